Context: an optimization exercise on an open-source flow, tuned for small area, a short achievable clock period and few clock cycles per item. The choices shown serve that exercise and are no tape-out recipe.
Where RTL was checked, it was by simulation tests only, not by an equivalence proof against the original.
Runs are listed by start time; runs that overlapped did not see each other's results, and the first one shown may already differ from the original design.
Not every run is shown, and edits may drop behaviour that the tests do not exercise.
The RTL of runs 7, 8, 13, 14 and 16 was laid out without a check of its function.

==> flow/design.v <==
module window_line_buffer_kxk #(
  parameter int DATA_WIDTH = 32,
  parameter int K          = 3,
  parameter int MAX_WIDTH  = 64,
  parameter int CNT_W      = 8
) (
  input  logic                         clk,
  input  logic                         rst,
  input  logic                         frame_start,
  input  logic [CNT_W-1:0]             cfg_width,
  input  logic [CNT_W-1:0]             cfg_height,
  input  logic                         cfg_stride2,
  input  logic                         s_valid,
  output logic                         s_ready,
  input  logic [DATA_WIDTH-1:0]        s_data,
  output logic                         m_valid,
  input  logic                         m_ready,
  output logic [K*K*DATA_WIDTH-1:0]    m_window,
  output logic                         m_last,
  output logic                         frame_done,
  output logic                         cfg_err
);
  localparam int AW = (MAX_WIDTH > 1) ? $clog2(MAX_WIDTH) : 1;
  localparam logic [CNT_W-1:0] KM1 = CNT_W'(K - 1);
  localparam logic K_ODD = ((K % 2) == 1);
  localparam logic [1:0] S_IDLE  = 2'd0;
  localparam logic [1:0] S_RUN   = 2'd1;
  localparam logic [1:0] S_FLUSH = 2'd2;
  logic [1:0]            r_state;
  logic [CNT_W-1:0]      r_w;
  logic [CNT_W-1:0]      r_h;
  logic                  r_s2;
  logic [CNT_W-1:0]      r_row;
  logic [CNT_W-1:0]      r_col;
  logic [DATA_WIDTH-1:0] r_mem [K-1][MAX_WIDTH];
  logic [DATA_WIDTH-1:0] r_win [K][K];
  logic [DATA_WIDTH-1:0] w_col [K];
  logic [AW-1:0]         w_addr;
  logic                  w_acc;
  logic                  w_emit;
  logic                  w_par_ok;
  logic                  w_last_px;
  logic                  w_last_win;
  logic                  w_cfg_ok;
  logic                  w_take;
  logic [CNT_W-1:0]      w_last_row;
  logic [CNT_W-1:0]      w_last_col;
  assign s_ready = (r_state == S_RUN) && (!m_valid || m_ready);
  assign w_acc   = s_valid && s_ready;
  assign w_take  = m_valid && m_ready;
  assign w_addr  = r_col[AW-1:0];
  assign w_cfg_ok = (int'(cfg_width) >= K) &&
                    (int'(cfg_width) <= MAX_WIDTH) &&
                    (int'(cfg_height) >= K);
  assign w_par_ok = !r_s2 ||
                    ((r_row[0] ^ K_ODD) && (r_col[0] ^ K_ODD));
  assign w_emit = w_acc && (r_row >= KM1) &&
                  (r_col >= KM1) && w_par_ok;
  assign w_last_row = r_h - CNT_W'(1) -
                      CNT_W'(r_s2 && (r_h[0] ^ K_ODD));
  assign w_last_col = r_w - CNT_W'(1) -
                      CNT_W'(r_s2 && (r_w[0] ^ K_ODD));
  assign w_last_win = (r_row == w_last_row) &&
                      (r_col == w_last_col);
  assign w_last_px  = (r_row == r_h - CNT_W'(1)) &&
                      (r_col == r_w - CNT_W'(1));
  always_comb begin
    for (int r = 0; r < K - 1; r++) begin
      w_col[r] = r_mem[K-2-r][w_addr];
    end
    w_col[K-1] = s_data;
  end
  always_comb begin
    m_window = '0;
    for (int r = 0; r < K; r++) begin
      for (int c = 0; c < K; c++) begin
        m_window[(r*K+c)*DATA_WIDTH +: DATA_WIDTH] = r_win[r][c];
      end
    end
  end
  always_ff @(posedge clk) begin
    if (w_acc) begin
      r_mem[0][w_addr] <= s_data;
      for (int j = 1; j < K - 1; j++) begin
        r_mem[j][w_addr] <= r_mem[j-1][w_addr];
      end
    end
  end
  always_ff @(posedge clk or posedge rst) begin
    if (rst) begin
      r_state    <= S_IDLE;
      r_w        <= '0;
      r_h        <= '0;
      r_s2       <= 1'b0;
      r_row      <= '0;
      r_col      <= '0;
      m_valid    <= 1'b0;
      m_last     <= 1'b0;
      frame_done <= 1'b0;
      cfg_err    <= 1'b0;
      for (int r = 0; r < K; r++) begin
        for (int c = 0; c < K; c++) begin
          r_win[r][c] <= '0;
        end
      end
    end else begin
      frame_done <= 1'b0;
      if (frame_start) begin
        r_w     <= cfg_width;
        r_h     <= cfg_height;
        r_s2    <= cfg_stride2;
        r_row   <= '0;
        r_col   <= '0;
        m_valid <= 1'b0;
        m_last  <= 1'b0;
        cfg_err <= !w_cfg_ok;
        r_state <= w_cfg_ok ? S_RUN : S_IDLE;
      end else begin
        frame_done <= w_take && m_last;
        if (w_acc) begin
          m_valid <= w_emit;
          m_last  <= w_emit && w_last_win;
        end else if (m_ready) begin
          m_valid <= 1'b0;
          m_last  <= 1'b0;
        end
        if (w_acc) begin
          for (int r = 0; r < K; r++) begin
            for (int c = 0; c < K - 1; c++) begin
              r_win[r][c] <= r_win[r][c+1];
            end
            r_win[r][K-1] <= w_col[r];
          end
          if (r_col == r_w - CNT_W'(1)) begin
            r_col <= '0;
            r_row <= r_row + CNT_W'(1);
          end else begin
            r_col <= r_col + CNT_W'(1);
          end
        end
        case (r_state)
          S_RUN: begin
            if (w_acc && w_last_px) r_state <= S_FLUSH;
          end
          S_FLUSH: begin
            if (!m_valid || m_ready) r_state <= S_IDLE;
          end
          default: r_state <= S_IDLE;
        endcase
      end
    end
  end
endmodule
==> flow/run.sh <==
#!/bin/bash
# synth_recipe.tcl (not shown) runs the flow's synth.tcl, then flattens the netlist and writes it again
# the make line also repeats each setting of config.mk as NAME=value (left out here)
make -C /OpenROAD-flow-scripts/flow DESIGN_CONFIG=/design/flow/config.mk WORK_HOME=/design/flow/orfs CLKGATE_MAP_FILE= SYNTH_SCRIPT=/design/flow/synth_recipe.tcl finish
==> flow/config.mk <==
export PLATFORM = sky130hd
export DESIGN_NAME = window_line_buffer_kxk
export DESIGN_NICKNAME = window_line_buffer_kxk
export VERILOG_FILES = /design/flow/design.v
export SDC_FILE = /design/flow/constraint.sdc
export NUM_CORES = 4
export LEC_CHECK = 0
export CAP_MARGIN = 20
export CORE_MARGIN = 2
export CORE_UTILIZATION = 30
export PLACE_DENSITY = 0.5
export SLEW_MARGIN = 20
==> flow/constraint.sdc <==
create_clock -name core_clock -period 6.0 [get_ports {clk}]
set_input_delay 1.2000 -clock core_clock [delete_from_list [all_inputs] [get_ports {clk}]]
set_output_delay 1.2000 -clock core_clock [all_outputs]
set_load 0.01 [all_outputs]
==> metrics.md, run 1 <==
| Metric | Value |
|---|---|
| Vias per inst | 5.91 |
| Clk sink count | 4423 |
| CP Capture Type | flop |
| Worst Tran Pin Value | 1190 ps |
| Final TNS setup | 0 ps |
| IO buf count | 346 |
| Total CTS buffers | 454 |
| Post-synthesis sequential area ratio | 77.2% |
| Flops & latches, synth | 4423 |
| Total grt overflow | 0 |
| Post_cts resized | 0 |
| CTS tree | done |
| Clk latency of the worst-skew pair | 1080 ps |
| Ys Warns | 3 |
| Post-route setup slack | 1020 ps |
| Post-synth EDFFs | 4096 |
| Core area | 565000 um^2 |
| Final setup vio count | 0 |
| # H-tree levels | 5 |
| Top cells by area, synth | edfxtp_1 (72%), dfrtp_1 (4.8%), mux4_2 (4.2%) |
| Worst path bufs/invs | 3 |
| Synth Flop Type | edfxtp_1 |
| Die Ht | 757 um |
| Synthesized instance count | 9583 |
| Routed WL | 715 mm |
| FF-to-FF setup slack | 1020 ps |
| Clock Path Buffers | 4 |
| Die Wd | 757 um |
| Crit path max fanout | 65 |
| Crit path DAT | 5880 ps |
| Nets@finish | 10300 |
| Synth-to-layout area growth | 18.3% |
| Drt drc | 0 |
| Multi-input gate area | 36400 um^2 |
| Status | timing/DRC/antenna clean |
| Post-synth top cells | edfxtp_1 (4096), nand2_1 (943), mux2i_1 (475) |
| Synth cell types | 80 |
| Avg Inst Size Synth | 17.7 um^2 |
| Post-CTS Setup Repair Bufs | 0 |
| WP data required | 6900 ps |
| Layout cell share with drive strength beyond 1 | 19.0% |
| Final Cell Area | 201000 um^2 |
| # fillers | 52700 |
| RSZ-0062 raised after global routing | false |
| Hold Path Class | flop to flop |
| Critical path's slowest cell | dfrtp_4 |
| Initial core utilization | 30.1% |
| Startpoint types | flop |
| Worst Reg-to-Reg Cells | 9 |
| Most common cell in the netlist | edfxtp_1 |
| Total track usage | 24.1% |
| WL/cell | 39.3 um |
| Largest net degree at the start of global routing | 180 |
| Final HPWL DP | 403 mm |
| Crit path max-delay family | buffers and inverters |
| Fin crit share | 83.0% |
| Worst rel slew slack | 20.1% |
| Ys async rst share | 7.39% |
| Max-cap violations | 0 |
| Clk Tree Root Cell | clkbuf_16 |
| Ports | 347 |
| CP cell instances | inv_8 > buf_4 > a221oi_1 > a21oi_1 > nor4_1 > o221a_2 > a21oi_4 > buf_12 > mux2_2 |
| Crit path kind | flop to flop |
| WHS Path Cells | 2 |
| Initial antenna violation count | 93 |
| Area share of the largest cell type after synthesis | 72.4% |
| Post-synth top area cell | edfxtp_1 |
| Hold_buf cts | 0 |
| R2R Path Start | r_col[1] |
| DIE AREA | 573000 um^2 |
| First-pass GRT wire length | 938 mm |
| Hold path start | r_win[6][23] |
| Post-DP Area | 186000 um^2 |
| Starting DRT DRC Count | 19300 |
| Post-place setup slack | 1240 ps |
| Minimum clock period after layout | 4980 ps |
| Reg2reg end | r_win[5][11] |
| Syn_nets | 9643 |
| Drt pass-1 iters | 6 |
| Via count | 108000 |
| Max frequency | 0.201 GHz |
| Worst min-delay path endpoint | r_win[6][23] |
| Pins Over Slew Limit | 0 |
| Sequential cell area | 131000 um^2 |
| Post-route ant nets | 0 |
| Vias in the first global route | 100000 |
| CP peak stage delay | 1000 ps |
| Clock transition at path regs | 60 ps |
| Post-Synthesis Cell Area | 170000 um^2 |
| Row count | 276 |
| Gp weighted congestion | 0.849 |
| Final Hold Vio Count | 0 |
| Worst Skew | 98.0 ps |
| Fin util | 35.6% |
-- how the worst max path moves through the flow --
stage	start	endpoint	depth (start not counted)	slack, ps
after global placement	m_ready	r_mem[79][1]	8	1090
after detailed placement	r_col[1]	r_mem[90][14]	9	1240
after CTS	r_col[1]	r_mem[90][14]	9	1200
final	r_col[1]	r_win[5][11]	9	1020
after global routing	r_col[1]	r_mem[69][14]	9	1060
after floorplan	rst	cfg_err	1	440
-- layer usage --
metal | vias up | GRT usage (%) | share of wire, %
met2 | 8686 | 35.9 | 43
met3 | 1486 | 6.31 | 13
met4 | 44 | 9.70 | 4.7
met5 | - | 0 | 0.042
met1 | 57300 | 33.4 | 39
li1 | 40200 | - | -
-- state kept, by name (all words and copies together) (netlist names) --
| signal | flops |
|---|---|
| r_s2 | 1 |
| r_w | 8 |
| r_win | 288 |
| r_row | 8 |
| m_last | 1 |
| cfg_err | 1 |
| r_state | 2 |
| frame_done | 1 |
| m_valid | 1 |
| r_col | 8 |
| r_mem | 4096 |
| r_h | 8 |
-- worst reg2reg max path: cells and delay by family (launching register included) --
kind                   cells  cell delay, ps
AO/OA/AOI/OAI              4            1000
multiplexers               1             550
buffers and inverters      3            1390
flip-flops                 1            1000
AND/OR/NAND/NOR            1             880
-- final cells by class --
| cell class | instances | area share [%] |
|---|---|---|
| sequential | 4423 | 65.3 |
| multi-input combinational | 4499 | 18.1 |
| clock buffer | 578 | 6.00 |
| tap | 7506 | 4.67 |
| timing repair buffer | 881 | 4.52 |
| clock inverter | 270 | 1.35 |
| inverter | 16 | 0.0429 |
| antenna | 33 | 0.0411 |
-- logic make-up (layout without fill, tap and decap cells) --
family / after synthesis / count (layout) / share of synthesized area [%]
buffers and inverters: 661 / 1745 / 2.01
adder cells (fa/ha/maj): 6 / 6 / 0.0442
AND/OR/NAND/NOR: 1507 / 1507 / 3.59
other: 0 / 33 / 0
multiplexers: 1098 / 1098 / 9.04
XOR/XNOR: 31 / 31 / 0.160
flip-flops: 4423 / 4423 / 77.2
AO/OA/AOI/OAI: 1857 / 1857 / 7.97
-- cells in the final DEF, fill, tap and decap left out, types with 297 or more instances in the layout --
master           synthesis  routed
edfxtp_1              4096    4096
nand2_1                943     931
mux2i_1                475     475
a221oi_1               467     467
clkbuf_16                0     458
buf_4                  103     393
dfrtp_1                327     321
mux4_2                 319     319
clkdlybuf4s50_1          0     314
mux2_2                 300     300
nor2_1                 376     297
-- through the flow --
step | hold slack, ps | instances
finish | 471 | 18200
global route | 498 | 18200
CTS | 445 | 18200
detailed placement | 461 | 17300
global placement | 456 | 17300
floorplan | 468 | 9583
Testbench counts, summed over its fixed seeds: cycles 95,189, items 95,003.
Power of run 1 is not shown: the default activity estimate is doubtful for this run.
==> run 2: changes to the inputs <==
==> flow/design.v (replaced) <==
module window_line_buffer_kxk #(
  parameter int DATA_WIDTH = 32,
  parameter int K          = 3,
  parameter int MAX_WIDTH  = 64,
  parameter int CNT_W      = 8
) (
  input  logic                         clk,
  input  logic                         rst,
  input  logic                         frame_start,
  input  logic [CNT_W-1:0]             cfg_width,
  input  logic [CNT_W-1:0]             cfg_height,
  input  logic                         cfg_stride2,
  input  logic                         s_valid,
  output logic                         s_ready,
  input  logic [DATA_WIDTH-1:0]        s_data,
  output logic                         m_valid,
  input  logic                         m_ready,
  output logic [K*K*DATA_WIDTH-1:0]    m_window,
  output logic                         m_last,
  output logic                         frame_done,
  output logic                         cfg_err
);
  localparam int DW = DATA_WIDTH;
  localparam int NSEG = 6;
  logic [5:0]      r_wm1;      
  logic [7:0]      r_hm1;      
  logic            r_s2;
  logic [NSEG-1:0] r_use;      
  logic            w_cfg_ok;
  logic [7:0]      w_dly;
  logic [7:0]      w_rest;
  assign w_cfg_ok = (cfg_width >= CNT_W'(3)) && (cfg_width <= CNT_W'(64)) &&
                    (cfg_height >= CNT_W'(3));
  assign w_dly    = cfg_width - 8'd3;
  assign w_rest   = (w_dly >= 8'd30) ? (w_dly - 8'd30) : w_dly;
  always_ff @(posedge clk) begin
    if (frame_start) begin
      r_wm1 <= 6'(cfg_width - 8'd1);
      r_hm1 <= cfg_height - 8'd1;
      r_s2  <= cfg_stride2;
      r_use <= {w_dly >= 8'd30, w_rest[4:0]};
    end
  end
  logic       r_run;        
  logic       r_sready;
  logic [5:0] r_icol;
  logic [7:0] r_irow;
  logic       w_push;
  logic       w_col_last;
  logic       w_row_last;
  logic       w_emit;
  logic       w_lastwin;
  assign s_ready = r_sready;
  assign w_push  = s_valid && r_sready;
  assign w_col_last = (r_icol == r_wm1);
  assign w_row_last = (r_irow == r_hm1);
  assign w_emit     = (r_irow >= 8'd2) && (r_icol >= 6'd2) &&
                      (!r_s2 || (!r_irow[0] && !r_icol[0]));
  assign w_lastwin  = w_emit &&
      ({r_icol[5:1], r_icol[0] | r_s2} == {r_wm1[5:1], r_wm1[0] | r_s2}) &&
      ({r_irow[7:1], r_irow[0] | r_s2} == {r_hm1[7:1], r_hm1[0] | r_s2});
  always_ff @(posedge clk) begin
    if (frame_start) begin
      r_icol <= '0;
      r_irow <= '0;
    end else if (w_push) begin
      if (w_col_last) begin
        r_icol <= '0;
        r_irow <= r_irow + 8'd1;
      end else begin
        r_icol <= r_icol + 6'd1;
      end
    end
  end
  logic [DW-1:0] r_fd [2];
  logic [1:0]    r_fe;         
  logic [1:0]    r_fl;         
  logic          r_wp;
  logic          r_rp;
  logic [1:0]    r_cnt;
  logic          w_pop;
  logic [DW-1:0] w_head;
  logic [1:0]    w_cnt_n;
  logic          w_run_n;
  assign w_pop   = (r_cnt != 2'd0) && (!m_valid || m_ready);
  assign w_head  = r_fd[r_rp];
  assign w_cnt_n = r_cnt + 2'(w_push) - 2'(w_pop);
  assign w_run_n = r_run && !(w_push && w_col_last && w_row_last);
  always_ff @(posedge clk) begin
    if (w_push) begin
      r_fd[r_wp] <= s_data;
      r_fe[r_wp] <= w_emit;
      r_fl[r_wp] <= w_lastwin;
    end
  end
  always_ff @(posedge clk or posedge rst) begin
    if (rst) begin
      r_run      <= 1'b0;
      r_sready   <= 1'b0;
      r_wp       <= 1'b0;
      r_rp       <= 1'b0;
      r_cnt      <= 2'd0;
      m_valid    <= 1'b0;
      m_last     <= 1'b0;
      frame_done <= 1'b0;
      cfg_err    <= 1'b0;
    end else if (frame_start) begin
      r_run      <= w_cfg_ok;
      r_sready   <= w_cfg_ok;
      r_wp       <= 1'b0;
      r_rp       <= 1'b0;
      r_cnt      <= 2'd0;
      m_valid    <= 1'b0;
      m_last     <= 1'b0;
      frame_done <= 1'b0;
      cfg_err    <= !w_cfg_ok;
    end else begin
      r_run      <= w_run_n;
      r_sready   <= w_run_n && (w_cnt_n != 2'd2);
      r_cnt      <= w_cnt_n;
      if (w_push) r_wp <= !r_wp;
      if (w_pop)  r_rp <= !r_rp;
      frame_done <= m_valid && m_ready && m_last;
      if (w_pop) begin
        m_valid <= r_fe[r_rp];
        m_last  <= r_fl[r_rp];
      end else if (m_ready) begin
        m_valid <= 1'b0;
        m_last  <= 1'b0;
      end
    end
  end
  logic [DW-1:0] r_tap [9];
  logic [DW-1:0] w_dl_in  [2];
  logic [DW-1:0] w_dl_out [2];
  assign w_dl_in[0] = r_tap[2];
  assign w_dl_in[1] = r_tap[5];
  for (genvar l = 0; l < 2; l++) begin : g_line
    logic [DW-1:0] w_si [NSEG+1];
    assign w_si[0] = w_dl_in[l];
    for (genvar s = 0; s < NSEG; s++) begin : g_seg
      localparam int L = (s == 5) ? 30 : (1 << s);
      logic [DW-1:0] r_sr [L];
      always_ff @(posedge clk) begin
        if (w_pop) begin
          r_sr[0] <= w_si[s];
          for (int k = 1; k < L; k++) r_sr[k] <= r_sr[k-1];
        end
      end
      assign w_si[s+1] = r_use[s] ? r_sr[L-1] : w_si[s];
    end
    assign w_dl_out[l] = w_si[NSEG];
  end
  always_ff @(posedge clk) begin
    if (w_pop) begin
      r_tap[0] <= w_head;
      r_tap[1] <= r_tap[0];
      r_tap[2] <= r_tap[1];
      r_tap[3] <= w_dl_out[0];
      r_tap[4] <= r_tap[3];
      r_tap[5] <= r_tap[4];
      r_tap[6] <= w_dl_out[1];
      r_tap[7] <= r_tap[6];
      r_tap[8] <= r_tap[7];
    end
  end
  always_comb begin
    for (int q = 0; q < 9; q++) m_window[q*DW +: DW] = r_tap[8-q];
  end
endmodule
--- a/flow/config.mk
+++ b/flow/config.mk
@@ -7,6 +7,6 @@
 export LEC_CHECK = 0
 export CAP_MARGIN = 20
 export CORE_MARGIN = 2
-export CORE_UTILIZATION = 30
-export PLACE_DENSITY = 0.5
+export CORE_UTILIZATION = 60
+export PLACE_DENSITY = 0.7
 export SLEW_MARGIN = 20
==> metrics.md, run 2 <==
| Metric | Value |
|---|---|
| Drt pass-1 iters | 7 (+1) |
| Hold Path Class | flop to flop |
| Die Ht | 480 um (-37%) |
| Max-cap violations | 0 (unchanged) |
| Total track usage | 16.9% (-7.2 points) |
| Nets@finish | 6214 (-40%) |
| Synth-to-layout area growth | 15.7% |
| # H-tree levels | 5 (unchanged) |
| Critical path's slowest cell | clkdlybuf4s50_1 |
| Most common cell after layout, fill and taps aside | edfxtp_1 |
| Layout cell share with drive strength beyond 1 | 13.2% (-5.8 points) |
| Initial antenna violation count | 9 (-90%) |
| Gp weighted congestion | 0.759 (-11%) |
| Clock transition at path regs | 60 ps (about the same) |
| Top cells by area, synth | edfxtp_1 (94%), mux2_2 (1.3%), mux2i_1 (0.47%) |
| Pins Over Slew Limit | 0 (unchanged) |
| WL/cell | 20.8 um (-47%) |
| Most common cell in the netlist | edfxtp_1 |
| Clk latency of the worst-skew pair | 980 ps (-100 ps) |
| Avg Inst Size Synth | 25.3 um^2 (+43%) |
| Worst path bufs/invs | 1 (-2) |
| Post-synth EDFFs | 4280 (+4.5%) |
| Largest Register | g_line.g_seg.r_sr |
| Final setup vio count | 0 (unchanged) |
| Initial core utilization | 60.5% (+30 points) |
| Clock Path Buffers | 4 (unchanged) |
| Final TNS setup | 0 ps (unchanged) |
| Status | timing/DRC/antenna clean |
| WP data required | 4800 ps (-2100 ps) |
| Ports | 347 (unchanged) |
| Ys Warns | 18 (+15) |
| Fin util | 70.0% (+34 points) |
| Post-synth top cells | edfxtp_1 (4280), mux2_2 (163), nand2_1 (138) |
| First-pass GRT wire length | 297 mm (-68%) |
| FF-to-FF setup slack | 2970 ps (+1950 ps) |
| Area share of the largest cell type after synthesis | 94.4% (+22 points) |
| # fillers | 12900 (-76%) |
| Crit path max-delay family | buffers and inverters |
| Startpoint types | flop |
| Routed WL | 197 mm (-72%) |
| Worst Tran Pin Value | 1060 ps (-132 ps) |
| CP cell instances | clkdlybuf4s50_1 |
| Core area | 225000 um^2 (-60%) |
| Post-Synthesis Cell Area | 136000 um^2 (-20%) |
| Crit path kind | flop to primary output |
| Via count | 50700 (-53%) |
| Final HPWL DP | 97.7 mm (-76%) |
| Hold path start | g_line[0].g_seg[5].r_sr[3][15] |
| Starting DRT DRC Count | 5188 (-73%) |
| Crit path DAT | 2130 ps (-3750 ps) |
| Final Non-Filler Cells | 9455 (-48%) |
| Worst rel slew slack | 29.1% (+8.9 points) |
| Top Registers | g_line.g_seg.r_sr: 3904 flops, r_tap: 288 flops, r_fd: 64 flops |
| Ys async rst share | 0.232% (-7.2 points) |
| Final Hold Vio Count | 0 (unchanged) |
| Post-synthesis sequential area ratio | 94.8% (+18 points) |
| Post-route ant nets | 0 (unchanged) |
| Fin crit share | 55.5% (-27 points) |
| Vias in the first global route | 50100 (-50%) |
| Max reg flops | 3904 (-4.7%) |
| RSZ-0062 raised after global routing | false |
| Synthesized instance count | 5381 (-44%) |
| CP peak stage delay | 610 ps (-390 ps) |
| DIE AREA | 231000 um^2 (-60%) |
| Flops & latches, synth | 4304 (-2.7%) |
| Vias per inst | 5.36 (-9.4%) |
| Minimum clock period after layout | 3330 ps (-1650 ps) |
| IO buf count | 346 (unchanged) |
| Total grt overflow | 0 (unchanged) |
| Post-route setup slack | 2670 ps (+1650 ps) |
| Die Wd | 480 um (-37%) |
| Clk sink count | 4304 (-2.7%) |
| CP Capture Type | primary output |
| Worst Skew | 64.4 ps (-33.6 ps) |
| Post_cts resized | 0 (unchanged) |
| Placed cells | 8724 (-50%) |
| Max frequency | 0.300 GHz (+49%) |
| CTS tree | done |
| Post-CTS Setup Repair Bufs | 0 (unchanged) |
| Synth Flop Type | edfxtp_1 |
| Largest net degree at the start of global routing | 215 (+19%) |
| Commonest cells after routing, fill and taps aside | edfxtp_1 (4280), clkbuf_16 (420), clkdlybuf4s50_1 (346), mux2_2 (163), nand2_1 (138) |
| Hold_buf cts | 0 (unchanged) |
| Total CTS buffers | 413 (-9.0%) |
| Drt drc | 0 (unchanged) |
| Syn_nets | 5447 (-44%) |
| R2R Path Start | r_use[0] |
| Synth cell types | 46 (-43%) |
| Post-place setup slack | 1890 ps (+649 ps) |
| Post-synth top area cell | edfxtp_1 |
| Clk Tree Root Cell | clkbuf_16 |
| Crit path max fanout | 3 (-95%) |
| Row count | 174 (-37%) |
| Origin of the worst setup path | r_tap[2][19] |
run 2: cells by family after synthesis:
logic type,share of synthesized area (%)
xor gates and xnor gates,0.251
muxes,1.82
AOI/OAI and AO/OA,1.38
adders and majority gates,0.110
DFF,94.8
buffers and inverters,0.508
and+or+nand+nor,1.13
run 2: area by class of cell:
| class | count | area, um^2 | area share (%) |
|---|---|---|---|
| Tap cell | 2992 | 3740 | 2.38 |
| Clock inverter | 241 | 2560 | 1.63 |
| Timing Repair Buffer | 442 | 4640 | 2.95 |
| Inverter | 82 | 308 | 0.195 |
| Antenna cell | 2 | 5.00 | 0.00318 |
| Sequential cell | 4304 | 129000 | 81.9 |
| Clock buffer | 487 | 10800 | 6.83 |
| Multi-Input combinational cell | 905 | 6420 | 4.07 |
run 2: final timing paths:
| kind | endpoint | depth (start not counted) |
|---|---|---|
| max in group asynchronous | cfg_err | 2 |
| worst max register to register | r_tap[6][3] | 6 |
| worst min register to register | g_line[0].g_seg[5].r_sr[4][15] | 0 |
| worst min-delay path | g_line[0].g_seg[5].r_sr[4][15] | 0 |
| worst max-delay path | m_window[211] | 1 |
| min in group asynchronous | frame_done | 2 |
run 2: through the flow:
stage          instance area, um^2  hold slack, ps
2_1_floorplan               136000             400
3_3_place_gp                144000             400
3_5_place_dp                144000             405
4_1_cts                     157000             377
5_1_grt                     157000             375
6_report                    157000             379
run 2: routing by layer:
metal / track usage (%) / wire [um] / up-vias
met3: 3.71 / 11000 / 334
met4: 5.13 / 4320 / 4
met5: 0 / 24 / -
met1: 26.6 / 93600 / 26100
li1: - / - / 23000
met2: 24.1 / 87800 / 1277
Testbench counts for the RTL of run 2, summed over its fixed seeds: cycles 95,280, items 95,003.
Power of run 2 is not shown: the default activity estimate is doubtful for this run.
==> run 3: changes to the inputs <==
--- a/flow/config.mk
+++ b/flow/config.mk
@@ -9,4 +9,5 @@
 export CORE_MARGIN = 2
 export CORE_UTILIZATION = 60
 export PLACE_DENSITY = 0.7
+export SETUP_SLACK_MARGIN = 4.0
 export SLEW_MARGIN = 20
==> metrics.md, run 3 <==
| Metric | Value |
|---|---|
| Synth Flop Type | edfxtp_1 |
| Final HPWL DP | 97.7 mm (unchanged) |
| R2R Path Start | m_valid |
| Fin crit share | 58.0% (+2.5 points) |
| Clock Path Buffers | 4 (unchanged) |
| Most common cell after layout, fill and taps aside | edfxtp_1 |
| Core area | 225000 um^2 (unchanged) |
| CP cell instances | clkdlybuf4s50_1 > or4_4 > nor4_2 > a2111o_1 > o21ai_1 |
| Worst rel slew slack | 4.63% (-24 points) |
| Commonest cells after routing, fill and taps aside | edfxtp_1 (4280), buf_16 (644), buf_6 (619), clkbuf_16 (488), buf_4 (391) |
| Die Ht | 480 um (unchanged) |
| Synthesized instance count | 5381 (unchanged) |
| Crit path DAT | 4390 ps (+2260 ps) |
| # H-tree levels | 5 (unchanged) |
| Clk Tree Root Cell | clkbuf_16 |
| Origin of the worst setup path | cfg_height[4] |
| Clock transition at path regs | 90 ps (+30 ps) |
| Routed WL | 473 mm (+140%) |
| Via count | 75400 (+49%) |
| Avg Inst Size Synth | 25.3 um^2 (unchanged) |
| Worst Tran Pin Value | 1420 ps (+357 ps) |
| DIE AREA | 231000 um^2 (unchanged) |
| Largest Register | g_line.g_seg.r_sr |
| Drt drc | 0 (unchanged) |
| Clk sink count | 4304 (unchanged) |
| Nets@finish | 8290 (+33%) |
| Final setup vio count | 0 (unchanged) |
| Top cells by area, synth | edfxtp_1 (94%), mux2_2 (1.3%), mux2i_1 (0.47%) |
| Startpoint types | input pin |
| Area share of the largest cell type after synthesis | 94.4% (unchanged) |
| Post-synth top area cell | edfxtp_1 |
| Crit path max-delay family | simple AND/OR/NAND/NOR gates |
| Die Wd | 480 um (unchanged) |
| Drt pass-1 iters | 8 (+1) |
| Status | timing/DRC/antenna clean |
| Flops & latches, synth | 4304 (unchanged) |
| Post-synth EDFFs | 4280 (unchanged) |
| Gp weighted congestion | 0.759 (unchanged) |
| Final Hold Vio Count | 0 (unchanged) |
| CTS tree | done |
| Layout cell share with drive strength beyond 1 | 41.8% (+29 points) |
| Total grt overflow | 0 (unchanged) |
| Pins Over Slew Limit | 0 (unchanged) |
| IO buf count | 346 (unchanged) |
| WL/cell | 41.0 um (+97%) |
| Worst Skew | 112 ps (+47.8 ps) |
| Row count | 174 (unchanged) |
| Final TNS setup | 0 ps (unchanged) |
| Total CTS buffers | 413 (unchanged) |
| Post-synthesis sequential area ratio | 94.8% (unchanged) |
| Initial core utilization | 60.5% (unchanged) |
| Hold_buf cts | 0 (unchanged) |
| Most common cell in the netlist | edfxtp_1 |
| Post-Synthesis Cell Area | 136000 um^2 (unchanged) |
| CP Capture Type | flop |
| Post-route ant nets | 0 (unchanged) |
| Clk latency of the worst-skew pair | 1090 ps (+110 ps) |
| Post-synth top cells | edfxtp_1 (4280), mux2_2 (163), nand2_1 (138) |
| RSZ-0062 raised after global routing | true |
| Max frequency | 0.287 GHz (-4.3%) |
| Initial antenna violation count | 30 (+21) |
| Total track usage | 32.2% (+15 points) |
| Ports | 347 (unchanged) |
| Crit path kind | input pin to flop |
| Synth cell types | 46 (unchanged) |
| Minimum clock period after layout | 3480 ps (+149 ps) |
| First-pass GRT wire length | 524 mm (+77%) |
| Largest net degree at the start of global routing | 117 (-46%) |
| Synth-to-layout area growth | 44.7% |
| Syn_nets | 5447 (unchanged) |
| Ys Warns | 18 (unchanged) |
| Vias per inst | 6.53 (+22%) |
| Crit path max fanout | 3 (unchanged) |
| Worst path bufs/invs | 1 (unchanged) |
| Critical path's slowest cell | nor4_2 |
| Hold Path Class | flop to flop |
| Ys async rst share | 0.232% (unchanged) |
| Max-cap violations | 0 (unchanged) |
| Vias in the first global route | 69100 (+38%) |
| CP peak stage delay | 1110 ps (+500 ps) |
| Max reg flops | 3904 (unchanged) |
| Starting DRT DRC Count | 13300 (+160%) |
| Top Registers | g_line.g_seg.r_sr: 3904 flops, r_tap: 288 flops, r_fd: 64 flops |
| WP data required | 6910 ps (+2110 ps) |
| Hold path start | g_line[0].g_seg[5].r_sr[8][12] |
run 3: logic make-up after synthesis:
| logic type | synth area share, % |
|---|---|
| flops | 94.8 |
| compound gates | 1.38 |
| fa+ha+maj | 0.110 |
| buf+inv | 0.508 |
| xor+xnor | 0.251 |
| mux | 1.82 |
| simple gates | 1.13 |
run 3: repair_timing:
action	4_1_cts	5_1_grt
pin swaps	72	79
gates resized for setup	3081	815
cloned	582	70
setup endpoints to repair	4819	4838
setup buffers	935	490
run 3: worst register-to-register path: stages, from the launching register on:
cell       delay (ps)
dfrtp_1           440
buf_6             140
buf_6             110
buf_6             110
buf_6             120
buf_6             120
nand2b_4           80
o21a_4            170
buf_12            110
buf_12            120
buf_6             100
buf_6              80
buf_6              90
buf_6             110
buf_8             110
buf_16            150
buf_6             140
buf_12            140
buf_12            140
clkbuf_16         150
run 3: metal layers:
| metal | track usage [%] | vias to the layer above | share of wire [%] |
|---|---|---|---|
| met1 | 45.1 | 38500 | 34 |
| met3 | 5.12 | 1764 | 12 |
| li1 | - | 27500 | - |
| met2 | 52.6 | 7667 | 48 |
| met5 | 0 | - | 0.099 |
| met4 | 11.1 | 36 | 6.7 |
run 3: final cells by class:
class	instances	area, um^2
Sequential cell	4304	129000
Timing Repair Buffer	2515	40800
Fill cell	6881	28100
Clock buffer	487	10800
Multi-Input combinational cell	908	9700
Tap cell	2992	3740
Clock inverter	241	2560
Inverter	82	332
Antenna cell	14	35.0
run 3: worst paths after layout:
path	slack, ps	to	cells after the start
max in group asynchronous	4950	r_cnt[0]	2
min	360	g_line[0].g_seg[5].r_sr[9][12]	0
max	2520	r_sready	5
max reg2reg	2910	g_line[1].g_seg[5].r_sr[22][9]	19
min reg2reg	360	g_line[0].g_seg[5].r_sr[9][12]	0
min in group asynchronous	560	frame_done	2
run 3: stage by stage:
stage	hold WS [ps]	std cells	util (%)	area, um^2	setup WS [ps]
finish	362	11500	87.5	197000	2520
global route	394	11500	87.5	197000	2660
CTS	377	11000	83.4	188000	2990
detailed placement	405	8724	64.0	144000	1890
global placement	400	8724	64.0	144000	1950
floorplan	400	5381	-	136000	-28620
Power of run 3 is not shown: the default activity estimate is doubtful for this run.
==> run 4: changes to the inputs <==
--- a/flow/config.mk
+++ b/flow/config.mk
@@ -7,7 +7,9 @@
 export LEC_CHECK = 0
 export CAP_MARGIN = 20
 export CORE_MARGIN = 2
-export CORE_UTILIZATION = 60
-export PLACE_DENSITY = 0.7
-export SETUP_SLACK_MARGIN = 4.0
+export CORE_UTILIZATION = 70
+export CTS_CLUSTER_DIAMETER = 60
+export CTS_CLUSTER_SIZE = 24
+export PLACE_DENSITY = 0.75
+export SETUP_SLACK_MARGIN = 2.9
 export SLEW_MARGIN = 20
==> metrics.md, run 4 <==
| Metric | Value |
|---|---|
| Post-route ant nets | 0 (unchanged) |
| WP data required | 4800 ps (-2110 ps) |
| Post-synth top cells | edfxtp_1 (4280), mux2_2 (163), nand2_1 (138) |
| Via count | 49400 (-34%) |
| R2R Path Start | r_use[0] |
| Crit path kind | flop to primary output |
| Syn_nets | 5447 (unchanged) |
| Largest net degree at the start of global routing | 206 (+76%) |
| Post-synthesis sequential area ratio | 94.8% (unchanged) |
| Hold_buf cts | 0 (unchanged) |
| Clk Tree Root Cell | clkbuf_16 |
| Most common cell after layout, fill and taps aside | edfxtp_1 |
| Max-cap violations | 0 (unchanged) |
| Die Ht | 445 um (-7.4%) |
| First-pass GRT wire length | 291 mm (-45%) |
| Area share of the largest cell type after synthesis | 94.4% (unchanged) |
| Met1 Resource Use GR | 31.3% (-14 points) |
| Hold Path Class | flop to flop |
| Nets@finish | 6060 (-27%) |
| Clk sink count | 4304 (unchanged) |
| Met2 GRT Util | 29.7% (-23 points) |
| Vias in the first global route | 48200 (-30%) |
| Ys async rst share | 0.232% (unchanged) |
| Total track usage | 19.7% (-13 points) |
| CP cell instances | clkdlybuf4s50_1 |
| Vias per inst | 5.74 (-12%) |
| Layout cell share with drive strength beyond 1 | 9.80% (-32 points) |
| Clock Path Buffers | 3 (-1) |
| Drt drc | 0 (unchanged) |
| Initial core utilization | 70.5% (+10 points) |
| Reg2reg end | r_tap[3][13] |
| DIE AREA | 198000 um^2 (-14%) |
| Worst path bufs/invs | 1 (unchanged) |
| Top Registers | g_line.g_seg.r_sr: 3904 flops, r_tap: 288 flops, r_fd: 64 flops |
| Minimum clock period after layout | 3010 ps (-472 ps) |
| Crit path DAT | 1810 ps (-2580 ps) |
| Simple-Gate Fraction of Synth Area | 1.13% (unchanged) |
| # fillers | 9424 (+37%) |
| Post-synth EDFFs | 4280 (unchanged) |
| Synth Flop Type | edfxtp_1 |
| Worst Reg-to-Reg Cells | 6 (-13) |
| GR Util met3 | 3.13% (-2.0 points) |
| Compound-Gate Fraction of Synth Area | 1.38% (unchanged) |
| Clock transition at path regs | 110 ps (+20 ps) |
| Commonest cells after routing, fill and taps aside | edfxtp_1 (4280), clkdlybuf4s50_1 (243), clkbuf_16 (223), mux2_2 (163), nand2_1 (138) |
| Pins Over Slew Limit | 0 (unchanged) |
| CP Capture Type | primary output |
| Clk latency of the worst-skew pair | 860 ps (-230 ps) |
| Largest Register | g_line.g_seg.r_sr |
| Worst Tran Pin Value | 1170 ps (-252 ps) |
| Startpoint types | flop |
| Final Hold Vio Count | 0 (unchanged) |
| RSZ-0062 raised after global routing | false |
| Routed WL | 195 mm (-59%) |
| Core area | 193000 um^2 (-14%) |
| Crit path max fanout | 3 (unchanged) |
| Gp weighted congestion | 0.762 (+0.37%) |
| Adder-cell share of the synthesized area | 0.110% (unchanged) |
| Total CTS buffers | 213 (-48%) |
| Crit path max-delay family | buffers and inverters |
| CTS tree | done |
| Largest family of logic cells by synthesized area | multiplexers |
| Synth cell types | 46 (unchanged) |
| Initial antenna violation count | 8 (-73%) |
| Final HPWL DP | 100 mm (+2.7%) |
| Drt pass-1 iters | 5 (-3) |
| Fin crit share | 50.2% (-7.9 points) |
| Origin of the worst setup path | r_tap[5][19] |
| Max reg flops | 3904 (unchanged) |
| Ports | 347 (unchanged) |
| End of the critical path | m_window[115] |
| Xor/xnor share of the synthesized area | 0.251% (unchanged) |
| Starting DRT DRC Count | 5262 (-60%) |
| Layer with the highest usage | met1 |
| Post-synth top area cell | edfxtp_1 |
| Worst Skew | 27.6 ps (-84.7 ps) |
| Flops & latches, synth | 4304 (unchanged) |
| Most common cell in the netlist | edfxtp_1 |
| Ys Warns | 18 (unchanged) |
| Row count | 161 (-7.5%) |
| Final setup vio count | 0 (unchanged) |
| Status | timing/DRC/antenna clean |
| Crit path depth | 1 (-4) |
| CP peak stage delay | 550 ps (-560 ps) |
| Synth-to-layout area growth | 10.4% |
| Synthesized instance count | 5381 (unchanged) |
| Total grt overflow | 0 (unchanged) |
| WL/cell | 22.6 um (-45%) |
| Avg Inst Size Synth | 25.3 um^2 (unchanged) |
| Final TNS setup | 0 ps (unchanged) |
| Top cells by area, synth | edfxtp_1 (94%), mux2_2 (1.3%), mux2i_1 (0.47%) |
| FF-to-FF setup slack | 3150 ps (+240 ps) |
| Max frequency | 0.332 GHz (+16%) |
| Die Wd | 445 um (-7.4%) |
| IO buf count | 346 (unchanged) |
| Post-synthesis mux area share | 1.82% (unchanged) |
| Worst rel slew slack | 22.2% (+18 points) |
| Post-Synthesis Cell Area | 136000 um^2 (unchanged) |
| # H-tree levels | 4 (-1) |
| Critical path's slowest cell | clkdlybuf4s50_1 |
-- run 4: worst min path at each step --
stage / from / endpoint / slack, ps / cells past startpoint
2_1_floorplan: g_line[0].g_seg[1].r_sr[0][0] / g_line[0].g_seg[1].r_sr[1][0] / 400 / 0
5_1_grt: g_line[0].g_seg[5].r_sr[18][4] / g_line[0].g_seg[5].r_sr[19][4] / 410 / 0
6_report: g_line[0].g_seg[4].r_sr[11][19] / g_line[0].g_seg[4].r_sr[12][19] / 410 / 0
3_5_place_dp: g_line[0].g_seg[1].r_sr[0][16] / g_line[0].g_seg[1].r_sr[1][16] / 400 / 0
4_1_cts: g_line[1].g_seg[4].r_sr[2][28] / g_line[1].g_seg[4].r_sr[3][28] / 410 / 0
3_3_place_gp: g_line[1].g_seg[5].r_sr[26][25] / g_line[1].g_seg[5].r_sr[27][25] / 400 / 0
-- run 4: layer usage --
metal  vias to the layer above  wire length, um
met3                       247             9520
met1                     25600            90000
met5                         -               13
li1                      22400                -
met2                      1166            91400
met4                         2             3830
-- run 4: cells by family after synthesis --
family | Yosys count
XOR/XNOR | 39
multiplexers | 227
buffers and inverters | 172
AO/OA/AOI/OAI | 298
flip-flops | 4304
adder cells (fa/ha/maj) | 12
AND/OR/NAND/NOR | 329
-- run 4: cell type report --
cell class | count | area [um^2] | area share, %
diodes | 1 | 2.50 | 0.00167
clock buffers | 245 | 5660 | 3.77
clock inverters | 65 | 742 | 0.494
inverters | 82 | 308 | 0.205
multi-input cells | 906 | 6430 | 4.28
flip-flops and latches | 4304 | 129000 | 85.9
well taps | 2526 | 3160 | 2.10
repair buffers | 487 | 4910 | 3.27
-- run 4: through the flow --
| step | cells | hold WS, ps | utilization, % | setup WS [ps] | area, um^2 |
|---|---|---|---|---|---|
| finish | 8616 | 405 | 77.9 | 2990 | 150000 |
| CTS | 8613 | 406 | 77.8 | 2690 | 150000 |
| global route | 8616 | 412 | 77.9 | 2900 | 150000 |
| detailed placement | 8250 | 405 | 74.4 | 1800 | 144000 |
| global placement | 8250 | 400 | 74.4 | 1890 | 144000 |
| floorplan | 5381 | 400 | - | -28620 | 136000 |
-- run 4: timing repair --
action	CTS	global route
endpoints found under the setup margin	612	6
setup buffers	52	1
gates resized for setup	98	7
cloned	1	0
Power of run 4 is not shown: the default activity estimate is doubtful for this run.
==> run 5: changes to the inputs <==
--- a/flow/config.mk
+++ b/flow/config.mk
@@ -8,8 +8,6 @@
 export CAP_MARGIN = 20
 export CORE_MARGIN = 2
 export CORE_UTILIZATION = 70
-export CTS_CLUSTER_DIAMETER = 60
-export CTS_CLUSTER_SIZE = 24
 export PLACE_DENSITY = 0.75
 export SETUP_SLACK_MARGIN = 2.9
 export SLEW_MARGIN = 20
==> metrics.md, run 5 <==
| Metric | Value |
|---|---|
| Minimum clock period after layout | 3040 ps (+30.8 ps) |
| Die Ht | 445 um (unchanged) |
| CTS tree | done |
| Top cells by area, synth | edfxtp_1 (94%), mux2_2 (1.3%), mux2i_1 (0.47%) |
| Commonest cells after routing, fill and taps aside | edfxtp_1 (4280), clkbuf_16 (411), dlygate4sd2_1 (243), mux2_2 (163), nand2_1 (138) |
| Gp weighted congestion | 0.762 (unchanged) |
| Synthesized instance count | 5381 (unchanged) |
| Area share of the largest cell type after synthesis | 94.4% (unchanged) |
| Via count | 52600 (+6.5%) |
| Most common cell in the netlist | edfxtp_1 |
| Post-Synthesis Cell Area | 136000 um^2 (unchanged) |
| Post-synth top cells | edfxtp_1 (4280), mux2_2 (163), nand2_1 (138) |
| Vias per inst | 5.84 (+1.8%) |
| Drt pass-1 iters | 6 (+1) |
| Clock Path Buffers | 4 (+1) |
| Reg2reg end | r_tap[6][28] |
| WL/cell | 25.6 um (+13%) |
| Post-synth EDFFs | 4280 (unchanged) |
| Crit path kind | flop to flop |
| Total track usage | 23.3% (+3.7 points) |
| Nets@finish | 6239 (+3.0%) |
| Origin of the worst setup path | r_use[0] |
| First-pass GRT wire length | 339 mm (+17%) |
| Fin crit share | 50.7% (+0.51 points) |
| Final setup vio count | 0 (unchanged) |
| R2R Path Start | r_use[0] |
| Post-synthesis sequential area ratio | 94.8% (unchanged) |
| Avg Inst Size Synth | 25.3 um^2 (unchanged) |
| Worst Reg-to-Reg Cells | 6 (unchanged) |
| Ys Warns | 18 (unchanged) |
| Total grt overflow | 0 (unchanged) |
| Clk latency of the worst-skew pair | 970 ps (+110 ps) |
| Clock transition at path regs | 80 ps (-30 ps) |
| Die Wd | 445 um (unchanged) |
| Max frequency | 0.329 GHz (-1.0%) |
| Layout cell share with drive strength beyond 1 | 13.2% (+3.4 points) |
| Most common cell after layout, fill and taps aside | edfxtp_1 |
| Hold_buf cts | 0 (unchanged) |
| Startpoint types | flop |
| IO buf count | 346 (unchanged) |
| Final HPWL DP | 100 mm (unchanged) |
| RSZ-0062 raised after global routing | false |
| Largest net degree at the start of global routing | 206 (unchanged) |
| Synth-to-layout area growth | 14.7% |
| Clk sink count | 4304 (unchanged) |
| Max reg flops | 3904 (unchanged) |
| Total CTS buffers | 403 (+89%) |
| Post-route ant nets | 0 (unchanged) |
| Routed WL | 230 mm (+18%) |
| Max-cap violations | 0 (unchanged) |
| End of the critical path | r_tap[6][28] |
| Starting DRT DRC Count | 6222 (+18%) |
| CP Capture Type | flop |
| Syn_nets | 5447 (unchanged) |
| Hold Path Class | flop to flop |
| Clk Tree Root Cell | clkbuf_16 |
| Initial antenna violation count | 10 (+2) |
| Status | timing/DRC/antenna clean |
| Worst Tran Pin Value | 1180 ps (+9.71 ps) |
| Crit path max fanout | 39 (+36) |
| Drt drc | 0 (unchanged) |
| Initial core utilization | 70.5% (unchanged) |
| Vias in the first global route | 53700 (+11%) |
| Ports | 347 (unchanged) |
| # H-tree levels | 5 (+1) |
| Synth Flop Type | edfxtp_1 |
| Ys async rst share | 0.232% (unchanged) |
| WP data required | 6800 ps (+2000 ps) |
| Worst rel slew slack | 21.6% (-0.65 points) |
| FF-to-FF setup slack | 2960 ps (-190 ps) |
| Flops & latches, synth | 4304 (unchanged) |
| Top Registers | g_line.g_seg.r_sr: 3904 flops, r_tap: 288 flops, r_fd: 64 flops |
| Worst Skew | 51.9 ps (+24.3 ps) |
| Row count | 161 (unchanged) |
| DIE AREA | 198000 um^2 (unchanged) |
| Final TNS setup | 0 ps (unchanged) |
| Core area | 193000 um^2 (unchanged) |
| Pins Over Slew Limit | 0 (unchanged) |
| Largest Register | g_line.g_seg.r_sr |
| Post-synth top area cell | edfxtp_1 |
| Crit path DAT | 3840 ps (+2030 ps) |
| Final Hold Vio Count | 0 (unchanged) |
| Synth cell types | 46 (unchanged) |
run 5: changes by cell type in the layout (fill, tap and decap cells not counted), moves of 3 or more:
cell	change
buf_4	-11
inv_8	-13
dlygate4sd2_1	+145
clkinv_1	+71
clkdlybuf4s15_1	+3
clkinv_4	-3
clkbuf_1	+63
clkdlybuf4s50_1	-153
bufinv_16	+25
clkinv_2	+75
clkbuf_16	+188
run 5: critical path, cell delays in order (launching register included):
cell      delay, ps
edfxtp_1        340
buf_4           680
mux2_2          330
mux2i_1         140
o21a_1          280
o31ai_1         760
mux2_2          290
run 5: worst min-delay path by stage:
stage / from / end / slack, ps / cells after the start
after floorplan: g_line[0].g_seg[1].r_sr[0][0] / g_line[0].g_seg[1].r_sr[1][0] / 400 / 0
after global placement: g_line[1].g_seg[5].r_sr[26][25] / g_line[1].g_seg[5].r_sr[27][25] / 400 / 0
after detailed placement: g_line[0].g_seg[1].r_sr[0][16] / g_line[0].g_seg[1].r_sr[1][16] / 400 / 0
after CTS: g_line[1].g_seg[5].r_sr[15][23] / g_line[1].g_seg[5].r_sr[16][23] / 390 / 0
after global routing: g_line[1].g_seg[5].r_sr[15][23] / g_line[1].g_seg[5].r_sr[16][23] / 400 / 0
final: g_line[0].g_seg[3].r_sr[6][25] / g_line[0].g_seg[3].r_sr[7][25] / 390 / 0
run 5: cells by family after synthesis:
| family | Yosys count | synth area share [%] |
|---|---|---|
| buf+inv | 172 | 0.508 |
| mux | 227 | 1.82 |
| fa+ha+maj | 12 | 0.110 |
| flops | 4304 | 94.8 |
| compound gates | 298 | 1.38 |
| xor+xnor | 39 | 0.251 |
| simple gates | 329 | 1.13 |
run 5: repair_timing:
item | in CTS | in global routing
cloned | 1 | 0
hold endpoints to repair | 0 | 0
setup endpoints to repair | 506 | 302
setup buffers | 39 | 3
gates resized for setup | 256 | 10
pin swaps | 0 | 0
run 5: area by class of cell:
class	instances	area [um^2]
flip-flops and latches	4304	129000
fillers	8494	36900
clock buffers	496	10600
multi-input cells	906	6430
repair buffers	476	4650
well taps	2526	3160
clock inverters	216	1900
inverters	82	308
diodes	3	7.51
run 5: routing by layer:
layer / up-vias / share of wire, % / track usage, %
met5: - / 0.016 / 0
met3: 415 / 6.2 / 4.49
met4: 6 / 2.6 / 7.26
met1: 27300 / 42 / 34.5
met2: 1913 / 49 / 36.4
li1: 23000 / - / -
run 5: per-stage QoR:
stage / util (%) / hold WS [ps] / instances / area, um^2 / setup slack [ps]
6_report: 80.9 / 391 / 9009 / 156000 / 2960
5_1_grt: 80.9 / 403 / 9007 / 156000 / 2900
4_1_cts: 80.8 / 392 / 9002 / 156000 / 2860
3_5_place_dp: 74.4 / 405 / 8250 / 144000 / 1800
3_3_place_gp: 74.4 / 400 / 8250 / 144000 / 1890
2_1_floorplan: - / 400 / 5381 / 136000 / -28620
Power of run 5 is not shown: the default activity estimate is doubtful for this run.
==> run 6: changes to the inputs <==
==> flow/flow/run.sh (new file) <==
#!/bin/bash
set -uo pipefail
export BUFFER_PORTS_ARGS="-buffer_cell sky130_fd_sc_hd__buf_4"
bash standard.sh > standard_flow.log 2>&1
==> flow/standard.sh (new file) <==
#!/bin/bash
# synth_recipe.tcl (not shown) runs the flow's synth.tcl, then flattens the netlist and writes it again
# the make line also repeats each setting of config.mk as NAME=value (left out here)
make -C /OpenROAD-flow-scripts/flow DESIGN_CONFIG=/design/flow/config.mk WORK_HOME=/design/flow/orfs CLKGATE_MAP_FILE= SYNTH_SCRIPT=/design/flow/synth_recipe.tcl "${@:-finish}"
--- a/flow/config.mk
+++ b/flow/config.mk
@@ -8,6 +8,8 @@
 export CAP_MARGIN = 20
 export CORE_MARGIN = 2
 export CORE_UTILIZATION = 70
+export CTS_CLUSTER_DIAMETER = 60
+export CTS_CLUSTER_SIZE = 24
 export PLACE_DENSITY = 0.75
 export SETUP_SLACK_MARGIN = 2.9
 export SLEW_MARGIN = 20
removed: flow/run.sh
==> metrics.md, run 6 <==
| Metric | Value |
|---|---|
| Status | timing/DRC/antenna clean |
| Avg Inst Size Synth | 25.3 um^2 (unchanged) |
| Max reg flops | 3904 (unchanged) |
| Pins Over Slew Limit | 0 (unchanged) |
| Top Registers | g_line.g_seg.r_sr: 3904 flops, r_tap: 288 flops, r_fd: 64 flops |
| Crit path DAT | 3650 ps (-190 ps) |
| Commonest cells after routing, fill and taps aside | edfxtp_1 (4280), buf_4 (390), clkbuf_16 (223), mux2_2 (163), nand2_1 (138) |
| Minimum clock period after layout | 2930 ps (-113 ps) |
| Post-Synthesis Cell Area | 136000 um^2 (unchanged) |
| Initial antenna violation count | 8 (-2) |
| Crit path kind | flop to flop |
| Routed WL | 195 mm (-15%) |
| Drt drc | 0 (unchanged) |
| Final TNS setup | 0 ps (unchanged) |
| Top cells by area, synth | edfxtp_1 (94%), mux2_2 (1.3%), mux2i_1 (0.47%) |
| Total track usage | 19.7% (-3.6 points) |
| Max-cap violations | 0 (unchanged) |
| Post-synth EDFFs | 4280 (unchanged) |
| Clk Tree Root Cell | clkbuf_16 |
| Clk sink count | 4304 (unchanged) |
| Post-route setup slack | 3070 ps (+113 ps) |
| Die Wd | 445 um (unchanged) |
| Area share of the largest cell type after synthesis | 94.4% (unchanged) |
| Hold Slack | 321 ps (-70.5 ps) |
| Startpoint types | flop |
| IO buf count | 346 (unchanged) |
| Final setup vio count | 0 (unchanged) |
| Core area | 193000 um^2 (unchanged) |
| Post-place setup slack | 2400 ps (+598 ps) |
| Worst Skew | 23.7 ps (-28.2 ps) |
| Final Hold Vio Count | 0 (unchanged) |
| Total CTS buffers | 213 (-47%) |
| Fin crit share | 48.8% (-1.9 points) |
| Initial core utilization | 70.5% (unchanged) |
| Origin of the worst setup path | r_use[0] |
| Hold Path Class | input pin to asynchronous set/reset pin |
| Row count | 161 (unchanged) |
| Worst Tran Pin Value | 1130 ps (-41.9 ps) |
| DIE AREA | 198000 um^2 (unchanged) |
| Max frequency | 0.342 GHz (+3.9%) |
| Via count | 49400 (-6.2%) |
| End of the critical path | r_tap[3][30] |
| Gp weighted congestion | 0.742 (-2.7%) |
| CP Capture Type | flop |
| Synth-to-layout area growth | 9.54% |
| R2R Path Start | r_use[0] |
| CTS tree | done |
| Synth cell types | 46 (unchanged) |
| Most common cell in the netlist | edfxtp_1 |
| Clock Path Buffers | 3 (-1) |
| Flops & latches, synth | 4304 (unchanged) |
| Clock transition at path regs | 90 ps (about the same) |
| Vias in the first global route | 47700 (-11%) |
| Ys async rst share | 0.232% (unchanged) |
| Vias per inst | 5.78 (-1.1%) |
| Largest net degree at the start of global routing | 190 (-7.8%) |
| Total grt overflow | 0 (unchanged) |
| Layout cell share with drive strength beyond 1 | 14.7% (+1.5 points) |
| Reg2reg end | r_tap[3][30] |
| Fin util | 77.3% (-3.6 points) |
| Syn_nets | 5447 (unchanged) |
| Hold_buf cts | 0 (unchanged) |
| Drt pass-1 iters | 6 (unchanged) |
| Ports | 347 (unchanged) |
| Starting DRT DRC Count | 5491 (-12%) |
| Largest Register | g_line.g_seg.r_sr |
| WP data required | 6720 ps (-80 ps) |
| Multi-input gate area | 6420 um^2 (-0.21%) |
| Ys Warns | 18 (unchanged) |
| First-pass GRT wire length | 291 mm (-14%) |
| Sequential cell area | 129000 um^2 (unchanged) |
| Post-synthesis sequential area ratio | 94.8% (unchanged) |
| # H-tree levels | 4 (-1) |
| Post-synth top area cell | edfxtp_1 |
| Worst Reg-to-Reg Cells | 6 (unchanged) |
| Crit path max fanout | 37 (-5.1%) |
| Synthesized instance count | 5381 (unchanged) |
| Post-synth top cells | edfxtp_1 (4280), mux2_2 (163), nand2_1 (138) |
| Most common cell after layout, fill and taps aside | edfxtp_1 |
| Final HPWL DP | 101 mm (+0.96%) |
| # fillers | 9382 (+10%) |
| FF-to-FF setup slack | 3070 ps (+110 ps) |
| Die Ht | 445 um (unchanged) |
| Worst rel slew slack | 24.4% (+2.8 points) |
| WL/cell | 22.9 um (-11%) |
| RSZ-0062 raised after global routing | false |
| Synth Flop Type | edfxtp_1 |
| Post-route ant nets | 0 (unchanged) |
| Clk latency of the worst-skew pair | 860 ps (-110 ps) |
| Nets@finish | 6001 (-3.8%) |
[run 6: repair_timing]
action | 4_1_cts | 5_1_grt
setup buffers | 0 | 0
endpoints found under the setup margin | 0 | 9
resized for setup | 0 | 1
[run 6: per-stage QoR]
| step | cells | cell area [um^2] |
|---|---|---|
| 2_1_floorplan | 5381 | 136000 |
| 3_3_place_gp | 8245 | 143000 |
| 3_5_place_dp | 8246 | 143000 |
| 4_1_cts | 8549 | 149000 |
| 5_1_grt | 8550 | 149000 |
| 6_report | 8551 | 149000 |
[run 6: layout make-up]
cell class                      count  area share, %
Clock buffer                      234           3.77
Inverter                           82          0.206
Sequential cell                  4304           86.5
Tap cell                         2526           2.12
Timing Repair Buffer              429           2.49
Multi-Input combinational cell    905           4.30
Clock inverter                     69          0.561
Antenna cell                        2        0.00336
[run 6: metal layers]
layer,part of all wire [%],global-route usage (%)
met5,0.0067,0
met4,1.9,4.65
met3,5.5,3.31
met2,46,29.3
met1,46,31.7
[run 6: worst min-delay path by stage]
stage                                   startpoint                             end  slack (ps)
floorplan            g_line[0].g_seg[1].r_sr[0][0]   g_line[0].g_seg[1].r_sr[1][0]         400
global placement    g_line[0].g_seg[4].r_sr[2][23]  g_line[0].g_seg[4].r_sr[3][23]         400
detailed placement  g_line[0].g_seg[2].r_sr[0][22]  g_line[0].g_seg[2].r_sr[1][22]         400
CTS                                            rst                          m_last         250
global route                                   rst                          m_last         310
finish                                         rst                          m_last         320
[run 6: worst max-delay path, stage by stage, from the launching register on]
cell,delay (ps)
edfxtp_1,550
buf_6,590
mux2_2,300
mux2i_1,130
o21a_1,250
o31ai_1,630
mux2_2,310
[run 6: cell families (layout without fill, tap and decap cells)]
group,count (synthesis),in the layout,synth area share (%)
other,0,2,0
AO/OA/AOI/OAI,298,298,1.38
XOR/XNOR,39,39,0.251
adder cells (fa/ha/maj),12,12,0.110
buffers and inverters,172,814,0.508
flip-flops,4304,4304,94.8
multiplexers,227,227,1.82
AND/OR/NAND/NOR,329,329,1.13
Power of run 6 is not shown: the default activity estimate is doubtful for this run.
==> run 7: changes to the inputs <==
--- a/flow/design.v
+++ b/flow/design.v
@@ -21,25 +21,29 @@
   output logic                         cfg_err
 );
   localparam int DW = DATA_WIDTH;
-  localparam int NSEG = 6;
+  localparam int NSEG = 6;    
   logic [5:0]      r_wm1;      
   logic [7:0]      r_hm1;      
   logic            r_s2;
   logic [NSEG-1:0] r_use;      
+  logic            r_w3;       
   logic            w_cfg_ok;
-  logic [7:0]      w_dly;
-  logic [7:0]      w_rest;
+  logic [5:0]      w_dly;
+  logic [5:0]      w_rest;
   assign w_cfg_ok = (cfg_width >= CNT_W'(3)) && (cfg_width <= CNT_W'(64)) &&
                     (cfg_height >= CNT_W'(3));
-  assign w_dly    = cfg_width - 8'd3;
-  assign w_rest   = (w_dly >= 8'd30) ? (w_dly - 8'd30) : w_dly;
+  assign w_dly    = r_wm1 - 6'd3;    
+  assign w_rest   = (w_dly >= 6'd29) ? (w_dly - 6'd29) : w_dly;
   always_ff @(posedge clk) begin
     if (frame_start) begin
       r_wm1 <= 6'(cfg_width - 8'd1);
       r_hm1 <= cfg_height - 8'd1;
       r_s2  <= cfg_stride2;
-      r_use <= {w_dly >= 8'd30, w_rest[4:0]};
     end
+  end
+  always_ff @(posedge clk) begin
+    r_use <= {w_dly >= 6'd29, w_rest[4:0]};
+    r_w3  <= (r_wm1 == 6'd2);
   end
   logic       r_run;        
   logic       r_sready;
@@ -137,9 +141,9 @@
   assign w_dl_in[1] = r_tap[5];
   for (genvar l = 0; l < 2; l++) begin : g_line
     logic [DW-1:0] w_si [NSEG+1];
-    assign w_si[0] = w_dl_in[l];
+    logic [DW-1:0] r_fix;
     for (genvar s = 0; s < NSEG; s++) begin : g_seg
-      localparam int L = (s == 5) ? 30 : (1 << s);
+      localparam int L = (s == 5) ? 29 : (1 << s);
       logic [DW-1:0] r_sr [L];
       always_ff @(posedge clk) begin
         if (w_pop) begin
@@ -147,9 +151,17 @@
           for (int k = 1; k < L; k++) r_sr[k] <= r_sr[k-1];
         end
       end
-      assign w_si[s+1] = r_use[s] ? r_sr[L-1] : w_si[s];
+      if (s == 2) begin : g_fix
+        always_ff @(posedge clk) begin
+          if (w_pop) r_fix <= r_use[s] ? r_sr[L-1] : w_si[s];
+        end
+        assign w_si[s+1] = r_fix;
+      end else begin : g_byp
+        assign w_si[s+1] = r_use[s] ? r_sr[L-1] : w_si[s];
+      end
     end
-    assign w_dl_out[l] = w_si[NSEG];
+    assign w_si[0]     = w_dl_in[l];
+    assign w_dl_out[l] = r_w3 ? w_dl_in[l] : w_si[NSEG];
   end
   always_ff @(posedge clk) begin
     if (w_pop) begin
--- a/flow/config.mk
+++ b/flow/config.mk
@@ -11,5 +11,5 @@
 export CTS_CLUSTER_DIAMETER = 60
 export CTS_CLUSTER_SIZE = 24
 export PLACE_DENSITY = 0.75
-export SETUP_SLACK_MARGIN = 2.9
+export SETUP_SLACK_MARGIN = 3.3
 export SLEW_MARGIN = 20
==> metrics.md, run 7 <==
| Metric | Value |
|---|---|
| Worst path bufs/invs | 1 (unchanged) |
| Initial antenna violation count | 7 (-1) |
| Initial core utilization | 70.5% (about the same) |
| IO buf count | 346 (unchanged) |
| Ys async rst share | 0.232% (about the same) |
| Worst Reg-to-Reg Cells | 4 (-2) |
| First-pass GRT wire length | 322 mm (+11%) |
| Ports | 347 (unchanged) |
| Crit path depth | 1 (-5) |
| Syn_nets | 5313 (-2.5%) |
| Final TNS setup | 0 ps (unchanged) |
| Routed WL | 235 mm (+20%) |
| Post-Synthesis Cell Area | 136000 um^2 (-0.14%) |
| Final setup vio count | 0 (unchanged) |
| CTS tree | done |
| Crit path DAT | 1640 ps (-2010 ps) |
| Clock Path Buffers | 3 (unchanged) |
| Layout cell share with drive strength beyond 1 | 20.3% (+5.6 points) |
| Clk Tree Root Cell | clkbuf_16 |
| Drt pass-1 iters | 5 (-1) |
| # H-tree levels | 4 (unchanged) |
| Synthesized instance count | 5246 (-2.5%) |
| Synth Flop Type | edfxtp_1 |
| DIE AREA | 198000 um^2 (-0.14%) |
| Vias in the first global route | 49500 (+3.8%) |
| Startpoint types | flop |
| CP peak stage delay | 560 ps (-70 ps) |
| Clock transition at path regs | 100 ps (about the same) |
| WL/cell | 27.1 um (+18%) |
| Max-cap violations | 0 (unchanged) |
| Hold_buf cts | 0 (unchanged) |
| Crit path max-delay family | flip-flops |
| Total track usage | 22.6% (+2.9 points) |
| Die Ht | 445 um (about the same) |
| Total grt overflow | 0 (unchanged) |
| Post-synth top area cell | edfxtp_1 |
| Final HPWL DP | 112 mm (+11%) |
| Via count | 51300 (+3.9%) |
| Top routing layer used | met4 |
| Pins Over Slew Limit | 0 (unchanged) |
| Largest net degree at the start of global routing | 186 (-2.1%) |
| Met2 WL | 117 mm (+29%) |
| Crit path kind | flop to primary output |
| Drt drc | 0 (unchanged) |
| Worst rel slew slack | 33.6% (+9.2 points) |
| Area share of the largest cell type after synthesis | 94.4% (about the same) |
| Top Registers | g_line.g_seg.r_sr: 3840 flops, r_tap: 288 flops |
| Worst Skew | 43.1 ps (+19.5 ps) |
| Die Wd | 445 um (about the same) |
| Post-synth top cells | edfxtp_1 (4275), mux2_2 (292), nand2_1 (136) |
| Nets@finish | 6114 (+1.9%) |
| CP Capture Type | primary output |
| Minimum clock period after layout | 2840 ps (-90.4 ps) |
| Max frequency | 0.352 GHz (+3.2%) |
| Clk latency of the worst-skew pair | 890 ps (+30 ps) |
| Clk sink count | 4306 (+0.046%) |
| Vias per inst | 5.93 (+2.6%) |
| Worst Tran Pin Value | 996 ps (-139 ps) |
| Fin crit share | 47.3% (-1.5 points) |
| Status | timing/DRC/antenna clean |
| Hold Path Class | input pin to asynchronous set/reset pin |
| Commonest cells after routing, fill and taps aside | edfxtp_1 (4275), buf_4 (403), mux2_2 (292), clkbuf_16 (219), buf_6 (213) |
| Gp weighted congestion | 0.759 (+2.3%) |
| Top cells by area, synth | edfxtp_1 (94%), mux2_2 (2.4%), o21ai_0 (0.49%) |
| Core area | 193000 um^2 (-0.10%) |
| Post-synth EDFFs | 4275 (-0.12%) |
| RSZ-0062 raised after global routing | true |
| Avg Inst Size Synth | 25.9 um^2 (+2.4%) |
| Ys Warns | 18 (unchanged) |
| Critical path's slowest cell | edfxtp_1 |
| Starting DRT DRC Count | 6204 (+13%) |
| Synth cell types | 50 (+8.7%) |
| Flops & latches, synth | 4306 (+0.046%) |
| Post-synthesis sequential area ratio | 94.9% (+0.13 points) |
| Largest Register | g_line.g_seg.r_sr |
| Crit path max fanout | 2 (-95%) |
| Wire length on met1 | 95.8 mm (+5.9%) |
| Synth-to-layout area growth | 11.5% |
| Post-route ant nets | 0 (unchanged) |
| Max reg flops | 3840 (-1.6%) |
| Row count | 161 (unchanged) |
| WP data required | 4800 ps (-1920 ps) |
| Most common cell in the netlist | edfxtp_1 |
| Routed wl met3 | 14.7 mm (+36%) |
| CP cell instances | buf_6 |
| Most common cell after layout, fill and taps aside | edfxtp_1 |
| Final Hold Vio Count | 0 (unchanged) |
| Total CTS buffers | 211 (-0.94%) |
## run 7: changes by cell type in the layout (fill, tap and decap cells not counted), moves of 6 or more
cell / before / now
nor2b_1: 66 / 2
o21ai_0: 71 / 133
o31ai_1: 69 / 2
buf_12: 37 / 43
a21oi_1: 76 / 14
buf_4: 390 / 403
o21a_1: 66 / 1
dfxtp_4: 0 / 6
clkbuf_1: 11 / 20
buf_6: 1 / 213
mux2_2: 163 / 292
nor2_1: 82 / 25
## run 7: final timing paths
kind                                               start                       endpoint  slack [ps]
max reg2reg                                     r_use[0]            g_line[0].r_fix[26]        3250
min reg2reg                g_line[0].g_seg[4].r_sr[7][4]  g_line[0].g_seg[4].r_sr[8][4]         400
min                                                  rst                        cfg_err         320
min in group core_clock    g_line[0].g_seg[4].r_sr[7][4]  g_line[0].g_seg[4].r_sr[8][4]         400
max                                         r_tap[3][28]                  m_window[188]        3160
max in group asynchronous                            rst                           r_rp        5370
## run 7: layer usage
layer	global-route usage (%)	up-vias
met4	6.88	0
met3	3.13	327
met2	36.0	2039
met5	0	-
li1	-	22300
met1	33.6	26600
## run 7: metrics by stage
stage / utilization [%] / hold slack (ps) / setup WS (ps) / std cells / area, um^2
2_1_floorplan: - / 400 / -28660 / 5246 / 136000
3_5_place_dp: 74.0 / 405 / 2240 / 8142 / 143000
4_1_cts: 78.3 / 260 / 3110 / 8598 / 151000
3_3_place_gp: 74.0 / 400 / 2270 / 8142 / 143000
6_report: 78.6 / 315 / 3160 / 8663 / 152000
5_1_grt: 78.6 / 307 / 3120 / 8661 / 152000
## run 7: kinds of logic (layout without fill, tap and decap cells)
family | count (synthesis) | in the layout | synth area share [%]
flops | 4306 | 4306 | 94.9
other cells | 0 | 2 | 0
compound gates | 166 | 167 | 0.645
fa+ha+maj | 13 | 13 | 0.120
xor+xnor | 39 | 39 | 0.257
buf+inv | 158 | 1046 | 0.458
simple gates | 208 | 208 | 0.696
mux | 356 | 356 | 2.89
## run 7: area by class of cell
class / count / area [um^2]
multi-input cells: 783 / 6310
clock inverters: 62 / 795
clock buffers: 239 / 5560
flip-flops and latches: 4306 / 129000
diodes: 2 / 5.00
well taps: 2526 / 3160
repair buffers: 662 / 6370
inverters: 83 / 314
fillers: 8645 / 41200
## run 7: timing repair
| action | 4_1_cts | 5_1_grt |
|---|---|---|
| pin swaps | 0 | 0 |
| setup endpoints to repair | 1313 | 205 |
| setup buffers | 154 | 63 |
| hold endpoints to repair | 0 | 0 |
| cloned | 1 | 0 |
| resized for setup | 188 | 25 |
Power of run 7 is not shown: the default activity estimate is doubtful for this run.
==> run 8: changes to the inputs <==
--- a/flow/config.mk
+++ b/flow/config.mk
@@ -7,9 +7,9 @@
 export LEC_CHECK = 0
 export CAP_MARGIN = 20
 export CORE_MARGIN = 2
-export CORE_UTILIZATION = 70
+export CORE_UTILIZATION = 80
 export CTS_CLUSTER_DIAMETER = 60
 export CTS_CLUSTER_SIZE = 24
-export PLACE_DENSITY = 0.75
-export SETUP_SLACK_MARGIN = 3.3
+export PLACE_DENSITY = 0.85
+export SETUP_SLACK_MARGIN = 3.4
 export SLEW_MARGIN = 20
==> metrics.md, run 8 <==
| Metric | Value |
|---|---|
| Clock Path Buffers | 3 (unchanged) |
| Die Wd | 416 um (-6.4%) |
| Die Ht | 416 um (-6.4%) |
| Post-DP Area | 142000 um^2 (-0.44%) |
| Post_cts resized | 307 (+63%) |
| IO buf count | 346 (unchanged) |
| Hold_buf cts | 0 (unchanged) |
| Area share of the largest cell type after synthesis | 94.4% (unchanged) |
| Top cells by area, synth | edfxtp_1 (94%), mux2_2 (2.4%), o21ai_0 (0.49%) |
| Ys async rst share | 0.232% (unchanged) |
| Post-Synthesis Cell Area | 136000 um^2 (unchanged) |
| Post-synth top area cell | edfxtp_1 |
| Initial core utilization | 80.4% (+9.9 points) |
| Post-CTS Setup Repair Bufs | 201 (+31%) |
| Ys Warns | 18 (unchanged) |
| Total CTS buffers | 204 (-3.3%) |
| Halt Reason | [ERROR DPL-0033] detailed placement checks failed during check placement. |
| Flops & latches, synth | 4306 (unchanged) |
| Avg Inst Size Synth | 25.9 um^2 (unchanged) |
| Post-synth top cells | edfxtp_1 (4275), mux2_2 (292), nand2_1 (136) |
| Post-synth EDFFs | 4275 (unchanged) |
| Gp weighted congestion | 0.780 (+2.8%) |
| Post-synthesis sequential area ratio | 94.9% (unchanged) |
| Syn_nets | 5313 (unchanged) |
| Clk sink count | 4306 (unchanged) |
| Stop stage | clock tree synthesis |
| Row count | 151 (-6.2%) |
| Clk Tree Root Cell | clkbuf_16 |
| # H-tree levels | 4 (unchanged) |
| Synth cell types | 50 (unchanged) |
| Status | aborted with a tool error |
| Synthesized instance count | 5246 (unchanged) |
| Synth Flop Type | edfxtp_1 |
| Most common cell in the netlist | edfxtp_1 |
| Final HPWL DP | 133 mm (+19%) |
| Ports | 347 (unchanged) |
run 8: cell counts after synthesis:
Identical to the previous run, type by type.
run 8: worst min path at each step:
stage,slack (ps),end,cells after the start
3_5_place_dp,400,g_line[0].g_seg[1].r_sr[1][28],0
3_3_place_gp,400,g_line[1].g_seg[4].r_sr[12][1],0
2_1_floorplan,400,g_line[0].g_seg[1].r_sr[1][0],0
run 8: metrics by stage:
stage	setup slack, ps	instances
3_5_place_dp	2160	7808
3_3_place_gp	2240	7807
2_1_floorplan	-28660	5246
run 8: cells by family after synthesis:
kind of cell             count (synthesis)  share of synthesized area, %
buffers and inverters                  158                         0.458
XOR/XNOR                                39                         0.257
multiplexers                           356                          2.89
AO/OA/AOI/OAI                          166                         0.645
flip-flops                            4306                          94.9
adder cells (fa/ha/maj)                 13                         0.120
AND/OR/NAND/NOR                        208                         0.696
==> run 9: changes to the inputs <==
--- a/flow/design.v
+++ b/flow/design.v
@@ -25,8 +25,8 @@
   logic [5:0]      r_wm1;      
   logic [7:0]      r_hm1;      
   logic            r_s2;
-  logic [NSEG-1:0] r_use;      
-  logic            r_w3;       
+  logic [NSEG-1:0] r_use [4];
+  logic [3:0]      r_w3;
   logic            w_cfg_ok;
   logic [5:0]      w_dly;
   logic [5:0]      w_rest;
@@ -42,8 +42,12 @@
     end
   end
   always_ff @(posedge clk) begin
-    r_use <= {w_dly >= 6'd29, w_rest[4:0]};
-    r_w3  <= (r_wm1 == 6'd2);
+    r_use[0] <= {w_dly >= 6'd29, w_rest[4:0]};
+    r_w3[0]  <= (r_wm1 == 6'd2);
+    for (int q = 1; q < 4; q++) begin
+      r_use[q] <= r_use[q-1];
+      r_w3[q]  <= r_w3[q-1];
+    end
   end
   logic       r_run;        
   logic       r_sready;
@@ -140,28 +144,33 @@
   assign w_dl_in[0] = r_tap[2];
   assign w_dl_in[1] = r_tap[5];
   for (genvar l = 0; l < 2; l++) begin : g_line
-    logic [DW-1:0] w_si [NSEG+1];
-    logic [DW-1:0] r_fix;
-    for (genvar s = 0; s < NSEG; s++) begin : g_seg
-      localparam int L = (s == 5) ? 29 : (1 << s);
-      logic [DW-1:0] r_sr [L];
-      always_ff @(posedge clk) begin
-        if (w_pop) begin
-          r_sr[0] <= w_si[s];
-          for (int k = 1; k < L; k++) r_sr[k] <= r_sr[k-1];
+    for (genvar h = 0; h < 2; h++) begin : g_half
+      localparam int HW = DW / 2;
+      localparam int Q  = 2 * l + h;    
+      logic [HW-1:0] w_si [NSEG+1];
+      logic [HW-1:0] r_fix;
+      for (genvar s = 0; s < NSEG; s++) begin : g_seg
+        localparam int L = (s == 5) ? 29 : (1 << s);
+        logic [HW-1:0] r_sr [L];
+        always_ff @(posedge clk) begin
+          if (w_pop) begin
+            r_sr[0] <= w_si[s];
+            for (int k = 1; k < L; k++) r_sr[k] <= r_sr[k-1];
+          end
+        end
+        if (s == 2) begin : g_fix
+          always_ff @(posedge clk) begin
+            if (w_pop) r_fix <= r_use[Q][s] ? r_sr[L-1] : w_si[s];
+          end
+          assign w_si[s+1] = r_fix;
+        end else begin : g_byp
+          assign w_si[s+1] = r_use[Q][s] ? r_sr[L-1] : w_si[s];
         end
       end
-      if (s == 2) begin : g_fix
-        always_ff @(posedge clk) begin
-          if (w_pop) r_fix <= r_use[s] ? r_sr[L-1] : w_si[s];
-        end
-        assign w_si[s+1] = r_fix;
-      end else begin : g_byp
-        assign w_si[s+1] = r_use[s] ? r_sr[L-1] : w_si[s];
-      end
+      assign w_si[0] = w_dl_in[l][h*HW +: HW];
+      assign w_dl_out[l][h*HW +: HW] = r_w3[Q] ? w_dl_in[l][h*HW +: HW]
+                                                : w_si[NSEG];
     end
-    assign w_si[0]     = w_dl_in[l];
-    assign w_dl_out[l] = r_w3 ? w_dl_in[l] : w_si[NSEG];
   end
   always_ff @(posedge clk) begin
     if (w_pop) begin
--- a/flow/config.mk
+++ b/flow/config.mk
@@ -7,9 +7,9 @@
 export LEC_CHECK = 0
 export CAP_MARGIN = 20
 export CORE_MARGIN = 2
-export CORE_UTILIZATION = 80
+export CORE_UTILIZATION = 70
 export CTS_CLUSTER_DIAMETER = 60
 export CTS_CLUSTER_SIZE = 24
-export PLACE_DENSITY = 0.85
+export PLACE_DENSITY = 0.75
 export SETUP_SLACK_MARGIN = 3.4
 export SLEW_MARGIN = 20
==> metrics.md, run 9 <==
| Metric | Value |
|---|---|
| Commonest cells after routing, fill and taps aside | edfxtp_1 (4275), buf_4 (345), buf_6 (296), mux2_2 (294), clkbuf_16 (220) |
| CTS tree | done |
| Die Ht | 445 um (+7.0%) |
| WP data required | 4800 ps |
| Ys Warns | 33 (+15) |
| Synthesized instance count | 5261 (+0.29%) |
| Simple-Gate Fraction of Synth Area | 0.704% (+0.0079 points) |
| First-pass GRT wire length | 316 mm |
| Layout cell share with drive strength beyond 1 | 20.5% |
| Syn_nets | 5328 (+0.28%) |
| Placed cells | 8168 (+4.6%) |
| Crit path DAT | 1610 ps |
| Vias per inst | 5.83 |
| Top Registers | g_line.g_half.g_seg.r_sr: 3840 flops, r_tap: 288 flops |
| Clk latency of the worst-skew pair | 880 ps |
| Status | timing/DRC/antenna clean |
| FF-to-FF setup slack | 3600 ps |
| CP Capture Type | primary output |
| Multi-input gate area | 6320 um^2 |
| Die Wd | 445 um (+7.0%) |
| Synth-to-layout area growth | 11.8% |
| Largest family of logic cells by synthesized area | multiplexers |
| Post-synthesis mux area share | 2.90% (+0.0074 points) |
| Synth Flop Type | edfxtp_1 |
| Worst rel slew slack | 28.2% |
| IO buf count | 346 (unchanged) |
| Clk Tree Root Cell | clkbuf_16 |
| Clock Path Buffers | 3 (unchanged) |
| RSZ-0062 raised after global routing | true |
| Nets@finish | 6146 |
| Vias in the first global route | 48800 |
| R2R Path Start | r_cnt[1] |
| Initial core utilization | 70.2% (-10 points) |
| Crit path max-delay family | flip-flops |
| # H-tree levels | 4 (unchanged) |
| Starting DRT DRC Count | 5656 |
| Final setup vio count | 0 |
| DIE AREA | 198000 um^2 |
| Max-cap violations | 0 |
| Most common cell in the netlist | edfxtp_1 |
| CP peak stage delay | 560 ps |
| Clock transition at path regs | 90 ps |
| Minimum clock period after layout | 2810 ps |
| Synth cell types | 49 (-2.0%) |
| Post-synth top cells | edfxtp_1 (4275), mux2_2 (294), nand2_1 (136) |
| Startpoint types | flop |
| Area share of the largest cell type after synthesis | 94.1% (-0.30 points) |
| Fin crit share | 46.9% |
| Worst Tran Pin Value | 1080 ps |
| Most common cell after layout, fill and taps aside | edfxtp_1 |
| Post-synth top area cell | edfxtp_1 |
| Critical path's slowest cell | edfxtp_1 |
| Largest Register | g_line.g_half.g_seg.r_sr |
| Worst Skew | 36.9 ps |
| Final Hold Vio Count | 0 |
| Adder-cell share of the synthesized area | 0.119% (-0.00038 points) |
| Total CTS buffers | 214 (+4.9%) |
| Xor/xnor share of the synthesized area | 0.268% (+0.011 points) |
| Max reg flops | 3840 |
| Origin of the worst setup path | r_tap[5][16] |
| # fillers | 8860 |
| Hold Path Class | input pin to asynchronous set/reset pin |
| Sequential cell area | 129000 um^2 |
| Compound-Gate Fraction of Synth Area | 0.610% (-0.035 points) |
| Pins Over Slew Limit | 0 |
| WL/cell | 26.1 um |
| Total grt overflow | 0 |
| Worst path bufs/invs | 1 |
| Avg Inst Size Synth | 25.9 um^2 (about the same) |
| Largest net degree at the start of global routing | 195 |
| Via count | 51000 |
| Flops & latches, synth | 4327 (+0.49%) |
| Routed WL | 228 mm |
| Drt pass-1 iters | 5 |
| Crit path kind | flop to primary output |
| Final Non-Filler Cells | 8753 |
| Gp weighted congestion | 0.779 (-0.24%) |
| Total track usage | 22.0% |
| Final HPWL DP | 112 mm (-16%) |
| Post-Synthesis Cell Area | 136000 um^2 (+0.31%) |
| Post-synthesis sequential area ratio | 94.9% (about the same) |
| Max frequency | 0.356 GHz |
| Core area | 194000 um^2 |
| Post-route ant nets | 0 |
| Top cells by area, synth | edfxtp_1 (94%), mux2_2 (2.4%), dfxtp_1 (0.62%) |
| Drt drc | 0 |
| Ys async rst share | 0.231% (-0.0011 points) |
| Ports | 347 (unchanged) |
| Crit path max fanout | 2 |
| Row count | 162 (+7.3%) |
| Post-synth EDFFs | 4275 (unchanged) |
| CP cell instances | buf_6 |
| Initial antenna violation count | 11 |
| Clk sink count | 4327 (+0.49%) |
| Final TNS setup | 0 ps |
==> run 9: cell families after synthesis <==
group / after synthesis
mux: 358
buf+inv: 152
fa+ha+maj: 13
compound gates: 160
simple gates: 211
flops: 4327
xor+xnor: 40
==> run 9: final timing paths <==
| path | end | depth (start not counted) |
|---|---|---|
| hold / removal | m_last | 2 |
| hold reg to reg | r_use[2][5] | 0 |
| setup / recovery | m_window[112] | 1 |
| max in group asynchronous | r_rp | 2 |
| setup reg to reg | g_line[1].g_half[1].g_seg[4].r_sr[1][8] | 4 |
| min in group core_clock | r_use[2][5] | 0 |
==> run 9: area by class of cell <==
cell class	count	share of cell area, %
Timing Repair Buffer	673	4.31
Inverter	80	0.197
Multi-Input combinational cell	783	4.15
Sequential cell	4327	84.9
Clock inverter	60	0.516
Clock buffer	284	3.80
Antenna cell	4	0.00657
Tap cell	2542	2.09
==> run 9: layer usage <==
layer	share of wire, %	wire [um]	track usage, %
met4	3.2	7390	6.49
met1	41	94200	32.5
met2	50	114000	35.4
met5	0.0096	22	0
met3	5.5	12500	3.38
==> run 9: timing repair <==
| item | CTS | global route |
|---|---|---|
| setup buffers | 160 | 76 |
| gates resized for setup | 267 | 29 |
| hold endpoints to repair | 0 | 0 |
| pin swaps | 1 | 0 |
| cloned | 1 | 0 |
| hold buffers | 0 | 0 |
| endpoints found under the setup margin | 1276 | 376 |
==> run 9: metrics by stage <==
stage	setup slack [ps]	hold slack (ps)	instance area (um^2)	util, %
3_5_place_dp	2300	381	143000	73.6
2_1_floorplan	-28610	329	136000	-
6_report	3190	328	152000	78.5
3_3_place_gp	2320	378	143000	73.6
5_1_grt	3140	310	152000	78.5
4_1_cts	3120	264	152000	78.1
Testbench counts for the RTL of run 9, summed over its fixed seeds: cycles 95,280, items 95,003.
Power of run 9 is not shown: the default activity estimate is doubtful for this run.
==> run 10: changes to the inputs <==
==> flow/design.v: back to that of run 2 <==
--- a/flow/config.mk
+++ b/flow/config.mk
@@ -11,5 +11,5 @@
 export CTS_CLUSTER_DIAMETER = 60
 export CTS_CLUSTER_SIZE = 24
 export PLACE_DENSITY = 0.75
-export SETUP_SLACK_MARGIN = 3.4
+export SETUP_SLACK_MARGIN = 3.3
 export SLEW_MARGIN = 20
==> metrics.md, run 10 <==
| Metric | Value |
|---|---|
| Total CTS buffers | 213 (-0.47%) |
| Synth cell types | 46 (-6.1%) |
| Clk latency of the worst-skew pair | 880 ps (about the same) |
| CTS tree | done |
| Hold_buf cts | 0 (unchanged) |
| Initial core utilization | 70.5% (+0.32 points) |
| Met2 GRT Util | 30.9% (-4.5 points) |
| Post-synth EDFFs | 4280 (+0.12%) |
| Largest Register | g_line.g_seg.r_sr |
| GR Util met3 | 3.55% (+0.17 points) |
| Fin crit share | 46.8% (about the same) |
| Die Ht | 445 um (about the same) |
| Ports | 347 (unchanged) |
| Top cells by area, synth | edfxtp_1 (94%), mux2_2 (1.3%), mux2i_1 (0.47%) |
| Vias per inst | 5.77 (-1.0%) |
| Area share of the largest cell type after synthesis | 94.4% (+0.27 points) |
| # H-tree levels | 4 (unchanged) |
| RSZ-0062 raised after global routing | true |
| Post-route setup slack | 3190 ps (+2.56 ps) |
| Worst Skew | 29.5 ps (-7.34 ps) |
| Flops & latches, synth | 4304 (-0.53%) |
| WL/cell | 23.6 um (-9.6%) |
| Avg Inst Size Synth | 25.3 um^2 (-2.4%) |
| Drt drc | 0 (unchanged) |
| Hold Slack | 319 ps (-8.79 ps) |
| Synthesized instance count | 5381 (+2.3%) |
| Worst Tran Pin Value | 1140 ps (+64.8 ps) |
| Max-cap violations | 0 (unchanged) |
| Row count | 161 (-0.62%) |
| Largest net degree at the start of global routing | 190 (-2.6%) |
| Final setup vio count | 0 (unchanged) |
| Critical path's slowest cell | edfxtp_1 |
| Worst rel slew slack | 23.9% (-4.3 points) |
| Core area | 193000 um^2 (-0.62%) |
| Worst path bufs/invs | 1 (unchanged) |
| Clk sink count | 4304 (-0.53%) |
| Status | timing/DRC/antenna clean |
| Max reg flops | 3904 (+1.7%) |
| WP data required | 4800 ps (about the same) |
| CP peak stage delay | 560 ps (about the same) |
| Ys async rst share | 0.232% (+0.0012 points) |
| Synth Flop Type | edfxtp_1 |
| Post-synth top area cell | edfxtp_1 |
| Final TNS setup | 0 ps (unchanged) |
| Max frequency | 0.356 GHz (about the same) |
| Initial antenna violation count | 8 (-3) |
| Crit path max fanout | 2 (unchanged) |
| Drt pass-1 iters | 6 (+1) |
| DIE AREA | 198000 um^2 (-0.17%) |
| Minimum clock period after layout | 2810 ps (-2.56 ps) |
| Via count | 50300 (-1.5%) |
| Routed WL | 205 mm (-10%) |
| Total track usage | 20.4% (-1.6 points) |
| Clk Tree Root Cell | clkbuf_16 |
| Pins Over Slew Limit | 0 (unchanged) |
| Layer with the highest usage | met1 |
| Post-place setup slack | 2400 ps (+95.1 ps) |
| Crit path DAT | 1610 ps (about the same) |
| Clock Path Buffers | 3 (unchanged) |
| Vias in the first global route | 48800 (-0.018%) |
| CP Capture Type | primary output |
| Total grt overflow | 0 (unchanged) |
| Starting DRT DRC Count | 5681 (+0.44%) |
| Startpoint types | flop |
| Final HPWL DP | 101 mm (-10%) |
| Post-Synthesis Cell Area | 136000 um^2 (-0.17%) |
| Final Hold Vio Count | 0 (unchanged) |
| Gp weighted congestion | 0.742 (-4.7%) |
| Die Wd | 445 um (about the same) |
| Final Non-Filler Cells | 8709 (-0.50%) |
| First-pass GRT wire length | 301 mm (-4.9%) |
| Placed cells | 8246 (+0.95%) |
| Worst Reg-to-Reg Cells | 5 (+1) |
| Ys Warns | 18 (-45%) |
| IO buf count | 346 (unchanged) |
| Syn_nets | 5447 (+2.2%) |
| Post-synthesis sequential area ratio | 94.8% (-0.14 points) |
| Post-synth top cells | edfxtp_1 (4280), mux2_2 (163), nand2_1 (138) |
| Crit path max-delay family | flip-flops |
| Crit path kind | flop to primary output |
| Post-route ant nets | 0 (unchanged) |
| Commonest cells after routing, fill and taps aside | edfxtp_1 (4280), buf_4 (301), buf_6 (245), clkbuf_16 (226), mux2_2 (163) |
| Most common cell in the netlist | edfxtp_1 |
| Nets@finish | 6160 (+0.23%) |
| Most common cell after layout, fill and taps aside | edfxtp_1 |
| Met1 Resource Use GR | 32.1% (-0.36 points) |
| Synth-to-layout area growth | 11.2% |
| Hold Path Class | input pin to asynchronous set/reset pin |
| Crit path depth | 1 (unchanged) |
| Clock transition at path regs | 90 ps (about the same) |
| Top Registers | g_line.g_seg.r_sr: 3904 flops, r_tap: 288 flops, r_fd: 64 flops |
| Layout cell share with drive strength beyond 1 | 17.0% (-3.5 points) |
| CP cell instances | buf_6 |
run 10: cell types whose count changed after synthesis, sizes merged, moves of 5 or more:
cell,delta
mux2,-131
o31ai,+68
o21a,+65
nor2b,+64
a21oi,+62
o21ai,-61
nor2,+57
dfxtp,-28
clkbuf,+22
edfxtp,+5
run 10: kinds of logic (layout without fill, tap and decap cells):
logic type | count (synthesis) | count (layout) | synth area share [%]
AOI/OAI and AO/OA | 298 | 298 | 1.38
DFF | 4304 | 4304 | 94.8
and+or+nand+nor | 329 | 329 | 1.13
buffers and inverters | 172 | 973 | 0.508
muxes | 227 | 227 | 1.82
xor gates and xnor gates | 39 | 39 | 0.251
other | 0 | 1 | 0
adders and majority gates | 12 | 12 | 0.110
run 10: worst paths after layout:
check	from	endpoint	slack (ps)
worst max-delay path	r_tap[3][2]	m_window[162]	3190
worst min-delay path	rst	m_last	320
worst max register to register	m_valid	g_line[1].g_seg[5].r_sr[26][28]	3400
worst min register to register	g_line[0].g_seg[4].r_sr[7][23]	g_line[0].g_seg[4].r_sr[8][23]	400
max in group asynchronous	rst	r_rp	5380
min in group core_clock	g_line[0].g_seg[4].r_sr[7][23]	g_line[0].g_seg[4].r_sr[8][23]	400
run 10: per-stage QoR:
step / instance area, um^2 / util [%]
after global placement: 143000 / 73.9
final: 151000 / 78.4
after detailed placement: 143000 / 73.9
after CTS: 151000 / 78.1
after global routing: 151000 / 78.4
after floorplan: 136000 / -
run 10: worst register-to-register path, cell delays in order, from the launching register on:
cell and delay (ps):
dfrtp_2 450, nand2b_4 80, o21a_4 510, buf_16 330, buf_12 330, buf_12 450
run 10: routing by layer:
metal | wire length, um | vias to the layer above
li1 | - | 22600
met1 | 91400 | 25900
met2 | 97000 | 1483
met3 | 12000 | 268
met4 | 4890 | 0
met5 | 0 | -
run 10: final cells by class:
type / count / area (um^2)
Timing Repair Buffer: 588 / 5910
Inverter: 82 / 308
Multi-Input combinational cell: 905 / 6420
Sequential cell: 4304 / 129000
Clock inverter: 69 / 837
Antenna cell: 1 / 2.50
Clock buffer: 234 / 5620
Tap cell: 2526 / 3160
Fill cell: 9094 / 41700
run 10: timing repair:
| action | CTS | global route |
|---|---|---|
| cloned | 0 | 3 |
| endpoints found under the hold margin | 0 | 0 |
| pin swaps | 0 | 0 |
| setup buffers | 111 | 45 |
| gates resized for setup | 228 | 26 |
| endpoints found under the setup margin | 300 | 694 |
Testbench counts for the RTL of run 10, summed over its fixed seeds: cycles 95,280, items 95,003.
Power of run 10 is not shown: the default activity estimate is doubtful for this run.
==> run 11: changes to the inputs <==
==> flow/design.v: back to that of run 9 <==
==> flow/flow/run.sh (replaced) <==
#!/bin/bash
set -uo pipefail
export BUFFER_PORTS_ARGS="-buffer_cell sky130_fd_sc_hd__buf_4"
export PRE_IO_PLACEMENT_TCL="$PWD/flow/pins.tcl"
bash standard.sh > standard_flow.log 2>&1
==> flow/flow/pins.tcl (new file) <==
# Keep the nine window outputs of each pixel bit next to each other on the
# die edge, in chain order, so that each bit slice of the shift chain can
# keep all of its taps near the edge.
set_io_pin_constraint -group -order -pin_names [get_ports {m_window[256] m_window[224] m_window[192] m_window[160] m_window[128] m_window[96] m_window[64] m_window[32] m_window[0]}]
set_io_pin_constraint -group -order -pin_names [get_ports {m_window[257] m_window[225] m_window[193] m_window[161] m_window[129] m_window[97] m_window[65] m_window[33] m_window[1]}]
set_io_pin_constraint -group -order -pin_names [get_ports {m_window[258] m_window[226] m_window[194] m_window[162] m_window[130] m_window[98] m_window[66] m_window[34] m_window[2]}]
set_io_pin_constraint -group -order -pin_names [get_ports {m_window[259] m_window[227] m_window[195] m_window[163] m_window[131] m_window[99] m_window[67] m_window[35] m_window[3]}]
set_io_pin_constraint -group -order -pin_names [get_ports {m_window[260] m_window[228] m_window[196] m_window[164] m_window[132] m_window[100] m_window[68] m_window[36] m_window[4]}]
set_io_pin_constraint -group -order -pin_names [get_ports {m_window[261] m_window[229] m_window[197] m_window[165] m_window[133] m_window[101] m_window[69] m_window[37] m_window[5]}]
set_io_pin_constraint -group -order -pin_names [get_ports {m_window[262] m_window[230] m_window[198] m_window[166] m_window[134] m_window[102] m_window[70] m_window[38] m_window[6]}]
set_io_pin_constraint -group -order -pin_names [get_ports {m_window[263] m_window[231] m_window[199] m_window[167] m_window[135] m_window[103] m_window[71] m_window[39] m_window[7]}]
set_io_pin_constraint -group -order -pin_names [get_ports {m_window[264] m_window[232] m_window[200] m_window[168] m_window[136] m_window[104] m_window[72] m_window[40] m_window[8]}]
set_io_pin_constraint -group -order -pin_names [get_ports {m_window[265] m_window[233] m_window[201] m_window[169] m_window[137] m_window[105] m_window[73] m_window[41] m_window[9]}]
set_io_pin_constraint -group -order -pin_names [get_ports {m_window[266] m_window[234] m_window[202] m_window[170] m_window[138] m_window[106] m_window[74] m_window[42] m_window[10]}]
set_io_pin_constraint -group -order -pin_names [get_ports {m_window[267] m_window[235] m_window[203] m_window[171] m_window[139] m_window[107] m_window[75] m_window[43] m_window[11]}]
set_io_pin_constraint -group -order -pin_names [get_ports {m_window[268] m_window[236] m_window[204] m_window[172] m_window[140] m_window[108] m_window[76] m_window[44] m_window[12]}]
set_io_pin_constraint -group -order -pin_names [get_ports {m_window[269] m_window[237] m_window[205] m_window[173] m_window[141] m_window[109] m_window[77] m_window[45] m_window[13]}]
set_io_pin_constraint -group -order -pin_names [get_ports {m_window[270] m_window[238] m_window[206] m_window[174] m_window[142] m_window[110] m_window[78] m_window[46] m_window[14]}]
set_io_pin_constraint -group -order -pin_names [get_ports {m_window[271] m_window[239] m_window[207] m_window[175] m_window[143] m_window[111] m_window[79] m_window[47] m_window[15]}]
set_io_pin_constraint -group -order -pin_names [get_ports {m_window[272] m_window[240] m_window[208] m_window[176] m_window[144] m_window[112] m_window[80] m_window[48] m_window[16]}]
set_io_pin_constraint -group -order -pin_names [get_ports {m_window[273] m_window[241] m_window[209] m_window[177] m_window[145] m_window[113] m_window[81] m_window[49] m_window[17]}]
set_io_pin_constraint -group -order -pin_names [get_ports {m_window[274] m_window[242] m_window[210] m_window[178] m_window[146] m_window[114] m_window[82] m_window[50] m_window[18]}]
set_io_pin_constraint -group -order -pin_names [get_ports {m_window[275] m_window[243] m_window[211] m_window[179] m_window[147] m_window[115] m_window[83] m_window[51] m_window[19]}]
set_io_pin_constraint -group -order -pin_names [get_ports {m_window[276] m_window[244] m_window[212] m_window[180] m_window[148] m_window[116] m_window[84] m_window[52] m_window[20]}]
set_io_pin_constraint -group -order -pin_names [get_ports {m_window[277] m_window[245] m_window[213] m_window[181] m_window[149] m_window[117] m_window[85] m_window[53] m_window[21]}]
set_io_pin_constraint -group -order -pin_names [get_ports {m_window[278] m_window[246] m_window[214] m_window[182] m_window[150] m_window[118] m_window[86] m_window[54] m_window[22]}]
set_io_pin_constraint -group -order -pin_names [get_ports {m_window[279] m_window[247] m_window[215] m_window[183] m_window[151] m_window[119] m_window[87] m_window[55] m_window[23]}]
set_io_pin_constraint -group -order -pin_names [get_ports {m_window[280] m_window[248] m_window[216] m_window[184] m_window[152] m_window[120] m_window[88] m_window[56] m_window[24]}]
set_io_pin_constraint -group -order -pin_names [get_ports {m_window[281] m_window[249] m_window[217] m_window[185] m_window[153] m_window[121] m_window[89] m_window[57] m_window[25]}]
set_io_pin_constraint -group -order -pin_names [get_ports {m_window[282] m_window[250] m_window[218] m_window[186] m_window[154] m_window[122] m_window[90] m_window[58] m_window[26]}]
set_io_pin_constraint -group -order -pin_names [get_ports {m_window[283] m_window[251] m_window[219] m_window[187] m_window[155] m_window[123] m_window[91] m_window[59] m_window[27]}]
set_io_pin_constraint -group -order -pin_names [get_ports {m_window[284] m_window[252] m_window[220] m_window[188] m_window[156] m_window[124] m_window[92] m_window[60] m_window[28]}]
set_io_pin_constraint -group -order -pin_names [get_ports {m_window[285] m_window[253] m_window[221] m_window[189] m_window[157] m_window[125] m_window[93] m_window[61] m_window[29]}]
set_io_pin_constraint -group -order -pin_names [get_ports {m_window[286] m_window[254] m_window[222] m_window[190] m_window[158] m_window[126] m_window[94] m_window[62] m_window[30]}]
set_io_pin_constraint -group -order -pin_names [get_ports {m_window[287] m_window[255] m_window[223] m_window[191] m_window[159] m_window[127] m_window[95] m_window[63] m_window[31]}]
--- a/flow/config.mk
+++ b/flow/config.mk
@@ -11,5 +11,5 @@
 export CTS_CLUSTER_DIAMETER = 60
 export CTS_CLUSTER_SIZE = 24
 export PLACE_DENSITY = 0.75
-export SETUP_SLACK_MARGIN = 3.3
+export SETUP_SLACK_MARGIN = 3.4
 export SLEW_MARGIN = 20
==> metrics.md, run 11 <==
| Metric | Value |
|---|---|
| Final Hold Vio Count | 0 (unchanged) |
| Crit path max fanout | 2 (unchanged) |
| Worst Skew | 34.2 ps (+4.66 ps) |
| Routed WL | 233 mm (+13%) |
| Max frequency | 0.352 GHz (-0.97%) |
| Synth Flop Type | edfxtp_1 |
| Syn_nets | 5328 (-2.2%) |
| Compound-Gate Fraction of Synth Area | 0.610% (-0.77 points) |
| Total grt overflow | 0 (unchanged) |
| Initial antenna violation count | 11 (+3) |
| CP Capture Type | primary output |
| Total CTS buffers | 211 (-0.94%) |
| Status | timing/DRC/antenna clean |
| Max-cap violations | 0 (unchanged) |
| Clk sink count | 4327 (+0.53%) |
| Clock Path Buffers | 3 (unchanged) |
| RSZ-0062 raised after global routing | true |
| Worst path bufs/invs | 1 (unchanged) |
| Top Registers | g_line.g_half.g_seg.r_sr: 3840 flops, r_tap: 288 flops |
| Xor/xnor share of the synthesized area | 0.268% (+0.017 points) |
| Startpoint types | flop |
| Starting DRT DRC Count | 6284 (+11%) |
| Synth cell types | 49 (+6.5%) |
| CP cell instances | buf_6 |
| IO buf count | 346 (unchanged) |
| Post-synth top area cell | edfxtp_1 |
| Avg Inst Size Synth | 25.9 um^2 (+2.5%) |
| Most common cell in the netlist | edfxtp_1 |
| CTS tree | done |
| DIE AREA | 198000 um^2 (+0.17%) |
| Via count | 51300 (+2.0%) |
| Synth-to-layout area growth | 11.5% |
| Gp weighted congestion | 0.777 (+4.8%) |
| Clk latency of the worst-skew pair | 890 ps (about the same) |
| Layout cell share with drive strength beyond 1 | 19.8% (+2.8 points) |
| Top cells by area, synth | edfxtp_1 (94%), mux2_2 (2.4%), dfxtp_1 (0.62%) |
| Adder-cell share of the synthesized area | 0.119% (+0.0090 points) |
| Synthesized instance count | 5261 (-2.2%) |
| Most common cell after layout, fill and taps aside | edfxtp_1 |
| Final HPWL DP | 111 mm (+9.7%) |
| Largest family of logic cells by synthesized area | multiplexers |
| Worst rel slew slack | 26.7% (+2.8 points) |
| Row count | 162 (+0.62%) |
| Crit path DAT | 1640 ps (+30 ps) |
| CP peak stage delay | 560 ps (about the same) |
| Vias in the first global route | 49500 (+1.6%) |
| Final setup vio count | 0 (unchanged) |
| Max reg flops | 3840 (-1.6%) |
| Minimum clock period after layout | 2840 ps (+27.5 ps) |
| Final TNS setup | 0 ps (unchanged) |
| Worst Tran Pin Value | 1100 ps (-41.9 ps) |
| Hold Path Class | input pin to asynchronous set/reset pin |
| Nets@finish | 6090 (-1.1%) |
| Pins Over Slew Limit | 0 (unchanged) |
| Crit path max-delay family | flip-flops |
| Flops & latches, synth | 4327 (+0.53%) |
| WP data required | 4800 ps (about the same) |
| Die Ht | 445 um (about the same) |
| Post-synth EDFFs | 4275 (-0.12%) |
| Total track usage | 22.6% (+2.1 points) |
| Vias per inst | 5.90 (+2.1%) |
| Ys Warns | 33 (+15) |
| Post-synth top cells | edfxtp_1 (4275), mux2_2 (294), nand2_1 (136) |
| Core area | 194000 um^2 (+0.62%) |
| Largest net degree at the start of global routing | 211 (+11%) |
| Simple-Gate Fraction of Synth Area | 0.704% (-0.42 points) |
| Ys async rst share | 0.231% (-0.0012 points) |
| First-pass GRT wire length | 324 mm (+7.7%) |
| Post-synthesis mux area share | 2.90% (+1.1 points) |
| Initial core utilization | 70.2% (-0.32 points) |
| Die Wd | 445 um (about the same) |
| # H-tree levels | 4 (unchanged) |
| Clk Tree Root Cell | clkbuf_16 |
| Clock transition at path regs | 90 ps (about the same) |
| Post-route ant nets | 0 (unchanged) |
| Post-synthesis sequential area ratio | 94.9% (+0.14 points) |
| # fillers | 8788 (-3.4%) |
| Crit path kind | flop to primary output |
| Drt pass-1 iters | 6 (unchanged) |
| Largest Register | g_line.g_half.g_seg.r_sr |
| Ports | 347 (unchanged) |
| Commonest cells after routing, fill and taps aside | edfxtp_1 (4275), buf_4 (302), mux2_2 (294), buf_6 (291), clkbuf_16 (215) |
| WL/cell | 26.7 um (+13%) |
| Area share of the largest cell type after synthesis | 94.1% (-0.27 points) |
| Fin crit share | 47.3% (+0.46 points) |
| Post-Synthesis Cell Area | 136000 um^2 (+0.17%) |
| Drt drc | 0 (unchanged) |
| Critical path's slowest cell | edfxtp_1 |
## run 11: layout make-up
type	count	area (um^2)	share of cell area [%]
antenna	3	7.51	0.00494
clock buffer	276	5690	3.74
clock inverter	66	961	0.632
inverter	80	300	0.198
multi-input combinational	783	6320	4.15
sequential	4327	129000	85.2
tap	2542	3180	2.09
timing repair buffer	620	6110	4.02
## run 11: cells by family (layout without fill, tap and decap cells)
| family | count (synthesis) | in the layout |
|---|---|---|
| flip-flops | 4327 | 4327 |
| multiplexers | 358 | 358 |
| AND/OR/NAND/NOR | 211 | 211 |
| AO/OA/AOI/OAI | 160 | 161 |
| buffers and inverters | 152 | 1042 |
| XOR/XNOR | 40 | 40 |
| adder cells (fa/ha/maj) | 13 | 13 |
| other | 0 | 3 |
## run 11: final timing paths
check / to / slack [ps] / start / cells past startpoint
min: cfg_err / 310 / rst / 2
min reg2reg: r_use[3][3] / 370 / r_use[2][3] / 0
max: m_window[274] / 3160 / r_tap[0][18] / 1
max in group asynchronous: r_rp / 5380 / rst / 2
min in group core_clock: r_use[3][3] / 370 / r_use[2][3] / 0
max reg2reg: g_line[1].g_half[0].g_seg[5].r_sr[16][4] / 3440 / m_valid / 6
## run 11: metrics by stage
| step | setup slack [ps] | cells | hold slack (ps) | utilization [%] | instance area, um^2 |
|---|---|---|---|---|---|
| after global placement | 2230 | 8150 | 334 | 73.5 | 143000 |
| after detailed placement | 2150 | 8150 | 341 | 73.5 | 143000 |
| after CTS | 3110 | 8620 | 245 | 78.0 | 151000 |
| after global routing | 3110 | 8694 | 291 | 78.3 | 152000 |
| after floorplan | -28610 | 5261 | 329 | - | 136000 |
| final | 3160 | 8697 | 309 | 78.3 | 152000 |
## run 11: layer usage
| metal | vias to the layer above | wire (um) | GRT usage [%] |
|---|---|---|---|
| met1 | 26600 | 96900 | 34.3 |
| met2 | 2003 | 115000 | 36.2 |
| met4 | 0 | 6470 | 5.60 |
| met5 | - | 0 | 0 |
| li1 | 22300 | - | - |
| met3 | 378 | 14200 | 2.94 |
## run 11: timing repair
| action | 4_1_cts | 5_1_grt |
|---|---|---|
| setup buffers | 127 | 74 |
| endpoints found under the setup margin | 2962 | 338 |
| gates cloned | 1 | 0 |
| gates resized for setup | 271 | 24 |
| hold buffers | 0 | 0 |
| pin swaps | 1 | 0 |
Testbench counts for the RTL of run 11, summed over its fixed seeds: cycles 95,280, items 95,003.
Power of run 11 is not shown: the default activity estimate is doubtful for this run.
==> run 12: changes to the inputs <==
==> flow/flow/run.sh (replaced) <==
#!/bin/bash
set -uo pipefail
export BUFFER_PORTS_ARGS="-buffer_cell sky130_fd_sc_hd__buf_4"
export PRE_IO_PLACEMENT_TCL="$PWD/flow/pins.tcl"
export POST_GLOBAL_PLACE_TCL="$PWD/flow/outbuf.tcl"
bash standard.sh > standard_flow.log 2>&1
==> flow/flow/outbuf.tcl (new file) <==
# Move each output port's buffer onto its driving cell (usually the register
# behind the port), so that the register drives only a short wire and the
# buffer drives the long wire to the pin. Detailed placement legalizes it.
set block [ord::get_db_block]
set moved 0
foreach bterm [$block getBTerms] {
  if {[$bterm getIoType] ne "OUTPUT"} { continue }
  set net [$bterm getNet]
  if {$net eq "NULL"} { continue }
  set buf ""
  foreach iterm [$net getITerms] {
    if {[$iterm isOutputSignal]} { set buf [$iterm getInst] }
  }
  if {$buf eq ""} { continue }
  set innet ""
  foreach iterm [$buf getITerms] {
    if {[$iterm isInputSignal] && [$iterm getNet] ne "NULL"} { set innet [$iterm getNet] }
  }
  if {$innet eq ""} { continue }
  set drv ""
  foreach iterm [$innet getITerms] {
    if {[$iterm isOutputSignal]} { set drv [$iterm getInst] }
  }
  if {$drv eq ""} { continue }
  set loc [$drv getLocation]
  $buf setLocation [lindex $loc 0] [lindex $loc 1]
  incr moved
}
puts "outbuf.tcl: moved $moved output buffers next to their drivers"
==> metrics.md, run 12 <==
| Metric | Value |
|---|---|
| Status | timing/DRC/antenna clean |
| Total CTS buffers | 211 (unchanged) |
| Largest Register | g_line.g_half.g_seg.r_sr |
| Fin util | 78.7% (+0.42 points) |
| FF-to-FF setup slack | 3340 ps (-100 ps) |
| Top cells by area, synth | edfxtp_1 (94%), mux2_2 (2.4%), dfxtp_1 (0.62%) |
| Max frequency | 0.361 GHz (+2.5%) |
| Routed WL | 236 mm (+1.4%) |
| Worst Tran Pin Value | 1070 ps (-30.3 ps) |
| Initial antenna violation count | 14 (+3) |
| CP Capture Type | primary output |
| Worst path bufs/invs | 1 (unchanged) |
| Syn_nets | 5328 (unchanged) |
| Die Wd | 445 um (unchanged) |
| R2R Path Start | r_cnt[0] |
| Critical path's slowest cell | edfxtp_1 |
| Top Registers | g_line.g_half.g_seg.r_sr: 3840 flops, r_tap: 288 flops |
| Clk sink count | 4327 (unchanged) |
| Most common cell after layout, fill and taps aside | edfxtp_1 |
| Reg2reg end | g_line[1].g_half[1].g_seg[5].r_sr[28][10] |
| Fin crit share | 46.1% (-1.2 points) |
| Post-synth EDFFs | 4275 (unchanged) |
| Crit path max fanout | 2 (unchanged) |
| Via count | 52000 (+1.4%) |
| Die Ht | 445 um (unchanged) |
| Post-synth top area cell | edfxtp_1 |
| Pins Over Slew Limit | 0 (unchanged) |
| Initial core utilization | 70.2% (unchanged) |
| WP data required | 4800 ps (about the same) |
| Crit path kind | flop to primary output |
| Synth Flop Type | edfxtp_1 |
| Clk latency of the worst-skew pair | 900 ps (about the same) |
| Drt drc | 0 (unchanged) |
| Layout cell share with drive strength beyond 1 | 21.4% (+1.6 points) |
| Final HPWL DP | 118 mm (+6.1%) |
| CP peak stage delay | 490 ps (-70 ps) |
| Synth cell types | 49 (unchanged) |
| Minimum clock period after layout | 2770 ps (-69.6 ps) |
| Clock Path Buffers | 3 (unchanged) |
| Worst Reg-to-Reg Cells | 4 (-2) |
| Clk Tree Root Cell | clkbuf_16 |
| Starting DRT DRC Count | 6282 (-0.032%) |
| Post-synth top cells | edfxtp_1 (4275), mux2_2 (294), nand2_1 (136) |
| Max reg flops | 3840 (unchanged) |
| Startpoint types | flop |
| Final TNS setup | 0 ps (unchanged) |
| Post-route setup slack | 3230 ps (+69.6 ps) |
| Synthesized instance count | 5261 (unchanged) |
| Total grt overflow | 0 (unchanged) |
| IO buf count | 346 (unchanged) |
| Final Hold Vio Count | 0 (unchanged) |
| Nets@finish | 6211 (+2.0%) |
| Max-cap violations | 0 (unchanged) |
| Worst Skew | 38.5 ps (+4.30 ps) |
| # H-tree levels | 4 (unchanged) |
| Post-place setup slack | 2150 ps (-2.43 ps) |
| Core area | 194000 um^2 (unchanged) |
| Most common cell in the netlist | edfxtp_1 |
| Post-Synthesis Cell Area | 136000 um^2 (unchanged) |
| Commonest cells after routing, fill and taps aside | edfxtp_1 (4275), buf_4 (423), mux2_2 (294), buf_6 (289), clkbuf_16 (218) |
| Worst rel slew slack | 28.7% (+2.0 points) |
| Avg Inst Size Synth | 25.9 um^2 (unchanged) |
| CTS tree | done |
| Vias in the first global route | 49200 (-0.71%) |
| DIE AREA | 198000 um^2 (unchanged) |
| Ys async rst share | 0.231% (unchanged) |
| Top routing layer used | met5 |
| Final setup vio count | 0 (unchanged) |
| RSZ-0062 raised after global routing | true |
| Flops & latches, synth | 4327 (unchanged) |
| Drt pass-1 iters | 6 (unchanged) |
| Met2 WL | 114 mm (-0.76%) |
| Hold_buf cts | 0 (unchanged) |
| Crit path DAT | 1570 ps (-70 ps) |
| Synth-to-layout area growth | 12.1% |
| Wire length on met1 | 99.1 mm (+2.2%) |
| Hold Path Class | input pin to asynchronous set/reset pin |
| First-pass GRT wire length | 326 mm (+0.82%) |
| Crit path max-delay family | flip-flops |
| CP cell instances | buf_6 |
| Post-synthesis sequential area ratio | 94.9% (unchanged) |
| Ports | 347 (unchanged) |
| Clock transition at path regs | 90 ps (about the same) |
| Post-route ant nets | 0 (unchanged) |
| Area share of the largest cell type after synthesis | 94.1% (unchanged) |
| Largest net degree at the start of global routing | 211 (unchanged) |
| Total track usage | 22.8% (+0.25 points) |
| Routed wl met3 | 15.3 mm (+8.0%) |
| Ys Warns | 33 (unchanged) |
| Vias per inst | 5.90 (about the same) |
| WL/cell | 26.7 um (about the same) |
| Row count | 162 (unchanged) |
-- run 12: changes by cell type in the layout (fill, tap and decap cells not counted), moves of 3 or more --
cell,change
buf_4,+121
bufinv_16,-6
clkbuf_1,+4
clkbuf_16,+3
clkinv_1,-7
clkinv_2,+8
-- run 12: cell type report --
| type | instances | area [um^2] |
|---|---|---|
| Timing Repair Buffer | 741 | 7040 |
| Sequential cell | 4327 | 129000 |
| Inverter | 80 | 300 |
| Fill cell | 8710 | 41300 |
| Multi-Input combinational cell | 783 | 6320 |
| Clock inverter | 63 | 816 |
| Antenna cell | 3 | 7.51 |
| Tap cell | 2542 | 3180 |
| Clock buffer | 280 | 5730 |
-- run 12: cells by family after synthesis --
family                     Yosys count  share of synthesized area [%]
AOI/OAI and AO/OA                  160                          0.610
and+or+nand+nor                    211                          0.704
adders and majority gates           13                          0.119
muxes                              358                           2.90
xor gates and xnor gates            40                          0.268
buffers and inverters              152                          0.457
DFF                               4327                           94.9
-- run 12: metrics by stage --
step | instances | cell area, um^2 | hold WS (ps)
6_report | 8819 | 153000 | 290
5_1_grt | 8817 | 153000 | 272
4_1_cts | 8692 | 152000 | 225
3_5_place_dp | 8150 | 143000 | 342
3_3_place_gp | 8150 | 143000 | 334
2_1_floorplan | 5261 | 136000 | 329
-- run 12: worst max path at each step --
stage,startpoint,endpoint,slack (ps),depth (start not counted)
finish,r_tap[6][8],m_window[72],3230,1
global route,r_tap[6][8],m_window[72],3180,1
CTS,r_tap[0][14],m_window[270],3200,1
detailed placement,m_ready,g_line[1].g_half[1].g_seg[5].r_sr[14][2],2150,6
global placement,m_ready,g_line[1].g_half[1].g_seg[5].r_sr[18][2],2230,6
floorplan,m_ready,r_sready,-28610,9
-- run 12: what timing repair did --
| item | 4_1_cts | 5_1_grt |
|---|---|---|
| setup endpoints to repair | 3013 | 456 |
| resized for setup | 271 | 22 |
| cloned | 1 | 1 |
| pin swaps | 1 | 0 |
| setup buffers | 198 | 122 |
-- run 12: per-layer routing --
layer | vias to the layer above | GRT usage [%]
li1 | 22600 | -
met1 | 27000 | 35.7
met2 | 2054 | 35.0
met3 | 358 | 3.20
met4 | 2 | 6.47
met5 | - | 0
Power of run 12 is not shown: the default activity estimate is doubtful for this run.
==> run 13: changes to the inputs <==
--- a/flow/design.v
+++ b/flow/design.v
@@ -21,19 +21,18 @@
   output logic                         cfg_err
 );
   localparam int DW = DATA_WIDTH;
-  localparam int NSEG = 6;    
+  localparam int NSEG = 6;
   logic [5:0]      r_wm1;      
   logic [7:0]      r_hm1;      
   logic            r_s2;
   logic [NSEG-1:0] r_use [4];
-  logic [3:0]      r_w3;
   logic            w_cfg_ok;
   logic [5:0]      w_dly;
   logic [5:0]      w_rest;
   assign w_cfg_ok = (cfg_width >= CNT_W'(3)) && (cfg_width <= CNT_W'(64)) &&
                     (cfg_height >= CNT_W'(3));
-  assign w_dly    = r_wm1 - 6'd3;    
-  assign w_rest   = (w_dly >= 6'd29) ? (w_dly - 6'd29) : w_dly;
+  assign w_dly    = r_wm1 - 6'd2;    
+  assign w_rest   = (w_dly >= 6'd30) ? (w_dly - 6'd30) : w_dly;
   always_ff @(posedge clk) begin
     if (frame_start) begin
       r_wm1 <= 6'(cfg_width - 8'd1);
@@ -42,12 +41,8 @@
     end
   end
   always_ff @(posedge clk) begin
-    r_use[0] <= {w_dly >= 6'd29, w_rest[4:0]};
-    r_w3[0]  <= (r_wm1 == 6'd2);
-    for (int q = 1; q < 4; q++) begin
-      r_use[q] <= r_use[q-1];
-      r_w3[q]  <= r_w3[q-1];
-    end
+    r_use[0] <= {w_dly >= 6'd30, w_rest[4:0]};
+    for (int q = 1; q < 4; q++) r_use[q] <= r_use[q-1];
   end
   logic       r_run;        
   logic       r_sready;
@@ -148,9 +143,8 @@
       localparam int HW = DW / 2;
       localparam int Q  = 2 * l + h;    
       logic [HW-1:0] w_si [NSEG+1];
-      logic [HW-1:0] r_fix;
       for (genvar s = 0; s < NSEG; s++) begin : g_seg
-        localparam int L = (s == 5) ? 29 : (1 << s);
+        localparam int L = (s == 5) ? 30 : (1 << s);
         logic [HW-1:0] r_sr [L];
         always_ff @(posedge clk) begin
           if (w_pop) begin
@@ -158,18 +152,10 @@
             for (int k = 1; k < L; k++) r_sr[k] <= r_sr[k-1];
           end
         end
-        if (s == 2) begin : g_fix
-          always_ff @(posedge clk) begin
-            if (w_pop) r_fix <= r_use[Q][s] ? r_sr[L-1] : w_si[s];
-          end
-          assign w_si[s+1] = r_fix;
-        end else begin : g_byp
-          assign w_si[s+1] = r_use[Q][s] ? r_sr[L-1] : w_si[s];
-        end
+        assign w_si[s+1] = r_use[Q][s] ? r_sr[L-1] : w_si[s];
       end
       assign w_si[0] = w_dl_in[l][h*HW +: HW];
-      assign w_dl_out[l][h*HW +: HW] = r_w3[Q] ? w_dl_in[l][h*HW +: HW]
-                                                : w_si[NSEG];
+      assign w_dl_out[l][h*HW +: HW] = w_si[NSEG];
     end
   end
   always_ff @(posedge clk) begin
==> flow/flow/run.sh (replaced) <==
#!/bin/bash
set -uo pipefail
export BUFFER_PORTS_ARGS="-buffer_cell sky130_fd_sc_hd__buf_4"
export POST_GLOBAL_PLACE_TCL="$PWD/flow/outbuf.tcl"
bash standard.sh > standard_flow.log 2>&1
removed: flow/flow/pins.tcl
==> metrics.md, run 13 <==
| Metric | Value |
|---|---|
| Starting DRT DRC Count | 5915 (-5.8%) |
| Clk sink count | 4323 (-0.092%) |
| Synthesized instance count | 5557 (+5.6%) |
| Post-synth top cells | edfxtp_1 (4275), nor2_1 (201), nor2b_1 (141) |
| Worst path bufs/invs | 1 (unchanged) |
| Ys Warns | 33 (unchanged) |
| Initial core utilization | 70.5% (+0.27 points) |
| WP data required | 4800 ps (about the same) |
| Max reg flops | 3904 (+1.7%) |
| Crit path DAT | 1510 ps (-60 ps) |
| Status | timing/DRC/antenna clean |
| CP Capture Type | primary output |
| Most common cell after layout, fill and taps aside | edfxtp_1 |
| Crit path max-delay family | flip-flops |
| Initial antenna violation count | 7 (-7) |
| Flops & latches, synth | 4323 (-0.092%) |
| Max frequency | 0.369 GHz (+2.2%) |
| Total CTS buffers | 210 (-0.47%) |
| Drt pass-1 iters | 8 (+2) |
| Sequential cell area | 129000 um^2 (about the same) |
| # fillers | 8942 (+2.7%) |
| Clk Tree Root Cell | clkbuf_16 |
| Die Wd | 447 um (+0.45%) |
| Final TNS setup | 0 ps (unchanged) |
| CTS tree | done |
| Xor/xnor share of the synthesized area | 0.236% (-0.032 points) |
| Simple-Gate Fraction of Synth Area | 1.88% (+1.2 points) |
| Commonest cells after routing, fill and taps aside | edfxtp_1 (4275), buf_4 (407), buf_6 (303), clkbuf_16 (226), nor2_1 (201) |
| Adder-cell share of the synthesized area | 0.109% (-0.010 points) |
| Fin crit share | 45.1% (-1.0 points) |
| Largest family of logic cells by synthesized area | compound AO/OA/AOI/OAI gates |
| CP peak stage delay | 470 ps (-20 ps) |
| Top cells by area, synth | edfxtp_1 (93%), o31ai_1 (0.75%), nor2b_1 (0.64%) |
| Compound-Gate Fraction of Synth Area | 2.34% (+1.7 points) |
| Routed WL | 223 mm (-5.4%) |
| Synth-to-layout area growth | 12.1% (about the same) |
| Most common cell in the netlist | edfxtp_1 |
| CP cell instances | buf_6 |
| Max-cap violations | 0 (unchanged) |
| Core area | 195000 um^2 (+0.52%) |
| Clock transition at path regs | 90 ps (about the same) |
| Layout cell share with drive strength beyond 1 | 18.6% (-2.8 points) |
| DIE AREA | 200000 um^2 (+0.90%) |
| Row count | 162 (unchanged) |
| Synth Flop Type | edfxtp_1 |
| Final setup vio count | 0 (unchanged) |
| Post-synthesis sequential area ratio | 94.0% (-0.91 points) |
| Area share of the largest cell type after synthesis | 93.3% (-0.84 points) |
| Synth cell types | 48 (-2.0%) |
| Pins Over Slew Limit | 0 (unchanged) |
| FF-to-FF setup slack | 3420 ps (+80 ps) |
| Nets@finish | 6476 (+4.3%) |
| Reg2reg end | g_line[1].g_half[0].g_seg[4].r_sr[8][2] |
| Final HPWL DP | 120 mm (+2.2%) |
| Crit path max fanout | 2 (unchanged) |
| Top Registers | g_line.g_half.g_seg.r_sr: 3904 flops, r_tap: 288 flops, r_fd: 64 flops |
| Post-synth top area cell | edfxtp_1 |
| Post-Synthesis Cell Area | 138000 um^2 (+0.90%) |
| Via count | 53200 (+2.3%) |
| Startpoint types | flop |
| Total track usage | 21.5% (-1.3 points) |
| Minimum clock period after layout | 2710 ps (-59.7 ps) |
| IO buf count | 346 (unchanged) |
| Largest net degree at the start of global routing | 215 (+1.9%) |
| Fin util | 79.0% (+0.29 points) |
| Crit path kind | flop to primary output |
| Clock Path Buffers | 3 (unchanged) |
| Post-synth EDFFs | 4275 (unchanged) |
| Die Ht | 447 um (+0.45%) |
| WL/cell | 24.4 um (-8.9%) |
| Ports | 347 (unchanged) |
| Worst Reg-to-Reg Cells | 5 (+1) |
| R2R Path Start | r_cnt[1] |
| Vias per inst | 5.81 (-1.5%) |
| Origin of the worst setup path | r_tap[1][12] |
| Post-route ant nets | 0 (unchanged) |
| Vias in the first global route | 50600 (+2.8%) |
| Critical path's slowest cell | edfxtp_1 |
| Worst Tran Pin Value | 1100 ps (+34.5 ps) |
| # H-tree levels | 4 (unchanged) |
| Total grt overflow | 0 (unchanged) |
| Hold Path Class | input pin to asynchronous set/reset pin |
| RSZ-0062 raised after global routing | true |
| Worst rel slew slack | 26.1% (-2.6 points) |
| Worst Skew | 39.3 ps (+0.806 ps) |
| Multi-input gate area | 7640 um^2 (+21%) |
| Largest Register | g_line.g_half.g_seg.r_sr |
| Drt drc | 0 (unchanged) |
| Post-synthesis mux area share | 0.967% (-1.9 points) |
| First-pass GRT wire length | 316 mm (-3.1%) |
| Syn_nets | 5623 (+5.5%) |
| Ys async rst share | 0.231% (about the same) |
| Final Hold Vio Count | 0 (unchanged) |
| Avg Inst Size Synth | 24.8 um^2 (-4.5%) |
| Clk latency of the worst-skew pair | 880 ps (-20 ps) |
-- run 13: changes by cell type after synthesis, sizes merged, moves of 64 or more --
cell   change
o31ai    +192
mux2     -191
nor2     +191
nor2b    +138
o21ai    -128
inv       -65
o31a      +64
-- run 13: logic make-up after synthesis --
kind of cell,count (synthesis)
AOI/OAI and AO/OA,407
xor gates and xnor gates,37
adders and majority gates,12
buffers and inverters,124
DFF,4323
muxes,105
and+or+nand+nor,549
-- run 13: how the worst max path moves through the flow --
stage / end / slack (ps) / cells after the start
CTS: m_window[171] / 3240 / 1
finish: m_window[236] / 3290 / 1
global route: m_window[236] / 3220 / 1
detailed placement: g_line[1].g_half[1].g_seg[4].r_sr[13][5] / 2320 / 6
global placement: g_line[0].g_half[0].g_seg[4].r_sr[1][14] / 2350 / 6
floorplan: r_sready / -70890 / 8
-- run 13: area by class of cell --
cell class                      count  area share, %
Sequential cell                  4323           83.9
Clock inverter                     63          0.463
Multi-Input combinational cell   1110           4.96
Inverter                           15         0.0365
Antenna cell                        4        0.00649
Clock buffer                      268           3.66
Tap cell                         2624           2.13
Timing Repair Buffer              750           4.84
-- run 13: routing by layer --
metal | vias to the layer above | track usage [%] | wire length, um
met2 | 1787 | 33.2 | 107000
met3 | 325 | 3.47 | 14100
met4 | 0 | 6.24 | 6360
met1 | 27400 | 33.0 | 95300
met5 | - | 0 | 0
li1 | 23700 | - | -
-- run 13: metrics by stage --
| step | instances | setup WS (ps) | instance area, um^2 | hold slack (ps) |
|---|---|---|---|---|
| after floorplan | 5557 | -70890 | 138000 | 326 |
| after global placement | 8491 | 2350 | 144000 | 391 |
| after detailed placement | 8491 | 2320 | 144000 | 379 |
| after CTS | 9027 | 3240 | 153000 | 281 |
| after global routing | 9154 | 3220 | 154000 | 315 |
| final | 9157 | 3290 | 154000 | 336 |
-- run 13: repair_timing --
action,4_1_cts,5_1_grt
cloned,4,10
setup buffers,201,114
endpoints found under the hold margin,0,0
endpoints found under the setup margin,1635,2476
gates resized for setup,288,40
hold buffers,0,0
Power of run 13 is not shown: the default activity estimate is doubtful for this run.
==> run 14: changes to the inputs <==
--- a/flow/config.mk
+++ b/flow/config.mk
@@ -8,8 +8,8 @@
 export CAP_MARGIN = 20
 export CORE_MARGIN = 2
 export CORE_UTILIZATION = 70
-export CTS_CLUSTER_DIAMETER = 60
-export CTS_CLUSTER_SIZE = 24
+export CTS_CLUSTER_DIAMETER = 50
+export CTS_CLUSTER_SIZE = 20
 export PLACE_DENSITY = 0.75
 export SETUP_SLACK_MARGIN = 3.4
 export SLEW_MARGIN = 20
==> metrics.md, run 14 <==
| Metric | Value |
|---|---|
| Clock Path Buffers | 4 (+1) |
| Ports | 347 (unchanged) |
| Total CTS buffers | 298 (+42%) |
| Hold_buf cts | 0 (unchanged) |
| Final setup vio count | 0 (unchanged) |
| Crit path kind | flop to primary output |
| Pins Over Slew Limit | 0 (unchanged) |
| Worst rel slew slack | 26.1% (+0.066 points) |
| Post-route setup slack | 3210 ps (-85.9 ps) |
| Crit path max fanout | 2 (unchanged) |
| Post-Synthesis Cell Area | 138000 um^2 (unchanged) |
| Worst Tran Pin Value | 1100 ps (-0.992 ps) |
| Vias in the first global route | 53200 (+5.2%) |
| Drt drc | 0 (unchanged) |
| CP Capture Type | primary output |
| Post-synthesis sequential area ratio | 94.0% (unchanged) |
| Worst path bufs/invs | 1 (unchanged) |
| Avg Inst Size Synth | 24.8 um^2 (unchanged) |
| Minimum clock period after layout | 2790 ps (+85.9 ps) |
| Final Hold Vio Count | 0 (unchanged) |
| WP data required | 4800 ps (about the same) |
| Area share of the largest cell type after synthesis | 93.3% (unchanged) |
| Ys async rst share | 0.231% (unchanged) |
| Top cells by area, synth | edfxtp_1 (93%), o31ai_1 (0.75%), nor2b_1 (0.64%) |
| WL/cell | 26.3 um (+8.0%) |
| First-pass GRT wire length | 340 mm (+7.5%) |
| Ys Warns | 33 (unchanged) |
| Total grt overflow | 0 (unchanged) |
| Final HPWL DP | 120 mm (unchanged) |
| Compound-Gate Fraction of Synth Area | 2.34% (unchanged) |
| Post-synth EDFFs | 4275 (unchanged) |
| CTS tree | done |
| Initial core utilization | 70.5% (unchanged) |
| Crit path DAT | 1590 ps (+80 ps) |
| Largest Register | g_line.g_half.g_seg.r_sr |
| Reg2reg end | g_line[1].g_half[0].g_seg[4].r_sr[2][15] |
| # fillers | 8527 (-4.6%) |
| Via count | 54900 (+3.2%) |
| Initial antenna violation count | 9 (+2) |
| Post-route ant nets | 0 (unchanged) |
| FF-to-FF setup slack | 3360 ps (-60 ps) |
| Hold Path Class | input pin to asynchronous set/reset pin |
| CP cell instances | buf_6 |
| Worst Reg-to-Reg Cells | 5 (unchanged) |
| Worst Skew | 44.6 ps (+5.29 ps) |
| R2R Path Start | r_cnt[1] |
| Top Registers | g_line.g_half.g_seg.r_sr: 3904 flops, r_tap: 288 flops, r_fd: 64 flops |
| Largest net degree at the start of global routing | 215 (unchanged) |
| Starting DRT DRC Count | 6675 (+13%) |
| Synth-to-layout area growth | 14.1% |
| Clk sink count | 4323 (unchanged) |
| Sequential cell area | 129000 um^2 (unchanged) |
| Startpoint types | flop |
| Synthesized instance count | 5557 (unchanged) |
| Xor/xnor share of the synthesized area | 0.236% (unchanged) |
| Syn_nets | 5623 (unchanged) |
| Post-place setup slack | 2320 ps (unchanged) |
| Post-synth top cells | edfxtp_1 (4275), nor2_1 (201), nor2b_1 (141) |
| Post-synthesis mux area share | 0.967% (unchanged) |
| Max reg flops | 3904 (unchanged) |
| Largest family of logic cells by synthesized area | compound AO/OA/AOI/OAI gates |
| Drt pass-1 iters | 7 (-1) |
| Row count | 162 (unchanged) |
| CP peak stage delay | 490 ps (+20 ps) |
| Most common cell after layout, fill and taps aside | edfxtp_1 |
| Crit path max-delay family | flip-flops |
| Vias per inst | 5.91 (+1.6%) |
| Max frequency | 0.358 GHz (-3.1%) |
| Critical path's slowest cell | edfxtp_1 |
| Final TNS setup | 0 ps (unchanged) |
| Flops & latches, synth | 4323 (unchanged) |
| Fin crit share | 46.6% (+1.4 points) |
| DIE AREA | 200000 um^2 (unchanged) |
| IO buf count | 346 (unchanged) |
| Simple-Gate Fraction of Synth Area | 1.88% (unchanged) |
| Commonest cells after routing, fill and taps aside | edfxtp_1 (4275), buf_4 (419), clkbuf_16 (315), buf_6 (301), nor2_1 (201) |
| Status | timing/DRC/antenna clean |
| Crit path depth | 1 (unchanged) |
| Core area | 195000 um^2 (unchanged) |
| Synth cell types | 48 (unchanged) |
| Max-cap violations | 0 (unchanged) |
| Die Wd | 447 um (unchanged) |
| Nets@finish | 6575 (+1.5%) |
| Total track usage | 23.4% (+1.9 points) |
| Die Ht | 447 um (unchanged) |
| Multi-input gate area | 7640 um^2 (unchanged) |
| Most common cell in the netlist | edfxtp_1 |
| RSZ-0062 raised after global routing | true |
| Clk latency of the worst-skew pair | 930 ps (+50 ps) |
| # H-tree levels | 5 (+1) |
| Synth Flop Type | edfxtp_1 |
| Clk Tree Root Cell | clkbuf_16 |
| Adder-cell share of the synthesized area | 0.109% (unchanged) |
| Post-synth top area cell | edfxtp_1 |
| Layout cell share with drive strength beyond 1 | 20.3% (+1.7 points) |
| Routed WL | 244 mm (+9.6%) |
| Clock transition at path regs | 80 ps (about the same) |
## run 14: per-layer routing
metal / wire length (um) / track usage [%] / vias up
li1: - / - / 24000
met1: 96500 / 33.9 / 28100
met2: 122000 / 37.2 / 2297
met3: 17600 / 4.18 / 456
met4: 8660 / 7.86 / 0
met5: 0 / 0 / -
## run 14: cell families (layout without fill, tap and decap cells)
| group | Yosys count | after routing |
|---|---|---|
| compound gates | 407 | 407 |
| xor+xnor | 37 | 37 |
| fa+ha+maj | 12 | 12 |
| buf+inv | 124 | 1232 |
| flops | 4323 | 4323 |
| mux | 105 | 105 |
| other cells | 0 | 4 |
| simple gates | 549 | 549 |
## run 14: cell type report
cell class,instances,share of cell area (%)
Inverter,15,0.0359
Tap cell,2624,2.09
Timing Repair Buffer,761,4.81
Multi-Input combinational cell,1110,4.87
Clock buffer,346,4.99
Clock inverter,110,0.768
Sequential cell,4323,82.4
Antenna cell,4,0.00638
## run 14: worst max-delay path by stage
stage | slack, ps | end | startpoint
finish | 3210 | m_window[149] | r_tap[4][21]
global route | 3170 | m_window[149] | r_tap[4][21]
CTS | 3170 | m_window[171] | r_tap[3][11]
detailed placement | 2320 | g_line[1].g_half[1].g_seg[4].r_sr[13][5] | m_ready
global placement | 2350 | g_line[0].g_half[0].g_seg[4].r_sr[1][14] | m_ready
floorplan | -70890 | r_sready | m_valid
## run 14: worst reg2reg max path: cells and delay by family (launching register included)
kind | cells | cell delay (ps)
DFF | 1 | 400
buffers and inverters | 3 | 1530
AOI/OAI and AO/OA | 1 | 180
and+or+nand+nor | 1 | 130
## run 14: what timing repair did
action,4_1_cts,5_1_grt
pin swaps,0,1
cloned,5,9
setup buffers,205,121
endpoints found under the setup margin,1726,2262
resized for setup,291,35
## run 14: through the flow
step / utilization [%] / instances / instance area (um^2) / hold WS, ps
floorplan: - / 5557 / 138000 / 326
global placement: 73.7 / 8491 / 144000 / 391
detailed placement: 73.7 / 8491 / 144000 / 379
CTS: 79.7 / 9157 / 156000 / 221
global route: 80.4 / 9291 / 157000 / 254
finish: 80.4 / 9293 / 157000 / 265
Power of run 14 is not shown: the default activity estimate is doubtful for this run.
==> run 15: changes to the inputs <==
==> flow/design.v: back to that of run 9 <==
--- a/flow/config.mk
+++ b/flow/config.mk
@@ -8,8 +8,8 @@
 export CAP_MARGIN = 20
 export CORE_MARGIN = 2
 export CORE_UTILIZATION = 70
-export CTS_CLUSTER_DIAMETER = 50
-export CTS_CLUSTER_SIZE = 20
+export CTS_CLUSTER_DIAMETER = 60
+export CTS_CLUSTER_SIZE = 24
 export PLACE_DENSITY = 0.75
 export SETUP_SLACK_MARGIN = 3.4
 export SLEW_MARGIN = 20
==> metrics.md, run 15 <==
| Metric | Value |
|---|---|
| Commonest cells after routing, fill and taps aside | edfxtp_1 (4275), buf_4 (402), mux2_2 (294), buf_6 (290), clkbuf_16 (223) |
| Core area | 194000 um^2 (-0.52%) |
| Layout cell share with drive strength beyond 1 | 21.3% (+0.91 points) |
| Final Hold Vio Count | 0 (unchanged) |
| Worst Reg-to-Reg Cells | 6 (+1) |
| Total grt overflow | 0 (unchanged) |
| WL/cell | 25.9 um (-1.6%) |
| Final Non-Filler Cells | 8801 (-5.3%) |
| # H-tree levels | 4 (-1) |
| Largest Register | g_line.g_half.g_seg.r_sr |
| Clock Path Buffers | 3 (-1) |
| Ports | 347 (unchanged) |
| Ys async rst share | 0.231% (about the same) |
| Max reg flops | 3840 (-1.6%) |
| Starting DRT DRC Count | 5997 (-10%) |
| Clk Tree Root Cell | clkbuf_16 |
| Clk latency of the worst-skew pair | 870 ps (-60 ps) |
| Drt pass-1 iters | 6 (-1) |
| Routed wl met3 | 13.2 mm (-25%) |
| Row count | 162 (unchanged) |
| Worst rel slew slack | 32.2% (+6.1 points) |
| Max frequency | 0.370 GHz (+3.3%) |
| First-pass GRT wire length | 321 mm (-5.6%) |
| Wire length on met1 | 95.0 mm (-1.5%) |
| Die Wd | 445 um (-0.44%) |
| Die Ht | 445 um (-0.44%) |
| Post-synthesis sequential area ratio | 94.9% (+0.91 points) |
| CTS tree | done |
| Max-cap violations | 0 (unchanged) |
| Vias per inst | 5.80 (-1.8%) |
| Crit path max-delay family | flip-flops |
| Syn_nets | 5328 (-5.2%) |
| CP cell instances | buf_6 |
| Status | timing/DRC/antenna clean |
| Via count | 51100 (-7.0%) |
| RSZ-0062 raised after global routing | true |
| Met2 WL | 113 mm (-6.9%) |
| Post-synth top cells | edfxtp_1 (4275), mux2_2 (294), nand2_1 (136) |
| Startpoint types | flop |
| Final HPWL DP | 119 mm (-0.87%) |
| Placed cells | 8168 (-3.8%) |
| Hold Path Class | input pin to asynchronous set/reset pin |
| Crit path kind | flop to primary output |
| FF-to-FF setup slack | 3570 ps (+210 ps) |
| Nets@finish | 6197 (-5.7%) |
| CP Capture Type | primary output |
| Final setup vio count | 0 (unchanged) |
| Fin crit share | 45.1% (-1.5 points) |
| Ys Warns | 33 (unchanged) |
| WP data required | 4800 ps (about the same) |
| Minimum clock period after layout | 2700 ps (-89.8 ps) |
| Top Registers | g_line.g_half.g_seg.r_sr: 3840 flops, r_tap: 288 flops |
| Final TNS setup | 0 ps (unchanged) |
| Post-synth EDFFs | 4275 (unchanged) |
| Post-Synthesis Cell Area | 136000 um^2 (-0.90%) |
| R2R Path Start | m_valid |
| Initial antenna violation count | 8 (-1) |
| Clock transition at path regs | 90 ps (about the same) |
| CP peak stage delay | 460 ps (-30 ps) |
| Area share of the largest cell type after synthesis | 94.1% (+0.84 points) |
| Vias in the first global route | 49200 (-7.5%) |
| Most common cell in the netlist | edfxtp_1 |
| Flops & latches, synth | 4327 (+0.093%) |
| Largest net degree at the start of global routing | 195 (-9.3%) |
| Synth cell types | 49 (+2.1%) |
| Worst path bufs/invs | 1 (unchanged) |
| Crit path DAT | 1500 ps (-90 ps) |
| Initial core utilization | 70.2% (-0.27 points) |
| Total CTS buffers | 215 (-28%) |
| Drt drc | 0 (unchanged) |
| Critical path's slowest cell | edfxtp_1 |
| Pins Over Slew Limit | 0 (unchanged) |
| Synth-to-layout area growth | 12.1% |
| DIE AREA | 198000 um^2 (-0.89%) |
| Post-route ant nets | 0 (unchanged) |
| Total track usage | 22.4% (-1.0 points) |
| Avg Inst Size Synth | 25.9 um^2 (+4.7%) |
| Routed WL | 228 mm (-6.8%) |
| Synth Flop Type | edfxtp_1 |
| Clk sink count | 4327 (+0.093%) |
| Most common cell after layout, fill and taps aside | edfxtp_1 |
| Top cells by area, synth | edfxtp_1 (94%), mux2_2 (2.4%), dfxtp_1 (0.62%) |
| IO buf count | 346 (unchanged) |
| Worst Skew | 48.3 ps (+3.68 ps) |
| Synthesized instance count | 5261 (-5.3%) |
| Worst Tran Pin Value | 1020 ps (-86.3 ps) |
| Top routing layer used | met4 |
| Crit path max fanout | 2 (unchanged) |
| Post-synth top area cell | edfxtp_1 |
| Reg2reg end | g_line[0].g_half[0].g_seg[5].r_sr[15][11] |
## run 15: cell count changes after synthesis, sizes merged, moves of 25 or more
cell	previous run	this run
o31ai	193	1
nor2	216	25
o21ai	5	133
o31a	64	0
a21oi	76	14
clkbuf	72	47
mux2i	2	64
a22oi	60	0
mux2	103	294
nor2b	141	3
inv	15	80
## run 15: how the worst max path moves through the flow
stage,from,end,slack [ps],cells past startpoint
final,r_tap[5][29],m_window[125],3300,1
after CTS,r_tap[5][25],m_window[121],3250,1
after detailed placement,m_ready,g_line[1].g_half[1].g_seg[4].r_sr[10][6],2290,6
after floorplan,m_ready,r_sready,-28610,9
after global routing,r_tap[6][22],m_window[86],3240,1
after global placement,m_ready,g_line[0].g_half[0].g_seg[5].r_sr[25][4],2320,4
## run 15: per-layer routing
layer / track usage (%) / vias to the layer above
met1: 33.2 / 26600
li1: - / 22500
met2: 35.8 / 1695
met4: 6.39 / 0
met3: 3.37 / 308
met5: 0 / -
## run 15: cells by family after synthesis
group / after synthesis / share of synthesized area (%)
muxes: 358 / 2.90
AOI/OAI and AO/OA: 160 / 0.610
adders and majority gates: 13 / 0.119
xor gates and xnor gates: 40 / 0.268
DFF: 4327 / 94.9
buffers and inverters: 152 / 0.457
and+or+nand+nor: 211 / 0.704
## run 15: through the flow
step	utilization [%]	hold WS, ps	worst slack, ps	instance area [um^2]
after floorplan	-	329	-28610	136000
after global placement	73.6	378	2320	143000
after detailed placement	73.6	378	2290	143000
after CTS	78.3	246	3250	152000
after global routing	78.7	299	3240	153000
final	78.7	305	3300	153000
## run 15: worst register-to-register path: cells and delay by family (launching register included)
kind            cells  cell delay (ps)
flops               1              400
compound gates      1              170
buf+inv             4             1340
simple gates        1              130
## run 15: timing repair
action,in CTS,in global routing
hold buffers,0,0
endpoints found under the setup margin,1365,464
resized for setup,276,14
gates cloned,1,0
setup buffers,193,93
pin swaps,1,0
## run 15: layout make-up
type / instances / area (um^2)
Clock inverter: 74 / 822
Inverter: 80 / 300
Multi-Input combinational cell: 783 / 6320
Antenna cell: 1 / 2.50
Fill cell: 8788 / 41400
Timing Repair Buffer: 723 / 6900
Sequential cell: 4327 / 129000
Tap cell: 2542 / 3180
Clock buffer: 271 / 5800
Testbench counts for the RTL of run 15, summed over its fixed seeds: cycles 95,280, items 95,003.
Power of run 15 is not shown: the default activity estimate is doubtful for this run.
==> run 16: changes to the inputs <==
--- a/flow/design.v
+++ b/flow/design.v
@@ -86,11 +86,32 @@
   logic          r_wp;
   logic          r_rp;
   logic [1:0]    r_cnt;
+  localparam int NP = 4;       
+  logic [NP-1:1] r_mvx;        
+  logic [1:0]    r_cntx [NP];  
+  logic [NP-1:0] w_popv;
   logic          w_pop;
   logic [DW-1:0] w_head;
   logic [1:0]    w_cnt_n;
   logic          w_run_n;
   assign w_pop   = (r_cnt != 2'd0) && (!m_valid || m_ready);
+  assign w_popv[0] = w_pop;
+  for (genvar k = 1; k < NP; k++) begin : g_popx
+    assign w_popv[k] = (r_cntx[k] != 2'd0) && (!r_mvx[k] || m_ready);
+    always_ff @(posedge clk or posedge rst) begin
+      if (rst) begin
+        r_cntx[k] <= 2'd0;
+        r_mvx[k]  <= 1'b0;
+      end else if (frame_start) begin
+        r_cntx[k] <= 2'd0;
+        r_mvx[k]  <= 1'b0;
+      end else begin
+        r_cntx[k] <= r_cntx[k] + 2'(w_push) - 2'(w_popv[k]);
+        if (w_popv[k])    r_mvx[k] <= r_fe[r_rp];
+        else if (m_ready) r_mvx[k] <= 1'b0;
+      end
+    end
+  end
   assign w_head  = r_fd[r_rp];
   assign w_cnt_n = r_cnt + 2'(w_push) - 2'(w_pop);
   assign w_run_n = r_run && !(w_push && w_col_last && w_row_last);
@@ -143,46 +164,48 @@
   logic [DW-1:0] w_dl_out [2];
   assign w_dl_in[0] = r_tap[2];
   assign w_dl_in[1] = r_tap[5];
+  localparam int GW = DW / NP;    
   for (genvar l = 0; l < 2; l++) begin : g_line
-    for (genvar h = 0; h < 2; h++) begin : g_half
-      localparam int HW = DW / 2;
-      localparam int Q  = 2 * l + h;    
-      logic [HW-1:0] w_si [NSEG+1];
-      logic [HW-1:0] r_fix;
+    for (genvar g = 0; g < NP; g++) begin : g_grp
+      localparam int Q = 2 * l + (2 * g) / NP;    
+      logic [GW-1:0] w_si [NSEG+1];
+      logic [GW-1:0] r_fix;
       for (genvar s = 0; s < NSEG; s++) begin : g_seg
         localparam int L = (s == 5) ? 29 : (1 << s);
-        logic [HW-1:0] r_sr [L];
+        logic [GW-1:0] r_sr [L];
         always_ff @(posedge clk) begin
-          if (w_pop) begin
+          if (w_popv[g]) begin
             r_sr[0] <= w_si[s];
             for (int k = 1; k < L; k++) r_sr[k] <= r_sr[k-1];
           end
         end
         if (s == 2) begin : g_fix
           always_ff @(posedge clk) begin
-            if (w_pop) r_fix <= r_use[Q][s] ? r_sr[L-1] : w_si[s];
+            if (w_popv[g]) r_fix <= r_use[Q][s] ? r_sr[L-1] : w_si[s];
           end
           assign w_si[s+1] = r_fix;
         end else begin : g_byp
           assign w_si[s+1] = r_use[Q][s] ? r_sr[L-1] : w_si[s];
         end
       end
-      assign w_si[0] = w_dl_in[l][h*HW +: HW];
-      assign w_dl_out[l][h*HW +: HW] = r_w3[Q] ? w_dl_in[l][h*HW +: HW]
-                                                : w_si[NSEG];
-    end
-  end
-  always_ff @(posedge clk) begin
-    if (w_pop) begin
-      r_tap[0] <= w_head;
-      r_tap[1] <= r_tap[0];
-      r_tap[2] <= r_tap[1];
-      r_tap[3] <= w_dl_out[0];
-      r_tap[4] <= r_tap[3];
-      r_tap[5] <= r_tap[4];
-      r_tap[6] <= w_dl_out[1];
-      r_tap[7] <= r_tap[6];
-      r_tap[8] <= r_tap[7];
+      assign w_si[0] = w_dl_in[l][g*GW +: GW];
+      assign w_dl_out[l][g*GW +: GW] = r_w3[Q] ? w_dl_in[l][g*GW +: GW]
+                                              : w_si[NSEG];
+    end
+  end
+  for (genvar g = 0; g < NP; g++) begin : g_tap
+    always_ff @(posedge clk) begin
+      if (w_popv[g]) begin
+        r_tap[0][g*GW +: GW] <= w_head[g*GW +: GW];
+        r_tap[1][g*GW +: GW] <= r_tap[0][g*GW +: GW];
+        r_tap[2][g*GW +: GW] <= r_tap[1][g*GW +: GW];
+        r_tap[3][g*GW +: GW] <= w_dl_out[0][g*GW +: GW];
+        r_tap[4][g*GW +: GW] <= r_tap[3][g*GW +: GW];
+        r_tap[5][g*GW +: GW] <= r_tap[4][g*GW +: GW];
+        r_tap[6][g*GW +: GW] <= w_dl_out[1][g*GW +: GW];
+        r_tap[7][g*GW +: GW] <= r_tap[6][g*GW +: GW];
+        r_tap[8][g*GW +: GW] <= r_tap[7][g*GW +: GW];
+      end
     end
   end
   always_comb begin
==> metrics.md, run 16 <==
| Metric | Value |
|---|---|
| Max frequency | 0.370 GHz (+0.14%) |
| Top Registers | g_line.g_grp.g_seg.r_sr: 3840 flops, r_tap: 288 flops |
| Core area | 195000 um^2 (+0.21%) |
| Clk Tree Root Cell | clkbuf_16 |
| Simple-Gate Fraction of Synth Area | 0.700% (-0.0035 points) |
| Post-synth EDFFs | 4275 (unchanged) |
| CP cell instances | buf_6 |
| Clk sink count | 4336 (+0.21%) |
| Largest net degree at the start of global routing | 197 (+1.0%) |
| Final Hold Vio Count | 0 (unchanged) |
| Post-route ant nets | 0 (unchanged) |
| Critical path's slowest cell | edfxtp_1 |
| Row count | 162 (unchanged) |
| Compound-Gate Fraction of Synth Area | 0.640% (+0.030 points) |
| Startpoint types | flop |
| Initial antenna violation count | 12 (+4) |
| Commonest cells after routing, fill and taps aside | edfxtp_1 (4275), buf_4 (405), mux2_2 (298), buf_6 (286), clkbuf_16 (218) |
| CTS tree | done |
| DIE AREA | 199000 um^2 (+0.36%) |
| Crit path kind | flop to primary output |
| Post-synth top area cell | edfxtp_1 |
| Final setup vio count | 0 (unchanged) |
| Via count | 51600 (+1.0%) |
| Most common cell in the netlist | edfxtp_1 |
| Max-cap violations | 0 (unchanged) |
| Total grt overflow | 0 (unchanged) |
| Crit path max-delay family | flip-flops |
| Max reg flops | 3840 (unchanged) |
| Total track usage | 22.4% (+0.065 points) |
| Synth cell types | 52 (+6.1%) |
| Drt pass-1 iters | 5 (-1) |
| Worst rel slew slack | 24.5% (-7.8 points) |
| Hold Path Class | flop to flop |
| Avg Inst Size Synth | 25.8 um^2 (-0.43%) |
| Synthesized instance count | 5303 (+0.80%) |
| CP peak stage delay | 440 ps (-20 ps) |
| FF-to-FF setup slack | 3490 ps (-80 ps) |
| RSZ-0062 raised after global routing | true |
| Worst path bufs/invs | 1 (unchanged) |
| Worst Skew | 38.6 ps (-9.62 ps) |
| Wire length on met1 | 95.1 mm (about the same) |
| WL/cell | 26.1 um (+0.97%) |
| First-pass GRT wire length | 322 mm (+0.32%) |
| Pins Over Slew Limit | 0 (unchanged) |
| Vias per inst | 5.84 (+0.68%) |
| Ys Warns | 62 (+88%) |
| Crit path DAT | 1500 ps (about the same) |
| Ys async rst share | 0.438% (+0.21 points) |
| Syn_nets | 5376 (+0.90%) |
| Total CTS buffers | 213 (-0.93%) |
| Area share of the largest cell type after synthesis | 93.8% (-0.34 points) |
| IO buf count | 346 (unchanged) |
| Xor/xnor share of the synthesized area | 0.305% (+0.037 points) |
| Routed wl met3 | 13.9 mm (+5.6%) |
| Die Wd | 446 um (+0.18%) |
| Post-DP Area | 143000 um^2 (+0.25%) |
| Post-synthesis mux area share | 2.93% (+0.031 points) |
| Fin crit share | 45.0% (-0.064 points) |
| Most common cell after layout, fill and taps aside | edfxtp_1 |
| Drt drc | 0 (unchanged) |
| Final TNS setup | 0 ps (unchanged) |
| Starting DRT DRC Count | 6260 (+4.4%) |
| Final HPWL DP | 124 mm (+4.0%) |
| Synth-to-layout area growth | 12.0% (about the same) |
| Layout cell share with drive strength beyond 1 | 21.2% (-0.049 points) |
| Vias in the first global route | 49500 (+0.49%) |
| Post-synth top cells | edfxtp_1 (4275), mux2_2 (298), nand2_1 (134) |
| Die Ht | 446 um (+0.18%) |
| Nets@finish | 6236 (+0.63%) |
| Final Cell Area | 153000 um^2 (+0.28%) |
| Top cells by area, synth | edfxtp_1 (94%), mux2_2 (2.5%), dfxtp_1 (0.61%) |
| Flops & latches, synth | 4336 (+0.21%) |
| Routed WL | 231 mm (+1.3%) |
| Largest Register | g_line.g_grp.g_seg.r_sr |
| Status | timing/DRC/antenna clean |
| Top routing layer used | met4 |
| Clock Path Buffers | 3 (unchanged) |
| Clock transition at path regs | 100 ps (about the same) |
| Initial core utilization | 70.3% (+0.11 points) |
| Clk latency of the worst-skew pair | 880 ps (about the same) |
| Synth Flop Type | edfxtp_1 |
| Minimum clock period after layout | 2700 ps (-3.85 ps) |
| CP Capture Type | primary output |
| Largest family of logic cells by synthesized area | multiplexers |
| Post-synthesis sequential area ratio | 94.8% (-0.18 points) |
| Ports | 347 (unchanged) |
| Met2 WL | 114 mm (+0.22%) |
| Adder-cell share of the synthesized area | 0.174% (+0.054 points) |
| Crit path max fanout | 2 (unchanged) |
| Post-Synthesis Cell Area | 137000 um^2 (+0.37%) |
| # H-tree levels | 4 (unchanged) |
| WP data required | 4800 ps (about the same) |
| Worst Tran Pin Value | 1130 ps (+115 ps) |
==> run 16: final cells by class <==
| class | instances | area [um^2] |
|---|---|---|
| fill | 8868 | 41400 |
| clock buffer | 258 | 5620 |
| timing repair buffer | 718 | 6810 |
| inverter | 86 | 335 |
| sequential | 4336 | 130000 |
| tap | 2542 | 3180 |
| antenna | 9 | 22.5 |
| clock inverter | 76 | 968 |
| multi-input combinational | 808 | 6600 |
==> run 16: final timing paths <==
kind                               from             to  depth (start not counted)
max                        r_tap[4][16]  m_window[144]                          1
min                         r_use[1][5]    r_use[2][5]                          0
max reg2reg                    r_wm1[1]    r_use[0][3]                          6
min reg2reg                 r_use[1][5]    r_use[2][5]                          0
max in group asynchronous           rst           r_rp                          2
min in group asynchronous           rst          r_run                          2
==> run 16: stage by stage <==
stage                     hold WS (ps)  util [%]  setup slack [ps]  std cells
after floorplan                    326         -             -4500       5303
after global placement             363      73.6              2560       8188
after detailed placement           361      73.6              2480       8188
after CTS                          391      78.3              3210       8712
after global routing               397      78.7              3210       8828
final                              390      78.7              3300       8833
==> run 16: cell families after synthesis <==
logic type	count (synthesis)
XOR/XNOR	46
AND/OR/NAND/NOR	213
multiplexers	363
flip-flops	4336
buffers and inverters	161
adder cells (fa/ha/maj)	19
AO/OA/AOI/OAI	165
==> run 16: repair_timing <==
item	CTS	global route
hold buffers	0	0
gates cloned	0	2
resized for setup	273	14
setup buffers	190	110
setup endpoints to repair	293	437
pin swaps	0	0
==> run 16: routing by layer <==
metal,global-route usage [%],vias to the layer above
met3,3.11,375
met2,35.6,1865
met5,0,-
li1,-,22600
met1,33.4,26700
met4,7.16,0
Power of run 16 is not shown: the default activity estimate is doubtful for this run.
==> run 17: changes to the inputs <==
==> flow/design.v: back to that of run 9 <==
--- a/flow/config.mk
+++ b/flow/config.mk
@@ -11,5 +11,5 @@
 export CTS_CLUSTER_DIAMETER = 60
 export CTS_CLUSTER_SIZE = 24
 export PLACE_DENSITY = 0.75
-export SETUP_SLACK_MARGIN = 3.4
+export SETUP_SLACK_MARGIN = 3.6
 export SLEW_MARGIN = 20
==> metrics.md, run 17 <==
| Metric | Value |
|---|---|
| Placed cells | 8168 (-0.24%) |
| DIE AREA | 198000 um^2 (-0.36%) |
| RSZ-0062 raised after global routing | true |
| Worst Tran Pin Value | 1040 ps (-87.9 ps) |
| Top cells by area, synth | edfxtp_1 (94%), mux2_2 (2.4%), dfxtp_1 (0.62%) |
| Hold_buf cts | 0 (unchanged) |
| CP peak stage delay | 470 ps (+30 ps) |
| Initial core utilization | 70.2% (-0.11 points) |
| Final HPWL DP | 119 mm (-3.9%) |
| Worst rel slew slack | 30.4% (+6.0 points) |
| Synthesized instance count | 5261 (-0.79%) |
| Die Wd | 445 um (-0.18%) |
| Area share of the largest cell type after synthesis | 94.1% (+0.34 points) |
| Final TNS setup | 0 ps (unchanged) |
| Die Ht | 445 um (-0.18%) |
| Avg Inst Size Synth | 25.9 um^2 (+0.43%) |
| Total grt overflow | 0 (unchanged) |
| Drt pass-1 iters | 5 (unchanged) |
| Worst path bufs/invs | 1 (unchanged) |
| Post-synth top area cell | edfxtp_1 |
| Final Hold Vio Count | 0 (unchanged) |
| Flops & latches, synth | 4327 (-0.21%) |
| Synth Flop Type | edfxtp_1 |
| Most common cell after layout, fill and taps aside | edfxtp_1 |
| Post-synth top cells | edfxtp_1 (4275), mux2_2 (294), nand2_1 (136) |
| Ys Warns | 33 (-47%) |
| # H-tree levels | 4 (unchanged) |
| Crit path max fanout | 2 (unchanged) |
| Total CTS buffers | 215 (+0.94%) |
| Nets@finish | 6202 (-0.55%) |
| Clk latency of the worst-skew pair | 900 ps (+20 ps) |
| Ports | 347 (unchanged) |
| Clk sink count | 4327 (-0.21%) |
| Clock Path Buffers | 3 (unchanged) |
| Starting DRT DRC Count | 6095 (-2.6%) |
| Total track usage | 22.4% (-0.067 points) |
| Pins Over Slew Limit | 0 (unchanged) |
| Largest Register | g_line.g_half.g_seg.r_sr |
| Initial antenna violation count | 11 (-1) |
| Hold Slack | 309 ps (-81.4 ps) |
| Drt drc | 0 (unchanged) |
| Post-synthesis sequential area ratio | 94.9% (+0.18 points) |
| Post-route ant nets | 0 (unchanged) |
| Max reg flops | 3840 (unchanged) |
| CP cell instances | buf_6 |
| Fin crit share | 45.1% (+0.11 points) |
| CP Capture Type | primary output |
| Vias per inst | 5.85 (about the same) |
| Synth-to-layout area growth | 12.2% |
| Ys async rst share | 0.231% (-0.21 points) |
| Critical path's slowest cell | edfxtp_1 |
| Synth cell types | 49 (-5.8%) |
| WL/cell | 26.3 um (+0.48%) |
| Max frequency | 0.369 GHz (-0.25%) |
| Post-Synthesis Cell Area | 136000 um^2 (-0.37%) |
| Core area | 194000 um^2 (-0.21%) |
| Final Cell Area | 153000 um^2 (-0.16%) |
| Hold Path Class | input pin to asynchronous set/reset pin |
| Clk Tree Root Cell | clkbuf_16 |
| Final Non-Filler Cells | 8808 (-0.28%) |
| Row count | 162 (unchanged) |
| Clock transition at path regs | 90 ps (about the same) |
| Most common cell in the netlist | edfxtp_1 |
| Crit path max-delay family | flip-flops |
| Vias in the first global route | 49200 (-0.49%) |
| CTS tree | done |
| Commonest cells after routing, fill and taps aside | edfxtp_1 (4275), buf_4 (400), mux2_2 (294), buf_6 (292), clkbuf_16 (228) |
| Final setup vio count | 0 (unchanged) |
| WP data required | 4800 ps (about the same) |
| Minimum clock period after layout | 2710 ps (+6.87 ps) |
| Crit path kind | flop to primary output |
| First-pass GRT wire length | 321 mm (-0.32%) |
| Routed WL | 231 mm (+0.20%) |
| IO buf count | 346 (unchanged) |
| Worst Skew | 49.7 ps (+11.1 ps) |
| Status | timing/DRC/antenna clean |
| Post-DP Area | 143000 um^2 (-0.25%) |
| Via count | 51500 (-0.22%) |
| Crit path DAT | 1510 ps (about the same) |
| Post-synth EDFFs | 4275 (unchanged) |
| Syn_nets | 5328 (-0.89%) |
| Top Registers | g_line.g_half.g_seg.r_sr: 3840 flops, r_tap: 288 flops |
| Max-cap violations | 0 (unchanged) |
| Largest net degree at the start of global routing | 195 (-1.0%) |
| Startpoint types | flop |
| Layout cell share with drive strength beyond 1 | 21.3% (+0.11 points) |
-- run 17: worst paths after layout --
kind | start | endpoint | slack [ps] | depth (start not counted)
max in group asynchronous | rst | r_rp | 5390 | 2
min | rst | m_valid | 310 | 2
min in group core_clock | r_use[1][5] | r_use[2][5] | 380 | 0
max | r_tap[6][22] | m_window[86] | 3290 | 1
min reg2reg | r_use[1][5] | r_use[2][5] | 380 | 0
max reg2reg | m_valid | g_line[1].g_half[0].g_seg[5].r_sr[22][2] | 3640 | 4
-- run 17: routing by layer --
layer	global-route usage, %	vias to the layer above	wire, um	part of all wire, %
met3	3.37	335	13900	6.0
met4	6.39	0	6890	3.0
met2	35.8	1842	115000	50
met1	33.3	26800	95600	41
li1	-	22500	-	-
met5	0	-	0	0
-- run 17: per-stage QoR --
step	setup slack, ps	utilization (%)
global route	3220	78.8
floorplan	-28610	-
CTS	3250	78.3
global placement	2320	73.6
finish	3290	78.8
detailed placement	2290	73.6
-- run 17: cell type report --
| class | count | area (um^2) |
|---|---|---|
| Sequential cell | 4327 | 129000 |
| Fill cell | 8750 | 41200 |
| Timing Repair Buffer | 728 | 7080 |
| Multi-Input combinational cell | 783 | 6320 |
| Clock buffer | 271 | 5800 |
| Tap cell | 2542 | 3180 |
| Clock inverter | 74 | 822 |
| Inverter | 80 | 300 |
| Antenna cell | 3 | 7.51 |
-- run 17: timing repair --
item | CTS | global route
endpoints found under the setup margin | 3351 | 1202
gates cloned | 1 | 5
hold endpoints to repair | 0 | 0
gates resized for setup | 277 | 21
pin swaps | 1 | 0
setup buffers | 193 | 93
-- run 17: cells by family (layout without fill, tap and decap cells) --
| group | count (synthesis) | after routing | synth area share (%) |
|---|---|---|---|
| multiplexers | 358 | 358 | 2.90 |
| adder cells (fa/ha/maj) | 13 | 13 | 0.119 |
| AO/OA/AOI/OAI | 160 | 161 | 0.610 |
| flip-flops | 4327 | 4327 | 94.9 |
| XOR/XNOR | 40 | 40 | 0.268 |
| AND/OR/NAND/NOR | 211 | 211 | 0.704 |
| buffers and inverters | 152 | 1153 | 0.457 |
| other | 0 | 3 | 0 |
Testbench counts for the RTL of run 17, summed over its fixed seeds: cycles 95,280, items 95,003.
Power of run 17 is not shown: the default activity estimate is doubtful for this run.
==> run 18: changes to the inputs <==
--- a/flow/config.mk
+++ b/flow/config.mk
@@ -5,11 +5,11 @@
 export SDC_FILE = /design/flow/constraint.sdc
 export NUM_CORES = 4
 export LEC_CHECK = 0
-export CAP_MARGIN = 20
+export CAP_MARGIN = 10
 export CORE_MARGIN = 2
 export CORE_UTILIZATION = 70
 export CTS_CLUSTER_DIAMETER = 60
 export CTS_CLUSTER_SIZE = 24
 export PLACE_DENSITY = 0.75
-export SETUP_SLACK_MARGIN = 3.6
-export SLEW_MARGIN = 20
+export SETUP_SLACK_MARGIN = 3.4
+export SLEW_MARGIN = 10
==> metrics.md, run 18 <==
| Metric | Value |
|---|---|
| Status | timing/DRC/antenna clean |
| Hold_buf cts | 0 (unchanged) |
| Avg Inst Size Synth | 25.9 um^2 (unchanged) |
| Adder-cell share of the synthesized area | 0.119% (unchanged) |
| Top Registers | g_line.g_half.g_seg.r_sr: 3840 flops, r_tap: 288 flops |
| Die Wd | 445 um (unchanged) |
| Ys Warns | 33 (unchanged) |
| Largest net degree at the start of global routing | 195 (unchanged) |
| Most common cell after layout, fill and taps aside | edfxtp_1 |
| # fillers | 8781 (+0.35%) |
| Crit path kind | flop to primary output |
| Final HPWL DP | 119 mm (about the same) |
| Placed cells | 8168 (unchanged) |
| Critical path's slowest cell | edfxtp_1 |
| Die Ht | 445 um (unchanged) |
| Post-Synthesis Cell Area | 136000 um^2 (unchanged) |
| Final Hold Vio Count | 0 (unchanged) |
| Starting DRT DRC Count | 5953 (-2.3%) |
| Simple-Gate Fraction of Synth Area | 0.704% (unchanged) |
| Max frequency | 0.369 GHz (-0.17%) |
| Startpoint types | flop |
| Ports | 347 (unchanged) |
| Worst Reg-to-Reg Cells | 6 (+2) |
| Reg2reg end | g_line[0].g_half[1].g_seg[3].r_sr[1][12] |
| Initial core utilization | 70.2% (unchanged) |
| CP peak stage delay | 460 ps (about the same) |
| Drt drc | 0 (unchanged) |
| Clk latency of the worst-skew pair | 860 ps (-40 ps) |
| Post-synth top cells | edfxtp_1 (4275), mux2_2 (294), nand2_1 (136) |
| Commonest cells after routing, fill and taps aside | edfxtp_1 (4275), buf_4 (403), mux2_2 (294), buf_6 (289), clkbuf_16 (223) |
| Post-place setup slack | 2290 ps (unchanged) |
| Routed WL | 227 mm (-1.7%) |
| Initial antenna violation count | 8 (-3) |
| Row count | 162 (unchanged) |
| Worst rel slew slack | 19.8% (-11 points) |
| Xor/xnor share of the synthesized area | 0.268% (unchanged) |
| CTS tree | done |
| Synth Flop Type | edfxtp_1 |
| Hold Path Class | input pin to asynchronous set/reset pin |
| Hold Slack | 309 ps (-0.441 ps) |
| Post-synth top area cell | edfxtp_1 |
| First-pass GRT wire length | 321 mm (about the same) |
| Total track usage | 22.4% (about the same) |
| Max-cap violations | 0 (unchanged) |
| Crit path max fanout | 2 (unchanged) |
| WP data required | 4800 ps (about the same) |
| Clock Path Buffers | 3 (unchanged) |
| Vias per inst | 5.82 (-0.51%) |
| R2R Path Start | m_valid |
| Crit path DAT | 1510 ps (about the same) |
| Clk sink count | 4327 (unchanged) |
| Area share of the largest cell type after synthesis | 94.1% (unchanged) |
| Core area | 194000 um^2 (unchanged) |
| Nets@finish | 6197 (-0.081%) |
| Largest family of logic cells by synthesized area | multiplexers |
| RSZ-0062 raised after global routing | true |
| Minimum clock period after layout | 2710 ps (+4.65 ps) |
| Post-route setup slack | 3290 ps (-4.65 ps) |
| Synthesized instance count | 5261 (unchanged) |
| CP cell instances | buf_6 |
| Synth cell types | 49 (unchanged) |
| CP Capture Type | primary output |
| Largest Register | g_line.g_half.g_seg.r_sr |
| Flops & latches, synth | 4327 (unchanged) |
| WL/cell | 25.8 um (-1.7%) |
| Max reg flops | 3840 (unchanged) |
| DIE AREA | 198000 um^2 (unchanged) |
| Total CTS buffers | 215 (unchanged) |
| Ys async rst share | 0.231% (unchanged) |
| Drt pass-1 iters | 6 (+1) |
| Via count | 51200 (-0.58%) |
| Post-synthesis mux area share | 2.90% (unchanged) |
| Total grt overflow | 0 (unchanged) |
| Most common cell in the netlist | edfxtp_1 |
| Worst path bufs/invs | 1 (unchanged) |
| # H-tree levels | 4 (unchanged) |
| Post-synthesis sequential area ratio | 94.9% (unchanged) |
| Compound-Gate Fraction of Synth Area | 0.610% (unchanged) |
| Layout cell share with drive strength beyond 1 | 21.2% (-0.079 points) |
| IO buf count | 346 (unchanged) |
| Final setup vio count | 0 (unchanged) |
| FF-to-FF setup slack | 3560 ps (-80 ps) |
| Synth-to-layout area growth | 12.1% |
| Pins Over Slew Limit | 0 (unchanged) |
| Post-route ant nets | 0 (unchanged) |
| Crit path max-delay family | flip-flops |
| Clock transition at path regs | 100 ps (about the same) |
| Vias in the first global route | 49200 (+0.010%) |
| Top cells by area, synth | edfxtp_1 (94%), mux2_2 (2.4%), dfxtp_1 (0.62%) |
| Fin crit share | 45.2% (+0.078 points) |
| Worst Tran Pin Value | 1200 ps (+158 ps) |
| Final TNS setup | 0 ps (unchanged) |
| Final Non-Filler Cells | 8802 (-0.068%) |
| Post-synth EDFFs | 4275 (unchanged) |
| Syn_nets | 5328 (unchanged) |
| Clk Tree Root Cell | clkbuf_16 |
| Worst Skew | 45.8 ps (-3.93 ps) |
==> run 18: changes by cell type in the layout (fill, tap and decap cells not counted) <==
cell	before	now
buf_12	25	31
buf_16	6	0
buf_4	400	403
buf_6	292	289
clkbuf_16	228	223
dfxtp_1	39	40
dfxtp_2	3	2
diode_2	3	2
==> run 18: logic make-up (layout without fill, tap and decap cells) <==
logic type                 after synthesis  count (layout)
AOI/OAI and AO/OA                      160             161
adders and majority gates               13              13
DFF                                   4327            4327
muxes                                  358             358
and+or+nand+nor                        211             211
buffers and inverters                  152            1148
other                                    0               2
xor gates and xnor gates                40              40
==> run 18: how the worst max path moves through the flow <==
stage / start / to / slack, ps / depth (start not counted)
detailed placement: m_ready / g_line[1].g_half[1].g_seg[4].r_sr[10][6] / 2290 / 6
global placement: m_ready / g_line[0].g_half[0].g_seg[5].r_sr[25][4] / 2320 / 4
finish: r_tap[5][29] / m_window[125] / 3290 / 1
CTS: r_tap[5][25] / m_window[121] / 3250 / 1
global route: r_tap[6][22] / m_window[86] / 3240 / 1
floorplan: m_ready / r_sready / -28610 / 9
==> run 18: final cells by class <==
class | count | area (um^2) | share of cell area [%]
Inverter | 80 | 300 | 0.197
Tap cell | 2542 | 3180 | 2.08
Sequential cell | 4327 | 129000 | 84.7
Clock buffer | 271 | 5800 | 3.80
Multi-Input combinational cell | 783 | 6320 | 4.14
Clock inverter | 74 | 822 | 0.538
Timing Repair Buffer | 723 | 6900 | 4.52
Antenna cell | 2 | 5.00 | 0.00328
==> run 18: metrics by stage <==
stage / area [um^2] / utilization (%)
after floorplan: 136000 / -
after global placement: 143000 / 73.6
after detailed placement: 143000 / 73.6
after CTS: 152000 / 78.3
after global routing: 153000 / 78.7
final: 153000 / 78.7
==> run 18: per-layer routing <==
metal | part of all wire, % | vias to the layer above | track usage [%]
met5 | 0 | - | 0
met4 | 2.6 | 0 | 6.39
met3 | 5.7 | 293 | 3.37
met2 | 50 | 1712 | 35.8
met1 | 42 | 26700 | 33.2
li1 | - | 22500 | -
==> run 18: what timing repair did <==
item                                     CTS  global route
endpoints found under the setup margin  1365           464
pin swaps                                  1             0
gates cloned                               1             0
resized for setup                        276            14
setup buffers                            193            93
endpoints found under the hold margin      0             0
Power of run 18 is not shown: the default activity estimate is doubtful for this run.
==> run 19: changes to the inputs <==
--- a/flow/config.mk
+++ b/flow/config.mk
@@ -5,11 +5,11 @@
 export SDC_FILE = /design/flow/constraint.sdc
 export NUM_CORES = 4
 export LEC_CHECK = 0
-export CAP_MARGIN = 10
+export CAP_MARGIN = 20
 export CORE_MARGIN = 2
 export CORE_UTILIZATION = 70
 export CTS_CLUSTER_DIAMETER = 60
 export CTS_CLUSTER_SIZE = 24
 export PLACE_DENSITY = 0.75
-export SETUP_SLACK_MARGIN = 3.4
-export SLEW_MARGIN = 10
+export SETUP_SLACK_MARGIN = 3.0
+export SLEW_MARGIN = 20
==> metrics.md, run 19 <==
| Metric | Value |
|---|---|
| Most common cell in the netlist | edfxtp_1 |
| Area share of the largest cell type after synthesis | 94.1% (unchanged) |
| WL/cell | 25.2 um (-2.4%) |
| Synth-to-layout area growth | 9.67% |
| Post_cts resized | 0 (-100%) |
| Simple-Gate Fraction of Synth Area | 0.704% (unchanged) |
| Commonest cells after routing, fill and taps aside | edfxtp_1 (4275), buf_4 (408), mux2_2 (294), clkbuf_16 (223), nand2_1 (136) |
| Compound-Gate Fraction of Synth Area | 0.610% (unchanged) |
| Post-synthesis sequential area ratio | 94.9% (unchanged) |
| Xor/xnor share of the synthesized area | 0.268% (unchanged) |
| Row count | 162 (unchanged) |
| Post-synth top cells | edfxtp_1 (4275), mux2_2 (294), nand2_1 (136) |
| Nets@finish | 5911 (-4.6%) |
| Largest Register | g_line.g_half.g_seg.r_sr |
| Crit path DAT | 1720 ps (+210 ps) |
| Reg2reg end | g_line[1].g_half[1].g_seg[4].r_sr[9][6] |
| Avg Inst Size Synth | 25.9 um^2 (unchanged) |
| Via count | 49500 (-3.4%) |
| Clock Path Buffers | 3 (unchanged) |
| Post-synth top area cell | edfxtp_1 |
| Total CTS buffers | 215 (unchanged) |
| Startpoint types | flop |
| Max reg flops | 3840 (unchanged) |
| Vias in the first global route | 47700 (-3.1%) |
| RSZ-0062 raised after global routing | false |
| Drt drc | 0 (unchanged) |
| Max frequency | 0.342 GHz (-7.1%) |
| Critical path's slowest cell | edfxtp_1 |
| Fin crit share | 48.7% (+3.5 points) |
| Die Wd | 445 um (unchanged) |
| Pins Over Slew Limit | 0 (unchanged) |
| Largest family of logic cells by synthesized area | multiplexers |
| Core area | 194000 um^2 (unchanged) |
| Starting DRT DRC Count | 5566 (-6.5%) |
| CP peak stage delay | 600 ps (+140 ps) |
| Worst rel slew slack | 29.3% (+9.5 points) |
| Clk latency of the worst-skew pair | 870 ps (about the same) |
| Total grt overflow | 0 (unchanged) |
| Final setup vio count | 0 (unchanged) |
| Vias per inst | 5.81 (-0.15%) |
| Initial core utilization | 70.2% (unchanged) |
| CP cell instances | buf_4 |
| Top routing layer used | met4 |
| CP Capture Type | primary output |
| Layout cell share with drive strength beyond 1 | 17.5% (-3.8 points) |
| Status | timing/DRC/antenna clean |
| Worst Tran Pin Value | 1060 ps (-141 ps) |
| Met2 WL | 105 mm (-7.2%) |
| IO buf count | 346 (unchanged) |
| Ports | 347 (unchanged) |
| Synth cell types | 49 (unchanged) |
| Wire length on met1 | 92.3 mm (-3.4%) |
| Initial antenna violation count | 9 (+1) |
| Post-synthesis mux area share | 2.90% (unchanged) |
| Routed wl met3 | 12.3 mm (-4.7%) |
| # H-tree levels | 4 (unchanged) |
| Origin of the worst setup path | r_tap[0][27] |
| Drt pass-1 iters | 5 (-1) |
| Hold Path Class | input pin to asynchronous set/reset pin |
| Minimum clock period after layout | 2920 ps (+207 ps) |
| Synth Flop Type | edfxtp_1 |
| Max-cap violations | 0 (unchanged) |
| Crit path kind | flop to primary output |
| Post-Synthesis Cell Area | 136000 um^2 (unchanged) |
| FF-to-FF setup slack | 3200 ps (-360 ps) |
| Routed WL | 215 mm (-5.5%) |
| Fin util | 77.0% (-1.7 points) |
| Final HPWL DP | 119 mm (about the same) |
| Most common cell after layout, fill and taps aside | edfxtp_1 |
| Post-route ant nets | 0 (unchanged) |
| Clk sink count | 4327 (unchanged) |
| Hold Slack | 308 ps (-0.361 ps) |
| Post-synth EDFFs | 4275 (unchanged) |
| Largest net degree at the start of global routing | 195 (unchanged) |
| First-pass GRT wire length | 310 mm (-3.5%) |
| Ys async rst share | 0.231% (unchanged) |
| Top cells by area, synth | edfxtp_1 (94%), mux2_2 (2.4%), dfxtp_1 (0.62%) |
| Worst path bufs/invs | 1 (unchanged) |
| Flops & latches, synth | 4327 (unchanged) |
| Die Ht | 445 um (unchanged) |
| Final TNS setup | 0 ps (unchanged) |
| Worst Skew | 47.9 ps (+2.13 ps) |
| Clk Tree Root Cell | clkbuf_16 |
| Ys Warns | 33 (unchanged) |
| Adder-cell share of the synthesized area | 0.119% (unchanged) |
| Top Registers | g_line.g_half.g_seg.r_sr: 3840 flops, r_tap: 288 flops |
| DIE AREA | 198000 um^2 (unchanged) |
| Final Hold Vio Count | 0 (unchanged) |
| Clock transition at path regs | 90 ps (about the same) |
| Worst Reg-to-Reg Cells | 5 (-1) |
| Crit path max fanout | 3 (+1) |
| WP data required | 4800 ps (about the same) |
| CTS tree | done |
| Total track usage | 21.6% (-0.81 points) |
| Synthesized instance count | 5261 (unchanged) |
| Crit path max-delay family | flip-flops |
| R2R Path Start | m_valid |
| Syn_nets | 5328 (unchanged) |
run 19: cell types whose count changed in the layout (fill, tap and decap cells not counted):
| cell | previous run | this run |
|---|---|---|
| buf_12 | 31 | 29 |
| diode_2 | 2 | 5 |
| buf_4 | 403 | 408 |
| buf_6 | 289 | 1 |
| dfxtp_1 | 40 | 39 |
| o21a_4 | 2 | 1 |
| dfxtp_2 | 2 | 3 |
run 19: cell type report:
type	instances	area, um^2
Inverter	80	300
Clock inverter	74	822
Clock buffer	271	5800
Multi-Input combinational cell	782	6310
Tap cell	2542	3180
Fill cell	9295	44600
Antenna cell	5	12.5
Sequential cell	4327	129000
Timing Repair Buffer	438	3650
run 19: worst max-delay path by stage:
stage               cells after the start  slack (ps)                                  endpoint
global route                            1        3020                             m_window[112]
detailed placement                      6        2290  g_line[1].g_half[1].g_seg[4].r_sr[10][6]
floorplan                               9      -28610                                  r_sready
finish                                  1        3080                             m_window[283]
global placement                        4        2320  g_line[0].g_half[0].g_seg[5].r_sr[25][4]
CTS                                     1        3010                             m_window[113]
run 19: cell families after synthesis:
logic type      count (synthesis)
flops                        4327
buf+inv                       152
mux                           358
fa+ha+maj                      13
compound gates                160
simple gates                  211
xor+xnor                       40
run 19: per-stage QoR:
step | std cells | worst slack [ps] | cell area [um^2]
2_1_floorplan | 5261 | -28610 | 136000
4_1_cts | 8514 | 3010 | 150000
3_3_place_gp | 8168 | 2320 | 143000
6_report | 8519 | 3080 | 150000
5_1_grt | 8515 | 3020 | 150000
3_5_place_dp | 8168 | 2290 | 143000
run 19: what timing repair did:
| action | in CTS | in global routing |
|---|---|---|
| setup endpoints to repair | 1 | 0 |
| hold buffers | 0 | 0 |
| hold endpoints to repair | 0 | 0 |
| setup buffers | 1 | 0 |
run 19: routing by layer:
layer / up-vias / track usage, %
li1: 22000 / -
met1: 25700 / 32.5
met2: 1506 / 33.8
met3: 278 / 3.61
met4: 0 / 6.03
met5: - / 0
Power of run 19 is not shown: the default activity estimate is doubtful for this run.
==> run 20: changes to the inputs <==
==> flow/flow/run.sh (replaced) <==
#!/bin/bash
set -uo pipefail
export BUFFER_PORTS_ARGS="-buffer_cell sky130_fd_sc_hd__buf_4"
export POST_GLOBAL_PLACE_TCL="$PWD/flow/outbuf.tcl"
export CTS_ARGS="-sink_clustering_enable -repair_clock_nets -sink_clustering_size 16 -sink_clustering_max_diameter 45 -dont_use_dummy_load -sink_clustering_buffer sky130_fd_sc_hd__clkbuf_8"
bash standard.sh > standard_flow.log 2>&1
--- a/flow/config.mk
+++ b/flow/config.mk
@@ -11,5 +11,5 @@
 export CTS_CLUSTER_DIAMETER = 60
 export CTS_CLUSTER_SIZE = 24
 export PLACE_DENSITY = 0.75
-export SETUP_SLACK_MARGIN = 3.0
+export SETUP_SLACK_MARGIN = 3.4
 export SLEW_MARGIN = 20
==> metrics.md, run 20 <==
| Metric | Value |
|---|---|
| Status | timing/DRC/antenna clean |
| Vias per inst | 5.76 (-0.89%) |
| Routed wl met3 | 12.6 mm (+2.7%) |
| IO buf count | 346 (unchanged) |
| Final TNS setup | 0 ps (unchanged) |
| Top routing layer used | met5 |
| Top Registers | g_line.g_half.g_seg.r_sr: 3840 flops, r_tap: 288 flops |
| Starting DRT DRC Count | 5229 (-6.1%) |
| Final setup vio count | 0 (unchanged) |
| Worst path bufs/invs | 1 (unchanged) |
| First-pass GRT wire length | 308 mm (-0.50%) |
| WL/cell | 24.4 um (-3.3%) |
| Total grt overflow | 0 (unchanged) |
| Critical path's slowest cell | edfxtp_1 |
| Clk latency of the worst-skew pair | 930 ps (+60 ps) |
| Post-route ant nets | 0 (unchanged) |
| Clk Tree Root Cell | clkbuf_16 |
| Worst Skew | 65.5 ps (+17.6 ps) |
| Post-synth top cells | edfxtp_1 (4275), mux2_2 (294), nand2_1 (136) |
| Total track usage | 21.3% (-0.27 points) |
| Max frequency | 0.364 GHz (+6.1%) |
| Drt drc | 0 (unchanged) |
| CTS tree | done |
| Ys Warns | 33 (unchanged) |
| Clock Path Buffers | 4 (+1) |
| Layout cell share with drive strength beyond 1 | 22.5% (+5.1 points) |
| Syn_nets | 5328 (unchanged) |
| Pins Over Slew Limit | 0 (unchanged) |
| Max-cap violations | 0 (unchanged) |
| Drt pass-1 iters | 5 (unchanged) |
| Die Ht | 445 um (unchanged) |
| Largest Register | g_line.g_half.g_seg.r_sr |
| Most common cell in the netlist | edfxtp_1 |
| Most common cell after layout, fill and taps aside | edfxtp_1 |
| Worst Reg-to-Reg Cells | 6 (+1) |
| Startpoint types | flop |
| Core area | 194000 um^2 (unchanged) |
| CP peak stage delay | 470 ps (-130 ps) |
| Synthesized instance count | 5261 (unchanged) |
| Post-Synthesis Cell Area | 136000 um^2 (unchanged) |
| RSZ-0062 raised after global routing | true |
| Met2 WL | 103 mm (-1.3%) |
| Crit path max fanout | 2 (-1) |
| Sequential cell area | 129000 um^2 (unchanged) |
| Largest net degree at the start of global routing | 195 (unchanged) |
| Ys async rst share | 0.231% (unchanged) |
| Initial antenna violation count | 9 (unchanged) |
| Post-synthesis sequential area ratio | 94.9% (unchanged) |
| Worst rel slew slack | 31.7% (+2.4 points) |
| WP data required | 4800 ps (about the same) |
| # H-tree levels | 5 (+1) |
| Crit path DAT | 1550 ps (-170 ps) |
| Crit path depth | 1 (unchanged) |
| Initial core utilization | 70.2% (unchanged) |
| Via count | 50900 (+2.8%) |
| Routed WL | 215 mm (+0.34%) |
| CP Capture Type | primary output |
| Synth-to-layout area growth | 11.5% |
| Clk sink count | 4327 (unchanged) |
| Hold Path Class | input pin to asynchronous set/reset pin |
| Fin crit share | 45.8% (-2.8 points) |
| Fin util | 78.3% (+1.3 points) |
| Nets@finish | 6360 (+7.6%) |
| Row count | 162 (unchanged) |
| # fillers | 8762 (-5.7%) |
| Top cells by area, synth | edfxtp_1 (94%), mux2_2 (2.4%), dfxtp_1 (0.62%) |
| Clock transition at path regs | 100 ps (about the same) |
| Max reg flops | 3840 (unchanged) |
| Synth Flop Type | edfxtp_1 |
| Final Hold Vio Count | 0 (unchanged) |
| Minimum clock period after layout | 2750 ps (-169 ps) |
| Vias in the first global route | 48800 (+2.3%) |
| Wire length on met1 | 93.3 mm (+1.2%) |
| CP cell instances | buf_6 |
| Synth cell types | 49 (unchanged) |
| Flops & latches, synth | 4327 (unchanged) |
| Crit path kind | flop to primary output |
| Post-synth top area cell | edfxtp_1 |
| Worst Tran Pin Value | 1020 ps (-36.2 ps) |
| Commonest cells after routing, fill and taps aside | edfxtp_1 (4275), buf_4 (391), clkbuf_8 (338), mux2_2 (294), buf_6 (290) |
| Ports | 347 (unchanged) |
| DIE AREA | 198000 um^2 (unchanged) |
| Total CTS buffers | 387 (+80%) |
| Avg Inst Size Synth | 25.9 um^2 (unchanged) |
| Crit path max-delay family | flip-flops |
| Die Wd | 445 um (unchanged) |
| Multi-input gate area | 6320 um^2 (+0.24%) |
| Final HPWL DP | 119 mm (unchanged) |
| Post-synth EDFFs | 4275 (unchanged) |
| Area share of the largest cell type after synthesis | 94.1% (unchanged) |
==> run 20: cells by family (layout without fill, tap and decap cells) <==
kind of cell	after synthesis	count (layout)	share of synthesized area [%]
flops	4327	4327	94.9
compound gates	160	161	0.610
xor+xnor	40	40	0.268
fa+ha+maj	13	13	0.119
simple gates	211	211	0.704
mux	358	358	2.90
buf+inv	152	1181	0.457
other cells	0	6	0
==> run 20: repair_timing <==
| action | in CTS | in global routing |
|---|---|---|
| endpoints found under the setup margin | 1390 | 467 |
| resized for setup | 276 | 15 |
| hold buffers | 0 | 0 |
| endpoints found under the hold margin | 0 | 0 |
| setup buffers | 193 | 83 |
| cloned | 1 | 0 |
==> run 20: per-stage QoR <==
| step | area, um^2 | instances | setup slack (ps) | hold WS, ps |
|---|---|---|---|---|
| 2_1_floorplan | 136000 | 5261 | -28610 | 329 |
| 3_3_place_gp | 143000 | 8168 | 2320 | 378 |
| 3_5_place_dp | 143000 | 8168 | 2290 | 378 |
| 4_1_cts | 151000 | 8749 | 3180 | 225 |
| 5_1_grt | 152000 | 8834 | 3190 | 270 |
| 6_report | 152000 | 8839 | 3250 | 282 |
==> run 20: area by class of cell <==
| type | instances | area share (%) |
|---|---|---|
| Antenna cell | 6 | 0.00988 |
| Inverter | 80 | 0.198 |
| Clock buffer | 387 | 3.87 |
| Sequential cell | 4327 | 85.2 |
| Tap cell | 2542 | 2.09 |
| Multi-Input combinational cell | 783 | 4.16 |
| Timing Repair Buffer | 714 | 4.52 |
==> run 20: metal layers <==
layer | up-vias | global-route usage [%]
met3 | 383 | 3.91
li1 | 22700 | -
met5 | - | 0
met4 | 2 | 6.48
met1 | 26200 | 32.6
met2 | 1613 | 32.4
==> run 20: worst paths after layout <==
kind / slack [ps] / end / startpoint
worst max-delay path: 3250 / m_window[118] / r_tap[5][22]
worst max register to register: 3550 / g_line[1].g_half[1].g_seg[5].r_sr[2][9] / m_valid
min in group core_clock: 360 / g_line[0].g_half[1].g_seg[4].r_sr[15][6] / g_line[0].g_half[1].g_seg[4].r_sr[14][6]
worst min-delay path: 280 / m_last / rst
max in group asynchronous: 5410 / r_rp / rst
worst min register to register: 360 / g_line[0].g_half[1].g_seg[4].r_sr[15][6] / g_line[0].g_half[1].g_seg[4].r_sr[14][6]
Power of run 20 is not shown: the default activity estimate is doubtful for this run.
==> run 21: changes to the inputs <==
==> flow/flow/run.sh (replaced) <==
#!/bin/bash
set -uo pipefail
export BUFFER_PORTS_ARGS="-buffer_cell sky130_fd_sc_hd__buf_4"
export POST_GLOBAL_PLACE_TCL="$PWD/flow/outbuf.tcl"
export CTS_ARGS="-sink_clustering_enable -repair_clock_nets -sink_clustering_size 18 -sink_clustering_max_diameter 50 -dont_use_dummy_load -sink_clustering_buffer sky130_fd_sc_hd__clkbuf_8"
bash standard.sh > standard_flow.log 2>&1
==> metrics.md, run 21 <==
| Metric | Value |
|---|---|
| IO buf count | 346 (unchanged) |
| # fillers | 8939 (+2.0%) |
| Synthesized instance count | 5261 (unchanged) |
| FF-to-FF setup slack | 3480 ps (-70 ps) |
| Most common cell after layout, fill and taps aside | edfxtp_1 |
| Most common cell in the netlist | edfxtp_1 |
| Via count | 50400 (-0.86%) |
| WL/cell | 24.1 um (-1.2%) |
| Final HPWL DP | 119 mm (unchanged) |
| Largest net degree at the start of global routing | 195 (unchanged) |
| Clk latency of the worst-skew pair | 910 ps (-20 ps) |
| Final setup vio count | 0 (unchanged) |
| Post-route ant nets | 0 (unchanged) |
| Post-synth top area cell | edfxtp_1 |
| Worst Tran Pin Value | 1030 ps (+5.78 ps) |
| Clock Path Buffers | 4 (unchanged) |
| Starting DRT DRC Count | 5673 (+8.5%) |
| Crit path max-delay family | flip-flops |
| Synth-to-layout area growth | 10.7% |
| Worst rel slew slack | 31.3% (-0.39 points) |
| Crit path DAT | 1540 ps (about the same) |
| Fin crit share | 45.7% (-0.17 points) |
| Status | timing/DRC/antenna clean |
| Clk sink count | 4327 (unchanged) |
| Top cells by area, synth | edfxtp_1 (94%), mux2_2 (2.4%), dfxtp_1 (0.62%) |
| Initial antenna violation count | 9 (unchanged) |
| Worst Reg-to-Reg Cells | 4 (-2) |
| WP data required | 4800 ps (about the same) |
| Initial core utilization | 70.2% (unchanged) |
| Reg2reg end | g_line[0].g_half[1].g_seg[5].r_sr[12][11] |
| Critical path's slowest cell | edfxtp_1 |
| Die Ht | 445 um (unchanged) |
| Worst Skew | 80.0 ps (+14.5 ps) |
| Sequential cell area | 129000 um^2 (unchanged) |
| Flops & latches, synth | 4327 (unchanged) |
| Row count | 162 (unchanged) |
| Minimum clock period after layout | 2740 ps (-10.2 ps) |
| First-pass GRT wire length | 304 mm (-1.3%) |
| CP Capture Type | primary output |
| Total track usage | 21.0% (-0.25 points) |
| Drt pass-1 iters | 6 (+1) |
| Syn_nets | 5328 (unchanged) |
| Post-synth top cells | edfxtp_1 (4275), mux2_2 (294), nand2_1 (136) |
| CTS tree | done |
| Multi-input gate area | 6320 um^2 (about the same) |
| Origin of the worst setup path | r_tap[5][10] |
| Vias per inst | 5.76 (about the same) |
| Nets@finish | 6283 (-1.2%) |
| Final Hold Vio Count | 0 (unchanged) |
| Ys Warns | 33 (unchanged) |
| R2R Path Start | m_valid |
| DIE AREA | 198000 um^2 (unchanged) |
| Total CTS buffers | 318 (-18%) |
| Synth cell types | 49 (unchanged) |
| Top Registers | g_line.g_half.g_seg.r_sr: 3840 flops, r_tap: 288 flops |
| Hold_buf cts | 0 (unchanged) |
| # H-tree levels | 5 (unchanged) |
| Routed WL | 211 mm (-2.1%) |
| Drt drc | 0 (unchanged) |
| Vias in the first global route | 48200 (-1.4%) |
| Core area | 194000 um^2 (unchanged) |
| Crit path kind | flop to primary output |
| Crit path depth | 1 (unchanged) |
| Clk Tree Root Cell | clkbuf_16 |
| Final TNS setup | 0 ps (unchanged) |
| Post-Synthesis Cell Area | 136000 um^2 (unchanged) |
| End of the critical path | m_window[106] |
| Synth Flop Type | edfxtp_1 |
| Hold Path Class | input pin to asynchronous set/reset pin |
| Largest Register | g_line.g_half.g_seg.r_sr |
| Area share of the largest cell type after synthesis | 94.1% (unchanged) |
| Crit path max fanout | 2 (unchanged) |
| Die Wd | 445 um (unchanged) |
| RSZ-0062 raised after global routing | true |
| Avg Inst Size Synth | 25.9 um^2 (unchanged) |
| Pins Over Slew Limit | 0 (unchanged) |
| CP cell instances | buf_6 |
| Layout cell share with drive strength beyond 1 | 21.6% (-0.96 points) |
| Ports | 347 (unchanged) |
| Startpoint types | flop |
| Max frequency | 0.365 GHz (+0.37%) |
| Post-synthesis sequential area ratio | 94.9% (unchanged) |
| Total grt overflow | 0 (unchanged) |
| Post-synth EDFFs | 4275 (unchanged) |
| Ys async rst share | 0.231% (unchanged) |
| Worst path bufs/invs | 1 (unchanged) |
| Commonest cells after routing, fill and taps aside | edfxtp_1 (4275), buf_4 (384), mux2_2 (294), buf_6 (289), clkbuf_8 (269) |
| Clock transition at path regs | 100 ps (about the same) |
| CP peak stage delay | 440 ps (-30 ps) |
| Max reg flops | 3840 (unchanged) |
| Max-cap violations | 0 (unchanged) |
[run 21: cell types whose count changed in the layout (fill, tap and decap cells not counted)]
cell	delta
clkbuf_8	-69
buf_4	-7
buf_6	-1
o21a_2	+1
o21a_4	-1
[run 21: cell type report]
cell class / count / area share (%)
Antenna cell: 6 / 0.00994
Inverter: 80 / 0.199
Clock buffer: 318 / 3.26
Timing Repair Buffer: 706 / 4.51
Sequential cell: 4327 / 85.7
Multi-Input combinational cell: 783 / 4.18
Tap cell: 2542 / 2.11
[run 21: worst min-delay path by stage]
stage | start | end | slack [ps] | depth (start not counted)
after floorplan | r_use[0][1] | r_use[1][1] | 330 | 0
after global placement | r_use[1][5] | r_use[2][5] | 380 | 0
after detailed placement | r_use[1][5] | r_use[2][5] | 380 | 0
after CTS | rst | frame_done | 240 | 2
after global routing | rst | frame_done | 290 | 2
final | rst | frame_done | 300 | 2
[run 21: per-layer routing]
metal | up-vias | wire (um) | GRT usage [%]
met3 | 370 | 11800 | 3.56
met5 | - | 0 | 0
met4 | 0 | 5510 | 5.93
met1 | 26100 | 93000 | 32.5
met2 | 1468 | 101000 | 32.2
li1 | 22500 | - | -
[run 21: through the flow]
stage	hold WS (ps)	utilization [%]	worst slack [ps]	cells	area, um^2
2_1_floorplan	329	-	-28610	5261	136000
3_3_place_gp	378	73.6	2320	8168	143000
3_5_place_dp	378	73.6	2290	8168	143000
4_1_cts	238	77.4	3200	8681	150000
5_1_grt	291	77.8	3190	8758	151000
6_report	300	77.8	3260	8762	151000
[run 21: cell families after synthesis]
kind of cell    count (synthesis)  share of synthesized area (%)
xor+xnor                       40                          0.268
flops                        4327                           94.9
fa+ha+maj                      13                          0.119
mux                           358                           2.90
buf+inv                       152                          0.457
compound gates                160                          0.610
simple gates                  211                          0.704
[run 21: what timing repair did]
action                                  4_1_cts  5_1_grt
cloned                                        1        0
endpoints found under the setup margin      948      293
setup buffers                               194       74
gates resized for setup                     274       15
endpoints found under the hold margin         0        0
pin swaps                                     1        0
Power of run 21 is not shown: the default activity estimate is doubtful for this run.
==> run 22: changes to the inputs <==
==> flow/flow/run.sh (replaced) <==
#!/bin/bash
set -uo pipefail
export BUFFER_PORTS_ARGS="-buffer_cell sky130_fd_sc_hd__buf_4"
export POST_GLOBAL_PLACE_TCL="$PWD/flow/outbuf.tcl"
export CTS_ARGS="-sink_clustering_enable -repair_clock_nets -sink_clustering_size 24 -sink_clustering_max_diameter 60 -dont_use_dummy_load"
bash standard.sh > standard_flow.log 2>&1
==> metrics.md, run 22 <==
| Metric | Value |
|---|---|
| Status | timing/DRC/antenna clean |
| IO buf count | 346 (unchanged) |
| Post-synth top area cell | edfxtp_1 |
| Clk Tree Root Cell | clkbuf_16 |
| Area share of the largest cell type after synthesis | 94.1% (unchanged) |
| Initial antenna violation count | 11 (+2) |
| Flops & latches, synth | 4327 (unchanged) |
| Hold_buf cts | 0 (unchanged) |
| Final HPWL DP | 119 mm (unchanged) |
| Post-Synthesis Cell Area | 136000 um^2 (unchanged) |
| Clock transition at path regs | 90 ps (about the same) |
| Largest Register | g_line.g_half.g_seg.r_sr |
| Total grt overflow | 0 (unchanged) |
| Ports | 347 (unchanged) |
| CP cell instances | buf_6 |
| R2R Path Start | m_valid |
| Post-route ant nets | 0 (unchanged) |
| CTS tree | done |
| Worst Reg-to-Reg Cells | 4 (unchanged) |
| Reg2reg end | g_line[1].g_half[0].g_seg[5].r_sr[19][3] |
| Max frequency | 0.373 GHz (+2.1%) |
| Row count | 162 (unchanged) |
| Ys Warns | 33 (unchanged) |
| Synthesized instance count | 5261 (unchanged) |
| Initial core utilization | 70.2% (unchanged) |
| Hold Path Class | input pin to asynchronous set/reset pin |
| CP Capture Type | primary output |
| Avg Inst Size Synth | 25.9 um^2 (unchanged) |
| Most common cell after layout, fill and taps aside | edfxtp_1 |
| FF-to-FF setup slack | 3420 ps (-60 ps) |
| Synth Flop Type | edfxtp_1 |
| Worst rel slew slack | 29.6% (-1.7 points) |
| Die Wd | 445 um (unchanged) |
| Synth-to-layout area growth | 11.2% |
| Origin of the worst setup path | r_tap[5][24] |
| Max reg flops | 3840 (unchanged) |
| Vias per inst | 5.82 (+1.2%) |
| Crit path depth | 1 (unchanged) |
| Drt drc | 0 (unchanged) |
| Starting DRT DRC Count | 5770 (+1.7%) |
| Minimum clock period after layout | 2680 ps (-57.4 ps) |
| Crit path max fanout | 2 (unchanged) |
| Most common cell in the netlist | edfxtp_1 |
| Synth cell types | 49 (unchanged) |
| Post-synth top cells | edfxtp_1 (4275), mux2_2 (294), nand2_1 (136) |
| Total CTS buffers | 215 (-32%) |
| Vias in the first global route | 48600 (+0.85%) |
| Final setup vio count | 0 (unchanged) |
| Worst Skew | 71.0 ps (-9.07 ps) |
| Crit path kind | flop to primary output |
| Final Hold Vio Count | 0 (unchanged) |
| WL/cell | 25.8 um (+7.0%) |
| Core area | 194000 um^2 (unchanged) |
| Commonest cells after routing, fill and taps aside | edfxtp_1 (4275), buf_4 (405), mux2_2 (294), buf_6 (291), clkbuf_16 (215) |
| CP peak stage delay | 460 ps (+20 ps) |
| Startpoint types | flop |
| DIE AREA | 198000 um^2 (unchanged) |
| End of the critical path | m_window[120] |
| Post-synth EDFFs | 4275 (unchanged) |
| Crit path DAT | 1480 ps (-60 ps) |
| Ys async rst share | 0.231% (unchanged) |
| Critical path's slowest cell | edfxtp_1 |
| Largest net degree at the start of global routing | 195 (unchanged) |
| Crit path max-delay family | flip-flops |
| # H-tree levels | 4 (-1) |
| Worst Tran Pin Value | 1060 ps (+26.0 ps) |
| Top Registers | g_line.g_half.g_seg.r_sr: 3840 flops, r_tap: 288 flops |
| Via count | 50500 (+0.20%) |
| Pins Over Slew Limit | 0 (unchanged) |
| Syn_nets | 5328 (unchanged) |
| Fin util | 78.1% (+0.32 points) |
| Routed WL | 223 mm (+5.9%) |
| Clk sink count | 4327 (unchanged) |
| Clk latency of the worst-skew pair | 840 ps (-70 ps) |
| Drt pass-1 iters | 6 (unchanged) |
| Die Ht | 445 um (unchanged) |
| Total track usage | 22.1% (+1.1 points) |
| Fin crit share | 44.7% (-0.96 points) |
| Nets@finish | 6203 (-1.3%) |
| Clock Path Buffers | 3 (-1) |
| Worst path bufs/invs | 1 (unchanged) |
| Final TNS setup | 0 ps (unchanged) |
| First-pass GRT wire length | 318 mm (+4.5%) |
| Layout cell share with drive strength beyond 1 | 20.6% (-1.0 points) |
| Top cells by area, synth | edfxtp_1 (94%), mux2_2 (2.4%), dfxtp_1 (0.62%) |
| RSZ-0062 raised after global routing | true |
| Post-synthesis sequential area ratio | 94.9% (unchanged) |
| WP data required | 4800 ps (about the same) |
| Max-cap violations | 0 (unchanged) |
==> run 22: cells by family (layout without fill, tap and decap cells) <==
family	Yosys count	count (layout)	synth area share [%]
AOI/OAI and AO/OA	160	161	0.610
DFF	4327	4327	94.9
other	0	1	0
xor gates and xnor gates	40	40	0.268
and+or+nand+nor	211	211	0.704
muxes	358	358	2.90
adders and majority gates	13	13	0.119
buffers and inverters	152	1024	0.457
==> run 22: what timing repair did <==
action                     in CTS  in global routing
gates cloned                    1                  0
resized for setup             276                 14
pin swaps                       1                  0
setup buffers                 194                 98
setup endpoints to repair    1298                298
==> run 22: worst min path at each step <==
stage                start  slack, ps          end
3_3_place_gp   r_use[1][5]        380  r_use[2][5]
3_5_place_dp   r_use[1][5]        380  r_use[2][5]
5_1_grt                rst        320      m_valid
4_1_cts                rst        260      m_valid
6_report               rst        340      m_valid
2_1_floorplan  r_use[0][1]        330  r_use[1][1]
==> run 22: layer usage <==
metal / share of wire (%) / vias up / global-route usage (%)
met1: 42 / 26300 / 33.4
met5: 0.0081 / - / 0
met4: 2.6 / 2 / 5.87
met3: 5.3 / 275 / 3.09
li1: - / 22400 / -
met2: 50 / 1559 / 35.2
==> run 22: through the flow <==
| stage | setup WS [ps] | hold WS (ps) | std cells | instance area [um^2] |
|---|---|---|---|---|
| global placement | 2320 | 378 | 8168 | 143000 |
| global route | 3230 | 321 | 8677 | 152000 |
| CTS | 3240 | 265 | 8578 | 151000 |
| detailed placement | 2290 | 378 | 8168 | 143000 |
| finish | 3320 | 335 | 8677 | 152000 |
| floorplan | -28610 | 329 | 5261 | 136000 |
==> run 22: layout make-up <==
cell class / count / area [um^2]
sequential: 4327 / 129000
fill: 8928 / 42600
timing repair buffer: 729 / 6980
multi-input combinational: 783 / 6320
clock buffer: 215 / 5380
tap: 2542 / 3180
inverter: 80 / 300
antenna: 1 / 2.50
Power of run 22 is not shown: the default activity estimate is doubtful for this run.
==> run 23: changes to the inputs <==
--- a/flow/config.mk
+++ b/flow/config.mk
@@ -7,9 +7,7 @@
 export LEC_CHECK = 0
 export CAP_MARGIN = 20
 export CORE_MARGIN = 2
-export CORE_UTILIZATION = 70
-export CTS_CLUSTER_DIAMETER = 60
-export CTS_CLUSTER_SIZE = 24
-export PLACE_DENSITY = 0.75
+export CORE_UTILIZATION = 72
+export PLACE_DENSITY = 0.77
 export SETUP_SLACK_MARGIN = 3.4
 export SLEW_MARGIN = 20
==> metrics.md, run 23 <==
| Metric | Value |
|---|---|
| Total track usage | 26.6% (+4.5 points) |
| Post-Synthesis Cell Area | 136000 um^2 (unchanged) |
| Clk Tree Root Cell | clkbuf_16 |
| Max reg flops | 3840 (unchanged) |
| Post-synth top cells | edfxtp_1 (4275), mux2_2 (294), nand2_1 (136) |
| Status | timing/DRC/antenna clean |
| Post-synth EDFFs | 4275 (unchanged) |
| Synth-to-layout area growth | 11.2% (about the same) |
| Vias per inst | 6.21 (+6.6%) |
| Routed WL | 270 mm (+21%) |
| Worst path bufs/invs | 1 (unchanged) |
| Worst Skew | 82.9 ps (+11.9 ps) |
| Layout cell share with drive strength beyond 1 | 21.0% (+0.40 points) |
| Commonest cells after routing, fill and taps aside | edfxtp_1 (4275), buf_4 (441), mux2_2 (294), buf_6 (293), clkbuf_16 (210) |
| Final TNS setup | 0 ps (unchanged) |
| Synth Flop Type | edfxtp_1 |
| Most common cell after layout, fill and taps aside | edfxtp_1 |
| Avg Inst Size Synth | 25.9 um^2 (unchanged) |
| CP cell instances | buf_6 |
| Largest net degree at the start of global routing | 185 (-5.1%) |
| Vias in the first global route | 52000 (+7.0%) |
| Startpoint types | flop |
| Row count | 159 (-1.9%) |
| Synthesized instance count | 5261 (unchanged) |
| First-pass GRT wire length | 363 mm (+14%) |
| Crit path DAT | 1540 ps (+60 ps) |
| Drt drc | 0 (unchanged) |
| # H-tree levels | 4 (unchanged) |
| Clock transition at path regs | 100 ps (about the same) |
| IO buf count | 346 (unchanged) |
| Minimum clock period after layout | 2740 ps (+61.8 ps) |
| CP Capture Type | primary output |
| Max-cap violations | 0 (unchanged) |
| Final Hold Vio Count | 0 (unchanged) |
| Syn_nets | 5328 (unchanged) |
| RSZ-0062 raised after global routing | true |
| Starting DRT DRC Count | 8098 (+40%) |
| Drt pass-1 iters | 6 (unchanged) |
| Crit path kind | flop to primary output |
| Clk sink count | 4327 (unchanged) |
| CP peak stage delay | 480 ps (+20 ps) |
| Post-synth top area cell | edfxtp_1 |
| DIE AREA | 193000 um^2 (-2.8%) |
| Total grt overflow | 0 (unchanged) |
| Most common cell in the netlist | edfxtp_1 |
| Post-synthesis sequential area ratio | 94.9% (unchanged) |
| Top cells by area, synth | edfxtp_1 (94%), mux2_2 (2.4%), dfxtp_1 (0.62%) |
| Top Registers | g_line.g_half.g_seg.r_sr: 3840 flops, r_tap: 288 flops |
| Clk latency of the worst-skew pair | 910 ps (+70 ps) |
| Post-route ant nets | 0 (unchanged) |
| Final HPWL DP | 124 mm (+3.9%) |
| Worst Tran Pin Value | 1230 ps (+170 ps) |
| FF-to-FF setup slack | 3400 ps (-20 ps) |
| Initial core utilization | 72.5% (+2.3 points) |
| Die Ht | 439 um (-1.4%) |
| Nets@finish | 6233 (+0.48%) |
| CTS tree | done |
| Via count | 53800 (+6.4%) |
| Clock Path Buffers | 3 (unchanged) |
| Fin crit share | 45.7% (+1.0 points) |
| Pins Over Slew Limit | 0 (unchanged) |
| Die Wd | 439 um (-1.4%) |
| WL/cell | 31.2 um (+21%) |
| Core area | 188000 um^2 (-3.2%) |
| R2R Path Start | r_cnt[1] |
| Max frequency | 0.364 GHz (-2.3%) |
| Worst Reg-to-Reg Cells | 4 (unchanged) |
| Final setup vio count | 0 (unchanged) |
| Crit path max fanout | 2 (unchanged) |
| Hold Path Class | input pin to asynchronous set/reset pin |
| Reg2reg end | g_line[1].g_half[1].g_seg[5].r_sr[16][5] |
| WP data required | 4800 ps (about the same) |
| Initial antenna violation count | 7 (-4) |
| Crit path max-delay family | flip-flops |
| Ys Warns | 33 (unchanged) |
| Critical path's slowest cell | edfxtp_1 |
| Total CTS buffers | 210 (-2.3%) |
| Worst rel slew slack | 18.2% (-11 points) |
| Synth cell types | 49 (unchanged) |
| Largest Register | g_line.g_half.g_seg.r_sr |
| Flops & latches, synth | 4327 (unchanged) |
| Area share of the largest cell type after synthesis | 94.1% (unchanged) |
| Ys async rst share | 0.231% (unchanged) |
| Ports | 347 (unchanged) |
==> run 23: layout make-up <==
type | instances | area, um^2
antenna | 2 | 5.00
timing repair buffer | 763 | 7200
inverter | 80 | 300
sequential | 4327 | 129000
multi-input combinational | 784 | 6330
tap | 2495 | 3120
clock buffer | 210 | 5260
fill | 7800 | 36300
==> run 23: logic make-up after synthesis <==
| kind of cell | count (synthesis) | share of synthesized area (%) |
|---|---|---|
| mux | 358 | 2.90 |
| buf+inv | 152 | 0.457 |
| xor+xnor | 40 | 0.268 |
| fa+ha+maj | 13 | 0.119 |
| flops | 4327 | 94.9 |
| simple gates | 211 | 0.704 |
| compound gates | 160 | 0.610 |
==> run 23: worst max path at each step <==
stage | from | slack, ps | depth (start not counted) | to
CTS | r_tap[5][8] | 3210 | 1 | m_window[104]
finish | r_tap[4][27] | 3260 | 1 | m_window[155]
floorplan | m_ready | -28610 | 9 | r_sready
global route | r_tap[2][31] | 3210 | 1 | m_window[223]
detailed placement | m_ready | 2160 | 5 | g_line[1].g_half[1].g_seg[4].r_sr[13][0]
global placement | m_ready | 2220 | 5 | g_line[1].g_half[1].g_seg[4].r_sr[7][15]
==> run 23: timing repair <==
item	in CTS	in global routing
hold buffers	0	0
setup buffers	209	116
cloned	2	0
endpoints found under the hold margin	0	0
endpoints found under the setup margin	2887	296
pin swaps	1	0
gates resized for setup	287	9
==> run 23: stage by stage <==
| step | utilization [%] | setup WS (ps) | instance area (um^2) | cells | hold slack [ps] |
|---|---|---|---|---|---|
| detailed placement | 76.0 | 2160 | 143000 | 8122 | 380 |
| floorplan | - | -28610 | 136000 | 5261 | 329 |
| global placement | 76.0 | 2220 | 143000 | 8122 | 383 |
| CTS | 80.2 | 3210 | 151000 | 8543 | 257 |
| finish | 80.7 | 3260 | 152000 | 8661 | 303 |
| global route | 80.7 | 3210 | 152000 | 8659 | 300 |
==> run 23: routing by layer <==
layer  up-vias  track usage (%)  part of all wire, %
met2      3103             44.2                   52
li1      22500                -                    -
met3       516             3.74                  7.6
met1     27700             37.4                   37
met4         0             8.95                  4.1
met5         -                0                    0
Power of run 23 is not shown: the default activity estimate is doubtful for this run.
==> run 24: changes to the inputs <==
--- a/flow/config.mk
+++ b/flow/config.mk
@@ -7,7 +7,7 @@
 export LEC_CHECK = 0
 export CAP_MARGIN = 20
 export CORE_MARGIN = 2
-export CORE_UTILIZATION = 72
-export PLACE_DENSITY = 0.77
-export SETUP_SLACK_MARGIN = 3.4
+export CORE_UTILIZATION = 70
+export PLACE_DENSITY = 0.75
+export SETUP_SLACK_MARGIN = 3.5
 export SLEW_MARGIN = 20
==> metrics.md, run 24 <==
| Metric | Value |
|---|---|
| Worst rel slew slack | 28.6% (+10 points) |
| Fin crit share | 44.7% (-1.0 points) |
| Max reg flops | 3840 (unchanged) |
| Most common cell after layout, fill and taps aside | edfxtp_1 |
| Die Wd | 445 um (+1.4%) |
| Die Ht | 445 um (+1.4%) |
| Final TNS setup | 0 ps (unchanged) |
| Ports | 347 (unchanged) |
| Layout cell share with drive strength beyond 1 | 20.6% (-0.40 points) |
| IO buf count | 346 (unchanged) |
| Minimum clock period after layout | 2680 ps (-61.2 ps) |
| Top cells by area, synth | edfxtp_1 (94%), mux2_2 (2.4%), dfxtp_1 (0.62%) |
| Startpoint types | flop |
| Crit path DAT | 1480 ps (-60 ps) |
| WL/cell | 25.8 um (-17%) |
| Synth Flop Type | edfxtp_1 |
| Largest net degree at the start of global routing | 195 (+5.4%) |
| Critical path's slowest cell | edfxtp_1 |
| Clk Tree Root Cell | clkbuf_16 |
| Area share of the largest cell type after synthesis | 94.1% (unchanged) |
| Routed WL | 224 mm (-17%) |
| DIE AREA | 198000 um^2 (+2.8%) |
| CP Capture Type | primary output |
| Synthesized instance count | 5261 (unchanged) |
| Total track usage | 22.1% (-4.5 points) |
| CP peak stage delay | 460 ps (-20 ps) |
| Max frequency | 0.373 GHz (+2.3%) |
| Final HPWL DP | 119 mm (-3.7%) |
| Initial core utilization | 70.2% (-2.3 points) |
| Top Registers | g_line.g_half.g_seg.r_sr: 3840 flops, r_tap: 288 flops |
| Nets@finish | 6203 (-0.48%) |
| CP cell instances | buf_6 |
| Post-synth top area cell | edfxtp_1 |
| Worst Tran Pin Value | 1070 ps (-155 ps) |
| Row count | 162 (+1.9%) |
| Worst path bufs/invs | 1 (unchanged) |
| # fillers | 8930 (+14%) |
| Synth-to-layout area growth | 11.2% (about the same) |
| Ys async rst share | 0.231% (unchanged) |
| CTS tree | done |
| Ys Warns | 33 (unchanged) |
| Starting DRT DRC Count | 5722 (-29%) |
| First-pass GRT wire length | 318 mm (-13%) |
| Hold Path Class | input pin to asynchronous set/reset pin |
| Clk latency of the worst-skew pair | 850 ps (-60 ps) |
| Drt pass-1 iters | 6 (unchanged) |
| Max-cap violations | 0 (unchanged) |
| Total CTS buffers | 215 (+2.4%) |
| Post-Synthesis Cell Area | 136000 um^2 (unchanged) |
| Post-synth top cells | edfxtp_1 (4275), mux2_2 (294), nand2_1 (136) |
| Final Hold Vio Count | 0 (unchanged) |
| Crit path max fanout | 2 (unchanged) |
| Flops & latches, synth | 4327 (unchanged) |
| Post-synthesis sequential area ratio | 94.9% (unchanged) |
| Crit path max-delay family | flip-flops |
| Vias per inst | 5.82 (-6.3%) |
| Post-route ant nets | 0 (unchanged) |
| Drt drc | 0 (unchanged) |
| Total grt overflow | 0 (unchanged) |
| Via count | 50500 (-6.1%) |
| Synth cell types | 49 (unchanged) |
| RSZ-0062 raised after global routing | true |
| Clk sink count | 4327 (unchanged) |
| # H-tree levels | 4 (unchanged) |
| Syn_nets | 5328 (unchanged) |
| Vias in the first global route | 48600 (-6.6%) |
| Crit path kind | flop to primary output |
| Worst Skew | 70.9 ps (-11.9 ps) |
| Most common cell in the netlist | edfxtp_1 |
| Status | timing/DRC/antenna clean |
| Pins Over Slew Limit | 0 (unchanged) |
| Initial antenna violation count | 11 (+4) |
| Avg Inst Size Synth | 25.9 um^2 (unchanged) |
| WP data required | 4800 ps (about the same) |
| Clock Path Buffers | 3 (unchanged) |
| Clock transition at path regs | 90 ps (about the same) |
| Post-synth EDFFs | 4275 (unchanged) |
| Core area | 194000 um^2 (+3.3%) |
| Largest Register | g_line.g_half.g_seg.r_sr |
| Commonest cells after routing, fill and taps aside | edfxtp_1 (4275), buf_4 (405), mux2_2 (294), buf_6 (291), clkbuf_16 (215) |
| Final setup vio count | 0 (unchanged) |
==> run 24: worst paths after layout <==
path / startpoint / endpoint / slack (ps) / depth (start not counted)
worst min register to register: g_line[1].g_half[0].g_seg[5].r_sr[24][2] / g_line[1].g_half[0].g_seg[5].r_sr[25][2] / 360 / 0
worst min-delay path: rst / m_valid / 330 / 2
max in group asynchronous: rst / r_rp / 5360 / 2
min in group core_clock: g_line[1].g_half[0].g_seg[5].r_sr[24][2] / g_line[1].g_half[0].g_seg[5].r_sr[25][2] / 360 / 0
worst max-delay path: r_tap[5][24] / m_window[120] / 3320 / 1
worst max register to register: m_valid / g_line[0].g_half[1].g_seg[5].r_sr[26][12] / 3560 / 6
==> run 24: cells by family (layout without fill, tap and decap cells) <==
| group | count (synthesis) | count (layout) | share of synthesized area, % |
|---|---|---|---|
| AO/OA/AOI/OAI | 160 | 161 | 0.610 |
| XOR/XNOR | 40 | 40 | 0.268 |
| adder cells (fa/ha/maj) | 13 | 13 | 0.119 |
| buffers and inverters | 152 | 1024 | 0.457 |
| flip-flops | 4327 | 4327 | 94.9 |
| multiplexers | 358 | 358 | 2.90 |
| other | 0 | 2 | 0 |
| AND/OR/NAND/NOR | 211 | 211 | 0.704 |
==> run 24: final cells by class <==
cell class | count | area [um^2] | area share (%)
diodes | 2 | 5.00 | 0.00330
clock buffers | 215 | 5380 | 3.55
well taps | 2542 | 3180 | 2.10
multi-input cells | 783 | 6320 | 4.17
repair buffers | 729 | 6980 | 4.60
inverters | 80 | 300 | 0.198
flip-flops and latches | 4327 | 129000 | 85.4
==> run 24: per-layer routing <==
metal | track usage [%] | vias to the layer above | wire length (um)
met1 | 33.4 | 26200 | 94300
met4 | 5.87 | 2 | 5710
met3 | 3.09 | 279 | 12300
li1 | - | 22400 | -
met2 | 35.2 | 1611 | 111000
met5 | 0 | - | 18
==> run 24: what timing repair did <==
item | 4_1_cts | 5_1_grt
cloned | 1 | 0
setup buffers | 194 | 98
hold buffers | 0 | 0
resized for setup | 276 | 15
pin swaps | 1 | 0
endpoints found under the setup margin | 2702 | 465
endpoints found under the hold margin | 0 | 0
==> run 24: metrics by stage <==
stage | hold WS (ps) | cells | util, % | setup WS, ps | area (um^2)
floorplan | 329 | 5261 | - | -28610 | 136000
global placement | 378 | 8168 | 73.6 | 2320 | 143000
detailed placement | 378 | 8168 | 73.6 | 2290 | 143000
CTS | 265 | 8578 | 77.7 | 3240 | 151000
global route | 321 | 8677 | 78.1 | 3230 | 152000
finish | 335 | 8678 | 78.1 | 3320 | 152000
Power of run 24 is not shown: the default activity estimate is doubtful for this run.

==> separate check: timing with driven ports <==
Ports are ideal in the flow. The routed layouts listed here were re-timed in OpenROAD. Step 1 assumes that a clkbuf_16 drives the clock port and a buf_2 every other input. Step 2, shift: input delay + t, output delay - t, t = (earliest + latest rising clock arrival at the registers) / 2. This alone moves slack from input paths to output paths. Slacks: no drivers / after step 1 / after step 2; pairs: no drivers / after step 1.
run	shift t [ns]	setup WS [ns]	latest minus earliest clock arrival (ns)	worst data-port slew with drivers (ns)	pins driven straight from the clock port
run 1	1.185	1.020 / 1.020 / 1.020	0.105 / 0.105	0.13	1
run 2	1.037	2.667 / 2.580 / 1.901	0.070 / 0.070	0.06	1
run 3	1.137	2.518 / 2.500 / 1.368	0.122 / 0.121	0.27	1
run 4	0.936	2.990 / 2.907 / 2.201	0.042 / 0.042	0.09	1
run 5	1.033	2.959 / 2.871 / 2.090	0.057 / 0.056	0.09	1
run 6	0.944	3.072 / 3.051 / 2.418	0.028 / 0.029	0.08	1
run 7	0.953	3.162 / 3.076 / 2.744	0.055 / 0.054	0.07	1
run 9	0.940	3.187 / 3.096 / 2.731	0.067 / 0.066	0.10	1
run 10	0.953	3.190 / 3.097 / 2.479	0.037 / 0.036	0.08	1
run 11	0.959	3.162 / 3.076 / 2.606	0.048 / 0.048	0.11	1
run 12	0.982	3.232 / 3.139 / 2.589	0.064 / 0.064	0.13	1
run 13	0.941	3.291 / 3.205 / 2.462	0.047 / 0.047	0.08	1
run 14	0.999	3.206 / 3.115 / 2.471	0.060 / 0.060	0.10	1
run 15	0.947	3.295 / 3.201 / 2.766	0.065 / 0.064	0.11	1
run 16	0.945	3.299 / 3.215 / 2.430	0.049 / 0.050	0.18	1
run 17	0.954	3.292 / 3.198 / 2.823	0.084 / 0.085	0.11	1
run 18	0.948	3.288 / 3.191 / 2.748	0.065 / 0.065	0.10	1
run 19	0.938	3.080 / 2.986 / 2.302	0.051 / 0.051	0.11	1
run 20	0.972	3.249 / 3.163 / 2.721	0.087 / 0.086	0.11	1
run 21	0.965	3.259 / 3.171 / 2.638	0.096 / 0.096	0.11	1
run 22	0.912	3.317 / 3.224 / 2.611	0.093 / 0.093	0.11	1
run 23	0.951	3.255 / 3.161 / 2.620	0.120 / 0.120	0.14	1
run 24	0.912	3.316 / 3.224 / 2.758	0.091 / 0.091	0.10	1
After both steps setup and hold are still met in every run listed. The setup slack of run 3, which loses most, moves by -0.018 ns with the drivers and by -1.150 ns with both steps.
